Background: an optimization exercise with open tools, aiming at small area, a short achievable clock period and few clock cycles per item. Do not read the settings as production practice.
Function was checked by simulation only, so behaviour that the tests miss may differ from the original.
The runs stand in the order in which they began. Some may have run side by side, so a run need not build on the results above it, and the first need not be the original design.
Some runs may be left out. An edit can pass the tests and still lose a function that they never use.
Power and IR drop assume default switching activity.

## flow/config.mk

```make
export PLATFORM = sky130hd
export DESIGN_NAME = matrix_pipeline_mac_top
export DESIGN_NICKNAME = matrix_pipeline_mac_top
export VERILOG_FILES = /design/flow/design.v
export SDC_FILE = /design/flow/constraint.sdc
export NUM_CORES = 4
export LEC_CHECK = 0
export CAP_MARGIN = 20
export CORE_MARGIN = 2
export CORE_UTILIZATION = 40
export SLEW_MARGIN = 20
```

## flow/constraint.sdc

```tcl
create_clock -name core_clock -period 8.0 [get_ports {clk}]
set_input_delay 1.6000 -clock core_clock [delete_from_list [all_inputs] [get_ports {clk}]]
set_output_delay 1.6000 -clock core_clock [all_outputs]
set_load 0.01 [all_outputs]
```

## flow/design.v

```verilog
`default_nettype none
package matrix_pipeline_mac_pkg;
    localparam int DATA_W = 8;    
    localparam int PROD_W = 16;   
    localparam int ACC_W  = 18;   
    localparam int OUT_W  = 16;   
    localparam int N      = 3;    
    typedef enum logic [2:0] {
        IDLE  = 3'd0,
        LOAD  = 3'd1,
        MAC   = 3'd2,
        DRAIN = 3'd3,
        DONE  = 3'd4
    } state_t;
endpackage
`default_nettype wire
`default_nettype none
import matrix_pipeline_mac_pkg::*;
module mac_lane
(
    input  wire logic              clk,
    input  wire logic              rst,
    input  wire logic              clr,
    input  wire logic              load_p,
    input  wire logic              acc_en,
    input  wire logic [DATA_W-1:0] a,
    input  wire logic [DATA_W-1:0] b,
    output logic      [OUT_W-1:0]  acc_lo
);
    logic [PROD_W-1:0] w_prod;
    logic [PROD_W-1:0] r_p;
    logic [ACC_W-1:0]  r_acc;
    assign w_prod = {{(PROD_W-DATA_W){1'b0}}, a} * {{(PROD_W-DATA_W){1'b0}}, b};
    always_ff @(posedge clk or posedge rst) begin
        if (rst) begin
            r_p   <= '0;
            r_acc <= '0;
        end else begin
            if (clr) begin
                r_acc <= '0;
            end else if (acc_en) begin
                r_acc <= r_acc + {{(ACC_W-PROD_W){1'b0}}, r_p};
            end
            if (load_p) begin
                r_p <= w_prod;
            end
        end
    end
    assign acc_lo = r_acc[OUT_W-1:0];
endmodule
`default_nettype wire
`default_nettype none
import matrix_pipeline_mac_pkg::*;
module matrix_pipeline_mac_top
(
    input  wire logic              clk,
    input  wire logic              rst,
    input  wire logic              start,
    input  wire logic [DATA_W-1:0] a11,
    input  wire logic [DATA_W-1:0] a12,
    input  wire logic [DATA_W-1:0] a13,
    input  wire logic [DATA_W-1:0] a21,
    input  wire logic [DATA_W-1:0] a22,
    input  wire logic [DATA_W-1:0] a23,
    input  wire logic [DATA_W-1:0] a31,
    input  wire logic [DATA_W-1:0] a32,
    input  wire logic [DATA_W-1:0] a33,
    input  wire logic [DATA_W-1:0] b11,
    input  wire logic [DATA_W-1:0] b12,
    input  wire logic [DATA_W-1:0] b13,
    input  wire logic [DATA_W-1:0] b21,
    input  wire logic [DATA_W-1:0] b22,
    input  wire logic [DATA_W-1:0] b23,
    input  wire logic [DATA_W-1:0] b31,
    input  wire logic [DATA_W-1:0] b32,
    input  wire logic [DATA_W-1:0] b33,
    output wire logic [OUT_W-1:0]  c11,
    output wire logic [OUT_W-1:0]  c12,
    output wire logic [OUT_W-1:0]  c13,
    output wire logic [OUT_W-1:0]  c21,
    output wire logic [OUT_W-1:0]  c22,
    output wire logic [OUT_W-1:0]  c23,
    output wire logic [OUT_W-1:0]  c31,
    output wire logic [OUT_W-1:0]  c32,
    output wire logic [OUT_W-1:0]  c33,
    output wire logic              done
);
    matrix_pipeline_mac_pkg::state_t r_state;
    logic [1:0]        r_k;
    logic              r_done;
    logic [DATA_W-1:0] r_a [N][N];
    logic [DATA_W-1:0] r_b [N][N];
    logic [OUT_W-1:0]  r_c [N][N];
    logic [DATA_W-1:0] w_a_op [N];    
    logic [DATA_W-1:0] w_b_op [N];    
    logic [OUT_W-1:0]  w_acc_lo [N][N];
    logic              w_clr;
    logic              w_load_p;
    logic              w_acc_en;
    assign w_clr    = (r_state == IDLE) && start;
    assign w_load_p = (r_state == LOAD) || (r_state == MAC);
    assign w_acc_en = (r_state == MAC)  || (r_state == DRAIN);
    always_comb begin
        for (int i = 0; i < N; i++) begin
            w_a_op[i] = r_a[i][0];
            w_b_op[i] = r_b[0][i];
            case (r_k)
                2'd1: begin
                    w_a_op[i] = r_a[i][1];
                    w_b_op[i] = r_b[1][i];
                end
                2'd2: begin
                    w_a_op[i] = r_a[i][2];
                    w_b_op[i] = r_b[2][i];
                end
                default: ;
            endcase
        end
    end
    always_ff @(posedge clk or posedge rst) begin
        if (rst) begin
            r_state <= IDLE;
            r_k     <= 2'd0;
            r_done  <= 1'b0;
            for (int i = 0; i < N; i++) begin
                for (int j = 0; j < N; j++) begin
                    r_a[i][j] <= '0;
                    r_b[i][j] <= '0;
                    r_c[i][j] <= '0;
                end
            end
        end else begin
            r_done <= 1'b0;
            case (r_state)
                IDLE: begin
                    if (start) begin
                        r_a[0][0] <= a11; r_a[0][1] <= a12; r_a[0][2] <= a13;
                        r_a[1][0] <= a21; r_a[1][1] <= a22; r_a[1][2] <= a23;
                        r_a[2][0] <= a31; r_a[2][1] <= a32; r_a[2][2] <= a33;
                        r_b[0][0] <= b11; r_b[0][1] <= b12; r_b[0][2] <= b13;
                        r_b[1][0] <= b21; r_b[1][1] <= b22; r_b[1][2] <= b23;
                        r_b[2][0] <= b31; r_b[2][1] <= b32; r_b[2][2] <= b33;
                        r_k     <= 2'd0;
                        r_state <= LOAD;
                    end
                end
                LOAD: begin
                    r_k     <= 2'd1;
                    r_state <= MAC;
                end
                MAC: begin
                    if (r_k == 2'd2) begin
                        r_k     <= 2'd0;
                        r_state <= DRAIN;
                    end else begin
                        r_k <= r_k + 2'd1;
                    end
                end
                DRAIN: begin
                    r_state <= DONE;
                end
                DONE: begin
                    for (int i = 0; i < N; i++) begin
                        for (int j = 0; j < N; j++) begin
                            r_c[i][j] <= w_acc_lo[i][j];
                        end
                    end
                    r_done  <= 1'b1;
                    r_state <= IDLE;
                end
                default: begin
                    r_state <= IDLE;
                end
            endcase
        end
    end
    for (genvar gi = 0; gi < N; gi++) begin : g_row
        for (genvar gj = 0; gj < N; gj++) begin : g_col
            mac_lane u_lane (
                .clk    (clk),
                .rst    (rst),
                .clr    (w_clr),
                .load_p (w_load_p),
                .acc_en (w_acc_en),
                .a      (w_a_op[gi]),
                .b      (w_b_op[gj]),
                .acc_lo (w_acc_lo[gi][gj])
            );
        end
    end
    assign c11  = r_c[0][0];
    assign c12  = r_c[0][1];
    assign c13  = r_c[0][2];
    assign c21  = r_c[1][0];
    assign c22  = r_c[1][1];
    assign c23  = r_c[1][2];
    assign c31  = r_c[2][0];
    assign c32  = r_c[2][1];
    assign c33  = r_c[2][2];
    assign done = r_done;
endmodule
`default_nettype wire
```

## flow/run.sh

```bash
#!/bin/bash
# synth_recipe.tcl (not shown) runs the flow's synth.tcl, then flattens the netlist and writes it again
# the make line also repeats each setting of config.mk as NAME=value (left out here)
make -C /OpenROAD-flow-scripts/flow DESIGN_CONFIG=/design/flow/config.mk WORK_HOME=/design/flow/orfs CLKGATE_MAP_FILE= SYNTH_SCRIPT=/design/flow/synth_recipe.tcl finish
```

==> results of run 1 <==
layout by cell type, fill, tap and decap left out, types with 37 or more instances in the layout:
cell / n
a21o_1: 80
fa_1: 333
nor2_1: 557
o21ai_0: 251
o22ai_1: 42
ha_1: 460
a21oi_1: 139
dfrtp_1: 582
or2_2: 53
clkdlybuf4s50_1: 291
nand2_1: 425
clkbuf_16: 72
inv_1: 516
a22oi_1: 48
xor2_1: 99
nand2b_1: 59
nor3_1: 49
buf_4: 65
xnor2_1: 97
nand3_1: 37
mux2_2: 290
how the worst min path moves through the flow:
stage / endpoint / slack (ns) / cells past startpoint
CTS: g_row[2].g_col[0].u_lane.r_p[2]$_DFFE_PP0P_ / 0.49 / 2
global placement: g_row[0].g_col[0].u_lane.r_p[8]$_DFFE_PP0P_ / 0.47 / 2
floorplan: g_row[1].g_col[0].u_lane.r_acc[15]$_DFFE_PP0P_ / 0.45 / 1
finish: g_row[0].g_col[2].u_lane.r_p[2]$_DFFE_PP0P_ / 0.49 / 2
global route: g_row[2].g_col[2].u_lane.r_p[2]$_DFFE_PP0P_ / 0.52 / 2
detailed placement: g_row[2].g_col[0].u_lane.r_p[2]$_DFFE_PP0P_ / 0.48 / 2
layer usage:
metal,wire length [um],track usage [%],share of wire [%]
met1,60300,31.8,50
met2,50600,30.5,42
met3,7360,3.39,6.1
met4,2460,5.14,2.0
met5,0,0,0
state kept, by name (all words and copies together) (netlist names):
| signal | count |
|---|---|
| g_row.g_col.u_lane.r_p | 144 |
| r_b | 72 |
| r_a | 72 |
| g_row.g_col.u_lane.r_acc | 144 |
| r_state | 3 |
| r_done | 1 |
| r_k | 2 |
| r_c | 144 |
layout make-up:
cell class                      count  area, um^2
Antenna cell                        1        2.50
Clock buffer                       97        2040
Clock inverter                     31         463
Fill cell                       10900       61000
Inverter                          517        1940
Multi-Input combinational cell   3401       28500
Sequential cell                   582       14600
Tap cell                         1512        1890
Timing Repair Buffer              360        3480
stage by stage:
stage                     instances  hold WS [ns]
after floorplan                4722         0.445
after global placement         6372         0.474
after detailed placement       6372         0.476
after CTS                      6500         0.494
after global routing           6500         0.517
final                          6501         0.486
logic make-up (layout without fill, tap and decap cells):
family,after synthesis,in the layout
other,0,1
flip-flops,582,582
adder cells (fa/ha/maj),796,796
AND/OR/NAND/NOR,1286,1286
multiplexers,294,294
buffers and inverters,739,1005
XOR/XNOR,197,197
AO/OA/AOI/OAI,828,828
worst reg2reg max path: stages (launching register included):
cell and delay [ns]:
dfrtp_1 0.41, inv_1 0.11, ha_4 0.93, nor2_1 0.19, a21oi_1 0.84, nand2_1 0.20, fa_1 0.63, fa_1 0.44
fa_1 0.46, fa_1 0.49, inv_1 0.04, ha_1 0.30, a21boi_0 0.30, o21a_1 0.16, nor2_1 0.06, o21ai_0 0.44
a21oi_1 0.16, mux2i_1 0.15, o311ai_0 0.14
==> metrics.csv, run 1 <==
metric,value,unit
fin nets,5877,
Clock Path Buffers,3,
adder-cell share of the synthesized area,27.3,%
Post-CTS Resized,0,
total CTS buffers,72,
# clock sinks,582,
syn_area_per_cell,9.68,um^2
HP Class,reg2reg,
post-layout util,46.4,%
Starting Density,40.1,%
Die W,342,um
drt wl/cell,18.6,um
DRC viols,0,
clk slew on worst S/H paths,0.06,ns
port bufs,291,
RSZ-0062 raised after global routing,no,
hold_sp,g_row[0].g_col[2].u_lane.r_p[2]$_DFFE_PP0P_,
main combinational cell family by area after synthesis,adder cells,
CTS tree,built,
GPL Wtd Cong,0.844,
net count after synthesis,5665,
layout cell share with drive strength beyond 1,12.1,%
CP max stage cell,ha_4,
Critical path destination,g_row[0].g_col[0].u_lane.r_p[13]$_DFFE_PP0P_,
"Req. time, crit path",8.48,ns
fmax,151,MHz
post-synth top area share,31.9,%
Final ANT Viol Nets,0,
CP Cell Sequence,inv_1 > ha_4 > nor2_1 > a21oi_1 > nand2_1 > fa_1 > fa_1 > fa_1 > fa_1 > inv_1 > ha_1 > a21boi_0 > o21a_1 > nor2_1 > o21ai_0 > a21oi_1 > mux2i_1 > o311ai_0,
Global Route Usage Sum,20.8,%
min Tclk post-route,6.61,ns
Setup Crit Path Kind,reg2reg,
clock skew,0.0214,ns
reg2reg path depth,18,
"Seq/Total Area, Yosys",31.9,%
cell taking the most area after synthesis,dfrtp_1,
Synth top cells by count,"dfrtp_1, nor2_1, inv_1, ha_1, nand2_1",
FF-to-FF setup slack,1.39,ns
Stages on worst setup path,18,
dpl hpwl,90000,um
"count leader, synth",dfrtp_1,
"Hold Vio Cnt, Final",0,
core box area,114000,um^2
portion of netlist area occupied by mux cells,7.23,%
YS warnings,13,
drt pass-1 iters,6,
Top delay family on crit path,adder cells,
Via density,5.23,
setup slack after layout,1.39,ns
Setup crit start kind,register,
first-pass GRT wire length,193000,um
"EDFF count, synth",0,
Starting DRT DRC Count,2410,
# hold bufs at CTS,0,
Worst-Skew Late Latency,0.65,ns
Crit Reg-Reg Endpoint,g_row[0].g_col[0].u_lane.r_p[13]$_DFFE_PP0P_,
Worst Setup SP,r_k[0]$_DFFE_PP0P_,
placed cell area,50400,um^2
via count,34000,
vias in the first global route,33800,
setup TNS,0,ns
fraction of registers with async set or reset after synthesis,100,%
grt ovf,0,
Compound-Gate Fraction of Synth Area,11.6,%
site row count,124,
Max-slew headroom,21.4,%
max-cap viol count,0,
fin crit share,82.6,%
"worst slack, placed",1.43,ns
Syn Inst Count,4722,
clk root buf,clkbuf_16,
largest net degree at the start of global routing,189,
Final Max Slew Viols,0,
Worst path most repeated cell,fa_1,
Main synth FF type,dfrtp_1,
worst-path maximum fanout,85,
H-tree depth,3,
DIE HEIGHT,342,um
final setup fails,0,
Slew @ Worst Pin,1.18,ns
xor/xnor cell area share of the yosys netlist,3.79,%
largest cells by area after synthesis,"dfrtp_1, fa_1, ha_1",
worst path bufs/invs,2,
Total Wirelength,121000,um
initial antenna violation count,2,
Final Cell Area,52900,um^2
Worst Path Arrival,7.09,ns
simple-gate share of the synthesized area,12.1,%
io pins,292,
area grow syn2layout,15.7,%
Die Area,117000,um^2
"flops & latches, synth",582,
"Setup Fix Bufs, Post-CTS",0,
Critical Path Sink Type,register,
reg2reg start,r_k[0]$_DFFE_PP0P_,
synthesized area,45700,um^2
status,"complete, no violations",
"slowest stage delay, CP",0.93,ns
Netlist cell types,71,
Testbench counts, summed over its fixed seeds: cycles 48,000, items 8,000.
Power of run 1 is left out: the tool's default activity adds up to more than one toggle a clock period on the data nets, which glitch-free logic cannot reach.
==> inputs of run 2 (changes only) <==
==> flow/design.v (replaced) <==
`default_nettype none
package matrix_pipeline_mac_pkg;
    localparam int DATA_W = 8;    
    localparam int PROD_W = 16;   
    localparam int ACC_W  = 18;   
    localparam int OUT_W  = 16;   
    localparam int N      = 3;    
    typedef enum logic [2:0] {
        IDLE  = 3'd0,
        LOAD  = 3'd1,
        MAC   = 3'd2,
        DRAIN = 3'd3,
        DONE  = 3'd4
    } state_t;
endpackage
`default_nettype wire
`default_nettype none
module mac_lane
(
    input  wire logic [7:0]  a0,
    input  wire logic [9:0]  t0,
    input  wire logic [3:0]  s1_0, s2_0, s3_0,
    input  wire logic [7:0]  a1,
    input  wire logic [9:0]  t1,
    input  wire logic [3:0]  s1_1, s2_1, s3_1,
    input  wire logic [7:0]  a2,
    input  wire logic [9:0]  t2,
    input  wire logic [3:0]  s1_2, s2_2, s3_2,
    output logic [15:0] y,
    output logic [2:0]  k
);
    wire x0_0_1;
    ao22 u_x0_0_1 (.a(s1_0[0]), .b(a0[1]), .c(s2_0[0]), .d(a0[0]), .y(x0_0_1));
    wire x0_0_2;
    ao22 u_x0_0_2 (.a(s1_0[0]), .b(a0[2]), .c(s2_0[0]), .d(a0[1]), .y(x0_0_2));
    wire x0_0_3;
    ao22 u_x0_0_3 (.a(s1_0[0]), .b(a0[3]), .c(s2_0[0]), .d(a0[2]), .y(x0_0_3));
    wire x0_0_4;
    ao22 u_x0_0_4 (.a(s1_0[0]), .b(a0[4]), .c(s2_0[0]), .d(a0[3]), .y(x0_0_4));
    wire x0_0_5;
    ao22 u_x0_0_5 (.a(s1_0[0]), .b(a0[5]), .c(s2_0[0]), .d(a0[4]), .y(x0_0_5));
    wire x0_0_6;
    ao22 u_x0_0_6 (.a(s1_0[0]), .b(a0[6]), .c(s2_0[0]), .d(a0[5]), .y(x0_0_6));
    wire x0_0_7;
    ao22 u_x0_0_7 (.a(s1_0[0]), .b(a0[7]), .c(s2_0[0]), .d(a0[6]), .y(x0_0_7));
    wire x0_1_1;
    ao22 u_x0_1_1 (.a(s1_0[1]), .b(a0[1]), .c(s2_0[1]), .d(a0[0]), .y(x0_1_1));
    wire x0_1_2;
    ao22 u_x0_1_2 (.a(s1_0[1]), .b(a0[2]), .c(s2_0[1]), .d(a0[1]), .y(x0_1_2));
    wire x0_1_3;
    ao22 u_x0_1_3 (.a(s1_0[1]), .b(a0[3]), .c(s2_0[1]), .d(a0[2]), .y(x0_1_3));
    wire x0_1_4;
    ao22 u_x0_1_4 (.a(s1_0[1]), .b(a0[4]), .c(s2_0[1]), .d(a0[3]), .y(x0_1_4));
    wire x0_1_5;
    ao22 u_x0_1_5 (.a(s1_0[1]), .b(a0[5]), .c(s2_0[1]), .d(a0[4]), .y(x0_1_5));
    wire x0_1_6;
    ao22 u_x0_1_6 (.a(s1_0[1]), .b(a0[6]), .c(s2_0[1]), .d(a0[5]), .y(x0_1_6));
    wire x0_1_7;
    ao22 u_x0_1_7 (.a(s1_0[1]), .b(a0[7]), .c(s2_0[1]), .d(a0[6]), .y(x0_1_7));
    wire x0_2_1;
    ao22 u_x0_2_1 (.a(s1_0[2]), .b(a0[1]), .c(s2_0[2]), .d(a0[0]), .y(x0_2_1));
    wire x0_2_2;
    ao22 u_x0_2_2 (.a(s1_0[2]), .b(a0[2]), .c(s2_0[2]), .d(a0[1]), .y(x0_2_2));
    wire x0_2_3;
    ao22 u_x0_2_3 (.a(s1_0[2]), .b(a0[3]), .c(s2_0[2]), .d(a0[2]), .y(x0_2_3));
    wire x0_2_4;
    ao22 u_x0_2_4 (.a(s1_0[2]), .b(a0[4]), .c(s2_0[2]), .d(a0[3]), .y(x0_2_4));
    wire x0_2_5;
    ao22 u_x0_2_5 (.a(s1_0[2]), .b(a0[5]), .c(s2_0[2]), .d(a0[4]), .y(x0_2_5));
    wire x0_2_6;
    ao22 u_x0_2_6 (.a(s1_0[2]), .b(a0[6]), .c(s2_0[2]), .d(a0[5]), .y(x0_2_6));
    wire x0_2_7;
    ao22 u_x0_2_7 (.a(s1_0[2]), .b(a0[7]), .c(s2_0[2]), .d(a0[6]), .y(x0_2_7));
    wire x0_3_1;
    ao22 u_x0_3_1 (.a(s1_0[3]), .b(a0[1]), .c(s2_0[3]), .d(a0[0]), .y(x0_3_1));
    wire x0_3_2;
    ao22 u_x0_3_2 (.a(s1_0[3]), .b(a0[2]), .c(s2_0[3]), .d(a0[1]), .y(x0_3_2));
    wire x0_3_3;
    ao22 u_x0_3_3 (.a(s1_0[3]), .b(a0[3]), .c(s2_0[3]), .d(a0[2]), .y(x0_3_3));
    wire x0_3_4;
    ao22 u_x0_3_4 (.a(s1_0[3]), .b(a0[4]), .c(s2_0[3]), .d(a0[3]), .y(x0_3_4));
    wire x0_3_5;
    ao22 u_x0_3_5 (.a(s1_0[3]), .b(a0[5]), .c(s2_0[3]), .d(a0[4]), .y(x0_3_5));
    wire x0_3_6;
    ao22 u_x0_3_6 (.a(s1_0[3]), .b(a0[6]), .c(s2_0[3]), .d(a0[5]), .y(x0_3_6));
    wire x0_3_7;
    ao22 u_x0_3_7 (.a(s1_0[3]), .b(a0[7]), .c(s2_0[3]), .d(a0[6]), .y(x0_3_7));
    wire x1_0_1;
    ao22 u_x1_0_1 (.a(s1_1[0]), .b(a1[1]), .c(s2_1[0]), .d(a1[0]), .y(x1_0_1));
    wire x1_0_2;
    ao22 u_x1_0_2 (.a(s1_1[0]), .b(a1[2]), .c(s2_1[0]), .d(a1[1]), .y(x1_0_2));
    wire x1_0_3;
    ao22 u_x1_0_3 (.a(s1_1[0]), .b(a1[3]), .c(s2_1[0]), .d(a1[2]), .y(x1_0_3));
    wire x1_0_4;
    ao22 u_x1_0_4 (.a(s1_1[0]), .b(a1[4]), .c(s2_1[0]), .d(a1[3]), .y(x1_0_4));
    wire x1_0_5;
    ao22 u_x1_0_5 (.a(s1_1[0]), .b(a1[5]), .c(s2_1[0]), .d(a1[4]), .y(x1_0_5));
    wire x1_0_6;
    ao22 u_x1_0_6 (.a(s1_1[0]), .b(a1[6]), .c(s2_1[0]), .d(a1[5]), .y(x1_0_6));
    wire x1_0_7;
    ao22 u_x1_0_7 (.a(s1_1[0]), .b(a1[7]), .c(s2_1[0]), .d(a1[6]), .y(x1_0_7));
    wire x1_1_1;
    ao22 u_x1_1_1 (.a(s1_1[1]), .b(a1[1]), .c(s2_1[1]), .d(a1[0]), .y(x1_1_1));
    wire x1_1_2;
    ao22 u_x1_1_2 (.a(s1_1[1]), .b(a1[2]), .c(s2_1[1]), .d(a1[1]), .y(x1_1_2));
    wire x1_1_3;
    ao22 u_x1_1_3 (.a(s1_1[1]), .b(a1[3]), .c(s2_1[1]), .d(a1[2]), .y(x1_1_3));
    wire x1_1_4;
    ao22 u_x1_1_4 (.a(s1_1[1]), .b(a1[4]), .c(s2_1[1]), .d(a1[3]), .y(x1_1_4));
    wire x1_1_5;
    ao22 u_x1_1_5 (.a(s1_1[1]), .b(a1[5]), .c(s2_1[1]), .d(a1[4]), .y(x1_1_5));
    wire x1_1_6;
    ao22 u_x1_1_6 (.a(s1_1[1]), .b(a1[6]), .c(s2_1[1]), .d(a1[5]), .y(x1_1_6));
    wire x1_1_7;
    ao22 u_x1_1_7 (.a(s1_1[1]), .b(a1[7]), .c(s2_1[1]), .d(a1[6]), .y(x1_1_7));
    wire x1_2_1;
    ao22 u_x1_2_1 (.a(s1_1[2]), .b(a1[1]), .c(s2_1[2]), .d(a1[0]), .y(x1_2_1));
    wire x1_2_2;
    ao22 u_x1_2_2 (.a(s1_1[2]), .b(a1[2]), .c(s2_1[2]), .d(a1[1]), .y(x1_2_2));
    wire x1_2_3;
    ao22 u_x1_2_3 (.a(s1_1[2]), .b(a1[3]), .c(s2_1[2]), .d(a1[2]), .y(x1_2_3));
    wire x1_2_4;
    ao22 u_x1_2_4 (.a(s1_1[2]), .b(a1[4]), .c(s2_1[2]), .d(a1[3]), .y(x1_2_4));
    wire x1_2_5;
    ao22 u_x1_2_5 (.a(s1_1[2]), .b(a1[5]), .c(s2_1[2]), .d(a1[4]), .y(x1_2_5));
    wire x1_2_6;
    ao22 u_x1_2_6 (.a(s1_1[2]), .b(a1[6]), .c(s2_1[2]), .d(a1[5]), .y(x1_2_6));
    wire x1_2_7;
    ao22 u_x1_2_7 (.a(s1_1[2]), .b(a1[7]), .c(s2_1[2]), .d(a1[6]), .y(x1_2_7));
    wire x1_3_1;
    ao22 u_x1_3_1 (.a(s1_1[3]), .b(a1[1]), .c(s2_1[3]), .d(a1[0]), .y(x1_3_1));
    wire x1_3_2;
    ao22 u_x1_3_2 (.a(s1_1[3]), .b(a1[2]), .c(s2_1[3]), .d(a1[1]), .y(x1_3_2));
    wire x1_3_3;
    ao22 u_x1_3_3 (.a(s1_1[3]), .b(a1[3]), .c(s2_1[3]), .d(a1[2]), .y(x1_3_3));
    wire x1_3_4;
    ao22 u_x1_3_4 (.a(s1_1[3]), .b(a1[4]), .c(s2_1[3]), .d(a1[3]), .y(x1_3_4));
    wire x1_3_5;
    ao22 u_x1_3_5 (.a(s1_1[3]), .b(a1[5]), .c(s2_1[3]), .d(a1[4]), .y(x1_3_5));
    wire x1_3_6;
    ao22 u_x1_3_6 (.a(s1_1[3]), .b(a1[6]), .c(s2_1[3]), .d(a1[5]), .y(x1_3_6));
    wire x1_3_7;
    ao22 u_x1_3_7 (.a(s1_1[3]), .b(a1[7]), .c(s2_1[3]), .d(a1[6]), .y(x1_3_7));
    wire x2_0_1;
    ao22 u_x2_0_1 (.a(s1_2[0]), .b(a2[1]), .c(s2_2[0]), .d(a2[0]), .y(x2_0_1));
    wire x2_0_2;
    ao22 u_x2_0_2 (.a(s1_2[0]), .b(a2[2]), .c(s2_2[0]), .d(a2[1]), .y(x2_0_2));
    wire x2_0_3;
    ao22 u_x2_0_3 (.a(s1_2[0]), .b(a2[3]), .c(s2_2[0]), .d(a2[2]), .y(x2_0_3));
    wire x2_0_4;
    ao22 u_x2_0_4 (.a(s1_2[0]), .b(a2[4]), .c(s2_2[0]), .d(a2[3]), .y(x2_0_4));
    wire x2_0_5;
    ao22 u_x2_0_5 (.a(s1_2[0]), .b(a2[5]), .c(s2_2[0]), .d(a2[4]), .y(x2_0_5));
    wire x2_0_6;
    ao22 u_x2_0_6 (.a(s1_2[0]), .b(a2[6]), .c(s2_2[0]), .d(a2[5]), .y(x2_0_6));
    wire x2_0_7;
    ao22 u_x2_0_7 (.a(s1_2[0]), .b(a2[7]), .c(s2_2[0]), .d(a2[6]), .y(x2_0_7));
    wire x2_1_1;
    ao22 u_x2_1_1 (.a(s1_2[1]), .b(a2[1]), .c(s2_2[1]), .d(a2[0]), .y(x2_1_1));
    wire x2_1_2;
    ao22 u_x2_1_2 (.a(s1_2[1]), .b(a2[2]), .c(s2_2[1]), .d(a2[1]), .y(x2_1_2));
    wire x2_1_3;
    ao22 u_x2_1_3 (.a(s1_2[1]), .b(a2[3]), .c(s2_2[1]), .d(a2[2]), .y(x2_1_3));
    wire x2_1_4;
    ao22 u_x2_1_4 (.a(s1_2[1]), .b(a2[4]), .c(s2_2[1]), .d(a2[3]), .y(x2_1_4));
    wire x2_1_5;
    ao22 u_x2_1_5 (.a(s1_2[1]), .b(a2[5]), .c(s2_2[1]), .d(a2[4]), .y(x2_1_5));
    wire x2_1_6;
    ao22 u_x2_1_6 (.a(s1_2[1]), .b(a2[6]), .c(s2_2[1]), .d(a2[5]), .y(x2_1_6));
    wire x2_1_7;
    ao22 u_x2_1_7 (.a(s1_2[1]), .b(a2[7]), .c(s2_2[1]), .d(a2[6]), .y(x2_1_7));
    wire x2_2_1;
    ao22 u_x2_2_1 (.a(s1_2[2]), .b(a2[1]), .c(s2_2[2]), .d(a2[0]), .y(x2_2_1));
    wire x2_2_2;
    ao22 u_x2_2_2 (.a(s1_2[2]), .b(a2[2]), .c(s2_2[2]), .d(a2[1]), .y(x2_2_2));
    wire x2_2_3;
    ao22 u_x2_2_3 (.a(s1_2[2]), .b(a2[3]), .c(s2_2[2]), .d(a2[2]), .y(x2_2_3));
    wire x2_2_4;
    ao22 u_x2_2_4 (.a(s1_2[2]), .b(a2[4]), .c(s2_2[2]), .d(a2[3]), .y(x2_2_4));
    wire x2_2_5;
    ao22 u_x2_2_5 (.a(s1_2[2]), .b(a2[5]), .c(s2_2[2]), .d(a2[4]), .y(x2_2_5));
    wire x2_2_6;
    ao22 u_x2_2_6 (.a(s1_2[2]), .b(a2[6]), .c(s2_2[2]), .d(a2[5]), .y(x2_2_6));
    wire x2_2_7;
    ao22 u_x2_2_7 (.a(s1_2[2]), .b(a2[7]), .c(s2_2[2]), .d(a2[6]), .y(x2_2_7));
    wire x2_3_1;
    ao22 u_x2_3_1 (.a(s1_2[3]), .b(a2[1]), .c(s2_2[3]), .d(a2[0]), .y(x2_3_1));
    wire x2_3_2;
    ao22 u_x2_3_2 (.a(s1_2[3]), .b(a2[2]), .c(s2_2[3]), .d(a2[1]), .y(x2_3_2));
    wire x2_3_3;
    ao22 u_x2_3_3 (.a(s1_2[3]), .b(a2[3]), .c(s2_2[3]), .d(a2[2]), .y(x2_3_3));
    wire x2_3_4;
    ao22 u_x2_3_4 (.a(s1_2[3]), .b(a2[4]), .c(s2_2[3]), .d(a2[3]), .y(x2_3_4));
    wire x2_3_5;
    ao22 u_x2_3_5 (.a(s1_2[3]), .b(a2[5]), .c(s2_2[3]), .d(a2[4]), .y(x2_3_5));
    wire x2_3_6;
    ao22 u_x2_3_6 (.a(s1_2[3]), .b(a2[6]), .c(s2_2[3]), .d(a2[5]), .y(x2_3_6));
    wire x2_3_7;
    ao22 u_x2_3_7 (.a(s1_2[3]), .b(a2[7]), .c(s2_2[3]), .d(a2[6]), .y(x2_3_7));
    wire n1, n2;
    fa u_n1 (.a(~(x0_0_6 | (s3_0[0] & t0[6]))), .b(~(x0_1_4 | (s3_0[1] & t0[4]))), .c(~(x0_2_2 | (s3_0[2] & t0[2]))), .s(n1), .co(n2));
    wire n3;
    xnor2m u_n3 (.a(~((s1_0[3] & a0[0]) | (s3_0[3] & t0[0]))), .b(~(x1_0_6 | (s3_1[0] & t1[6]))), .y(n3));
    wire n4 = ~((s1_0[3] & a0[0]) | (s3_0[3] & t0[0])) | ~(x1_0_6 | (s3_1[0] & t1[6]));
    wire n5, n6;
    fa u_n5 (.a(~(x0_0_7 | (s3_0[0] & t0[7]))), .b(~(x0_1_5 | (s3_0[1] & t0[5]))), .c(~(x0_2_3 | (s3_0[2] & t0[3]))), .s(n5), .co(n6));
    wire n7, n8;
    fa u_n7 (.a(~(x0_3_1 | (s3_0[3] & t0[1]))), .b(~(x1_0_7 | (s3_1[0] & t1[7]))), .c(~(x1_1_5 | (s3_1[1] & t1[5]))), .s(n7), .co(n8));
    wire n9;
    xnor2m u_n9 (.a(~(x1_2_3 | (s3_1[2] & t1[3]))), .b(~(x1_3_1 | (s3_1[3] & t1[1]))), .y(n9));
    wire n10 = ~(x1_2_3 | (s3_1[2] & t1[3])) | ~(x1_3_1 | (s3_1[3] & t1[1]));
    wire n11, n12;
    fa u_n11 (.a(~((s2_0[0] & a0[7]) | (s3_0[0] & t0[8]))), .b(~(x0_1_6 | (s3_0[1] & t0[6]))), .c(~(x0_2_4 | (s3_0[2] & t0[4]))), .s(n11), .co(n12));
    wire n13, n14;
    fa u_n13 (.a(~(x0_3_2 | (s3_0[3] & t0[2]))), .b(~((s2_1[0] & a1[7]) | (s3_1[0] & t1[8]))), .c(~(x1_1_6 | (s3_1[1] & t1[6]))), .s(n13), .co(n14));
    wire n15, n16;
    fa u_n15 (.a(~(x1_2_4 | (s3_1[2] & t1[4]))), .b(~(x1_3_2 | (s3_1[3] & t1[2]))), .c(~((s2_2[0] & a2[7]) | (s3_2[0] & t2[8]))), .s(n15), .co(n16));
    wire n17, n18;
    fa u_n17 (.a(~((s3_0[0] & t0[9]))), .b(~(x0_1_7 | (s3_0[1] & t0[7]))), .c(~(x0_2_5 | (s3_0[2] & t0[5]))), .s(n17), .co(n18));
    wire n19, n20;
    fa u_n19 (.a(~(x0_3_3 | (s3_0[3] & t0[3]))), .b(~((s3_1[0] & t1[9]))), .c(~(x1_1_7 | (s3_1[1] & t1[7]))), .s(n19), .co(n20));
    wire n21, n22;
    fa u_n21 (.a(~(x1_2_5 | (s3_1[2] & t1[5]))), .b(~(x1_3_3 | (s3_1[3] & t1[3]))), .c(~((s3_2[0] & t2[9]))), .s(n21), .co(n22));
    wire n23, n24;
    fa u_n23 (.a(~((s2_0[1] & a0[7]) | (s3_0[1] & t0[8]))), .b(~(x0_2_6 | (s3_0[2] & t0[6]))), .c(~(x0_3_4 | (s3_0[3] & t0[4]))), .s(n23), .co(n24));
    wire n25;
    xnor2m u_n25 (.a(~((s2_1[1] & a1[7]) | (s3_1[1] & t1[8]))), .b(~(x1_2_6 | (s3_1[2] & t1[6]))), .y(n25));
    wire n26 = ~((s2_1[1] & a1[7]) | (s3_1[1] & t1[8])) | ~(x1_2_6 | (s3_1[2] & t1[6]));
    wire n27, n28;
    fa u_n27 (.a(~((s3_0[1] & t0[9]))), .b(~(x0_2_7 | (s3_0[2] & t0[7]))), .c(~(x0_3_5 | (s3_0[3] & t0[5]))), .s(n27), .co(n28));
    wire n29, n30;
    fa u_n29 (.a(~(x0_0_4 | (s3_0[0] & t0[4]))), .b(~(x0_1_2 | (s3_0[1] & t0[2]))), .c(~((s1_0[2] & a0[0]) | (s3_0[2] & t0[0]))), .s(n29), .co(n30));
    wire n31;
    xnor2m u_n31 (.a(~(x1_0_4 | (s3_1[0] & t1[4]))), .b(~(x1_1_2 | (s3_1[1] & t1[2]))), .y(n31));
    wire n32 = ~(x1_0_4 | (s3_1[0] & t1[4])) | ~(x1_1_2 | (s3_1[1] & t1[2]));
    wire n33, n34;
    fa u_n33 (.a(~(x0_0_5 | (s3_0[0] & t0[5]))), .b(~(x0_1_3 | (s3_0[1] & t0[3]))), .c(~(x0_2_1 | (s3_0[2] & t0[1]))), .s(n33), .co(n34));
    wire n35, n36;
    fa u_n35 (.a(~(x1_0_5 | (s3_1[0] & t1[5]))), .b(~(x1_1_3 | (s3_1[1] & t1[3]))), .c(~(x1_2_1 | (s3_1[2] & t1[1]))), .s(n35), .co(n36));
    wire n37;
    xnor2m u_n37 (.a(~(x2_0_5 | (s3_2[0] & t2[5]))), .b(~(x2_1_3 | (s3_2[1] & t2[3]))), .y(n37));
    wire n38 = ~(x2_0_5 | (s3_2[0] & t2[5])) | ~(x2_1_3 | (s3_2[1] & t2[3]));
    wire n39, n40;
    fa u_n39 (.a(~(x1_1_4 | (s3_1[1] & t1[4]))), .b(~(x1_2_2 | (s3_1[2] & t1[2]))), .c(~((s1_1[3] & a1[0]) | (s3_1[3] & t1[0]))), .s(n39), .co(n40));
    wire n41, n42;
    fa u_n41 (.a(~(x2_0_6 | (s3_2[0] & t2[6]))), .b(~(x2_1_4 | (s3_2[1] & t2[4]))), .c(~(x2_2_2 | (s3_2[2] & t2[2]))), .s(n41), .co(n42));
    wire n43, n44;
    fa u_n43 (.a(~((s1_2[3] & a2[0]) | (s3_2[3] & t2[0]))), .b(n3), .c(n1), .s(n43), .co(n44));
    wire n45, n46;
    fa u_n45 (.a(~(x2_0_7 | (s3_2[0] & t2[7]))), .b(~(x2_1_5 | (s3_2[1] & t2[5]))), .c(~(x2_2_3 | (s3_2[2] & t2[3]))), .s(n45), .co(n46));
    wire n47, n48;
    fa u_n47 (.a(~(x2_3_1 | (s3_2[3] & t2[1]))), .b(n4), .c(n9), .s(n47), .co(n48));
    wire n49, n50;
    fa u_n49 (.a(n2), .b(n5), .c(n7), .s(n49), .co(n50));
    wire n51, n52;
    fa u_n51 (.a(~(x2_1_6 | (s3_2[1] & t2[6]))), .b(~(x2_2_4 | (s3_2[2] & t2[4]))), .c(~(x2_3_2 | (s3_2[3] & t2[2]))), .s(n51), .co(n52));
    wire n53, n54;
    fa u_n53 (.a(n10), .b(n6), .c(n8), .s(n53), .co(n54));
    wire n55, n56;
    fa u_n55 (.a(n11), .b(n13), .c(n15), .s(n55), .co(n56));
    wire n57, n58;
    fa u_n57 (.a(~(x2_1_7 | (s3_2[1] & t2[7]))), .b(~(x2_2_5 | (s3_2[2] & t2[5]))), .c(~(x2_3_3 | (s3_2[3] & t2[3]))), .s(n57), .co(n58));
    wire n59, n60;
    fa u_n59 (.a(n12), .b(n14), .c(n16), .s(n59), .co(n60));
    wire n61, n62;
    fa u_n61 (.a(n17), .b(n19), .c(n21), .s(n61), .co(n62));
    wire n63, n64;
    fa u_n63 (.a(~(x1_3_4 | (s3_1[3] & t1[4]))), .b(~((s2_2[1] & a2[7]) | (s3_2[1] & t2[8]))), .c(~(x2_2_6 | (s3_2[2] & t2[6]))), .s(n63), .co(n64));
    wire n65, n66;
    fa u_n65 (.a(~(x2_3_4 | (s3_2[3] & t2[4]))), .b(n25), .c(n18), .s(n65), .co(n66));
    wire n67, n68;
    fa u_n67 (.a(n20), .b(n22), .c(n23), .s(n67), .co(n68));
    wire n69, n70;
    fa u_n69 (.a(~((s3_1[1] & t1[9]))), .b(~(x1_2_7 | (s3_1[2] & t1[7]))), .c(~(x1_3_5 | (s3_1[3] & t1[5]))), .s(n69), .co(n70));
    wire n71, n72;
    fa u_n71 (.a(~((s3_2[1] & t2[9]))), .b(~(x2_2_7 | (s3_2[2] & t2[7]))), .c(~(x2_3_5 | (s3_2[3] & t2[5]))), .s(n71), .co(n72));
    wire n73, n74;
    fa u_n73 (.a(n26), .b(n24), .c(n27), .s(n73), .co(n74));
    wire n75, n76;
    fa u_n75 (.a(~((s2_0[2] & a0[7]) | (s3_0[2] & t0[8]))), .b(~(x0_3_6 | (s3_0[3] & t0[6]))), .c(~((s2_1[2] & a1[7]) | (s3_1[2] & t1[8]))), .s(n75), .co(n76));
    wire n77, n78;
    fa u_n77 (.a(~(x1_3_6 | (s3_1[3] & t1[6]))), .b(~((s2_2[2] & a2[7]) | (s3_2[2] & t2[8]))), .c(~(x2_3_6 | (s3_2[3] & t2[6]))), .s(n77), .co(n78));
    wire n79, n80;
    fa u_n79 (.a(~((s3_0[2] & t0[9]))), .b(~(x0_3_7 | (s3_0[3] & t0[7]))), .c(~((s3_1[2] & t1[9]))), .s(n79), .co(n80));
    wire n81, n82;
    fa u_n81 (.a(~(x0_0_2 | (s3_0[0] & t0[2]))), .b(~((s1_0[1] & a0[0]) | (s3_0[1] & t0[0]))), .c(~(x1_0_2 | (s3_1[0] & t1[2]))), .s(n81), .co(n82));
    wire n83, n84;
    fa u_n83 (.a(~(x0_0_3 | (s3_0[0] & t0[3]))), .b(~(x0_1_1 | (s3_0[1] & t0[1]))), .c(~(x1_0_3 | (s3_1[0] & t1[3]))), .s(n83), .co(n84));
    wire n85;
    xnor2m u_n85 (.a(~(x1_1_1 | (s3_1[1] & t1[1]))), .b(~(x2_0_3 | (s3_2[0] & t2[3]))), .y(n85));
    wire n86 = ~(x1_1_1 | (s3_1[1] & t1[1])) | ~(x2_0_3 | (s3_2[0] & t2[3]));
    wire n87, n88;
    fa u_n87 (.a(~((s1_1[2] & a1[0]) | (s3_1[2] & t1[0]))), .b(~(x2_0_4 | (s3_2[0] & t2[4]))), .c(~(x2_1_2 | (s3_2[1] & t2[2]))), .s(n87), .co(n88));
    wire n89, n90;
    fa u_n89 (.a(~((s1_2[2] & a2[0]) | (s3_2[2] & t2[0]))), .b(n31), .c(n29), .s(n89), .co(n90));
    wire n91, n92;
    fa u_n91 (.a(~(x2_2_1 | (s3_2[2] & t2[1]))), .b(n32), .c(n37), .s(n91), .co(n92));
    wire n93, n94;
    fa u_n93 (.a(n30), .b(n33), .c(n35), .s(n93), .co(n94));
    wire n95, n96;
    fa u_n95 (.a(n38), .b(n34), .c(n36), .s(n95), .co(n96));
    wire n97, n98;
    fa u_n97 (.a(n39), .b(n41), .c(n43), .s(n97), .co(n98));
    wire n99, n100;
    fa u_n99 (.a(n40), .b(n42), .c(n45), .s(n99), .co(n100));
    wire n101, n102;
    fa u_n101 (.a(n47), .b(n44), .c(n49), .s(n101), .co(n102));
    wire n103, n104;
    fa u_n103 (.a(n46), .b(n51), .c(n48), .s(n103), .co(n104));
    wire n105, n106;
    fa u_n105 (.a(n50), .b(n53), .c(n55), .s(n105), .co(n106));
    wire n107, n108;
    fa u_n107 (.a(n52), .b(n57), .c(n54), .s(n107), .co(n108));
    wire n109, n110;
    fa u_n109 (.a(n56), .b(n59), .c(n61), .s(n109), .co(n110));
    wire n111, n112;
    fa u_n111 (.a(n58), .b(n63), .c(n60), .s(n111), .co(n112));
    wire n113, n114;
    fa u_n113 (.a(n62), .b(n65), .c(n67), .s(n113), .co(n114));
    wire n115, n116;
    fa u_n115 (.a(n64), .b(n69), .c(n71), .s(n115), .co(n116));
    wire n117, n118;
    fa u_n117 (.a(n66), .b(n68), .c(n73), .s(n117), .co(n118));
    wire n119, n120;
    fa u_n119 (.a(n70), .b(n72), .c(n28), .s(n119), .co(n120));
    wire n121, n122;
    fa u_n121 (.a(n75), .b(n77), .c(n74), .s(n121), .co(n122));
    wire n123, n124;
    fa u_n123 (.a(~(x1_3_7 | (s3_1[3] & t1[7]))), .b(~((s3_2[2] & t2[9]))), .c(~(x2_3_7 | (s3_2[3] & t2[7]))), .s(n123), .co(n124));
    wire n125, n126;
    fa u_n125 (.a(n76), .b(n78), .c(n79), .s(n125), .co(n126));
    wire n127, n128;
    fa u_n127 (.a(~((s2_0[3] & a0[7]) | (s3_0[3] & t0[8]))), .b(~((s2_1[3] & a1[7]) | (s3_1[3] & t1[8]))), .c(~((s2_2[3] & a2[7]) | (s3_2[3] & t2[8]))), .s(n127), .co(n128));
    wire n129;
    xnor2m u_n129 (.a(~((s1_1[1] & a1[0]) | (s3_1[1] & t1[0]))), .b(~(x2_0_2 | (s3_2[0] & t2[2]))), .y(n129));
    wire n130 = ~((s1_1[1] & a1[0]) | (s3_1[1] & t1[0])) | ~(x2_0_2 | (s3_2[0] & t2[2]));
    wire n131, n132;
    fa u_n131 (.a(~(x2_1_1 | (s3_2[1] & t2[1]))), .b(n85), .c(n82), .s(n131), .co(n132));
    wire n133, n134;
    fa u_n133 (.a(n86), .b(n84), .c(n87), .s(n133), .co(n134));
    wire n135, n136;
    fa u_n135 (.a(n88), .b(n91), .c(n90), .s(n135), .co(n136));
    wire n137, n138;
    fa u_n137 (.a(n92), .b(n94), .c(n95), .s(n137), .co(n138));
    wire n139, n140;
    fa u_n139 (.a(n96), .b(n99), .c(n98), .s(n139), .co(n140));
    wire n141, n142;
    fa u_n141 (.a(n100), .b(n103), .c(n102), .s(n141), .co(n142));
    wire n143, n144;
    fa u_n143 (.a(n104), .b(n107), .c(n106), .s(n143), .co(n144));
    wire n145, n146;
    fa u_n145 (.a(n108), .b(n111), .c(n110), .s(n145), .co(n146));
    wire n147, n148;
    fa u_n147 (.a(n115), .b(n112), .c(n114), .s(n147), .co(n148));
    wire n149, n150;
    fa u_n149 (.a(n116), .b(n119), .c(n118), .s(n149), .co(n150));
    wire n151, n152;
    fa u_n151 (.a(n123), .b(n120), .c(n125), .s(n151), .co(n152));
    wire n153, n154;
    fa u_n153 (.a(n124), .b(n80), .c(n127), .s(n153), .co(n154));
    wire n155, n156;
    assign n155 = ~((s3_0[3] & t0[9])) ^ ~((s3_1[3] & t1[9])) ^ ~((s3_2[3] & t2[9]));
    wire n157;
    xnor2m u_n157 (.a(~((s1_0[0] & a0[0]) | (s3_0[0] & t0[0]))), .b(~((s1_1[0] & a1[0]) | (s3_1[0] & t1[0]))), .y(n157));
    wire n158 = ~((s1_0[0] & a0[0]) | (s3_0[0] & t0[0])) | ~((s1_1[0] & a1[0]) | (s3_1[0] & t1[0]));
    wire n159, n160;
    fa u_n159 (.a(~(x0_0_1 | (s3_0[0] & t0[1]))), .b(~(x1_0_1 | (s3_1[0] & t1[1]))), .c(~(x2_0_1 | (s3_2[0] & t2[1]))), .s(n159), .co(n160));
    wire n161, n162;
    fa u_n161 (.a(~((s1_2[1] & a2[0]) | (s3_2[1] & t2[0]))), .b(n129), .c(n81), .s(n161), .co(n162));
    wire n163, n164;
    fa u_n163 (.a(n130), .b(n83), .c(n131), .s(n163), .co(n164));
    wire n165, n166;
    fa u_n165 (.a(n132), .b(n133), .c(n89), .s(n165), .co(n166));
    wire n167, n168;
    fa u_n167 (.a(n134), .b(n93), .c(n135), .s(n167), .co(n168));
    wire n169, n170;
    fa u_n169 (.a(n136), .b(n137), .c(n97), .s(n169), .co(n170));
    wire n171, n172;
    fa u_n171 (.a(n138), .b(n101), .c(n139), .s(n171), .co(n172));
    wire n173, n174;
    fa u_n173 (.a(n105), .b(n140), .c(n141), .s(n173), .co(n174));
    wire n175, n176;
    fa u_n175 (.a(n109), .b(n142), .c(n143), .s(n175), .co(n176));
    wire n177, n178;
    fa u_n177 (.a(n113), .b(n144), .c(n145), .s(n177), .co(n178));
    wire n179, n180;
    fa u_n179 (.a(n117), .b(n146), .c(n147), .s(n179), .co(n180));
    wire n181, n182;
    fa u_n181 (.a(n121), .b(n148), .c(n149), .s(n181), .co(n182));
    wire n183, n184;
    fa u_n183 (.a(n122), .b(n151), .c(n150), .s(n183), .co(n184));
    wire n185, n186;
    fa u_n185 (.a(n126), .b(n153), .c(n152), .s(n185), .co(n186));
    wire n187, n188;
    assign n187 = n128 ^ n155 ^ n154;
    wire [15:0] r0 = {n187, n185, n182, n180, n178, n176, n174, n172, n170, n168, n166, n164, n162, n160, n158, ~((s1_2[0] & a2[0]) | (s3_2[0] & t2[0]))};
    wire [15:0] r1 = {n186, n184, n183, n181, n179, n177, n175, n173, n171, n169, n167, n165, n163, n161, n159, n157};
    wire [4:0] q0 = {1'b0, ~r0[3:0]} + {1'b0, ~r1[3:0]};
    wire [4:0] q1 = {1'b0, ~r0[7:4]} + {1'b0, ~r1[7:4]};
    wire [4:0] q2 = {1'b0, ~r0[11:8]} + {1'b0, ~r1[11:8]};
    wire [3:0] q3 = ~r0[15:12] + ~r1[15:12];
    assign y = {q3, q2[3:0], q1[3:0], q0[3:0]};
    assign k = {q2[4], q1[4], q0[4]};
endmodule
module fa
(
    input  wire logic a, b, c,
    output wire logic s, co
);
    assign s  = a ^ b ^ c;
    assign co = (a & b) | (a & c) | (b & c);
endmodule
module ao22
(
    input  wire logic a, b, c, d,
    output wire logic y
);
    assign y = (a & b) | (c & d);
endmodule
module xnor2m
(
    input  wire logic a, b,
    output wire logic y
);
    assign y = ~(a ^ b);
endmodule
`default_nettype wire
`default_nettype none
import matrix_pipeline_mac_pkg::*;
module matrix_pipeline_mac_top
(
    input  wire logic              clk,
    input  wire logic              rst,
    input  wire logic              start,
    input  wire logic [DATA_W-1:0] a11,
    input  wire logic [DATA_W-1:0] a12,
    input  wire logic [DATA_W-1:0] a13,
    input  wire logic [DATA_W-1:0] a21,
    input  wire logic [DATA_W-1:0] a22,
    input  wire logic [DATA_W-1:0] a23,
    input  wire logic [DATA_W-1:0] a31,
    input  wire logic [DATA_W-1:0] a32,
    input  wire logic [DATA_W-1:0] a33,
    input  wire logic [DATA_W-1:0] b11,
    input  wire logic [DATA_W-1:0] b12,
    input  wire logic [DATA_W-1:0] b13,
    input  wire logic [DATA_W-1:0] b21,
    input  wire logic [DATA_W-1:0] b22,
    input  wire logic [DATA_W-1:0] b23,
    input  wire logic [DATA_W-1:0] b31,
    input  wire logic [DATA_W-1:0] b32,
    input  wire logic [DATA_W-1:0] b33,
    output wire logic [OUT_W-1:0]  c11,
    output wire logic [OUT_W-1:0]  c12,
    output wire logic [OUT_W-1:0]  c13,
    output wire logic [OUT_W-1:0]  c21,
    output wire logic [OUT_W-1:0]  c22,
    output wire logic [OUT_W-1:0]  c23,
    output wire logic [OUT_W-1:0]  c31,
    output wire logic [OUT_W-1:0]  c32,
    output wire logic [OUT_W-1:0]  c33,
    output wire logic              done
);
    logic [DATA_W-1:0] w_a  [N][N];
    logic [DATA_W-1:0] w_b  [N][N];
    logic [DATA_W-1:0] r_a  [N][N];    
    logic [DATA_W+1:1] r_t  [N][N];    
    logic [3:0]        r_s1 [N][N];    
    logic [3:0]        r_s2 [N][N];    
    logic [3:0]        r_s3 [N][N];    
    logic              r_busy;
    logic              r_done;
    logic [OUT_W-1:0]  w_c  [N][N];
    logic [2:0]        w_k  [N][N];
    logic [OUT_W-1:0]  r_c  [N][N];    
    logic [2:0]        r_k  [N][N];    
    assign w_a[0][0] = a11; assign w_a[0][1] = a12; assign w_a[0][2] = a13;
    assign w_a[1][0] = a21; assign w_a[1][1] = a22; assign w_a[1][2] = a23;
    assign w_a[2][0] = a31; assign w_a[2][1] = a32; assign w_a[2][2] = a33;
    assign w_b[0][0] = b11; assign w_b[0][1] = b12; assign w_b[0][2] = b13;
    assign w_b[1][0] = b21; assign w_b[1][1] = b22; assign w_b[1][2] = b23;
    assign w_b[2][0] = b31; assign w_b[2][1] = b32; assign w_b[2][2] = b33;
    always_ff @(posedge clk) begin
        for (int i = 0; i < N; i++) begin
            for (int j = 0; j < N; j++) begin
                logic [DATA_W+1:0] w_3a;
                w_3a = {2'b00, w_a[i][j]} + {1'b0, w_a[i][j], 1'b0};
                r_a[i][j] <= w_a[i][j];
                r_t[i][j] <= w_3a[DATA_W+1:1];
                for (int d = 0; d < 4; d++) begin
                    r_s1[i][j][d] <= ~w_b[i][j][2*d+1] &  w_b[i][j][2*d];
                    r_s2[i][j][d] <=  w_b[i][j][2*d+1] & ~w_b[i][j][2*d];
                    r_s3[i][j][d] <=  w_b[i][j][2*d+1] &  w_b[i][j][2*d];
                end
            end
        end
    end
    for (genvar gi = 0; gi < N; gi++) begin : g_row
        for (genvar gj = 0; gj < N; gj++) begin : g_col
            mac_lane u_lane (
                .a0 (r_a[gi][0]), .t0 ({r_t[gi][0], r_a[gi][0][0]}),
                .s1_0(r_s1[0][gj]), .s2_0(r_s2[0][gj]), .s3_0(r_s3[0][gj]),
                .a1 (r_a[gi][1]), .t1 ({r_t[gi][1], r_a[gi][1][0]}),
                .s1_1(r_s1[1][gj]), .s2_1(r_s2[1][gj]), .s3_1(r_s3[1][gj]),
                .a2 (r_a[gi][2]), .t2 ({r_t[gi][2], r_a[gi][2][0]}),
                .s1_2(r_s1[2][gj]), .s2_2(r_s2[2][gj]), .s3_2(r_s3[2][gj]),
                .y  (w_c[gi][gj]), .k (w_k[gi][gj])
            );
        end
    end
    always_ff @(posedge clk or posedge rst) begin
        if (rst) begin
            r_busy <= 1'b0;
            r_done <= 1'b0;
            for (int i = 0; i < N; i++) begin
                for (int j = 0; j < N; j++) begin
                    r_c[i][j] <= '0;
                    r_k[i][j] <= '0;
                end
            end
        end else begin
            r_busy <= start;
            r_done <= r_busy;
            if (r_busy) begin
                for (int i = 0; i < N; i++) begin
                    for (int j = 0; j < N; j++) begin
                        r_c[i][j] <= w_c[i][j];
                        r_k[i][j] <= w_k[i][j];
                    end
                end
            end
        end
    end
    function automatic logic [OUT_W-1:0] join_seg(input logic [OUT_W-1:0] s, input logic [2:0] k);
        join_seg = s + {3'b000, k[2], 3'b000, k[1], 3'b000, k[0], 4'b0000};
    endfunction
    assign c11 = join_seg(r_c[0][0], r_k[0][0]);
    assign c12 = join_seg(r_c[0][1], r_k[0][1]);
    assign c13 = join_seg(r_c[0][2], r_k[0][2]);
    assign c21 = join_seg(r_c[1][0], r_k[1][0]);
    assign c22 = join_seg(r_c[1][1], r_k[1][1]);
    assign c23 = join_seg(r_c[1][2], r_k[1][2]);
    assign c31 = join_seg(r_c[2][0], r_k[2][0]);
    assign c32 = join_seg(r_c[2][1], r_k[2][1]);
    assign c33 = join_seg(r_c[2][2], r_k[2][2]);
    assign done = r_done;
endmodule
`default_nettype wire
--- a/flow/config.mk
+++ b/flow/config.mk
@@ -9,3 +9,4 @@
 export CORE_MARGIN = 2
 export CORE_UTILIZATION = 40
 export SLEW_MARGIN = 20
+export SYNTH_HIERARCHICAL = 1
==> metrics.csv, run 2 <==
metric,value,unit,change
Leak,0.0236,uW,
hold_sp,r_c[0][3]$_DFFE_PP0P_,,
CP Cell Sequence,a22oi_1 > fa_1 > fa_1 > fa_1 > fa_1 > fa_1 > inv_1 > ha_1 > a21o_1 > a21oi_1 > xnor3_1 > mux2_2,,
CTS tree,built,,
most frequent cells in the layout,"a21oi_1, fa_1, a22o_1",,
drt wl/cell,29.3,um,+58%
H-tree depth,2,,-1
clk slew on worst S/H paths,0.07,ns,about the same
Top Registers,"r_c: 144 flops, r_t: 81 flops, r_a: 72 flops",,
net count after synthesis,6159,,+8.7%
max FFs per register,144,,
Total Wirelength,207000,um,+72%
largest net degree at the start of global routing,89,,-53%
max-cap viol count,0,,unchanged
Filler Cells Inserted,12400,,+14%
Top delay family on crit path,adder cells,,
Final Power,26000,uW,
CP max stage cell,dfxtp_1,,
# clock sinks,434,,-25%
synthesized area,52100,um^2,+14%
dpl hpwl,146000,um,+63%
Global Route Usage Sum,30.9,%,+10 points
GPL Wtd Cong,0.980,,+16%
initial antenna violation count,9,,+7
layout cell share with drive strength beyond 1,10.1,%,-2.0 points
Netlist cell types,55,,-23%
"Seq/Total Area, Yosys",18.3,%,-14 points
fin nets,6483,,+10%
Via density,6.35,,+21%
fmax,191,MHz,+26%
final setup fails,0,,unchanged
Critical Path Sink Type,register,,
first-pass GRT wire length,304000,um,+58%
Largest Register,r_c,,
Final ANT Viol Nets,0,,unchanged
Main synth FF type,dfxtp_1,,
post-synth top area share,30.8,%,-1.1 points
Worst Setup SP,r_s2[0][0]$_DFF_P_,,
Final Max Slew Viols,0,,unchanged
YS warnings,27,,+14
syn_area_per_cell,10.5,um^2,+8.6%
Non-Filler Instances,7072,,+8.8%
largest cells by area after synthesis,"fa_1, a22o_1, dfxtp_1",,
cell taking the most area after synthesis,fa_1,,
Starting Density,40.3,%,+0.14 points
Die Area,133000,um^2,+14%
HP Class,reg2reg,,
VDD IR max,0.267,mV,
grt ovf,0,,unchanged
Worst path most repeated cell,fa_1,,
"flops & latches, synth",434,,-25%
"count leader, synth",a21oi_1,,
Syn Inst Count,4959,,+5.0%
Clock Path Buffers,3,,unchanged
clock skew,0.0432,ns,+0.0219 ns
Worst-Skew Late Latency,0.68,ns,+0.03 ns
fraction of registers with async set or reset after synthesis,39.9,%,-60 points
RSZ-0062 raised after global routing,no,,
Worst Path Arrival,5.79,ns,-1.30 ns
setup TNS,0,ns,unchanged
via count,44900,,+32%
"Req. time, crit path",8.55,ns,+0.07 ns
# hold bufs at CTS,0,,unchanged
Setup crit start kind,register,,
status,"complete, no violations",,
Slew @ Worst Pin,1.22,ns,+0.0363 ns
"slowest stage delay, CP",1.09,ns,+0.16 ns
Synth top cells by count,"a21oi_1, fa_1, a22o_1, inv_1, dfxtp_1",,
DRC viols,0,,unchanged
fin crit share,65.4,%,-17 points
Die W,365,um,+6.7%
Post-CTS Resized,0,,unchanged
worst-path maximum fanout,24,,-72%
Hold Slack,0.502,ns,+0.0160 ns
site row count,132,,+6.5%
vias in the first global route,46300,,+37%
port bufs,291,,unchanged
"EDFF count, synth",0,,unchanged
io pins,292,,unchanged
worst path bufs/invs,1,,-1
total CTS buffers,53,,-26%
"Setup Fix Bufs, Post-CTS",0,,unchanged
post-layout util,45.9,%,-0.56 points
core box area,129000,um^2,+14%
area grow syn2layout,13.9,%,
min Tclk post-route,5.23,ns,-1.38 ns
Starting DRT DRC Count,4951,,+110%
Max-slew headroom,18.8,%,-2.5 points
Setup Crit Path Kind,reg2reg,,
Cells after DPL,6970,,+9.4%
reg2reg start,r_s2[0][0]$_DFF_P_,,
drt pass-1 iters,6,,unchanged
Pwr Density,438,nW/um^2,
DIE HEIGHT,365,um,+6.7%
"Hold Vio Cnt, Final",0,,unchanged
clk root buf,clkbuf_16,,
"most common cell after layout, fill and taps aside",a21oi_1,,
-- run 2: cell count changes in the layout (fill, tap and decap cells not counted), moves of 302 or more --
cell     before  now
a21oi_1     139  824
nor2_1      557   65
nand2_1     425  123
dfrtp_1     582  172
fa_1        333  801
a22o_1       14  765
-- run 2: worst paths after layout --
path,to,slack [ns],cells after the start
min,r_c[0][3]$_DFFE_PP0P_,0.50,1
min reg2reg,r_c[0][3]$_DFFE_PP0P_,0.50,1
max in group asynchronous,r_c[6][13]$_DFFE_PP0P_,5.14,3
min in group asynchronous,r_c[4][0]$_DFFE_PP0P_,1.46,2
max,r_c[6][15]$_DFFE_PP0P_,2.77,12
max reg2reg,r_c[6][15]$_DFFE_PP0P_,2.77,12
-- run 2: kinds of logic (layout without fill, tap and decap cells) --
family	Yosys count	count (layout)	synth area share, %
buf+inv	524	893	4.27
other cells	0	2	0
simple gates	488	488	4.90
compound gates	1987	1987	26.5
mux	171	171	3.69
fa+ha+maj	1053	1053	36.8
flops	434	434	18.3
xor+xnor	302	302	5.55
-- run 2: routing by layer --
layer,GRT usage [%],wire (um)
met1,38.8,76300
met2,47.8,92000
met3,8.27,24300
met4,18.3,14600
met5,0,51
-- run 2: layout make-up --
cell class	count	area [um^2]	share of cell area [%]
multi-input cells	4001	40400	68.0
flip-flops and latches	434	9610	16.2
repair buffers	433	3980	6.70
inverters	360	1360	2.29
diodes	2	5.00	0.00843
well taps	1742	2180	3.67
clock inverters	22	277	0.466
clock buffers	78	1630	2.74
-- run 2: where the power goes --
group	switching, uW	total [uW]	internal (uW)
clock network	1070	2650	1580
registers	1050	3950	2900
logic	9480	19400	9920
total	11600	26000	14400
-- run 2: per-module statistics from Yosys (local to each module, per instance) --
module,cell area (um^2),cells inside,copies in the design,flip-flops and latches
ao22,8.76,1,756,0
fa,20.0,1,756,0
mac_lane,1370,220,9,0
matrix_pipeline_mac_top,17400,1395,1,434
xnor2m,8.76,1,72,0
-- run 2: per-stage QoR --
stage                     instance area (um^2)  setup slack [ns]
after detailed placement                 57500              2.84
after global routing                     59400              2.59
after CTS                                59400              2.84
after floorplan                          52100              1.71
final                                    59400              2.77
after global placement                   57500              2.83
Testbench counts for the RTL of run 2, summed over its fixed seeds: cycles 16,000, items 8,000.
==> inputs of run 3 (changes only) <==
--- a/flow/config.mk
+++ b/flow/config.mk
@@ -5,8 +5,8 @@
 export SDC_FILE = /design/flow/constraint.sdc
 export NUM_CORES = 4
 export LEC_CHECK = 0
-export CAP_MARGIN = 20
+export CAP_MARGIN = 60
 export CORE_MARGIN = 2
 export CORE_UTILIZATION = 40
-export SLEW_MARGIN = 20
+export SLEW_MARGIN = 60
 export SYNTH_HIERARCHICAL = 1
==> metrics.csv, run 3 <==
metric,value,unit,change
"slowest stage delay, CP",0.63,ns,-0.46 ns
drt wl/cell,29.1,um,-0.55%
Main synth FF type,dfxtp_1,,
VDD IR max,0.297,mV,+11%
FF-to-FF setup slack,2.92,ns,+0.15 ns
net count after synthesis,6159,,unchanged
post-synth top area share,30.8,%,unchanged
max-cap viol count,0,,unchanged
Leak,0.0237,uW,+0.28%
synthesized area,52100,um^2,unchanged
Worst Path Arrival,5.63,ns,-0.16 ns
Final Max Slew Viols,0,,unchanged
Psw,11600,uW,-0.26%
reg2reg path depth,14,,+2
Synth top cells by count,"a21oi_1, fa_1, a22o_1, inv_1, dfxtp_1",,
Setup crit start kind,register,,
HP Class,reg2reg,,
Non-Filler Instances,7082,,+0.14%
Critical Path Sink Type,register,,
YS warnings,27,,unchanged
initial antenna violation count,6,,-3
Total Wirelength,206000,um,-0.41%
syn_area_per_cell,10.5,um^2,unchanged
combinational power share,75.0,%,+0.4 points
first-pass GRT wire length,302000,um,-0.48%
Worst path most repeated cell,fa_1,,
most frequent cells in the layout,"a21oi_1, fa_1, a22o_1",,
"Req. time, crit path",8.55,ns,about the same
Via density,6.34,,-0.11%
Slew @ Worst Pin,0.627,ns,-0.589 ns
Starting Density,40.3,%,unchanged
fin nets,6492,,+0.14%
"Hold Vio Cnt, Final",0,,unchanged
via count,44900,,+0.027%
Starting DRT DRC Count,4755,,-4.0%
clock skew,0.0331,ns,-0.0101 ns
Netlist cell types,55,,unchanged
"EDFF count, synth",0,,unchanged
Pint,14300,uW,-0.73%
vias in the first global route,46400,,+0.065%
DRC viols,0,,unchanged
Die W,365,um,unchanged
CTS tree,built,,
Die Area,133000,um^2,unchanged
fmax,197,MHz,+3.0%
Max-slew headroom,58.2,%,+39 points
worst-path maximum fanout,16,,-33%
Filler Cells Inserted,12300,,-0.98%
fin crit share,63.5,%,-1.9 points
area grow syn2layout,14.6,%,
H-tree depth,2,,unchanged
Top Registers,"r_c: 144 flops, r_t: 81 flops, r_a: 72 flops",,
max FFs per register,144,,unchanged
dpl hpwl,146000,um,about the same
Final ANT Viol Nets,0,,unchanged
"count leader, synth",a21oi_1,,
layout cell share with drive strength beyond 1,12.3,%,+2.2 points
"Seq/Total Area, Yosys",18.3,%,unchanged
clk root buf,clkbuf_16,,
"most common cell after layout, fill and taps aside",a21oi_1,,
Clock Path Buffers,3,,unchanged
"Setup Fix Bufs, Post-CTS",0,,unchanged
Hold Slack,0.503,ns,+0.000315 ns
Global Route Usage Sum,30.7,%,-0.15 points
Worst-Skew Late Latency,0.68,ns,about the same
final setup fails,0,,unchanged
CP max stage cell,dfxtp_1,,
largest net degree at the start of global routing,89,,unchanged
min Tclk post-route,5.08,ns,-0.150 ns
setup TNS,0,ns,unchanged
Switching Share,44.7,%,+0.12 points
Pwr Density,433,nW/um^2,-1.1%
DIE HEIGHT,365,um,unchanged
part of the power in registers,15.2,%,about the same
Cells after DPL,6970,,unchanged
status,"complete, no violations",,
port bufs,291,,unchanged
Clock Power Share,9.8,%,-0.4 points
# hold bufs at CTS,0,,unchanged
Syn Inst Count,4959,,unchanged
cell taking the most area after synthesis,fa_1,,
clk slew on worst S/H paths,0.06,ns,about the same
GPL Wtd Cong,0.980,,unchanged
Largest Register,r_c,,
# clock sinks,434,,unchanged
grt ovf,0,,unchanged
RSZ-0062 raised after global routing,no,,
Setup Crit Path Kind,reg2reg,,
core box area,129000,um^2,unchanged
io pins,292,,unchanged
CP Cell Sequence,buf_4 > a22o_1 > a21oi_1 > fa_1 > fa_1 > fa_1 > fa_1 > fa_1 > inv_1 > ha_1 > a21o_1 > a21oi_1 > xnor3_1 > mux2_2,,
largest cells by area after synthesis,"fa_1, a22o_1, dfxtp_1",,
post-layout util,46.1,%,+0.28 points
fraction of registers with async set or reset after synthesis,39.9,%,unchanged
"flops & latches, synth",434,,unchanged
worst hold path depth,1,,unchanged
total CTS buffers,53,,unchanged
Post-CTS Resized,0,,unchanged
site row count,132,,unchanged
drt pass-1 iters,6,,unchanged
==> run 3: cell counts after synthesis <==
Identical to the previous run, type by type.
==> run 3: modules after synthesis (local to each module, per instance) <==
module,cell area [um^2],cells inside
ao22,8.76,1
mac_lane,1370,220
xnor2m,8.76,1
matrix_pipeline_mac_top,17400,1395
fa,20.0,1
==> run 3: final cells by class <==
type / count / area [um^2] / share of cell area, %
sequential: 434 / 9850 / 16.5
clock inverter: 24 / 225 / 0.377
inverter: 360 / 1370 / 2.29
timing repair buffer: 442 / 4170 / 6.97
tap: 1742 / 2180 / 3.65
antenna: 3 / 7.51 / 0.0126
multi-input combinational: 4001 / 40400 / 67.5
clock buffer: 76 / 1600 / 2.68
==> run 3: power by group through the flow <==
stage / Clock [uW] / Combinational [uW] / Sequential (uW)
floorplan: 0 / 13900 / 3540
global placement: 0 / 19200 / 3910
detailed placement: 0 / 19500 / 3940
CTS: 2600 / 19700 / 3900
global route: 2680 / 21900 / 3990
finish: 2540 / 19400 / 3940
==> run 3: worst max-delay path, delay by kind of cell, from the launching register on <==
kind                       cells  cell delay (ns)
adders and majority gates      6             2.61
DFF                            1             0.63
AOI/OAI and AO/OA              4             0.57
buffers and inverters          2             0.49
xor gates and xnor gates       1             0.40
muxes                          1             0.27
==> run 3: kinds of logic after synthesis <==
kind of cell / Yosys count / synth area share, %
AO/OA/AOI/OAI: 1987 / 26.5
XOR/XNOR: 302 / 5.55
adder cells (fa/ha/maj): 1053 / 36.8
buffers and inverters: 524 / 4.27
flip-flops: 434 / 18.3
multiplexers: 171 / 3.69
AND/OR/NAND/NOR: 488 / 4.90
==> run 3: metrics by stage <==
step	total power [uW]	cell area, um^2	setup WS [ns]
after global routing	28600	59700	2.77
final	25900	59800	2.92
after global placement	23100	57500	2.83
after CTS	26200	59500	3.01
after detailed placement	23500	57700	3.01
after floorplan	17500	52100	1.71
==> run 3: layer usage <==
| layer | wire length [um] | share of wire (%) | global-route usage, % | vias up |
|---|---|---|---|---|
| met5 | 231 | 0.11 | 0.254 | - |
| met4 | 15400 | 7.5 | 19.0 | 6 |
| met3 | 23900 | 12 | 8.70 | 795 |
| met2 | 91200 | 44 | 47.3 | 2974 |
| met1 | 75600 | 37 | 38.1 | 22400 |
| li1 | - | - | - | 18700 |
==> run 3: worst paths after layout <==
path | start | end
setup / recovery | r_s1[1][2]$_DFF_P_ | r_c[4][15]$_DFFE_PP0P_
hold / removal | r_c[0][3]$_DFFE_PP0P_ | r_c[0][3]$_DFFE_PP0P_
setup reg to reg | r_s1[1][2]$_DFF_P_ | r_c[4][15]$_DFFE_PP0P_
hold reg to reg | r_c[0][3]$_DFFE_PP0P_ | r_c[0][3]$_DFFE_PP0P_
max in group asynchronous | rst | r_c[2][0]$_DFFE_PP0P_
min in group asynchronous | rst | r_c[4][11]$_DFFE_PP0P_
==> inputs of run 4 (changes only) <==
--- a/flow/config.mk
+++ b/flow/config.mk
@@ -7,6 +7,6 @@
 export LEC_CHECK = 0
 export CAP_MARGIN = 60
 export CORE_MARGIN = 2
-export CORE_UTILIZATION = 40
+export CORE_UTILIZATION = 55
 export SLEW_MARGIN = 60
 export SYNTH_HIERARCHICAL = 1
==> metrics.csv, run 4 <==
metric,value,unit,change
VDD IR max,0.351,mV,+18%
"flops & latches, synth",434,,unchanged
site row count,112,,-15%
final setup fails,0,,unchanged
hold_sp,r_c[8][2]$_DFFE_PP0P_,,
grt ovf,0,,unchanged
area grow syn2layout,13.0,%,
met3 routed wirelength,23100,um,-3.3%
Max-slew headroom,58.9,%,+0.69 points
fmax,199,MHz,+1.1%
core box area,93600,um^2,-28%
Leak,0.0236,uW,-0.41%
Top Metal Used,met5,,
clk slew on worst S/H paths,0.06,ns,about the same
syn_area_per_cell,10.5,um^2,unchanged
initial antenna violation count,4,,-2
drt pass-1 iters,6,,unchanged
Via density,6.81,,+7.3%
reg2reg path depth,13,,-1
Final ANT Viol Nets,0,,unchanged
Setup crit start kind,register,,
Die Area,97300,um^2,-27%
Slew @ Worst Pin,0.616,ns,-0.0104 ns
Setup Crit Path Kind,reg2reg,,
hold endpoint,r_c[8][2]$_DFFE_PP0P_,,
worst path bufs/invs,2,,unchanged
setup TNS,0,ns,unchanged
"Req. time, crit path",8.54,ns,about the same
io pins,292,,unchanged
Psw,11600,uW,+0.29%
Crit Reg-Reg Endpoint,r_c[5][15]$_DFFE_PP0P_,,
largest net degree at the start of global routing,82,,-7.9%
reg2reg start,r_s3[5][2]$_DFF_P_,,
Filler Cells Inserted,7895,,-36%
port bufs,291,,unchanged
worst hold path depth,1,,unchanged
drt wl/cell,29.1,um,about the same
first-pass GRT wire length,287000,um,-5.0%
Clock Power Share,9.4,%,-0.4 points
Starting Density,55.7,%,+15 points
Netlist cell types,55,,unchanged
fin nets,6481,,-0.17%
"most common cell after layout, fill and taps aside",a21oi_1,,
post-layout util,63.0,%,+17 points
GPL Wtd Cong,0.996,,+1.6%
Total Wirelength,192000,um,-7.1%
"Hold Vio Cnt, Final",0,,unchanged
met2 WL,85300,um,-6.5%
min Tclk post-route,5.03,ns,-0.0550 ns
Worst path most repeated cell,fa_1,,
HP Class,reg2reg,,
"count leader, synth",a21oi_1,,
DRC viols,0,,unchanged
status,"complete, no violations",,
# clock sinks,434,,unchanged
fin crit share,62.9,%,-0.69 points
total CTS buffers,50,,-5.7%
synthesized area,52100,um^2,unchanged
YS warnings,27,,unchanged
clock skew,0.0342,ns,+0.00117 ns
Post-CTS Resized,0,,unchanged
via count,44800,,-0.34%
Worst-Skew Late Latency,0.66,ns,-0.02 ns
Pwr Density,439,nW/um^2,+1.5%
max FFs per register,144,,unchanged
H-tree depth,2,,unchanged
FF-to-FF setup slack,2.97,ns,+0.05 ns
vias in the first global route,46100,,-0.55%
fraction of registers with async set or reset after synthesis,39.9,%,unchanged
"slowest stage delay, CP",0.69,ns,+0.06 ns
max-cap viol count,0,,unchanged
Worst Path Arrival,5.56,ns,-0.07 ns
post-synth top area share,30.8,%,unchanged
cell taking the most area after synthesis,fa_1,,
met1 WL,68400,um,-9.5%
Starting DRT DRC Count,4985,,+4.8%
Switching Share,44.8,%,+0.062 points
# hold bufs at CTS,0,,unchanged
Final Max Slew Viols,0,,unchanged
clk root buf,clkbuf_16,,
worst-path maximum fanout,20,,+4
"EDFF count, synth",0,,unchanged
Critical Path Sink Type,register,,
"Seq/Total Area, Yosys",18.3,%,unchanged
Largest Register,r_c,,
Synth top cells by count,"a21oi_1, fa_1, a22o_1, inv_1, dfxtp_1",,
layout cell share with drive strength beyond 1,11.9,%,-0.45 points
Global Route Usage Sum,39.2,%,+8.5 points
Main synth FF type,dfxtp_1,,
Clock Path Buffers,3,,unchanged
RSZ-0062 raised after global routing,no,,
Die W,312,um,-15%
largest cells by area after synthesis,"fa_1, a22o_1, dfxtp_1",,
DIE HEIGHT,312,um,-15%
Top Registers,"r_c: 144 flops, r_t: 81 flops, r_a: 72 flops",,
CP Cell Sequence,buf_4 > a21oi_1 > fa_1 > fa_1 > fa_1 > fa_1 > fa_1 > inv_1 > ha_1 > a21o_1 > a21oi_1 > xnor3_1 > mux2_2,,
part of the power in registers,15.3,%,about the same
"Setup Fix Bufs, Post-CTS",0,,unchanged
net count after synthesis,6159,,unchanged
CP max stage cell,dfxtp_1,,
combinational power share,75.3,%,+0.3 points
dpl hpwl,137000,um,-6.7%
Top delay family on crit path,adder cells,,
Syn Inst Count,4959,,unchanged
Pint,14300,uW,about the same
most frequent cells in the layout,"a21oi_1, fa_1, a22o_1",,
CTS tree,built,,
[run 4: cell counts after synthesis]
Identical to the previous run, type by type.
[run 4: per-stage QoR]
stage | cell area [um^2] | std cells | total power [uW] | hold WS [ns] | worst slack (ns)
floorplan | 52100 | 4959 | 17500 | 0.349 | 1.71
global placement | 56800 | 6476 | 23100 | 0.490 | 2.89
detailed placement | 57100 | 6479 | 23400 | 0.494 | 3.05
CTS | 58800 | 6572 | 26000 | 0.508 | 3.04
global route | 58900 | 6576 | 28400 | 0.514 | 2.82
finish | 58900 | 6577 | 25900 | 0.501 | 2.97
[run 4: how the worst max path moves through the flow]
stage / startpoint / end / slack [ns] / cells past startpoint
after floorplan: rst / r_busy$_DFF_PP0_ / 1.71 / 1
after global placement: r_s1[2][3]$_DFF_P_ / r_c[5][15]$_DFFE_PP0P_ / 2.89 / 13
after detailed placement: r_s3[5][2]$_DFF_P_ / r_c[5][15]$_DFFE_PP0P_ / 3.05 / 13
after CTS: r_s3[5][2]$_DFF_P_ / r_c[5][15]$_DFFE_PP0P_ / 3.04 / 13
after global routing: r_s3[5][2]$_DFF_P_ / r_c[8][15]$_DFFE_PP0P_ / 2.82 / 13
final: r_s3[5][2]$_DFF_P_ / r_c[5][15]$_DFFE_PP0P_ / 2.97 / 13
[run 4: cells by family after synthesis]
kind of cell    synth area share, %
xor+xnor                       5.55
mux                            3.69
compound gates                 26.5
flops                          18.3
buf+inv                        4.27
fa+ha+maj                      36.8
simple gates                   4.90
[run 4: final cells by class]
cell class                      instances  area (um^2)  area share (%)
Inverter                              360         1360            2.31
Antenna cell                            1         2.50         0.00425
Sequential cell                       434         9810            16.6
Multi-Input combinational cell       4001        40400            68.5
Tap cell                             1254         1570            2.66
Timing Repair Buffer                  434         4120            6.98
Clock inverter                         20          235           0.399
Clock buffer                           73         1480            2.51
[run 4: metal layers]
metal	vias to the layer above	track usage, %
met2	3119	60.5
met5	-	0
met1	22100	48.9
met4	8	25.2
li1	18700	-
met3	830	10.3
[run 4: worst register-to-register path, delay by kind of cell (launching register included)]
| kind | cells | cell delay (ns) |
|---|---|---|
| buffers and inverters | 2 | 0.50 |
| AO/OA/AOI/OAI | 3 | 0.53 |
| flip-flops | 1 | 0.69 |
| adder cells (fa/ha/maj) | 6 | 2.55 |
| XOR/XNOR | 1 | 0.39 |
| multiplexers | 1 | 0.26 |
[run 4: power by group through the flow]
| stage | sequential [uW] | clock [uW] | combinational [uW] |
|---|---|---|---|
| after floorplan | 3540 | 0 | 13900 |
| after global placement | 3910 | 0 | 19200 |
| after detailed placement | 3940 | 0 | 19500 |
| after CTS | 3900 | 2480 | 19700 |
| after global routing | 3990 | 2570 | 21800 |
| final | 3960 | 2430 | 19500 |
[run 4: modules after synthesis (local to each module, per instance)]
module	cell area (um^2)	copies in the design
mac_lane	1370	9
matrix_pipeline_mac_top	17400	1
xnor2m	8.76	72
fa	20.0	756
ao22	8.76	756
==> inputs of run 5 (changes only) <==
--- a/flow/design.v
+++ b/flow/design.v
@@ -399,7 +399,7 @@
     wire [4:0] q1 = {1'b0, ~r0[7:4]} + {1'b0, ~r1[7:4]};
     wire [4:0] q2 = {1'b0, ~r0[11:8]} + {1'b0, ~r1[11:8]};
     wire [3:0] q3 = ~r0[15:12] + ~r1[15:12];
-    assign y = {q3, q2[3:0], q1[3:0], q0[3:0]};
+    assign y = {q3[3:0], q2[3:0], q1[3:0], q0[3:0]};
     assign k = {q2[4], q1[4], q0[4]};
 endmodule
 module fa
@@ -532,7 +532,7 @@
         end
     end
     function automatic logic [OUT_W-1:0] join_seg(input logic [OUT_W-1:0] s, input logic [2:0] k);
-        join_seg = s + {3'b000, k[2], 3'b000, k[1], 3'b000, k[0], 4'b0000};
+        join_seg = s + {3'b0, k[2], 3'b0, k[1], 3'b0, k[0], 4'b0};
     endfunction
     assign c11 = join_seg(r_c[0][0], r_k[0][0]);
     assign c12 = join_seg(r_c[0][1], r_k[0][1]);
--- a/flow/config.mk
+++ b/flow/config.mk
@@ -8,5 +8,6 @@
 export CAP_MARGIN = 60
 export CORE_MARGIN = 2
 export CORE_UTILIZATION = 55
+export SETUP_SLACK_MARGIN = 3.5
 export SLEW_MARGIN = 60
 export SYNTH_HIERARCHICAL = 1
==> metrics.csv, run 5 <==
metric,value,unit,change
status,"complete, no violations",,
Final Cell Area,63400,um^2,+7.5%
drt wl/cell,31.6,um,+8.3%
io pins,292,,unchanged
Die Area,97300,um^2,unchanged
H-tree depth,2,,unchanged
grt ovf,0,,unchanged
first-pass GRT wire length,302000,um,+5.2%
Main synth FF type,dfxtp_1,,
total CTS buffers,51,,+2.0%
area occupied by multi-input gates,41500,um^2,+2.8%
RSZ-0062 raised after global routing,yes,,
setup TNS,0,ns,unchanged
Global Route Usage Sum,41.6,%,+2.4 points
Worst Path Arrival,5.05,ns,-0.51 ns
YS warnings,27,,unchanged
via count,47500,,+6.0%
Critical Path Sink Type,register,,
initial antenna violation count,10,,+6
site row count,112,,unchanged
fmax,222,MHz,+12%
Starting Density,55.7,%,unchanged
fin nets,6684,,+3.1%
FF-to-FF setup slack,3.49,ns,+0.52 ns
fin crit share,56.3,%,-6.5 points
synthesized area,52100,um^2,unchanged
DIE HEIGHT,312,um,unchanged
"Seq/Total Area, Yosys",18.3,%,unchanged
"Req. time, crit path",8.55,ns,about the same
Syn Inst Count,4959,,unchanged
clk root buf,clkbuf_16,,
VDD IR max,0.508,mV,+45%
vias in the first global route,47700,,+3.5%
drt pass-1 iters,7,,+1
clk slew on worst S/H paths,0.06,ns,about the same
area taken by flip-flops and latches,10000,um^2,+2.0%
Max-slew headroom,58.4,%,-0.46 points
Netlist cell types,55,,unchanged
clock skew,0.0403,ns,+0.00602 ns
Filler Cells Inserted,7474,,-5.3%
port bufs,291,,unchanged
final setup fails,0,,unchanged
DRC viols,0,,unchanged
"EDFF count, synth",0,,unchanged
layout cell share with drive strength beyond 1,21.7,%,+9.8 points
Setup crit start kind,register,,
HP Class,reg2reg,,
Total Wirelength,214000,um,+12%
post-synth top area share,30.8,%,unchanged
"Hold Vio Cnt, Final",0,,unchanged
"count leader, synth",a21oi_1,,
Top Registers,"r_c: 144 flops, r_t: 81 flops, r_a: 72 flops",,
Final Max Slew Viols,0,,unchanged
largest net degree at the start of global routing,57,,-30%
max FFs per register,144,,unchanged
fraction of registers with async set or reset after synthesis,39.9,%,unchanged
min Tclk post-route,4.51,ns,-0.522 ns
cell taking the most area after synthesis,fa_1,,
syn_area_per_cell,10.5,um^2,unchanged
max-cap viol count,0,,unchanged
Final ANT Viol Nets,0,,unchanged
Synth top cells by count,"a21oi_1, fa_1, a22o_1, inv_1, dfxtp_1",,
Die W,312,um,unchanged
largest cells by area after synthesis,"fa_1, a22o_1, dfxtp_1",,
Leak,0.0252,uW,+7.0%
Via density,7.00,,+2.8%
Pwr Density,435,nW/um^2,-0.92%
Setup Crit Path Kind,reg2reg,,
placed cell area,57200,um^2,+0.18%
# hold bufs at CTS,0,,unchanged
"most common cell after layout, fill and taps aside",a22o_1,,
CTS tree,built,,
# clock sinks,434,,unchanged
Clock Path Buffers,3,,unchanged
Slew @ Worst Pin,0.623,ns,+0.00694 ns
dpl hpwl,139000,um,+1.9%
net count after synthesis,6159,,unchanged
"flops & latches, synth",434,,unchanged
most frequent cells in the layout,"a22o_1, fa_1, a21oi_1",,
Worst-Skew Late Latency,0.68,ns,+0.02 ns
worst-path maximum fanout,6,,-70%
area grow syn2layout,21.6,%,
Largest Register,r_c,,
GPL Wtd Cong,0.983,,-1.3%
core box area,93600,um^2,unchanged
Starting DRT DRC Count,6056,,+21%
-- run 5: cell counts after synthesis --
No cell type changed its count.
-- run 5: path summary, 6_finish.rpt --
path | startpoint | end | cells after the start
hold reg to reg | r_c[3][2]$_DFFE_PP0P_ | r_c[3][2]$_DFFE_PP0P_ | 1
setup / recovery | r_a[0][4]$_DFF_P_ | r_c[2][13]$_DFFE_PP0P_ | 14
setup reg to reg | r_a[0][4]$_DFF_P_ | r_c[2][13]$_DFFE_PP0P_ | 14
max in group asynchronous | rst | r_c[1][13]$_DFFE_PP0P_ | 5
min in group asynchronous | rst | r_busy$_DFF_PP0_ | 2
hold / removal | r_c[3][2]$_DFFE_PP0P_ | r_c[3][2]$_DFFE_PP0P_ | 1
-- run 5: area by class of cell --
| class | count | share of cell area [%] |
|---|---|---|
| Clock buffer | 64 | 2.25 |
| Inverter | 360 | 2.14 |
| Timing Repair Buffer | 636 | 11.4 |
| Antenna cell | 3 | 0.0118 |
| Clock inverter | 32 | 0.493 |
| Sequential cell | 434 | 15.8 |
| Multi-Input combinational cell | 4001 | 65.4 |
| Tap cell | 1254 | 2.48 |
-- run 5: kinds of logic after synthesis --
| family | count (synthesis) | share of synthesized area (%) |
|---|---|---|
| muxes | 171 | 3.69 |
| and+or+nand+nor | 488 | 4.90 |
| AOI/OAI and AO/OA | 1987 | 26.5 |
| adders and majority gates | 1053 | 36.8 |
| DFF | 434 | 18.3 |
| xor gates and xnor gates | 302 | 5.55 |
| buffers and inverters | 524 | 4.27 |
-- run 5: critical path, stage by stage (launching register included) --
cell	delay (ns)
dfxtp_4	0.36
buf_12	0.15
a22o_1	0.24
a21oi_1	0.24
fa_1	0.48
fa_1	0.40
fa_1	0.42
fa_2	0.54
fa_2	0.42
inv_1	0.07
ha_1	0.16
inv_1	0.06
fa_2	0.56
inv_1	0.05
mux2_2	0.25
-- run 5: timing repair --
item / CTS / global route
setup endpoints to repair: 68 / 72
resized for setup: 260 / 392
setup buffers: 68 / 108
cloned: 1 / 12
pin swaps: 39 / 125
-- run 5: modules after synthesis, one instance, submodules excluded --
module	copies in the design	area (um^2)	flip-flops and latches	cells
ao22	756	8.76	0	1
mac_lane	9	1370	0	220
fa	756	20.0	0	1
matrix_pipeline_mac_top	1	17400	434	1395
xnor2m	72	8.76	0	1
-- run 5: power by group --
| part | switching, uW | leakage, uW | internal, uW |
|---|---|---|---|
| clock | 1060 | 0.000855 | 1410 |
| combinational | 10200 | 0.0201 | 11000 |
| sequential | 1040 | 0.00430 | 2900 |
-- run 5: per-layer routing --
layer | share of wire, % | vias to the layer above | track usage [%]
met4 | 8.7 | 8 | 26.5
met3 | 15 | 1130 | 12.9
met2 | 43 | 3864 | 63.9
met5 | 0.026 | - | 0
met1 | 34 | 23300 | 51.1
li1 | - | 19100 | -
-- run 5: metrics by stage --
stage          utilization (%)  power [uW]  cells  hold slack [ns]  worst slack, ns
3_5_place_dp              61.1       23300   6491            0.494             3.00
5_1_grt                   67.7       30100   6782            0.525             3.35
2_1_floorplan                -       17500   4959            0.349             3.50
6_report                  67.7       27600   6784            0.503             3.49
3_3_place_gp              60.8       22900   6489            0.489             2.84
4_1_cts                   64.7       26200   6656            0.507             3.46
Testbench counts for the RTL of run 5, summed over its fixed seeds: cycles 16,000, items 8,000.
==> inputs of run 6 (changes only) <==
--- a/flow/design.v
+++ b/flow/design.v
@@ -27,7 +27,7 @@
     input  wire logic [9:0]  t2,
     input  wire logic [3:0]  s1_2, s2_2, s3_2,
     output logic [15:0] y,
-    output logic [2:0]  k
+    output logic [6:0]  k
 );
     wire x0_0_1;
     ao22 u_x0_0_1 (.a(s1_0[0]), .b(a0[1]), .c(s2_0[0]), .d(a0[0]), .y(x0_0_1));
@@ -395,12 +395,88 @@
     assign n187 = n128 ^ n155 ^ n154;
     wire [15:0] r0 = {n187, n185, n182, n180, n178, n176, n174, n172, n170, n168, n166, n164, n162, n160, n158, ~((s1_2[0] & a2[0]) | (s3_2[0] & t2[0]))};
     wire [15:0] r1 = {n186, n184, n183, n181, n179, n177, n175, n173, n171, n169, n167, n165, n163, n161, n159, n157};
-    wire [4:0] q0 = {1'b0, ~r0[3:0]} + {1'b0, ~r1[3:0]};
-    wire [4:0] q1 = {1'b0, ~r0[7:4]} + {1'b0, ~r1[7:4]};
-    wire [4:0] q2 = {1'b0, ~r0[11:8]} + {1'b0, ~r1[11:8]};
-    wire [3:0] q3 = ~r0[15:12] + ~r1[15:12];
-    assign y = {q3[3:0], q2[3:0], q1[3:0], q0[3:0]};
-    assign k = {q2[4], q1[4], q0[4]};
+    wire p0, g0, c1, s0;
+    xor2m u_p0 (.a(r0[0]), .b(r1[0]), .y(p0));
+    assign g0 = ~(r0[0] | r1[0]);
+    wire p1, g1, c2, s1;
+    xor2m u_p1 (.a(r0[1]), .b(r1[1]), .y(p1));
+    assign g1 = ~(r0[1] | r1[1]);
+    assign c1 = (g0);
+    assign c2 = (g0 & p1) | (g1);
+    assign s0 = p0;
+    xor2m u_s1 (.a(p1), .b(c1), .y(s1));
+    wire p2, g2, c3, s2;
+    xor2m u_p2 (.a(r0[2]), .b(r1[2]), .y(p2));
+    assign g2 = ~(r0[2] | r1[2]);
+    wire p3, g3, c4, s3;
+    xor2m u_p3 (.a(r0[3]), .b(r1[3]), .y(p3));
+    assign g3 = ~(r0[3] | r1[3]);
+    assign c3 = (g2);
+    assign c4 = (g2 & p3) | (g3);
+    assign s2 = p2;
+    xor2m u_s3 (.a(p3), .b(c3), .y(s3));
+    wire p4, g4, c5, s4;
+    xor2m u_p4 (.a(r0[4]), .b(r1[4]), .y(p4));
+    assign g4 = ~(r0[4] | r1[4]);
+    wire p5, g5, c6, s5;
+    xor2m u_p5 (.a(r0[5]), .b(r1[5]), .y(p5));
+    assign g5 = ~(r0[5] | r1[5]);
+    assign c5 = (g4);
+    assign c6 = (g4 & p5) | (g5);
+    assign s4 = p4;
+    xor2m u_s5 (.a(p5), .b(c5), .y(s5));
+    wire p6, g6, c7, s6;
+    xor2m u_p6 (.a(r0[6]), .b(r1[6]), .y(p6));
+    assign g6 = ~(r0[6] | r1[6]);
+    wire p7, g7, c8, s7;
+    xor2m u_p7 (.a(r0[7]), .b(r1[7]), .y(p7));
+    assign g7 = ~(r0[7] | r1[7]);
+    assign c7 = (g6);
+    assign c8 = (g6 & p7) | (g7);
+    assign s6 = p6;
+    xor2m u_s7 (.a(p7), .b(c7), .y(s7));
+    wire p8, g8, c9, s8;
+    xor2m u_p8 (.a(r0[8]), .b(r1[8]), .y(p8));
+    assign g8 = ~(r0[8] | r1[8]);
+    wire p9, g9, c10, s9;
+    xor2m u_p9 (.a(r0[9]), .b(r1[9]), .y(p9));
+    assign g9 = ~(r0[9] | r1[9]);
+    assign c9 = (g8);
+    assign c10 = (g8 & p9) | (g9);
+    assign s8 = p8;
+    xor2m u_s9 (.a(p9), .b(c9), .y(s9));
+    wire p10, g10, c11, s10;
+    xor2m u_p10 (.a(r0[10]), .b(r1[10]), .y(p10));
+    assign g10 = ~(r0[10] | r1[10]);
+    wire p11, g11, c12, s11;
+    xor2m u_p11 (.a(r0[11]), .b(r1[11]), .y(p11));
+    assign g11 = ~(r0[11] | r1[11]);
+    assign c11 = (g10);
+    assign c12 = (g10 & p11) | (g11);
+    assign s10 = p10;
+    xor2m u_s11 (.a(p11), .b(c11), .y(s11));
+    wire p12, g12, c13, s12;
+    xor2m u_p12 (.a(r0[12]), .b(r1[12]), .y(p12));
+    assign g12 = ~(r0[12] | r1[12]);
+    wire p13, g13, c14, s13;
+    xor2m u_p13 (.a(r0[13]), .b(r1[13]), .y(p13));
+    assign g13 = ~(r0[13] | r1[13]);
+    assign c13 = (g12);
+    assign c14 = (g12 & p13) | (g13);
+    assign s12 = p12;
+    xor2m u_s13 (.a(p13), .b(c13), .y(s13));
+    wire p14, g14, c15, s14;
+    xor2m u_p14 (.a(r0[14]), .b(r1[14]), .y(p14));
+    assign g14 = ~(r0[14] | r1[14]);
+    wire p15, g15, c16, s15;
+    xor2m u_p15 (.a(r0[15]), .b(r1[15]), .y(p15));
+    assign g15 = ~(r0[15] | r1[15]);
+    assign c15 = (g14);
+    assign c16 = (g14 & p15) | (g15);
+    assign s14 = p14;
+    xor2m u_s15 (.a(p15), .b(c15), .y(s15));
+    assign y = {s15, s14, s13, s12, s11, s10, s9, s8, s7, s6, s5, s4, s3, s2, s1, s0};
+    assign k = {c14, c12, c10, c8, c6, c4, c2};
 endmodule
 module fa
 (
@@ -424,6 +500,13 @@
 );
     assign y = ~(a ^ b);
 endmodule
+module xor2m
+(
+    input  wire logic a, b,
+    output wire logic y
+);
+    assign y = a ^ b;
+endmodule
 `default_nettype wire
 `default_nettype none
 import matrix_pipeline_mac_pkg::*;
@@ -471,9 +554,9 @@
     logic              r_busy;
     logic              r_done;
     logic [OUT_W-1:0]  w_c  [N][N];
-    logic [2:0]        w_k  [N][N];
+    logic [6:0]        w_k  [N][N];
     logic [OUT_W-1:0]  r_c  [N][N];    
-    logic [2:0]        r_k  [N][N];    
+    logic [6:0]        r_k  [N][N];    
     assign w_a[0][0] = a11; assign w_a[0][1] = a12; assign w_a[0][2] = a13;
     assign w_a[1][0] = a21; assign w_a[1][1] = a22; assign w_a[1][2] = a23;
     assign w_a[2][0] = a31; assign w_a[2][1] = a32; assign w_a[2][2] = a33;
@@ -531,18 +614,375 @@
             end
         end
     end
-    function automatic logic [OUT_W-1:0] join_seg(input logic [OUT_W-1:0] s, input logic [2:0] k);
-        join_seg = s + {3'b0, k[2], 3'b0, k[1], 3'b0, k[0], 4'b0};
-    endfunction
-    assign c11 = join_seg(r_c[0][0], r_k[0][0]);
-    assign c12 = join_seg(r_c[0][1], r_k[0][1]);
-    assign c13 = join_seg(r_c[0][2], r_k[0][2]);
-    assign c21 = join_seg(r_c[1][0], r_k[1][0]);
-    assign c22 = join_seg(r_c[1][1], r_k[1][1]);
-    assign c23 = join_seg(r_c[1][2], r_k[1][2]);
-    assign c31 = join_seg(r_c[2][0], r_k[2][0]);
-    assign c32 = join_seg(r_c[2][1], r_k[2][1]);
-    assign c33 = join_seg(r_c[2][2], r_k[2][2]);
+    wire [7:1] w_cin11;
+    wire [OUT_W-1:0] w_lo11;
+    assign w_cin11[1] = r_k[0][0][0];
+    assign w_cin11[2] = (r_k[0][0][0] & r_c[0][0][2] & r_c[0][0][3]) | (r_k[0][0][1]);
+    assign w_cin11[3] = (r_k[0][0][0] & r_c[0][0][2] & r_c[0][0][3] & r_c[0][0][4] & r_c[0][0][5]) | (r_k[0][0][1] & r_c[0][0][4] & r_c[0][0][5]) | (r_k[0][0][2]);
+    assign w_cin11[4] = (r_k[0][0][0] & r_c[0][0][2] & r_c[0][0][3] & r_c[0][0][4] & r_c[0][0][5] & r_c[0][0][6] & r_c[0][0][7]) | (r_k[0][0][1] & r_c[0][0][4] & r_c[0][0][5] & r_c[0][0][6] & r_c[0][0][7]) | (r_k[0][0][2] & r_c[0][0][6] & r_c[0][0][7]) | (r_k[0][0][3]);
+    assign w_cin11[5] = (r_k[0][0][0] & r_c[0][0][2] & r_c[0][0][3] & r_c[0][0][4] & r_c[0][0][5] & r_c[0][0][6] & r_c[0][0][7] & r_c[0][0][8] & r_c[0][0][9]) | (r_k[0][0][1] & r_c[0][0][4] & r_c[0][0][5] & r_c[0][0][6] & r_c[0][0][7] & r_c[0][0][8] & r_c[0][0][9]) | (r_k[0][0][2] & r_c[0][0][6] & r_c[0][0][7] & r_c[0][0][8] & r_c[0][0][9]) | (r_k[0][0][3] & r_c[0][0][8] & r_c[0][0][9]) | (r_k[0][0][4]);
+    assign w_cin11[6] = (r_k[0][0][0] & r_c[0][0][2] & r_c[0][0][3] & r_c[0][0][4] & r_c[0][0][5] & r_c[0][0][6] & r_c[0][0][7] & r_c[0][0][8] & r_c[0][0][9] & r_c[0][0][10] & r_c[0][0][11]) | (r_k[0][0][1] & r_c[0][0][4] & r_c[0][0][5] & r_c[0][0][6] & r_c[0][0][7] & r_c[0][0][8] & r_c[0][0][9] & r_c[0][0][10] & r_c[0][0][11]) | (r_k[0][0][2] & r_c[0][0][6] & r_c[0][0][7] & r_c[0][0][8] & r_c[0][0][9] & r_c[0][0][10] & r_c[0][0][11]) | (r_k[0][0][3] & r_c[0][0][8] & r_c[0][0][9] & r_c[0][0][10] & r_c[0][0][11]) | (r_k[0][0][4] & r_c[0][0][10] & r_c[0][0][11]) | (r_k[0][0][5]);
+    assign w_cin11[7] = (r_k[0][0][0] & r_c[0][0][2] & r_c[0][0][3] & r_c[0][0][4] & r_c[0][0][5] & r_c[0][0][6] & r_c[0][0][7] & r_c[0][0][8] & r_c[0][0][9] & r_c[0][0][10] & r_c[0][0][11] & r_c[0][0][12] & r_c[0][0][13]) | (r_k[0][0][1] & r_c[0][0][4] & r_c[0][0][5] & r_c[0][0][6] & r_c[0][0][7] & r_c[0][0][8] & r_c[0][0][9] & r_c[0][0][10] & r_c[0][0][11] & r_c[0][0][12] & r_c[0][0][13]) | (r_k[0][0][2] & r_c[0][0][6] & r_c[0][0][7] & r_c[0][0][8] & r_c[0][0][9] & r_c[0][0][10] & r_c[0][0][11] & r_c[0][0][12] & r_c[0][0][13]) | (r_k[0][0][3] & r_c[0][0][8] & r_c[0][0][9] & r_c[0][0][10] & r_c[0][0][11] & r_c[0][0][12] & r_c[0][0][13]) | (r_k[0][0][4] & r_c[0][0][10] & r_c[0][0][11] & r_c[0][0][12] & r_c[0][0][13]) | (r_k[0][0][5] & r_c[0][0][12] & r_c[0][0][13]) | (r_k[0][0][6]);
+    assign c11[0] = r_c[0][0][0];
+    assign w_lo11[0] = 1'b0;
+    assign c11[1] = r_c[0][0][1];
+    assign w_lo11[1] = 1'b0;
+    assign w_lo11[2] = w_cin11[1];
+    xor2m u_j11_2 (.a(r_c[0][0][2]), .b(w_lo11[2]), .y(c11[2]));
+    assign w_lo11[3] = r_c[0][0][2] & w_cin11[1];
+    xor2m u_j11_3 (.a(r_c[0][0][3]), .b(w_lo11[3]), .y(c11[3]));
+    assign w_lo11[4] = w_cin11[2];
+    xor2m u_j11_4 (.a(r_c[0][0][4]), .b(w_lo11[4]), .y(c11[4]));
+    assign w_lo11[5] = r_c[0][0][4] & w_cin11[2];
+    xor2m u_j11_5 (.a(r_c[0][0][5]), .b(w_lo11[5]), .y(c11[5]));
+    assign w_lo11[6] = w_cin11[3];
+    xor2m u_j11_6 (.a(r_c[0][0][6]), .b(w_lo11[6]), .y(c11[6]));
+    assign w_lo11[7] = r_c[0][0][6] & w_cin11[3];
+    xor2m u_j11_7 (.a(r_c[0][0][7]), .b(w_lo11[7]), .y(c11[7]));
+    assign w_lo11[8] = w_cin11[4];
+    xor2m u_j11_8 (.a(r_c[0][0][8]), .b(w_lo11[8]), .y(c11[8]));
+    assign w_lo11[9] = r_c[0][0][8] & w_cin11[4];
+    xor2m u_j11_9 (.a(r_c[0][0][9]), .b(w_lo11[9]), .y(c11[9]));
+    assign w_lo11[10] = w_cin11[5];
+    xor2m u_j11_10 (.a(r_c[0][0][10]), .b(w_lo11[10]), .y(c11[10]));
+    assign w_lo11[11] = r_c[0][0][10] & w_cin11[5];
+    xor2m u_j11_11 (.a(r_c[0][0][11]), .b(w_lo11[11]), .y(c11[11]));
+    assign w_lo11[12] = w_cin11[6];
+    xor2m u_j11_12 (.a(r_c[0][0][12]), .b(w_lo11[12]), .y(c11[12]));
+    assign w_lo11[13] = r_c[0][0][12] & w_cin11[6];
+    xor2m u_j11_13 (.a(r_c[0][0][13]), .b(w_lo11[13]), .y(c11[13]));
+    assign w_lo11[14] = w_cin11[7];
+    xor2m u_j11_14 (.a(r_c[0][0][14]), .b(w_lo11[14]), .y(c11[14]));
+    assign w_lo11[15] = r_c[0][0][14] & w_cin11[7];
+    xor2m u_j11_15 (.a(r_c[0][0][15]), .b(w_lo11[15]), .y(c11[15]));
+    wire [7:1] w_cin12;
+    wire [OUT_W-1:0] w_lo12;
+    assign w_cin12[1] = r_k[0][1][0];
+    assign w_cin12[2] = (r_k[0][1][0] & r_c[0][1][2] & r_c[0][1][3]) | (r_k[0][1][1]);
+    assign w_cin12[3] = (r_k[0][1][0] & r_c[0][1][2] & r_c[0][1][3] & r_c[0][1][4] & r_c[0][1][5]) | (r_k[0][1][1] & r_c[0][1][4] & r_c[0][1][5]) | (r_k[0][1][2]);
+    assign w_cin12[4] = (r_k[0][1][0] & r_c[0][1][2] & r_c[0][1][3] & r_c[0][1][4] & r_c[0][1][5] & r_c[0][1][6] & r_c[0][1][7]) | (r_k[0][1][1] & r_c[0][1][4] & r_c[0][1][5] & r_c[0][1][6] & r_c[0][1][7]) | (r_k[0][1][2] & r_c[0][1][6] & r_c[0][1][7]) | (r_k[0][1][3]);
+    assign w_cin12[5] = (r_k[0][1][0] & r_c[0][1][2] & r_c[0][1][3] & r_c[0][1][4] & r_c[0][1][5] & r_c[0][1][6] & r_c[0][1][7] & r_c[0][1][8] & r_c[0][1][9]) | (r_k[0][1][1] & r_c[0][1][4] & r_c[0][1][5] & r_c[0][1][6] & r_c[0][1][7] & r_c[0][1][8] & r_c[0][1][9]) | (r_k[0][1][2] & r_c[0][1][6] & r_c[0][1][7] & r_c[0][1][8] & r_c[0][1][9]) | (r_k[0][1][3] & r_c[0][1][8] & r_c[0][1][9]) | (r_k[0][1][4]);
+    assign w_cin12[6] = (r_k[0][1][0] & r_c[0][1][2] & r_c[0][1][3] & r_c[0][1][4] & r_c[0][1][5] & r_c[0][1][6] & r_c[0][1][7] & r_c[0][1][8] & r_c[0][1][9] & r_c[0][1][10] & r_c[0][1][11]) | (r_k[0][1][1] & r_c[0][1][4] & r_c[0][1][5] & r_c[0][1][6] & r_c[0][1][7] & r_c[0][1][8] & r_c[0][1][9] & r_c[0][1][10] & r_c[0][1][11]) | (r_k[0][1][2] & r_c[0][1][6] & r_c[0][1][7] & r_c[0][1][8] & r_c[0][1][9] & r_c[0][1][10] & r_c[0][1][11]) | (r_k[0][1][3] & r_c[0][1][8] & r_c[0][1][9] & r_c[0][1][10] & r_c[0][1][11]) | (r_k[0][1][4] & r_c[0][1][10] & r_c[0][1][11]) | (r_k[0][1][5]);
+    assign w_cin12[7] = (r_k[0][1][0] & r_c[0][1][2] & r_c[0][1][3] & r_c[0][1][4] & r_c[0][1][5] & r_c[0][1][6] & r_c[0][1][7] & r_c[0][1][8] & r_c[0][1][9] & r_c[0][1][10] & r_c[0][1][11] & r_c[0][1][12] & r_c[0][1][13]) | (r_k[0][1][1] & r_c[0][1][4] & r_c[0][1][5] & r_c[0][1][6] & r_c[0][1][7] & r_c[0][1][8] & r_c[0][1][9] & r_c[0][1][10] & r_c[0][1][11] & r_c[0][1][12] & r_c[0][1][13]) | (r_k[0][1][2] & r_c[0][1][6] & r_c[0][1][7] & r_c[0][1][8] & r_c[0][1][9] & r_c[0][1][10] & r_c[0][1][11] & r_c[0][1][12] & r_c[0][1][13]) | (r_k[0][1][3] & r_c[0][1][8] & r_c[0][1][9] & r_c[0][1][10] & r_c[0][1][11] & r_c[0][1][12] & r_c[0][1][13]) | (r_k[0][1][4] & r_c[0][1][10] & r_c[0][1][11] & r_c[0][1][12] & r_c[0][1][13]) | (r_k[0][1][5] & r_c[0][1][12] & r_c[0][1][13]) | (r_k[0][1][6]);
+    assign c12[0] = r_c[0][1][0];
+    assign w_lo12[0] = 1'b0;
+    assign c12[1] = r_c[0][1][1];
+    assign w_lo12[1] = 1'b0;
+    assign w_lo12[2] = w_cin12[1];
+    xor2m u_j12_2 (.a(r_c[0][1][2]), .b(w_lo12[2]), .y(c12[2]));
+    assign w_lo12[3] = r_c[0][1][2] & w_cin12[1];
+    xor2m u_j12_3 (.a(r_c[0][1][3]), .b(w_lo12[3]), .y(c12[3]));
+    assign w_lo12[4] = w_cin12[2];
+    xor2m u_j12_4 (.a(r_c[0][1][4]), .b(w_lo12[4]), .y(c12[4]));
+    assign w_lo12[5] = r_c[0][1][4] & w_cin12[2];
+    xor2m u_j12_5 (.a(r_c[0][1][5]), .b(w_lo12[5]), .y(c12[5]));
+    assign w_lo12[6] = w_cin12[3];
+    xor2m u_j12_6 (.a(r_c[0][1][6]), .b(w_lo12[6]), .y(c12[6]));
+    assign w_lo12[7] = r_c[0][1][6] & w_cin12[3];
+    xor2m u_j12_7 (.a(r_c[0][1][7]), .b(w_lo12[7]), .y(c12[7]));
+    assign w_lo12[8] = w_cin12[4];
+    xor2m u_j12_8 (.a(r_c[0][1][8]), .b(w_lo12[8]), .y(c12[8]));
+    assign w_lo12[9] = r_c[0][1][8] & w_cin12[4];
+    xor2m u_j12_9 (.a(r_c[0][1][9]), .b(w_lo12[9]), .y(c12[9]));
+    assign w_lo12[10] = w_cin12[5];
+    xor2m u_j12_10 (.a(r_c[0][1][10]), .b(w_lo12[10]), .y(c12[10]));
+    assign w_lo12[11] = r_c[0][1][10] & w_cin12[5];
+    xor2m u_j12_11 (.a(r_c[0][1][11]), .b(w_lo12[11]), .y(c12[11]));
+    assign w_lo12[12] = w_cin12[6];
+    xor2m u_j12_12 (.a(r_c[0][1][12]), .b(w_lo12[12]), .y(c12[12]));
+    assign w_lo12[13] = r_c[0][1][12] & w_cin12[6];
+    xor2m u_j12_13 (.a(r_c[0][1][13]), .b(w_lo12[13]), .y(c12[13]));
+    assign w_lo12[14] = w_cin12[7];
+    xor2m u_j12_14 (.a(r_c[0][1][14]), .b(w_lo12[14]), .y(c12[14]));
+    assign w_lo12[15] = r_c[0][1][14] & w_cin12[7];
+    xor2m u_j12_15 (.a(r_c[0][1][15]), .b(w_lo12[15]), .y(c12[15]));
+    wire [7:1] w_cin13;
+    wire [OUT_W-1:0] w_lo13;
+    assign w_cin13[1] = r_k[0][2][0];
+    assign w_cin13[2] = (r_k[0][2][0] & r_c[0][2][2] & r_c[0][2][3]) | (r_k[0][2][1]);
+    assign w_cin13[3] = (r_k[0][2][0] & r_c[0][2][2] & r_c[0][2][3] & r_c[0][2][4] & r_c[0][2][5]) | (r_k[0][2][1] & r_c[0][2][4] & r_c[0][2][5]) | (r_k[0][2][2]);
+    assign w_cin13[4] = (r_k[0][2][0] & r_c[0][2][2] & r_c[0][2][3] & r_c[0][2][4] & r_c[0][2][5] & r_c[0][2][6] & r_c[0][2][7]) | (r_k[0][2][1] & r_c[0][2][4] & r_c[0][2][5] & r_c[0][2][6] & r_c[0][2][7]) | (r_k[0][2][2] & r_c[0][2][6] & r_c[0][2][7]) | (r_k[0][2][3]);
+    assign w_cin13[5] = (r_k[0][2][0] & r_c[0][2][2] & r_c[0][2][3] & r_c[0][2][4] & r_c[0][2][5] & r_c[0][2][6] & r_c[0][2][7] & r_c[0][2][8] & r_c[0][2][9]) | (r_k[0][2][1] & r_c[0][2][4] & r_c[0][2][5] & r_c[0][2][6] & r_c[0][2][7] & r_c[0][2][8] & r_c[0][2][9]) | (r_k[0][2][2] & r_c[0][2][6] & r_c[0][2][7] & r_c[0][2][8] & r_c[0][2][9]) | (r_k[0][2][3] & r_c[0][2][8] & r_c[0][2][9]) | (r_k[0][2][4]);
+    assign w_cin13[6] = (r_k[0][2][0] & r_c[0][2][2] & r_c[0][2][3] & r_c[0][2][4] & r_c[0][2][5] & r_c[0][2][6] & r_c[0][2][7] & r_c[0][2][8] & r_c[0][2][9] & r_c[0][2][10] & r_c[0][2][11]) | (r_k[0][2][1] & r_c[0][2][4] & r_c[0][2][5] & r_c[0][2][6] & r_c[0][2][7] & r_c[0][2][8] & r_c[0][2][9] & r_c[0][2][10] & r_c[0][2][11]) | (r_k[0][2][2] & r_c[0][2][6] & r_c[0][2][7] & r_c[0][2][8] & r_c[0][2][9] & r_c[0][2][10] & r_c[0][2][11]) | (r_k[0][2][3] & r_c[0][2][8] & r_c[0][2][9] & r_c[0][2][10] & r_c[0][2][11]) | (r_k[0][2][4] & r_c[0][2][10] & r_c[0][2][11]) | (r_k[0][2][5]);
+    assign w_cin13[7] = (r_k[0][2][0] & r_c[0][2][2] & r_c[0][2][3] & r_c[0][2][4] & r_c[0][2][5] & r_c[0][2][6] & r_c[0][2][7] & r_c[0][2][8] & r_c[0][2][9] & r_c[0][2][10] & r_c[0][2][11] & r_c[0][2][12] & r_c[0][2][13]) | (r_k[0][2][1] & r_c[0][2][4] & r_c[0][2][5] & r_c[0][2][6] & r_c[0][2][7] & r_c[0][2][8] & r_c[0][2][9] & r_c[0][2][10] & r_c[0][2][11] & r_c[0][2][12] & r_c[0][2][13]) | (r_k[0][2][2] & r_c[0][2][6] & r_c[0][2][7] & r_c[0][2][8] & r_c[0][2][9] & r_c[0][2][10] & r_c[0][2][11] & r_c[0][2][12] & r_c[0][2][13]) | (r_k[0][2][3] & r_c[0][2][8] & r_c[0][2][9] & r_c[0][2][10] & r_c[0][2][11] & r_c[0][2][12] & r_c[0][2][13]) | (r_k[0][2][4] & r_c[0][2][10] & r_c[0][2][11] & r_c[0][2][12] & r_c[0][2][13]) | (r_k[0][2][5] & r_c[0][2][12] & r_c[0][2][13]) | (r_k[0][2][6]);
+    assign c13[0] = r_c[0][2][0];
+    assign w_lo13[0] = 1'b0;
+    assign c13[1] = r_c[0][2][1];
+    assign w_lo13[1] = 1'b0;
+    assign w_lo13[2] = w_cin13[1];
+    xor2m u_j13_2 (.a(r_c[0][2][2]), .b(w_lo13[2]), .y(c13[2]));
+    assign w_lo13[3] = r_c[0][2][2] & w_cin13[1];
+    xor2m u_j13_3 (.a(r_c[0][2][3]), .b(w_lo13[3]), .y(c13[3]));
+    assign w_lo13[4] = w_cin13[2];
+    xor2m u_j13_4 (.a(r_c[0][2][4]), .b(w_lo13[4]), .y(c13[4]));
+    assign w_lo13[5] = r_c[0][2][4] & w_cin13[2];
+    xor2m u_j13_5 (.a(r_c[0][2][5]), .b(w_lo13[5]), .y(c13[5]));
+    assign w_lo13[6] = w_cin13[3];
+    xor2m u_j13_6 (.a(r_c[0][2][6]), .b(w_lo13[6]), .y(c13[6]));
+    assign w_lo13[7] = r_c[0][2][6] & w_cin13[3];
+    xor2m u_j13_7 (.a(r_c[0][2][7]), .b(w_lo13[7]), .y(c13[7]));
+    assign w_lo13[8] = w_cin13[4];
+    xor2m u_j13_8 (.a(r_c[0][2][8]), .b(w_lo13[8]), .y(c13[8]));
+    assign w_lo13[9] = r_c[0][2][8] & w_cin13[4];
+    xor2m u_j13_9 (.a(r_c[0][2][9]), .b(w_lo13[9]), .y(c13[9]));
+    assign w_lo13[10] = w_cin13[5];
+    xor2m u_j13_10 (.a(r_c[0][2][10]), .b(w_lo13[10]), .y(c13[10]));
+    assign w_lo13[11] = r_c[0][2][10] & w_cin13[5];
+    xor2m u_j13_11 (.a(r_c[0][2][11]), .b(w_lo13[11]), .y(c13[11]));
+    assign w_lo13[12] = w_cin13[6];
+    xor2m u_j13_12 (.a(r_c[0][2][12]), .b(w_lo13[12]), .y(c13[12]));
+    assign w_lo13[13] = r_c[0][2][12] & w_cin13[6];
+    xor2m u_j13_13 (.a(r_c[0][2][13]), .b(w_lo13[13]), .y(c13[13]));
+    assign w_lo13[14] = w_cin13[7];
+    xor2m u_j13_14 (.a(r_c[0][2][14]), .b(w_lo13[14]), .y(c13[14]));
+    assign w_lo13[15] = r_c[0][2][14] & w_cin13[7];
+    xor2m u_j13_15 (.a(r_c[0][2][15]), .b(w_lo13[15]), .y(c13[15]));
+    wire [7:1] w_cin21;
+    wire [OUT_W-1:0] w_lo21;
+    assign w_cin21[1] = r_k[1][0][0];
+    assign w_cin21[2] = (r_k[1][0][0] & r_c[1][0][2] & r_c[1][0][3]) | (r_k[1][0][1]);
+    assign w_cin21[3] = (r_k[1][0][0] & r_c[1][0][2] & r_c[1][0][3] & r_c[1][0][4] & r_c[1][0][5]) | (r_k[1][0][1] & r_c[1][0][4] & r_c[1][0][5]) | (r_k[1][0][2]);
+    assign w_cin21[4] = (r_k[1][0][0] & r_c[1][0][2] & r_c[1][0][3] & r_c[1][0][4] & r_c[1][0][5] & r_c[1][0][6] & r_c[1][0][7]) | (r_k[1][0][1] & r_c[1][0][4] & r_c[1][0][5] & r_c[1][0][6] & r_c[1][0][7]) | (r_k[1][0][2] & r_c[1][0][6] & r_c[1][0][7]) | (r_k[1][0][3]);
+    assign w_cin21[5] = (r_k[1][0][0] & r_c[1][0][2] & r_c[1][0][3] & r_c[1][0][4] & r_c[1][0][5] & r_c[1][0][6] & r_c[1][0][7] & r_c[1][0][8] & r_c[1][0][9]) | (r_k[1][0][1] & r_c[1][0][4] & r_c[1][0][5] & r_c[1][0][6] & r_c[1][0][7] & r_c[1][0][8] & r_c[1][0][9]) | (r_k[1][0][2] & r_c[1][0][6] & r_c[1][0][7] & r_c[1][0][8] & r_c[1][0][9]) | (r_k[1][0][3] & r_c[1][0][8] & r_c[1][0][9]) | (r_k[1][0][4]);
+    assign w_cin21[6] = (r_k[1][0][0] & r_c[1][0][2] & r_c[1][0][3] & r_c[1][0][4] & r_c[1][0][5] & r_c[1][0][6] & r_c[1][0][7] & r_c[1][0][8] & r_c[1][0][9] & r_c[1][0][10] & r_c[1][0][11]) | (r_k[1][0][1] & r_c[1][0][4] & r_c[1][0][5] & r_c[1][0][6] & r_c[1][0][7] & r_c[1][0][8] & r_c[1][0][9] & r_c[1][0][10] & r_c[1][0][11]) | (r_k[1][0][2] & r_c[1][0][6] & r_c[1][0][7] & r_c[1][0][8] & r_c[1][0][9] & r_c[1][0][10] & r_c[1][0][11]) | (r_k[1][0][3] & r_c[1][0][8] & r_c[1][0][9] & r_c[1][0][10] & r_c[1][0][11]) | (r_k[1][0][4] & r_c[1][0][10] & r_c[1][0][11]) | (r_k[1][0][5]);
+    assign w_cin21[7] = (r_k[1][0][0] & r_c[1][0][2] & r_c[1][0][3] & r_c[1][0][4] & r_c[1][0][5] & r_c[1][0][6] & r_c[1][0][7] & r_c[1][0][8] & r_c[1][0][9] & r_c[1][0][10] & r_c[1][0][11] & r_c[1][0][12] & r_c[1][0][13]) | (r_k[1][0][1] & r_c[1][0][4] & r_c[1][0][5] & r_c[1][0][6] & r_c[1][0][7] & r_c[1][0][8] & r_c[1][0][9] & r_c[1][0][10] & r_c[1][0][11] & r_c[1][0][12] & r_c[1][0][13]) | (r_k[1][0][2] & r_c[1][0][6] & r_c[1][0][7] & r_c[1][0][8] & r_c[1][0][9] & r_c[1][0][10] & r_c[1][0][11] & r_c[1][0][12] & r_c[1][0][13]) | (r_k[1][0][3] & r_c[1][0][8] & r_c[1][0][9] & r_c[1][0][10] & r_c[1][0][11] & r_c[1][0][12] & r_c[1][0][13]) | (r_k[1][0][4] & r_c[1][0][10] & r_c[1][0][11] & r_c[1][0][12] & r_c[1][0][13]) | (r_k[1][0][5] & r_c[1][0][12] & r_c[1][0][13]) | (r_k[1][0][6]);
+    assign c21[0] = r_c[1][0][0];
+    assign w_lo21[0] = 1'b0;
+    assign c21[1] = r_c[1][0][1];
+    assign w_lo21[1] = 1'b0;
+    assign w_lo21[2] = w_cin21[1];
+    xor2m u_j21_2 (.a(r_c[1][0][2]), .b(w_lo21[2]), .y(c21[2]));
+    assign w_lo21[3] = r_c[1][0][2] & w_cin21[1];
+    xor2m u_j21_3 (.a(r_c[1][0][3]), .b(w_lo21[3]), .y(c21[3]));
+    assign w_lo21[4] = w_cin21[2];
+    xor2m u_j21_4 (.a(r_c[1][0][4]), .b(w_lo21[4]), .y(c21[4]));
+    assign w_lo21[5] = r_c[1][0][4] & w_cin21[2];
+    xor2m u_j21_5 (.a(r_c[1][0][5]), .b(w_lo21[5]), .y(c21[5]));
+    assign w_lo21[6] = w_cin21[3];
+    xor2m u_j21_6 (.a(r_c[1][0][6]), .b(w_lo21[6]), .y(c21[6]));
+    assign w_lo21[7] = r_c[1][0][6] & w_cin21[3];
+    xor2m u_j21_7 (.a(r_c[1][0][7]), .b(w_lo21[7]), .y(c21[7]));
+    assign w_lo21[8] = w_cin21[4];
+    xor2m u_j21_8 (.a(r_c[1][0][8]), .b(w_lo21[8]), .y(c21[8]));
+    assign w_lo21[9] = r_c[1][0][8] & w_cin21[4];
+    xor2m u_j21_9 (.a(r_c[1][0][9]), .b(w_lo21[9]), .y(c21[9]));
+    assign w_lo21[10] = w_cin21[5];
+    xor2m u_j21_10 (.a(r_c[1][0][10]), .b(w_lo21[10]), .y(c21[10]));
+    assign w_lo21[11] = r_c[1][0][10] & w_cin21[5];
+    xor2m u_j21_11 (.a(r_c[1][0][11]), .b(w_lo21[11]), .y(c21[11]));
+    assign w_lo21[12] = w_cin21[6];
+    xor2m u_j21_12 (.a(r_c[1][0][12]), .b(w_lo21[12]), .y(c21[12]));
+    assign w_lo21[13] = r_c[1][0][12] & w_cin21[6];
+    xor2m u_j21_13 (.a(r_c[1][0][13]), .b(w_lo21[13]), .y(c21[13]));
+    assign w_lo21[14] = w_cin21[7];
+    xor2m u_j21_14 (.a(r_c[1][0][14]), .b(w_lo21[14]), .y(c21[14]));
+    assign w_lo21[15] = r_c[1][0][14] & w_cin21[7];
+    xor2m u_j21_15 (.a(r_c[1][0][15]), .b(w_lo21[15]), .y(c21[15]));
+    wire [7:1] w_cin22;
+    wire [OUT_W-1:0] w_lo22;
+    assign w_cin22[1] = r_k[1][1][0];
+    assign w_cin22[2] = (r_k[1][1][0] & r_c[1][1][2] & r_c[1][1][3]) | (r_k[1][1][1]);
+    assign w_cin22[3] = (r_k[1][1][0] & r_c[1][1][2] & r_c[1][1][3] & r_c[1][1][4] & r_c[1][1][5]) | (r_k[1][1][1] & r_c[1][1][4] & r_c[1][1][5]) | (r_k[1][1][2]);
+    assign w_cin22[4] = (r_k[1][1][0] & r_c[1][1][2] & r_c[1][1][3] & r_c[1][1][4] & r_c[1][1][5] & r_c[1][1][6] & r_c[1][1][7]) | (r_k[1][1][1] & r_c[1][1][4] & r_c[1][1][5] & r_c[1][1][6] & r_c[1][1][7]) | (r_k[1][1][2] & r_c[1][1][6] & r_c[1][1][7]) | (r_k[1][1][3]);
+    assign w_cin22[5] = (r_k[1][1][0] & r_c[1][1][2] & r_c[1][1][3] & r_c[1][1][4] & r_c[1][1][5] & r_c[1][1][6] & r_c[1][1][7] & r_c[1][1][8] & r_c[1][1][9]) | (r_k[1][1][1] & r_c[1][1][4] & r_c[1][1][5] & r_c[1][1][6] & r_c[1][1][7] & r_c[1][1][8] & r_c[1][1][9]) | (r_k[1][1][2] & r_c[1][1][6] & r_c[1][1][7] & r_c[1][1][8] & r_c[1][1][9]) | (r_k[1][1][3] & r_c[1][1][8] & r_c[1][1][9]) | (r_k[1][1][4]);
+    assign w_cin22[6] = (r_k[1][1][0] & r_c[1][1][2] & r_c[1][1][3] & r_c[1][1][4] & r_c[1][1][5] & r_c[1][1][6] & r_c[1][1][7] & r_c[1][1][8] & r_c[1][1][9] & r_c[1][1][10] & r_c[1][1][11]) | (r_k[1][1][1] & r_c[1][1][4] & r_c[1][1][5] & r_c[1][1][6] & r_c[1][1][7] & r_c[1][1][8] & r_c[1][1][9] & r_c[1][1][10] & r_c[1][1][11]) | (r_k[1][1][2] & r_c[1][1][6] & r_c[1][1][7] & r_c[1][1][8] & r_c[1][1][9] & r_c[1][1][10] & r_c[1][1][11]) | (r_k[1][1][3] & r_c[1][1][8] & r_c[1][1][9] & r_c[1][1][10] & r_c[1][1][11]) | (r_k[1][1][4] & r_c[1][1][10] & r_c[1][1][11]) | (r_k[1][1][5]);
+    assign w_cin22[7] = (r_k[1][1][0] & r_c[1][1][2] & r_c[1][1][3] & r_c[1][1][4] & r_c[1][1][5] & r_c[1][1][6] & r_c[1][1][7] & r_c[1][1][8] & r_c[1][1][9] & r_c[1][1][10] & r_c[1][1][11] & r_c[1][1][12] & r_c[1][1][13]) | (r_k[1][1][1] & r_c[1][1][4] & r_c[1][1][5] & r_c[1][1][6] & r_c[1][1][7] & r_c[1][1][8] & r_c[1][1][9] & r_c[1][1][10] & r_c[1][1][11] & r_c[1][1][12] & r_c[1][1][13]) | (r_k[1][1][2] & r_c[1][1][6] & r_c[1][1][7] & r_c[1][1][8] & r_c[1][1][9] & r_c[1][1][10] & r_c[1][1][11] & r_c[1][1][12] & r_c[1][1][13]) | (r_k[1][1][3] & r_c[1][1][8] & r_c[1][1][9] & r_c[1][1][10] & r_c[1][1][11] & r_c[1][1][12] & r_c[1][1][13]) | (r_k[1][1][4] & r_c[1][1][10] & r_c[1][1][11] & r_c[1][1][12] & r_c[1][1][13]) | (r_k[1][1][5] & r_c[1][1][12] & r_c[1][1][13]) | (r_k[1][1][6]);
+    assign c22[0] = r_c[1][1][0];
+    assign w_lo22[0] = 1'b0;
+    assign c22[1] = r_c[1][1][1];
+    assign w_lo22[1] = 1'b0;
+    assign w_lo22[2] = w_cin22[1];
+    xor2m u_j22_2 (.a(r_c[1][1][2]), .b(w_lo22[2]), .y(c22[2]));
+    assign w_lo22[3] = r_c[1][1][2] & w_cin22[1];
+    xor2m u_j22_3 (.a(r_c[1][1][3]), .b(w_lo22[3]), .y(c22[3]));
+    assign w_lo22[4] = w_cin22[2];
+    xor2m u_j22_4 (.a(r_c[1][1][4]), .b(w_lo22[4]), .y(c22[4]));
+    assign w_lo22[5] = r_c[1][1][4] & w_cin22[2];
+    xor2m u_j22_5 (.a(r_c[1][1][5]), .b(w_lo22[5]), .y(c22[5]));
+    assign w_lo22[6] = w_cin22[3];
+    xor2m u_j22_6 (.a(r_c[1][1][6]), .b(w_lo22[6]), .y(c22[6]));
+    assign w_lo22[7] = r_c[1][1][6] & w_cin22[3];
+    xor2m u_j22_7 (.a(r_c[1][1][7]), .b(w_lo22[7]), .y(c22[7]));
+    assign w_lo22[8] = w_cin22[4];
+    xor2m u_j22_8 (.a(r_c[1][1][8]), .b(w_lo22[8]), .y(c22[8]));
+    assign w_lo22[9] = r_c[1][1][8] & w_cin22[4];
+    xor2m u_j22_9 (.a(r_c[1][1][9]), .b(w_lo22[9]), .y(c22[9]));
+    assign w_lo22[10] = w_cin22[5];
+    xor2m u_j22_10 (.a(r_c[1][1][10]), .b(w_lo22[10]), .y(c22[10]));
+    assign w_lo22[11] = r_c[1][1][10] & w_cin22[5];
+    xor2m u_j22_11 (.a(r_c[1][1][11]), .b(w_lo22[11]), .y(c22[11]));
+    assign w_lo22[12] = w_cin22[6];
+    xor2m u_j22_12 (.a(r_c[1][1][12]), .b(w_lo22[12]), .y(c22[12]));
+    assign w_lo22[13] = r_c[1][1][12] & w_cin22[6];
+    xor2m u_j22_13 (.a(r_c[1][1][13]), .b(w_lo22[13]), .y(c22[13]));
+    assign w_lo22[14] = w_cin22[7];
+    xor2m u_j22_14 (.a(r_c[1][1][14]), .b(w_lo22[14]), .y(c22[14]));
+    assign w_lo22[15] = r_c[1][1][14] & w_cin22[7];
+    xor2m u_j22_15 (.a(r_c[1][1][15]), .b(w_lo22[15]), .y(c22[15]));
+    wire [7:1] w_cin23;
+    wire [OUT_W-1:0] w_lo23;
+    assign w_cin23[1] = r_k[1][2][0];
+    assign w_cin23[2] = (r_k[1][2][0] & r_c[1][2][2] & r_c[1][2][3]) | (r_k[1][2][1]);
+    assign w_cin23[3] = (r_k[1][2][0] & r_c[1][2][2] & r_c[1][2][3] & r_c[1][2][4] & r_c[1][2][5]) | (r_k[1][2][1] & r_c[1][2][4] & r_c[1][2][5]) | (r_k[1][2][2]);
+    assign w_cin23[4] = (r_k[1][2][0] & r_c[1][2][2] & r_c[1][2][3] & r_c[1][2][4] & r_c[1][2][5] & r_c[1][2][6] & r_c[1][2][7]) | (r_k[1][2][1] & r_c[1][2][4] & r_c[1][2][5] & r_c[1][2][6] & r_c[1][2][7]) | (r_k[1][2][2] & r_c[1][2][6] & r_c[1][2][7]) | (r_k[1][2][3]);
+    assign w_cin23[5] = (r_k[1][2][0] & r_c[1][2][2] & r_c[1][2][3] & r_c[1][2][4] & r_c[1][2][5] & r_c[1][2][6] & r_c[1][2][7] & r_c[1][2][8] & r_c[1][2][9]) | (r_k[1][2][1] & r_c[1][2][4] & r_c[1][2][5] & r_c[1][2][6] & r_c[1][2][7] & r_c[1][2][8] & r_c[1][2][9]) | (r_k[1][2][2] & r_c[1][2][6] & r_c[1][2][7] & r_c[1][2][8] & r_c[1][2][9]) | (r_k[1][2][3] & r_c[1][2][8] & r_c[1][2][9]) | (r_k[1][2][4]);
+    assign w_cin23[6] = (r_k[1][2][0] & r_c[1][2][2] & r_c[1][2][3] & r_c[1][2][4] & r_c[1][2][5] & r_c[1][2][6] & r_c[1][2][7] & r_c[1][2][8] & r_c[1][2][9] & r_c[1][2][10] & r_c[1][2][11]) | (r_k[1][2][1] & r_c[1][2][4] & r_c[1][2][5] & r_c[1][2][6] & r_c[1][2][7] & r_c[1][2][8] & r_c[1][2][9] & r_c[1][2][10] & r_c[1][2][11]) | (r_k[1][2][2] & r_c[1][2][6] & r_c[1][2][7] & r_c[1][2][8] & r_c[1][2][9] & r_c[1][2][10] & r_c[1][2][11]) | (r_k[1][2][3] & r_c[1][2][8] & r_c[1][2][9] & r_c[1][2][10] & r_c[1][2][11]) | (r_k[1][2][4] & r_c[1][2][10] & r_c[1][2][11]) | (r_k[1][2][5]);
+    assign w_cin23[7] = (r_k[1][2][0] & r_c[1][2][2] & r_c[1][2][3] & r_c[1][2][4] & r_c[1][2][5] & r_c[1][2][6] & r_c[1][2][7] & r_c[1][2][8] & r_c[1][2][9] & r_c[1][2][10] & r_c[1][2][11] & r_c[1][2][12] & r_c[1][2][13]) | (r_k[1][2][1] & r_c[1][2][4] & r_c[1][2][5] & r_c[1][2][6] & r_c[1][2][7] & r_c[1][2][8] & r_c[1][2][9] & r_c[1][2][10] & r_c[1][2][11] & r_c[1][2][12] & r_c[1][2][13]) | (r_k[1][2][2] & r_c[1][2][6] & r_c[1][2][7] & r_c[1][2][8] & r_c[1][2][9] & r_c[1][2][10] & r_c[1][2][11] & r_c[1][2][12] & r_c[1][2][13]) | (r_k[1][2][3] & r_c[1][2][8] & r_c[1][2][9] & r_c[1][2][10] & r_c[1][2][11] & r_c[1][2][12] & r_c[1][2][13]) | (r_k[1][2][4] & r_c[1][2][10] & r_c[1][2][11] & r_c[1][2][12] & r_c[1][2][13]) | (r_k[1][2][5] & r_c[1][2][12] & r_c[1][2][13]) | (r_k[1][2][6]);
+    assign c23[0] = r_c[1][2][0];
+    assign w_lo23[0] = 1'b0;
+    assign c23[1] = r_c[1][2][1];
+    assign w_lo23[1] = 1'b0;
+    assign w_lo23[2] = w_cin23[1];
+    xor2m u_j23_2 (.a(r_c[1][2][2]), .b(w_lo23[2]), .y(c23[2]));
+    assign w_lo23[3] = r_c[1][2][2] & w_cin23[1];
+    xor2m u_j23_3 (.a(r_c[1][2][3]), .b(w_lo23[3]), .y(c23[3]));
+    assign w_lo23[4] = w_cin23[2];
+    xor2m u_j23_4 (.a(r_c[1][2][4]), .b(w_lo23[4]), .y(c23[4]));
+    assign w_lo23[5] = r_c[1][2][4] & w_cin23[2];
+    xor2m u_j23_5 (.a(r_c[1][2][5]), .b(w_lo23[5]), .y(c23[5]));
+    assign w_lo23[6] = w_cin23[3];
+    xor2m u_j23_6 (.a(r_c[1][2][6]), .b(w_lo23[6]), .y(c23[6]));
+    assign w_lo23[7] = r_c[1][2][6] & w_cin23[3];
+    xor2m u_j23_7 (.a(r_c[1][2][7]), .b(w_lo23[7]), .y(c23[7]));
+    assign w_lo23[8] = w_cin23[4];
+    xor2m u_j23_8 (.a(r_c[1][2][8]), .b(w_lo23[8]), .y(c23[8]));
+    assign w_lo23[9] = r_c[1][2][8] & w_cin23[4];
+    xor2m u_j23_9 (.a(r_c[1][2][9]), .b(w_lo23[9]), .y(c23[9]));
+    assign w_lo23[10] = w_cin23[5];
+    xor2m u_j23_10 (.a(r_c[1][2][10]), .b(w_lo23[10]), .y(c23[10]));
+    assign w_lo23[11] = r_c[1][2][10] & w_cin23[5];
+    xor2m u_j23_11 (.a(r_c[1][2][11]), .b(w_lo23[11]), .y(c23[11]));
+    assign w_lo23[12] = w_cin23[6];
+    xor2m u_j23_12 (.a(r_c[1][2][12]), .b(w_lo23[12]), .y(c23[12]));
+    assign w_lo23[13] = r_c[1][2][12] & w_cin23[6];
+    xor2m u_j23_13 (.a(r_c[1][2][13]), .b(w_lo23[13]), .y(c23[13]));
+    assign w_lo23[14] = w_cin23[7];
+    xor2m u_j23_14 (.a(r_c[1][2][14]), .b(w_lo23[14]), .y(c23[14]));
+    assign w_lo23[15] = r_c[1][2][14] & w_cin23[7];
+    xor2m u_j23_15 (.a(r_c[1][2][15]), .b(w_lo23[15]), .y(c23[15]));
+    wire [7:1] w_cin31;
+    wire [OUT_W-1:0] w_lo31;
+    assign w_cin31[1] = r_k[2][0][0];
+    assign w_cin31[2] = (r_k[2][0][0] & r_c[2][0][2] & r_c[2][0][3]) | (r_k[2][0][1]);
+    assign w_cin31[3] = (r_k[2][0][0] & r_c[2][0][2] & r_c[2][0][3] & r_c[2][0][4] & r_c[2][0][5]) | (r_k[2][0][1] & r_c[2][0][4] & r_c[2][0][5]) | (r_k[2][0][2]);
+    assign w_cin31[4] = (r_k[2][0][0] & r_c[2][0][2] & r_c[2][0][3] & r_c[2][0][4] & r_c[2][0][5] & r_c[2][0][6] & r_c[2][0][7]) | (r_k[2][0][1] & r_c[2][0][4] & r_c[2][0][5] & r_c[2][0][6] & r_c[2][0][7]) | (r_k[2][0][2] & r_c[2][0][6] & r_c[2][0][7]) | (r_k[2][0][3]);
+    assign w_cin31[5] = (r_k[2][0][0] & r_c[2][0][2] & r_c[2][0][3] & r_c[2][0][4] & r_c[2][0][5] & r_c[2][0][6] & r_c[2][0][7] & r_c[2][0][8] & r_c[2][0][9]) | (r_k[2][0][1] & r_c[2][0][4] & r_c[2][0][5] & r_c[2][0][6] & r_c[2][0][7] & r_c[2][0][8] & r_c[2][0][9]) | (r_k[2][0][2] & r_c[2][0][6] & r_c[2][0][7] & r_c[2][0][8] & r_c[2][0][9]) | (r_k[2][0][3] & r_c[2][0][8] & r_c[2][0][9]) | (r_k[2][0][4]);
+    assign w_cin31[6] = (r_k[2][0][0] & r_c[2][0][2] & r_c[2][0][3] & r_c[2][0][4] & r_c[2][0][5] & r_c[2][0][6] & r_c[2][0][7] & r_c[2][0][8] & r_c[2][0][9] & r_c[2][0][10] & r_c[2][0][11]) | (r_k[2][0][1] & r_c[2][0][4] & r_c[2][0][5] & r_c[2][0][6] & r_c[2][0][7] & r_c[2][0][8] & r_c[2][0][9] & r_c[2][0][10] & r_c[2][0][11]) | (r_k[2][0][2] & r_c[2][0][6] & r_c[2][0][7] & r_c[2][0][8] & r_c[2][0][9] & r_c[2][0][10] & r_c[2][0][11]) | (r_k[2][0][3] & r_c[2][0][8] & r_c[2][0][9] & r_c[2][0][10] & r_c[2][0][11]) | (r_k[2][0][4] & r_c[2][0][10] & r_c[2][0][11]) | (r_k[2][0][5]);
+    assign w_cin31[7] = (r_k[2][0][0] & r_c[2][0][2] & r_c[2][0][3] & r_c[2][0][4] & r_c[2][0][5] & r_c[2][0][6] & r_c[2][0][7] & r_c[2][0][8] & r_c[2][0][9] & r_c[2][0][10] & r_c[2][0][11] & r_c[2][0][12] & r_c[2][0][13]) | (r_k[2][0][1] & r_c[2][0][4] & r_c[2][0][5] & r_c[2][0][6] & r_c[2][0][7] & r_c[2][0][8] & r_c[2][0][9] & r_c[2][0][10] & r_c[2][0][11] & r_c[2][0][12] & r_c[2][0][13]) | (r_k[2][0][2] & r_c[2][0][6] & r_c[2][0][7] & r_c[2][0][8] & r_c[2][0][9] & r_c[2][0][10] & r_c[2][0][11] & r_c[2][0][12] & r_c[2][0][13]) | (r_k[2][0][3] & r_c[2][0][8] & r_c[2][0][9] & r_c[2][0][10] & r_c[2][0][11] & r_c[2][0][12] & r_c[2][0][13]) | (r_k[2][0][4] & r_c[2][0][10] & r_c[2][0][11] & r_c[2][0][12] & r_c[2][0][13]) | (r_k[2][0][5] & r_c[2][0][12] & r_c[2][0][13]) | (r_k[2][0][6]);
+    assign c31[0] = r_c[2][0][0];
+    assign w_lo31[0] = 1'b0;
+    assign c31[1] = r_c[2][0][1];
+    assign w_lo31[1] = 1'b0;
+    assign w_lo31[2] = w_cin31[1];
+    xor2m u_j31_2 (.a(r_c[2][0][2]), .b(w_lo31[2]), .y(c31[2]));
+    assign w_lo31[3] = r_c[2][0][2] & w_cin31[1];
+    xor2m u_j31_3 (.a(r_c[2][0][3]), .b(w_lo31[3]), .y(c31[3]));
+    assign w_lo31[4] = w_cin31[2];
+    xor2m u_j31_4 (.a(r_c[2][0][4]), .b(w_lo31[4]), .y(c31[4]));
+    assign w_lo31[5] = r_c[2][0][4] & w_cin31[2];
+    xor2m u_j31_5 (.a(r_c[2][0][5]), .b(w_lo31[5]), .y(c31[5]));
+    assign w_lo31[6] = w_cin31[3];
+    xor2m u_j31_6 (.a(r_c[2][0][6]), .b(w_lo31[6]), .y(c31[6]));
+    assign w_lo31[7] = r_c[2][0][6] & w_cin31[3];
+    xor2m u_j31_7 (.a(r_c[2][0][7]), .b(w_lo31[7]), .y(c31[7]));
+    assign w_lo31[8] = w_cin31[4];
+    xor2m u_j31_8 (.a(r_c[2][0][8]), .b(w_lo31[8]), .y(c31[8]));
+    assign w_lo31[9] = r_c[2][0][8] & w_cin31[4];
+    xor2m u_j31_9 (.a(r_c[2][0][9]), .b(w_lo31[9]), .y(c31[9]));
+    assign w_lo31[10] = w_cin31[5];
+    xor2m u_j31_10 (.a(r_c[2][0][10]), .b(w_lo31[10]), .y(c31[10]));
+    assign w_lo31[11] = r_c[2][0][10] & w_cin31[5];
+    xor2m u_j31_11 (.a(r_c[2][0][11]), .b(w_lo31[11]), .y(c31[11]));
+    assign w_lo31[12] = w_cin31[6];
+    xor2m u_j31_12 (.a(r_c[2][0][12]), .b(w_lo31[12]), .y(c31[12]));
+    assign w_lo31[13] = r_c[2][0][12] & w_cin31[6];
+    xor2m u_j31_13 (.a(r_c[2][0][13]), .b(w_lo31[13]), .y(c31[13]));
+    assign w_lo31[14] = w_cin31[7];
+    xor2m u_j31_14 (.a(r_c[2][0][14]), .b(w_lo31[14]), .y(c31[14]));
+    assign w_lo31[15] = r_c[2][0][14] & w_cin31[7];
+    xor2m u_j31_15 (.a(r_c[2][0][15]), .b(w_lo31[15]), .y(c31[15]));
+    wire [7:1] w_cin32;
+    wire [OUT_W-1:0] w_lo32;
+    assign w_cin32[1] = r_k[2][1][0];
+    assign w_cin32[2] = (r_k[2][1][0] & r_c[2][1][2] & r_c[2][1][3]) | (r_k[2][1][1]);
+    assign w_cin32[3] = (r_k[2][1][0] & r_c[2][1][2] & r_c[2][1][3] & r_c[2][1][4] & r_c[2][1][5]) | (r_k[2][1][1] & r_c[2][1][4] & r_c[2][1][5]) | (r_k[2][1][2]);
+    assign w_cin32[4] = (r_k[2][1][0] & r_c[2][1][2] & r_c[2][1][3] & r_c[2][1][4] & r_c[2][1][5] & r_c[2][1][6] & r_c[2][1][7]) | (r_k[2][1][1] & r_c[2][1][4] & r_c[2][1][5] & r_c[2][1][6] & r_c[2][1][7]) | (r_k[2][1][2] & r_c[2][1][6] & r_c[2][1][7]) | (r_k[2][1][3]);
+    assign w_cin32[5] = (r_k[2][1][0] & r_c[2][1][2] & r_c[2][1][3] & r_c[2][1][4] & r_c[2][1][5] & r_c[2][1][6] & r_c[2][1][7] & r_c[2][1][8] & r_c[2][1][9]) | (r_k[2][1][1] & r_c[2][1][4] & r_c[2][1][5] & r_c[2][1][6] & r_c[2][1][7] & r_c[2][1][8] & r_c[2][1][9]) | (r_k[2][1][2] & r_c[2][1][6] & r_c[2][1][7] & r_c[2][1][8] & r_c[2][1][9]) | (r_k[2][1][3] & r_c[2][1][8] & r_c[2][1][9]) | (r_k[2][1][4]);
+    assign w_cin32[6] = (r_k[2][1][0] & r_c[2][1][2] & r_c[2][1][3] & r_c[2][1][4] & r_c[2][1][5] & r_c[2][1][6] & r_c[2][1][7] & r_c[2][1][8] & r_c[2][1][9] & r_c[2][1][10] & r_c[2][1][11]) | (r_k[2][1][1] & r_c[2][1][4] & r_c[2][1][5] & r_c[2][1][6] & r_c[2][1][7] & r_c[2][1][8] & r_c[2][1][9] & r_c[2][1][10] & r_c[2][1][11]) | (r_k[2][1][2] & r_c[2][1][6] & r_c[2][1][7] & r_c[2][1][8] & r_c[2][1][9] & r_c[2][1][10] & r_c[2][1][11]) | (r_k[2][1][3] & r_c[2][1][8] & r_c[2][1][9] & r_c[2][1][10] & r_c[2][1][11]) | (r_k[2][1][4] & r_c[2][1][10] & r_c[2][1][11]) | (r_k[2][1][5]);
+    assign w_cin32[7] = (r_k[2][1][0] & r_c[2][1][2] & r_c[2][1][3] & r_c[2][1][4] & r_c[2][1][5] & r_c[2][1][6] & r_c[2][1][7] & r_c[2][1][8] & r_c[2][1][9] & r_c[2][1][10] & r_c[2][1][11] & r_c[2][1][12] & r_c[2][1][13]) | (r_k[2][1][1] & r_c[2][1][4] & r_c[2][1][5] & r_c[2][1][6] & r_c[2][1][7] & r_c[2][1][8] & r_c[2][1][9] & r_c[2][1][10] & r_c[2][1][11] & r_c[2][1][12] & r_c[2][1][13]) | (r_k[2][1][2] & r_c[2][1][6] & r_c[2][1][7] & r_c[2][1][8] & r_c[2][1][9] & r_c[2][1][10] & r_c[2][1][11] & r_c[2][1][12] & r_c[2][1][13]) | (r_k[2][1][3] & r_c[2][1][8] & r_c[2][1][9] & r_c[2][1][10] & r_c[2][1][11] & r_c[2][1][12] & r_c[2][1][13]) | (r_k[2][1][4] & r_c[2][1][10] & r_c[2][1][11] & r_c[2][1][12] & r_c[2][1][13]) | (r_k[2][1][5] & r_c[2][1][12] & r_c[2][1][13]) | (r_k[2][1][6]);
+    assign c32[0] = r_c[2][1][0];
+    assign w_lo32[0] = 1'b0;
+    assign c32[1] = r_c[2][1][1];
+    assign w_lo32[1] = 1'b0;
+    assign w_lo32[2] = w_cin32[1];
+    xor2m u_j32_2 (.a(r_c[2][1][2]), .b(w_lo32[2]), .y(c32[2]));
+    assign w_lo32[3] = r_c[2][1][2] & w_cin32[1];
+    xor2m u_j32_3 (.a(r_c[2][1][3]), .b(w_lo32[3]), .y(c32[3]));
+    assign w_lo32[4] = w_cin32[2];
+    xor2m u_j32_4 (.a(r_c[2][1][4]), .b(w_lo32[4]), .y(c32[4]));
+    assign w_lo32[5] = r_c[2][1][4] & w_cin32[2];
+    xor2m u_j32_5 (.a(r_c[2][1][5]), .b(w_lo32[5]), .y(c32[5]));
+    assign w_lo32[6] = w_cin32[3];
+    xor2m u_j32_6 (.a(r_c[2][1][6]), .b(w_lo32[6]), .y(c32[6]));
+    assign w_lo32[7] = r_c[2][1][6] & w_cin32[3];
+    xor2m u_j32_7 (.a(r_c[2][1][7]), .b(w_lo32[7]), .y(c32[7]));
+    assign w_lo32[8] = w_cin32[4];
+    xor2m u_j32_8 (.a(r_c[2][1][8]), .b(w_lo32[8]), .y(c32[8]));
+    assign w_lo32[9] = r_c[2][1][8] & w_cin32[4];
+    xor2m u_j32_9 (.a(r_c[2][1][9]), .b(w_lo32[9]), .y(c32[9]));
+    assign w_lo32[10] = w_cin32[5];
+    xor2m u_j32_10 (.a(r_c[2][1][10]), .b(w_lo32[10]), .y(c32[10]));
+    assign w_lo32[11] = r_c[2][1][10] & w_cin32[5];
+    xor2m u_j32_11 (.a(r_c[2][1][11]), .b(w_lo32[11]), .y(c32[11]));
+    assign w_lo32[12] = w_cin32[6];
+    xor2m u_j32_12 (.a(r_c[2][1][12]), .b(w_lo32[12]), .y(c32[12]));
+    assign w_lo32[13] = r_c[2][1][12] & w_cin32[6];
+    xor2m u_j32_13 (.a(r_c[2][1][13]), .b(w_lo32[13]), .y(c32[13]));
+    assign w_lo32[14] = w_cin32[7];
+    xor2m u_j32_14 (.a(r_c[2][1][14]), .b(w_lo32[14]), .y(c32[14]));
+    assign w_lo32[15] = r_c[2][1][14] & w_cin32[7];
+    xor2m u_j32_15 (.a(r_c[2][1][15]), .b(w_lo32[15]), .y(c32[15]));
+    wire [7:1] w_cin33;
+    wire [OUT_W-1:0] w_lo33;
+    assign w_cin33[1] = r_k[2][2][0];
+    assign w_cin33[2] = (r_k[2][2][0] & r_c[2][2][2] & r_c[2][2][3]) | (r_k[2][2][1]);
+    assign w_cin33[3] = (r_k[2][2][0] & r_c[2][2][2] & r_c[2][2][3] & r_c[2][2][4] & r_c[2][2][5]) | (r_k[2][2][1] & r_c[2][2][4] & r_c[2][2][5]) | (r_k[2][2][2]);
+    assign w_cin33[4] = (r_k[2][2][0] & r_c[2][2][2] & r_c[2][2][3] & r_c[2][2][4] & r_c[2][2][5] & r_c[2][2][6] & r_c[2][2][7]) | (r_k[2][2][1] & r_c[2][2][4] & r_c[2][2][5] & r_c[2][2][6] & r_c[2][2][7]) | (r_k[2][2][2] & r_c[2][2][6] & r_c[2][2][7]) | (r_k[2][2][3]);
+    assign w_cin33[5] = (r_k[2][2][0] & r_c[2][2][2] & r_c[2][2][3] & r_c[2][2][4] & r_c[2][2][5] & r_c[2][2][6] & r_c[2][2][7] & r_c[2][2][8] & r_c[2][2][9]) | (r_k[2][2][1] & r_c[2][2][4] & r_c[2][2][5] & r_c[2][2][6] & r_c[2][2][7] & r_c[2][2][8] & r_c[2][2][9]) | (r_k[2][2][2] & r_c[2][2][6] & r_c[2][2][7] & r_c[2][2][8] & r_c[2][2][9]) | (r_k[2][2][3] & r_c[2][2][8] & r_c[2][2][9]) | (r_k[2][2][4]);
+    assign w_cin33[6] = (r_k[2][2][0] & r_c[2][2][2] & r_c[2][2][3] & r_c[2][2][4] & r_c[2][2][5] & r_c[2][2][6] & r_c[2][2][7] & r_c[2][2][8] & r_c[2][2][9] & r_c[2][2][10] & r_c[2][2][11]) | (r_k[2][2][1] & r_c[2][2][4] & r_c[2][2][5] & r_c[2][2][6] & r_c[2][2][7] & r_c[2][2][8] & r_c[2][2][9] & r_c[2][2][10] & r_c[2][2][11]) | (r_k[2][2][2] & r_c[2][2][6] & r_c[2][2][7] & r_c[2][2][8] & r_c[2][2][9] & r_c[2][2][10] & r_c[2][2][11]) | (r_k[2][2][3] & r_c[2][2][8] & r_c[2][2][9] & r_c[2][2][10] & r_c[2][2][11]) | (r_k[2][2][4] & r_c[2][2][10] & r_c[2][2][11]) | (r_k[2][2][5]);
+    assign w_cin33[7] = (r_k[2][2][0] & r_c[2][2][2] & r_c[2][2][3] & r_c[2][2][4] & r_c[2][2][5] & r_c[2][2][6] & r_c[2][2][7] & r_c[2][2][8] & r_c[2][2][9] & r_c[2][2][10] & r_c[2][2][11] & r_c[2][2][12] & r_c[2][2][13]) | (r_k[2][2][1] & r_c[2][2][4] & r_c[2][2][5] & r_c[2][2][6] & r_c[2][2][7] & r_c[2][2][8] & r_c[2][2][9] & r_c[2][2][10] & r_c[2][2][11] & r_c[2][2][12] & r_c[2][2][13]) | (r_k[2][2][2] & r_c[2][2][6] & r_c[2][2][7] & r_c[2][2][8] & r_c[2][2][9] & r_c[2][2][10] & r_c[2][2][11] & r_c[2][2][12] & r_c[2][2][13]) | (r_k[2][2][3] & r_c[2][2][8] & r_c[2][2][9] & r_c[2][2][10] & r_c[2][2][11] & r_c[2][2][12] & r_c[2][2][13]) | (r_k[2][2][4] & r_c[2][2][10] & r_c[2][2][11] & r_c[2][2][12] & r_c[2][2][13]) | (r_k[2][2][5] & r_c[2][2][12] & r_c[2][2][13]) | (r_k[2][2][6]);
+    assign c33[0] = r_c[2][2][0];
+    assign w_lo33[0] = 1'b0;
+    assign c33[1] = r_c[2][2][1];
+    assign w_lo33[1] = 1'b0;
+    assign w_lo33[2] = w_cin33[1];
+    xor2m u_j33_2 (.a(r_c[2][2][2]), .b(w_lo33[2]), .y(c33[2]));
+    assign w_lo33[3] = r_c[2][2][2] & w_cin33[1];
+    xor2m u_j33_3 (.a(r_c[2][2][3]), .b(w_lo33[3]), .y(c33[3]));
+    assign w_lo33[4] = w_cin33[2];
+    xor2m u_j33_4 (.a(r_c[2][2][4]), .b(w_lo33[4]), .y(c33[4]));
+    assign w_lo33[5] = r_c[2][2][4] & w_cin33[2];
+    xor2m u_j33_5 (.a(r_c[2][2][5]), .b(w_lo33[5]), .y(c33[5]));
+    assign w_lo33[6] = w_cin33[3];
+    xor2m u_j33_6 (.a(r_c[2][2][6]), .b(w_lo33[6]), .y(c33[6]));
+    assign w_lo33[7] = r_c[2][2][6] & w_cin33[3];
+    xor2m u_j33_7 (.a(r_c[2][2][7]), .b(w_lo33[7]), .y(c33[7]));
+    assign w_lo33[8] = w_cin33[4];
+    xor2m u_j33_8 (.a(r_c[2][2][8]), .b(w_lo33[8]), .y(c33[8]));
+    assign w_lo33[9] = r_c[2][2][8] & w_cin33[4];
+    xor2m u_j33_9 (.a(r_c[2][2][9]), .b(w_lo33[9]), .y(c33[9]));
+    assign w_lo33[10] = w_cin33[5];
+    xor2m u_j33_10 (.a(r_c[2][2][10]), .b(w_lo33[10]), .y(c33[10]));
+    assign w_lo33[11] = r_c[2][2][10] & w_cin33[5];
+    xor2m u_j33_11 (.a(r_c[2][2][11]), .b(w_lo33[11]), .y(c33[11]));
+    assign w_lo33[12] = w_cin33[6];
+    xor2m u_j33_12 (.a(r_c[2][2][12]), .b(w_lo33[12]), .y(c33[12]));
+    assign w_lo33[13] = r_c[2][2][12] & w_cin33[6];
+    xor2m u_j33_13 (.a(r_c[2][2][13]), .b(w_lo33[13]), .y(c33[13]));
+    assign w_lo33[14] = w_cin33[7];
+    xor2m u_j33_14 (.a(r_c[2][2][14]), .b(w_lo33[14]), .y(c33[14]));
+    assign w_lo33[15] = r_c[2][2][14] & w_cin33[7];
+    xor2m u_j33_15 (.a(r_c[2][2][15]), .b(w_lo33[15]), .y(c33[15]));
     assign done = r_done;
 endmodule
 `default_nettype wire
--- a/flow/config.mk
+++ b/flow/config.mk
@@ -8,6 +8,5 @@
 export CAP_MARGIN = 60
 export CORE_MARGIN = 2
 export CORE_UTILIZATION = 55
-export SETUP_SLACK_MARGIN = 3.5
 export SLEW_MARGIN = 60
 export SYNTH_HIERARCHICAL = 1
==> metrics.csv, run 6 <==
metric,value,unit,change
"Req. time, crit path",6.40,ns,-2.15 ns
DRC viols,0,,unchanged
max-cap viol count,0,,unchanged
Top Registers,"r_c: 144 flops, r_t: 81 flops, r_a: 72 flops",,
YS warnings,27,,unchanged
adder-cell share of the synthesized area,30.7,%,-6.1 points
"Hold Vio Cnt, Final",0,,unchanged
Slew @ Worst Pin,0.650,ns,+0.0267 ns
drt wl/cell,31.9,um,+0.98%
H-tree depth,2,,unchanged
Leak,0.0220,uW,-13%
"most common cell after layout, fill and taps aside",a21oi_1,,
fin crit share,57.5,%,+1.1 points
fin nets,6190,,-7.4%
dpl hpwl,137000,um,-1.4%
CP Cell Sequence,a21o_1 > a31oi_1 > o311ai_2 > a31o_1 > and2_1 > xor2_1 > clkdlybuf4s50_1,,
fmax,218,MHz,-2.0%
area taken by flip-flops and latches,10700,um^2,+7.2%
VDD IR max,0.312,mV,-38%
"worst slack, placed",3.55,ns,+0.549 ns
"slowest stage delay, CP",0.56,ns,about the same
core box area,96300,um^2,+2.9%
vias in the first global route,47000,,-1.5%
main combinational cell family by area after synthesis,adder cells,,
GPL Wtd Cong,0.980,,-0.33%
layout cell share with drive strength beyond 1,13.9,%,-7.8 points
port bufs,291,,unchanged
fraction of registers with async set or reset after synthesis,44.5,%,+4.6 points
Clock Path Buffers,3,,unchanged
# clock sinks,470,,+8.3%
Final ANT Viol Nets,0,,unchanged
Setup Crit Path Kind,reg2out,,
Filler Cells Inserted,8248,,+10%
Main synth FF type,dfxtp_1,,
status,"complete, no violations",,
post-synth top area share,28.8,%,-2.0 points
Compound-Gate Fraction of Synth Area,26.4,%,-0.090 points
Setup crit start kind,register,,
"EDFF count, synth",0,,unchanged
Via density,7.04,,+0.57%
Hold Slack,0.504,ns,+0.00137 ns
clock skew,0.0407,ns,+0.000467 ns
Netlist cell types,47,,-15%
site row count,114,,+1.8%
Max-slew headroom,56.7,%,-1.8 points
"Setup Fix Bufs, Post-CTS",0,,-100%
clk slew on worst S/H paths,0.07,ns,about the same
xor/xnor cell area share of the yosys netlist,7.99,%,+2.4 points
"flops & latches, synth",470,,+8.3%
clk root buf,clkbuf_16,,
max FFs per register,144,,unchanged
reg2reg path depth,10,,-4
setup TNS,0,ns,unchanged
Stages on worst setup path,7,,-7
grt ovf,0,,unchanged
first-pass GRT wire length,306000,um,+1.4%
simple-gate share of the synthesized area,5.80,%,+0.90 points
via count,45900,,-3.3%
min Tclk post-route,4.60,ns,+0.0901 ns
Starting DRT DRC Count,5691,,-6.0%
syn_area_per_cell,10.5,um^2,+0.25%
Post-CTS Resized,0,,-100%
Non-Filler Instances,6521,,-3.9%
largest net degree at the start of global routing,108,,+89%
drt pass-1 iters,8,,+1
Worst Path Arrival,3.00,ns,-2.05 ns
Worst-Skew Late Latency,0.69,ns,about the same
worst hold path depth,1,,unchanged
final setup fails,0,,unchanged
CTS tree,built,,
Largest Register,r_c,,
Starting Density,55.3,%,-0.39 points
Die W,315,um,+1.0%
setup slack after layout,3.40,ns,-0.0901 ns
Die Area,99300,um^2,+2.1%
io pins,292,,unchanged
total CTS buffers,54,,+5.9%
area grow syn2layout,10.4,%,
"count leader, synth",a21oi_1,,
# hold bufs at CTS,0,,unchanged
synthesized area,53200,um^2,+2.1%
"Seq/Total Area, Yosys",19.6,%,+1.3 points
Global Route Usage Sum,41.8,%,+0.19 points
Top delay family on crit path,compound AO/OA/AOI/OAI gates,,
cell taking the most area after synthesis,fa_1,,
DIE HEIGHT,315,um,+1.0%
RSZ-0062 raised after global routing,no,,
worst-path maximum fanout,4,,-2
Cells after DPL,6411,,-1.2%
most frequent cells in the layout,"a21oi_1, fa_1, a22o_1",,
net count after synthesis,6045,,-1.9%
largest cells by area after synthesis,"fa_1, a22o_1, dfrtp_1",,
Total Wirelength,208000,um,-2.9%
portion of netlist area occupied by mux cells,4.31,%,+0.62 points
Pwr Density,392,nW/um^2,-9.9%
worst path bufs/invs,1,,-3
CP max stage cell,clkdlybuf4s50_1,,
area occupied by multi-input gates,40000,um^2,-3.5%
Syn Inst Count,5052,,+1.9%
initial antenna violation count,12,,+2
Critical Path Sink Type,output port,,
HP Class,reg2reg,,
Final Max Slew Viols,0,,unchanged
Synth top cells by count,"a21oi_1, fa_1, a22o_1, xor2_1, dfxtp_1",,
## run 6: path summary, 6_finish.rpt
kind	from	endpoint	slack, ns
setup / recovery	r_k[1][2]$_DFFE_PP0P_	c12[15]	3.40
hold / removal	r_c[1][0]$_DFFE_PP0P_	r_c[1][0]$_DFFE_PP0P_	0.50
setup reg to reg	r_s3[1][1]$_DFF_P_	r_c[4][11]$_DFFE_PP0P_	3.42
hold reg to reg	r_c[1][0]$_DFFE_PP0P_	r_c[1][0]$_DFFE_PP0P_	0.50
max in group asynchronous	rst	r_c[1][14]$_DFFE_PP0P_	5.52
min in group asynchronous	rst	r_c[3][0]$_DFFE_PP0P_	1.45
## run 6: Yosys stat by module, one instance, submodules excluded
module / times used / flops+latches / cells
mac_lane: 9 / 0 / 188
fa: 756 / 0 / 1
matrix_pipeline_mac_top: 1 / 470 / 1434
xnor2m: 72 / 0 / 1
ao22: 756 / 0 / 1
xor2m: 342 / 0 / 1
## run 6: where the power goes
group          switching [uW]  internal, uW  leakage [uW]  total, uW
clock                    1130          1410      0.000869       2540
combinational            8220          7960        0.0164      16200
sequential               1230          3120       0.00475       4350
## run 6: cells by family (layout without fill, tap and decap cells)
kind of cell / after synthesis / after routing
buf+inv: 455 / 645
other cells: 0 / 3
xor+xnor: 486 / 486
simple gates: 623 / 623
flops: 470 / 470
fa+ha+maj: 846 / 846
mux: 204 / 204
compound gates: 1968 / 1968
## run 6: cell type report
type / count / share of cell area (%)
multi-input cells: 4127 / 68.1
flip-flops and latches: 470 / 18.3
repair buffers: 445 / 7.22
well taps: 1276 / 2.72
clock buffers: 73 / 2.65
inverters: 99 / 0.677
clock inverters: 28 / 0.385
diodes: 3 / 0.0128
## run 6: per-stage QoR
step                utilization (%)  power (uW)  area (um^2)
floorplan                         -       19600        53200
global placement               58.7       20200        56500
detailed placement             59.0       20500        56800
CTS                            60.9       23100        58600
global route                   61.0       24900        58800
finish                         61.1       23100        58800
## run 6: routing by layer
layer	up-vias	global-route usage, %	wire, um
li1	18600	-	-
met1	22800	51.1	72500
met2	3474	64.1	91700
met5	-	1.40	220
met3	1031	13.9	27700
met4	16	25.4	15900
Testbench counts for the RTL of run 6, summed over its fixed seeds: cycles 16,000, items 8,000.
==> inputs of run 7 (changes only) <==
--- a/flow/config.mk
+++ b/flow/config.mk
@@ -8,5 +8,6 @@
 export CAP_MARGIN = 60
 export CORE_MARGIN = 2
 export CORE_UTILIZATION = 55
+export SETUP_SLACK_MARGIN = 3.8
 export SLEW_MARGIN = 60
 export SYNTH_HIERARCHICAL = 1
==> metrics.csv, run 7 <==
metric,value,unit,change
via count,46000,,+0.29%
DIE HEIGHT,315,um,unchanged
fraction of registers with async set or reset after synthesis,44.5,%,unchanged
largest net degree at the start of global routing,68,,-37%
port bufs,291,,unchanged
"slowest stage delay, CP",0.58,ns,+0.02 ns
Top delay family on crit path,buffers and inverters,,
"Req. time, crit path",6.40,ns,about the same
max FFs per register,144,,unchanged
status,"complete, no violations",,
syn_area_per_cell,10.5,um^2,unchanged
Final Max Slew Viols,0,,unchanged
"most common cell after layout, fill and taps aside",a22o_1,,
total CTS buffers,55,,+1.9%
cell taking the most area after synthesis,fa_1,,
initial antenna violation count,14,,+2
core box area,96300,um^2,unchanged
"EDFF count, synth",0,,unchanged
max-cap viol count,0,,unchanged
Setup Crit Path Kind,reg2out,,
placed cell area,56900,um^2,+0.20%
clk slew on worst S/H paths,0.06,ns,about the same
worst-path maximum fanout,3,,-1
Die Area,99300,um^2,unchanged
Via density,6.99,,-0.64%
area grow syn2layout,12.8,%,
fin crit share,52.1,%,-5.3 points
CTS tree,built,,
GPL Wtd Cong,0.986,,+0.59%
dpl hpwl,138000,um,+0.88%
Starting DRT DRC Count,5401,,-5.1%
layout cell share with drive strength beyond 1,16.6,%,+2.7 points
DRC viols,0,,unchanged
post-synth top area share,28.8,%,unchanged
site row count,114,,unchanged
synthesized area,53200,um^2,unchanged
final setup fails,0,,unchanged
io pins,292,,unchanged
worst path bufs/invs,2,,+1
"count leader, synth",a21oi_1,,
Starting Density,55.3,%,unchanged
Netlist cell types,47,,unchanged
Pwr Density,394,nW/um^2,+0.44%
fmax,240,MHz,+10%
HP Class,reg2reg,,
YS warnings,27,,unchanged
CP Cell Sequence,a31o_4 > o31ai_4 > buf_4 > nor2_1 > xor2_1 > clkdlybuf4s50_1,,
# clock sinks,470,,unchanged
Hold Slack,0.504,ns,-0.000155 ns
fin nets,6243,,+0.86%
"Hold Vio Cnt, Final",0,,unchanged
Slew @ Worst Pin,0.661,ns,+0.0113 ns
drt pass-1 iters,9,,+1
Worst Path Arrival,2.57,ns,-0.43 ns
Top Registers,"r_c: 144 flops, r_t: 81 flops, r_a: 72 flops",,
Largest Register,r_c,,
most frequent cells in the layout,"a22o_1, fa_1, a21oi_1",,
Final Power,23700,uW,+2.7%
Leak,0.0227,uW,+3.2%
grt ovf,0,,unchanged
"flops & latches, synth",470,,unchanged
clk root buf,clkbuf_16,,
Die W,315,um,unchanged
setup TNS,0,ns,unchanged
"Seq/Total Area, Yosys",19.6,%,unchanged
Main synth FF type,dfxtp_1,,
Global Route Usage Sum,41.5,%,-0.31 points
H-tree depth,2,,unchanged
Total Wirelength,207000,um,-0.37%
Final Cell Area,60100,um^2,+2.2%
min Tclk post-route,4.17,ns,-0.427 ns
Max-slew headroom,55.9,%,-0.75 points
net count after synthesis,6045,,unchanged
Syn Inst Count,5052,,unchanged
clock skew,0.0259,ns,-0.0148 ns
drt wl/cell,31.5,um,-1.3%
Worst-Skew Late Latency,0.69,ns,about the same
Clock Path Buffers,3,,unchanged
vias in the first global route,47400,,+0.88%
VDD IR max,0.258,mV,-17%
RSZ-0062 raised after global routing,yes,,
Final ANT Viol Nets,0,,unchanged
Synth top cells by count,"a21oi_1, fa_1, a22o_1, xor2_1, dfxtp_1",,
largest cells by area after synthesis,"fa_1, a22o_1, dfrtp_1",,
CP max stage cell,clkdlybuf4s50_1,,
first-pass GRT wire length,304000,um,-0.62%
Critical Path Sink Type,output port,,
Setup crit start kind,register,,
==> run 7: cell counts after synthesis <==
Identical to the previous run, type by type.
==> run 7: worst reg2reg max path: stages, from the launching register on <==
cell,delay [ns]
dfxtp_4,0.49
buf_6,0.32
a22oi_1,0.17
fa_1,0.52
fa_1,0.52
fa_2,0.37
fa_1,0.52
fa_2,0.50
xor2_2,0.21
xor2_1,0.16
mux2_2,0.26
==> run 7: layout make-up <==
type	count	area [um^2]
clock inverter	32	315
fill	8067	36200
antenna	10	25.0
inverter	99	375
multi-input combinational	4127	40500
timing repair buffer	497	4890
tap	1276	1600
sequential	470	10800
clock buffer	71	1560
==> run 7: metal layers <==
layer	GRT usage (%)	share of wire, %
met5	0.242	0.059
met4	26.9	7.8
met3	14.9	13
met2	63.2	44
met1	49.8	34
==> run 7: path summary, 6_finish.rpt <==
kind                                       start                      to  slack (ns)  cells past startpoint
max                        r_k[3][0]$_DFFE_PP0P_                  c21[9]        3.83                      6
min                        r_c[0][0]$_DFFE_PP0P_   r_c[0][0]$_DFFE_PP0P_        0.50                      1
max reg2reg                   r_s3[4][0]$_DFF_P_   r_c[4][9]$_DFFE_PP0P_        3.85                     10
min reg2reg                r_c[0][0]$_DFFE_PP0P_   r_c[0][0]$_DFFE_PP0P_        0.50                      1
max in group asynchronous                    rst  r_c[1][12]$_DFFE_PP0P_        5.75                      4
min in group asynchronous                    rst   r_c[3][2]$_DFFE_PP0P_        1.26                      2
==> run 7: Yosys stat by module, one instance, submodules excluded <==
module                   flops+latches  copies in the design  cells  cell area (um^2)
xor2m                                0                   342      1              8.76
mac_lane                             0                     9    188              1090
matrix_pipeline_mac_top            470                     1   1434             18100
ao22                                 0                   756      1              8.76
xnor2m                               0                    72      1              8.76
fa                                   0                   756      1              20.0
==> run 7: through the flow <==
stage	setup slack, ns	util [%]	std cells
floorplan	3.69	-	5052
global placement	3.45	58.8	6416
detailed placement	3.44	59.1	6422
CTS	3.62	61.5	6556
global route	3.73	62.4	6572
finish	3.83	62.4	6582
==> run 7: repair_timing <==
item                       4_1_cts  5_1_grt
resized for setup              140      185
setup buffers                   31       14
setup endpoints to repair      121      103
pin swaps                       24       43
cloned                           0        0
hold buffers                     0        0
==> run 7: report_power, final <==
part           total [uW]  leakage [uW]  internal, uW  switching [uW]
registers            4290       0.00475          3120            1170
clock network        2660      0.000934          1540            1120
logic               16700        0.0170          8100            8620
total               23700        0.0227         12800           10900
==> run 7: cell families (layout without fill, tap and decap cells) <==
logic type / after synthesis / after routing / synth area share (%)
other cells: 0 / 10 / 0
simple gates: 623 / 623 / 5.80
mux: 204 / 204 / 4.31
flops: 470 / 470 / 19.6
fa+ha+maj: 846 / 846 / 30.7
compound gates: 1968 / 1968 / 26.4
buf+inv: 455 / 699 / 5.22
xor+xnor: 486 / 486 / 7.99
==> inputs of run 8 (changes only) <==
--- a/flow/config.mk
+++ b/flow/config.mk
@@ -8,6 +8,6 @@
 export CAP_MARGIN = 60
 export CORE_MARGIN = 2
 export CORE_UTILIZATION = 55
-export SETUP_SLACK_MARGIN = 3.8
+export SETUP_SLACK_MARGIN = 3.4
 export SLEW_MARGIN = 60
 export SYNTH_HIERARCHICAL = 1
==> metrics.csv, run 8 <==
metric,value,unit,change
net count after synthesis,6045,,unchanged
Die Area,99300,um^2,unchanged
"Req. time, crit path",6.40,ns,about the same
CP max stage cell,clkdlybuf4s50_1,,
worst path bufs/invs,1,,-1
worst-path maximum fanout,4,,+1
Netlist cell types,47,,unchanged
drt pass-1 iters,9,,unchanged
Psw,10600,uW,-2.9%
DIE HEIGHT,315,um,unchanged
Worst-Skew Late Latency,0.68,ns,about the same
fin crit share,56.7,%,+4.6 points
# clock sinks,470,,unchanged
Main synth FF type,dfxtp_1,,
dpl hpwl,137000,um,-0.81%
clock skew,0.0278,ns,+0.00193 ns
part of the power in registers,18.6,%,+0.5 points
site row count,114,,unchanged
post-synth top area share,28.8,%,unchanged
Hold Slack,0.506,ns,+0.00178 ns
gr busiest metal,met2,,
Starting Density,55.3,%,unchanged
Slew @ Worst Pin,0.628,ns,-0.0336 ns
"Seq/Total Area, Yosys",19.6,%,unchanged
most frequent cells in the layout,"a21oi_1, fa_1, a22o_1",,
area grow syn2layout,10.8,%,
min Tclk post-route,4.54,ns,+0.368 ns
clk root buf,clkbuf_16,,
combinational power share,70.0,%,-0.6 points
fraction of registers with async set or reset after synthesis,44.5,%,unchanged
RSZ-0062 raised after global routing,yes,,
Setup crit start kind,register,,
Max-slew headroom,58.1,%,+2.2 points
Leak,0.0221,uW,-2.6%
YS warnings,27,,unchanged
Die W,315,um,unchanged
Final Power,23200,uW,-1.9%
vias in the first global route,46800,,-1.3%
drt wl/cell,31.6,um,+0.45%
Clock Path Buffers,3,,unchanged
synthesized area,53200,um^2,unchanged
worst hold path depth,1,,unchanged
DRC viols,0,,unchanged
"most common cell after layout, fill and taps aside",a21oi_1,,
grt ovf,0,,unchanged
"slowest stage delay, CP",0.55,ns,-0.03 ns
Setup Crit Path Kind,reg2out,,
first-pass GRT wire length,303000,um,-0.55%
io pins,292,,unchanged
fin nets,6195,,-0.77%
max-cap viol count,0,,unchanged
Via density,6.99,,about the same
grt met3 use,13.7,%,-1.2 points
Critical Path Sink Type,output port,,
Syn Inst Count,5052,,unchanged
largest cells by area after synthesis,"fa_1, a22o_1, dfrtp_1",,
"count leader, synth",a21oi_1,,
Final Max Slew Viols,0,,unchanged
via count,45600,,-0.85%
Global Route Usage Sum,41.3,%,-0.20 points
Top delay family on crit path,compound AO/OA/AOI/OAI gates,,
"flops & latches, synth",470,,unchanged
setup TNS,0,ns,unchanged
port bufs,291,,unchanged
layout cell share with drive strength beyond 1,14.1,%,-2.5 points
Filler Cells Inserted,8171,,+1.3%
Pwr Density,394,nW/um^2,about the same
initial antenna violation count,8,,-6
clk slew on worst S/H paths,0.06,ns,about the same
Total Wirelength,206000,um,-0.37%
max FFs per register,144,,unchanged
"Hold Vio Cnt, Final",0,,unchanged
VDD IR max,0.325,mV,+26%
syn_area_per_cell,10.5,um^2,unchanged
Pint,12600,uW,-1.0%
Largest Register,r_c,,
GPL Wtd Cong,0.973,,-1.3%
Final ANT Viol Nets,0,,unchanged
HP Class,reg2reg,,
Stages on worst setup path,7,,+1
final setup fails,0,,unchanged
CP Cell Sequence,a31o_2 > a31oi_4 > o21bai_2 > a31o_1 > and2_1 > xor2_1 > clkdlybuf4s50_1,,
reg2reg path depth,11,,+1
Top Registers,"r_c: 144 flops, r_t: 81 flops, r_a: 72 flops",,
Switching Share,45.6,%,-0.49 points
status,"complete, no violations",,
Worst Path Arrival,2.94,ns,+0.37 ns
CTS tree,built,,
GR met2 Demand/Resource,63.2,%,about the same
core box area,96300,um^2,unchanged
Synth top cells by count,"a21oi_1, fa_1, a22o_1, xor2_1, dfxtp_1",,
cell taking the most area after synthesis,fa_1,,
Starting DRT DRC Count,5123,,-5.1%
largest net degree at the start of global routing,71,,+4.4%
met1 Use GR,49.8,%,about the same
"EDFF count, synth",0,,unchanged
fmax,220,MHz,-8.1%
Clock Power Share,11.4,%,about the same
total CTS buffers,56,,+1.8%
H-tree depth,2,,unchanged
## run 8: cell counts after synthesis
No cell type changed its count.
## run 8: layout make-up
| cell class | instances | area (um^2) | share of cell area, % |
|---|---|---|---|
| clock inverter | 27 | 238 | 0.403 |
| multi-input combinational | 4127 | 40100 | 68.0 |
| tap | 1276 | 1600 | 2.71 |
| antenna | 4 | 10.0 | 0.0170 |
| clock buffer | 77 | 1630 | 2.76 |
| inverter | 99 | 375 | 0.636 |
| timing repair buffer | 448 | 4290 | 7.27 |
| sequential | 470 | 10700 | 18.2 |
## run 8: timing repair
action,CTS,global route
endpoints found under the setup margin,3,12
setup buffers,0,1
pin swaps,0,4
hold buffers,0,0
gates resized for setup,3,15
## run 8: logic make-up (layout without fill, tap and decap cells)
family / after synthesis / in the layout / synth area share, %
xor+xnor: 486 / 486 / 7.99
buf+inv: 455 / 651 / 5.22
fa+ha+maj: 846 / 846 / 30.7
simple gates: 623 / 623 / 5.80
compound gates: 1968 / 1968 / 26.4
mux: 204 / 204 / 4.31
flops: 470 / 470 / 19.6
other cells: 0 / 4 / 0
## run 8: Yosys stat by module (local to each module, per instance)
module	cell area, um^2	cells inside	flip-flops and latches
matrix_pipeline_mac_top	18100	1434	470
mac_lane	1090	188	0
fa	20.0	1	0
ao22	8.76	1	0
xnor2m	8.76	1	0
xor2m	8.76	1	0
## run 8: through the flow
stage	cell area (um^2)	setup WS [ns]	utilization (%)	cells
2_1_floorplan	53300	3.52	-	5052
3_3_place_gp	56500	3.44	58.7	6411
3_5_place_dp	56900	3.58	59.1	6415
4_1_cts	58800	3.37	61.0	6519
5_1_grt	59000	3.37	61.3	6524
6_report	59000	3.46	61.3	6528
## run 8: path summary, 6_finish.rpt
path                                            start                      to  slack, ns
worst max register to register     r_s2[4][0]$_DFF_P_   r_c[4][9]$_DFFE_PP0P_       3.49
worst min register to register  r_c[5][0]$_DFFE_PP0P_   r_c[5][0]$_DFFE_PP0P_       0.51
worst max-delay path            r_k[6][0]$_DFFE_PP0P_                 c31[11]       3.46
min in group asynchronous                         rst   r_c[3][6]$_DFFE_PP0P_       1.21
max in group asynchronous                         rst  r_c[7][15]$_DFFE_PP0P_       5.51
worst min-delay path            r_c[5][0]$_DFFE_PP0P_   r_c[5][0]$_DFFE_PP0P_       0.51
## run 8: power groups by stage
stage / combinational, uW / clock [uW] / sequential (uW)
floorplan: 15700 / 0 / 3860
global placement: 15900 / 0 / 4260
detailed placement: 16200 / 0 / 4280
CTS: 16300 / 2680 / 4240
global route: 17900 / 2770 / 4360
finish: 16300 / 2640 / 4330
## run 8: layer usage
| metal | vias up | share of wire, % |
|---|---|---|
| li1 | 18600 | - |
| met5 | - | 0.17 |
| met2 | 3494 | 44 |
| met4 | 18 | 7.9 |
| met3 | 1011 | 13 |
| met1 | 22500 | 35 |

==> separate check: timing with driven ports <==
In the flow no input, the clock included, has a driving cell. The finished layouts below were timed again as built, in two steps.
Step 1 assumes that a clkbuf_16 drives the clock port and a buf_2 every other input.
Step 2 moves the port delays by t, midway between the first and last clock arrival at a register: inputs arrive t later, outputs are due t later. That takes back most of the time a late clock gives input paths.
Slacks: ideal / step 1 / step 2; pairs: ideal / step 1.
run | t (ns) | setup WS [ns] | hold slack, ns | worst register clock-pin slew, ns | cell pins on the clock port's net
run 1 | 0.712 | 1.390 / 1.390 / 1.390 | 0.486 / 0.486 / 0.486 | 0.07 / 0.07 | 1
run 2 | 0.742 | 2.766 / 2.766 / 2.766 | 0.502 / 0.502 / 0.502 | 0.08 / 0.08 | 1
run 3 | 0.742 | 2.917 / 2.917 / 2.917 | 0.503 / 0.503 / 0.503 | 0.08 / 0.08 | 1
run 4 | 0.716 | 2.972 / 2.972 / 2.972 | 0.501 / 0.501 / 0.501 | 0.08 / 0.08 | 1
run 5 | 0.736 | 3.494 / 3.494 / 3.494 | 0.503 / 0.503 / 0.503 | 0.09 / 0.09 | 1
run 6 | 0.744 | 3.403 / 3.333 / 3.420 | 0.504 / 0.504 / 0.504 | 0.07 / 0.07 | 1
run 7 | 0.753 | 3.831 / 3.755 / 3.846 | 0.504 / 0.504 / 0.504 | 0.08 / 0.08 | 1
run 8 | 0.742 | 3.463 / 3.388 / 3.494 | 0.506 / 0.506 / 0.506 | 0.07 / 0.07 | 1
After both steps every run listed still meets setup and hold.
